This is an optimization exercise on Yosys and OpenROAD, whose aim is small area, not a production implementation.
RTL that was checked went through simulation tests only; none was proved equivalent to the original.
Order is by start time. A run may have started before the one above it ended, and the first run may already hold edits.
The series may have gaps, and a smaller design here may also do less where the tests do not look.
Only the layout flow was run in runs 2, 9, 10 and 12; the RTL was not checked for function there.

**design/flow/run.sh**
```bash
#!/bin/bash
# synth_recipe.tcl (not shown) runs the flow's synth.tcl, then flattens the netlist and writes it again
# the make line also repeats each setting of config.mk as NAME=value (left out here)
make -C /OpenROAD-flow-scripts/flow DESIGN_CONFIG=/design/flow/config.mk WORK_HOME=/design/flow/orfs CLKGATE_MAP_FILE= SYNTH_SCRIPT=/design/flow/synth_recipe.tcl finish
```
**design/flow/config.mk**
```make
export PLATFORM = sky130hd
export DESIGN_NAME = pmu_top
export DESIGN_NICKNAME = pmu_top
export VERILOG_FILES = /design/flow/design.v
export SDC_FILE = /design/flow/constraint.sdc
export NUM_CORES = 4
export LEC_CHECK = 0
export CAP_MARGIN = 10
export CORE_MARGIN = 2
export CORE_UTILIZATION = 50
export CTS_BUF_LIST = sky130_fd_sc_hd__clkbuf_8
export CTS_CLUSTER_DIAMETER = 50
export CTS_CLUSTER_SIZE = 14
export SLEW_MARGIN = 10
export SYNTH_HIERARCHICAL = 1
export SYNTH_MINIMUM_KEEP_SIZE = 0
```
**design/flow/constraint.sdc**
```tcl
create_clock -name core_clock -period 6.0 [get_ports {clk_i}]
set_input_delay 1.2000 -clock core_clock [delete_from_list [all_inputs] [get_ports {clk_i}]]
set_output_delay 1.2000 -clock core_clock [all_outputs]
set_load 0.01 [all_outputs]
```
**design/flow/design.v**
```verilog
package pmu_pkg;
    typedef enum logic [1:0] {
        SELFTEST_NONE    = 2'b00,
        SELFTEST_ALL_ON  = 2'b01,
        SELFTEST_ALL_OFF = 2'b10,
        SELFTEST_ONE_ON  = 2'b11
    } selftest_e;
    typedef enum logic {
        BUS_IDLE = 1'b0,
        BUS_RESP = 1'b1
    } bus_state_e;
endpackage
module pmu_ao22 (
    input  logic a1,
    input  logic a2,
    input  logic b1,
    input  logic b2,
    output logic x
);
    assign x = (a1 & a2) | (b1 & b2);
endmodule
module pmu_aoi222 (
    input  logic a1,
    input  logic a2,
    input  logic b1,
    input  logic b2,
    input  logic c1,
    input  logic c2,
    output logic xn
);
    assign xn = ~((a1 & a2) | (b1 & b2) | (c1 & c2));
endmodule
module pmu_aoi22 (
    input  logic a1,
    input  logic a2,
    input  logic b1,
    input  logic b2,
    output logic xn
);
    assign xn = ~((a1 & a2) | (b1 & b2));
endmodule
module pmu_nand #(parameter int N = 2) (
    input  logic [N-1:0] a,
    output logic         x
);
    assign x = ~&a;
endmodule
module pmu_ao222 (
    input  logic a1,
    input  logic a2,
    input  logic b1,
    input  logic b2,
    input  logic c1,
    input  logic c2,
    output logic x
);
    assign x = (a1 & a2) | (b1 & b2) | (c1 & c2);
endmodule
module pmu_qsel (
    input  logic l,
    input  logic lim,
    input  logic h0,
    input  logic h1,
    input  logic q,
    input  logic z,
    output logic x
);
    assign x = (l & lim) | (h0 & q) | (h1 & (q ^ z));
endmodule
`timescale 1ns/1ns
module pmu_regs (
    input  logic              clk_i,
    input  logic              rstn_i,
    input  logic [6:0]        s_awaddr_i,
    input  logic              s_awvalid_i,
    output logic              s_awready_o,
    input  logic [31:0]       s_wdata_i,
    input  logic              s_wvalid_i,
    output logic              s_wready_o,
    output logic [1:0]        s_bresp_o,
    output logic              s_bvalid_o,
    input  logic              s_bready_i,
    input  logic [6:0]        s_araddr_i,
    input  logic              s_arvalid_i,
    output logic              s_arready_o,
    output logic [31:0]       s_rdata_o,
    output logic [1:0]        s_rresp_o,
    output logic              s_rvalid_o,
    input  logic              s_rready_i,
    output logic [31:0]       cfg_o,
    output logic [7:0]        ovf_mask_o,
    output logic [63:0]       weights_o,
    output logic [3:0][31:0]  limits_o,
    output logic [7:0]        cnt_ld_o,
    input  logic [7:0][31:0]  counter_val_i,
    input  logic [7:0]        ovf_vect_i,
    input  logic [3:0][31:0]  quota_i
);
    logic [4:0] wr_idx, rd_idx;
    logic bvalid_q, rvalid_q, wr_fire;
    logic [31:0] rdata_q, rd_data;
    logic [31:0] cfg_q;
    logic [7:0]  mask_q;
    logic [63:0] weights_q;
    logic [3:0][31:0] limits_q;
    assign wr_idx  = s_awaddr_i[6:2];
    assign rd_idx  = s_araddr_i[6:2];
    assign wr_fire = s_awvalid_i & s_wvalid_i & ~bvalid_q;
    assign s_awready_o = wr_fire;
    assign s_wready_o  = wr_fire;
    assign s_bvalid_o  = bvalid_q;
    assign s_bresp_o   = 2'b00;
    assign s_arready_o = s_arvalid_i & ~rvalid_q;
    assign s_rvalid_o  = rvalid_q;
    assign s_rdata_o   = rdata_q;
    assign s_rresp_o   = 2'b00;
    always_ff @(posedge clk_i or negedge rstn_i) begin
        if (!rstn_i) begin
            bvalid_q <= 1'b0;
            rvalid_q <= 1'b0;
        end else begin
            bvalid_q <= bvalid_q ? ~s_bready_i : (s_awvalid_i & s_wvalid_i);
            rvalid_q <= rvalid_q ? ~s_rready_i : s_arvalid_i;
        end
    end
    always_ff @(posedge clk_i) begin
        rdata_q <= rd_data;
    end
    logic [7:0] we;
    assign we[0] = wr_fire & (wr_idx == 5'd0);
    assign we[1] = wr_fire & (wr_idx == 5'd9);
    assign we[2] = wr_fire & (wr_idx == 5'd11);
    assign we[3] = wr_fire & (wr_idx == 5'd12);
    assign we[4] = wr_fire & (wr_idx == 5'd13);
    assign we[5] = wr_fire & (wr_idx == 5'd14);
    assign we[6] = wr_fire & (wr_idx == 5'd15);
    assign we[7] = wr_fire & (wr_idx == 5'd16);
    logic [7:0][31:0] wq, wd;
    assign wq[0] = cfg_q;
    assign wq[1] = {24'd0, mask_q};
    assign wq[2] = weights_q[31:0];
    assign wq[3] = weights_q[63:32];
    assign wq[4] = limits_q[0];
    assign wq[5] = limits_q[1];
    assign wq[6] = limits_q[2];
    assign wq[7] = limits_q[3];
    for (genvar r = 0; r < 8; r++) begin : g_wr
        logic wen;
        assign wen = ~we[r];
        for (genvar b = 0; b < ((r == 1) ? 8 : 32); b++) begin : g_b
            pmu_ao22 u_sel (.a1(we[r]), .a2(s_wdata_i[b]), .b1(wen), .b2(wq[r][b]), .x(wd[r][b]));
        end
    end
    always_ff @(posedge clk_i or negedge rstn_i) begin
        if (!rstn_i) begin
            cfg_q     <= '0;
            mask_q    <= '0;
            weights_q <= '0;
            limits_q  <= '0;
        end else begin
            cfg_q             <= wd[0];
            mask_q            <= wd[1][7:0];
            weights_q[31:0]   <= wd[2];
            weights_q[63:32]  <= wd[3];
            limits_q[0]       <= wd[4];
            limits_q[1]       <= wd[5];
            limits_q[2]       <= wd[6];
            limits_q[3]       <= wd[7];
        end
    end
    for (genvar i = 0; i < 8; i++) begin : g_ld
        assign cnt_ld_o[i] = wr_fire & (wr_idx == 5'(i + 1));
    end
    logic [20:0] rsel;
    logic rhold;
    assign rhold = rvalid_q;
    for (genvar k = 0; k < 21; k++) begin : g_rsel
        assign rsel[k] = ~rvalid_q & (rd_idx == 5'(k));
    end
    for (genvar b = 0; b < 32; b++) begin : g_rd
        localparam int NS = (b < 8) ? 22 : 20;
        localparam int NT = (NS + 2) / 3;
        logic [23:0] sel, dat;
        logic [NT-1:0] tn;
        always_comb begin
            sel = '0;
            dat = '0;
            sel[0] = rhold;    dat[0] = rdata_q[b];
            sel[1] = rsel[0];  dat[1] = cfg_q[b];
            for (int k = 0; k < 8; k++) begin
                sel[2+k] = rsel[1+k];  dat[2+k] = counter_val_i[k][b];
            end
            sel[10] = rsel[11]; dat[10] = weights_q[b];
            sel[11] = rsel[12]; dat[11] = weights_q[32+b];
            for (int k = 0; k < 4; k++) begin
                sel[12+k] = rsel[13+k]; dat[12+k] = limits_q[k][b];
                sel[16+k] = rsel[17+k]; dat[16+k] = quota_i[k][b];
            end
            if (b < 8) begin
                sel[20] = rsel[9];  dat[20] = mask_q[b];
                sel[21] = rsel[10]; dat[21] = ovf_vect_i[b];
            end
        end
        for (genvar t = 0; t < NT; t++) begin : g_t
            if (3*t + 2 < NS) begin : g3
                pmu_aoi222 u_t (.a1(sel[3*t]), .a2(dat[3*t]), .b1(sel[3*t+1]), .b2(dat[3*t+1]),
                                .c1(sel[3*t+2]), .c2(dat[3*t+2]), .xn(tn[t]));
            end else begin : g2
                pmu_aoi22 u_t (.a1(sel[3*t]), .a2(dat[3*t]), .b1(sel[3*t+1]), .b2(dat[3*t+1]),
                               .xn(tn[t]));
            end
        end
        pmu_nand #(.N(NT)) u_or (.a(tn), .x(rd_data[b]));
    end
    assign cfg_o      = cfg_q;
    assign ovf_mask_o = mask_q;
    assign weights_o  = weights_q;
    assign limits_o   = limits_q;
endmodule
`timescale 1ns/1ns
module pmu_event_counters (
    input  logic              clk_i,
    input  logic              rstn_i,
    input  logic [7:0]        events_i,
    input  logic              cnt_en_i,
    input  logic              cnt_softrst_i,
    input  logic              ovf_en_i,
    input  logic              ovf_softrst_i,
    input  logic [7:0]        cnt_ld_i,
    input  logic [31:0]       wdata_i,
    output logic [7:0][31:0]  counter_val_o,
    output logic [7:0]        ovf_vect_o
);
    logic [7:0][31:0] cnt_q;
    logic [7:0] ovf_q;
    logic [7:0] wrap;
    for (genvar i = 0; i < 8; i++) begin : g_cnt
        logic [31:0] c;
        logic [31:0] nxt;
        logic sel_w, sel_c;
        assign sel_w = ~cnt_softrst_i & cnt_ld_i[i];
        assign sel_c = ~cnt_softrst_i & ~cnt_ld_i[i];
        logic inc;
        logic [4:0] pall;     
        assign inc     = cnt_en_i & events_i[i];
        assign pall[0] = 1'b1;
        for (genvar j = 0; j < 4; j++) begin : g_seg
            assign pall[j+1] = pall[j] & (&cnt_q[i][8*j +: 8]);
        end
        for (genvar b = 0; b < 32; b++) begin : g_bit
            if (b % 8 == 0) begin : g_cin
                assign c[b] = inc & pall[b/8];
            end
            if (b % 8 != 7) begin : g_cy
                assign c[b+1] = c[b] & cnt_q[i][b];
            end
            pmu_ao22 u_sel (.a1(sel_w), .a2(wdata_i[b]), .b1(sel_c), .b2(cnt_q[i][b] ^ c[b]), .x(nxt[b]));
        end
        assign wrap[i] = inc & pall[4] & sel_c;
        always_ff @(posedge clk_i or negedge rstn_i) begin
            if (!rstn_i) cnt_q[i] <= '0;
            else         cnt_q[i] <= nxt;
        end
    end
    always_ff @(posedge clk_i or negedge rstn_i) begin
        if (!rstn_i)            ovf_q <= '0;
        else if (ovf_softrst_i) ovf_q <= '0;
        else if (ovf_en_i)      ovf_q <= ovf_q | wrap;
    end
    assign counter_val_o = cnt_q;
    assign ovf_vect_o    = ovf_q;
endmodule
`timescale 1ns/1ns
module pmu_mccu (
    input  logic              clk_i,
    input  logic              rstn_i,
    input  logic [7:0]        events_i,
    input  logic              mccu_en_i,
    input  logic              mccu_softrst_i,
    input  logic [3:0]        update_quota_i,
    input  logic [63:0]       weights_i,
    input  logic [3:0][31:0]  limits_i,
    output logic [3:0][31:0]  quota_o,
    output logic [3:0]        exhausted_o
);
    for (genvar c = 0; c < 4; c++) begin : g_core
        logic [7:0] wa, wb;
        logic [8:0] wab;      
        logic [8:0] ca;
        logic ea, eb, s_a, s_b, s_ab;
        logic [8:0] costn;    
        logic [8:0] dlo;
        logic [32:9] z;       
        logic bw9, sat;
        logic sel_l, sel_d;
        logic [31:0] d, q, nxt;
        logic ex;
        assign wa = weights_i[16*c +: 8];
        assign wb = weights_i[16*c+8 +: 8];
        assign ca[0] = 1'b0;
        for (genvar k = 0; k < 8; k++) begin : g_add
            assign wab[k]  = wa[k] ^ wb[k] ^ ca[k];
            assign ca[k+1] = (wa[k] & wb[k]) | (ca[k] & (wa[k] ^ wb[k]));
        end
        assign wab[8] = ca[8];
        assign ea   = mccu_en_i & events_i[c];
        assign eb   = mccu_en_i & events_i[c+4];
        assign s_a  = ea & ~eb;
        assign s_b  = ~ea & eb;
        assign s_ab = ea & eb;
        for (genvar k = 0; k < 9; k++) begin : g_cost
            if (k < 8) begin : g_w
                pmu_aoi222 u_c (.a1(s_a), .a2(wa[k]), .b1(s_b), .b2(wb[k]),
                                .c1(s_ab), .c2(wab[k]), .xn(costn[k]));
            end else begin : g_top
                assign costn[k] = ~(s_ab & wab[k]);
            end
        end
        logic [9:0] slo;
        assign slo = {1'b0, q[8:0]} + {1'b0, costn} + 10'd1;
        assign dlo = slo[8:0];
        assign bw9 = ~slo[9];
        assign z[9] = 1'b1;
        for (genvar k = 9; k < 32; k++) begin : g_z
            assign z[k+1] = z[k] & ~q[k];
        end
        assign sat = bw9 & z[32];
        assign d[8:0] = dlo;
        for (genvar k = 9; k < 32; k++) begin : g_dec
            assign d[k] = q[k] ^ (bw9 & z[k]);
        end
        assign sel_l = ~mccu_softrst_i & update_quota_i[c];
        assign sel_d = ~mccu_softrst_i & ~update_quota_i[c] & ~sat;
        for (genvar k = 0; k < 32; k++) begin : g_nxt
            pmu_ao22 u_sel (.a1(sel_l), .a2(limits_i[c][k]), .b1(sel_d), .b2(d[k]), .x(nxt[k]));
        end
        always_ff @(posedge clk_i or negedge rstn_i) begin
            if (!rstn_i) q <= '0;
            else         q <= nxt;
        end
        always_ff @(posedge clk_i or negedge rstn_i) begin
            if (!rstn_i) ex <= 1'b0;
            else         ex <= z[32] & ~|q[8:0];
        end
        assign quota_o[c]     = q;
        assign exhausted_o[c] = ex;
    end
endmodule
`timescale 1ns/1ns
module pmu_top (
    input  logic                          clk_i,
    input  logic                          rstn_i,
    input  logic [7-1:0]    s_awaddr_i,
    input  logic                          s_awvalid_i,
    output logic                          s_awready_o,
    input  logic [32-1:0]     s_wdata_i,
    input  logic [32/8-1:0]   s_wstrb_i,
    input  logic                          s_wvalid_i,
    output logic                          s_wready_o,
    output logic [1:0]                    s_bresp_o,
    output logic                          s_bvalid_o,
    input  logic                          s_bready_i,
    input  logic [7-1:0]    s_araddr_i,
    input  logic                          s_arvalid_i,
    output logic                          s_arready_o,
    output logic [32-1:0]     s_rdata_o,
    output logic [1:0]                    s_rresp_o,
    output logic                          s_rvalid_o,
    input  logic                          s_rready_i,
    input  logic [8-1:0]    events_i,
    output logic                          intr_overflow_o,
    output logic [4-1:0]       intr_mccu_o
);
    logic [31:0] cfg;
    logic [7:0]  ovf_mask;
    logic [63:0] weights;
    logic [3:0][31:0] limits;
    logic [7:0]  cnt_ld;
    logic [7:0]  events_sel;
    logic [7:0][31:0] counter_val;
    logic [7:0]  ovf_vect;
    logic [3:0][31:0] quota;
    logic [3:0]  exhausted;
    pmu_regs u_regs (
        .clk_i, .rstn_i,
        .s_awaddr_i, .s_awvalid_i, .s_awready_o,
        .s_wdata_i, .s_wvalid_i, .s_wready_o,
        .s_bresp_o, .s_bvalid_o, .s_bready_i,
        .s_araddr_i, .s_arvalid_i, .s_arready_o,
        .s_rdata_o, .s_rresp_o, .s_rvalid_o, .s_rready_i,
        .cfg_o        (cfg),
        .ovf_mask_o   (ovf_mask),
        .weights_o    (weights),
        .limits_o     (limits),
        .cnt_ld_o     (cnt_ld),
        .counter_val_i(counter_val),
        .ovf_vect_i   (ovf_vect),
        .quota_i      (quota)
    );
    always_comb begin
        case (cfg[31:30])
            2'b01:   events_sel = 8'hFF;
            2'b10:   events_sel = 8'h00;
            2'b11:   events_sel = 8'h01;
            default: events_sel = events_i;
        endcase
    end
    pmu_event_counters u_counters (
        .clk_i, .rstn_i,
        .events_i      (events_sel),
        .cnt_en_i      (cfg[0]),
        .cnt_softrst_i (cfg[1]),
        .ovf_en_i      (cfg[2]),
        .ovf_softrst_i (cfg[3]),
        .cnt_ld_i      (cnt_ld),
        .wdata_i       (s_wdata_i),
        .counter_val_o (counter_val),
        .ovf_vect_o    (ovf_vect)
    );
    pmu_mccu u_mccu (
        .clk_i, .rstn_i,
        .events_i      (events_sel),
        .mccu_en_i     (cfg[4]),
        .mccu_softrst_i(cfg[5]),
        .update_quota_i(cfg[9:6]),
        .weights_i     (weights),
        .limits_i      (limits),
        .quota_o       (quota),
        .exhausted_o   (exhausted)
    );
    assign intr_overflow_o = |(ovf_vect & ovf_mask);
    assign intr_mccu_o     = exhausted & {4{cfg[4]}};
endmodule
```
==> impl_metrics.env, run 1 <==
export IMPL_outcome="finished clean"
export IMPL_end_kind="flop"
export IMPL_tightest_slew_ps=1300
export IMPL_dr_pass1_iters=10
export IMPL_syn_to_final_growth_pct=14.8
export IMPL_fin_crit_sh_pct=96.4
export IMPL_drc=0
export IMPL_grt_pass1_vias=28209
export IMPL_worstPathRequired_ps=6600
export IMPL_wl_microns=134000
export IMPL_critical_path_most_common_cell="fa_1"
export IMPL_critPathMaxStageDelay_ps=430
export IMPL_maxCapViolations=0
export IMPL_cts_max_path_buffers=3
export IMPL_rows=95
export IMPL_synth_edf_count=0
export IMPL_setup_ws_ps=215
export IMPL_hold_viol_final=0
export IMPL_r2r_start="u_regs.weights_q[0]"
export IMPL_final_cell_mix="dfrtp_1, a22o_1, ha_1, a222oi_1, clkbuf_8"
export IMPL_detail_route_antenna_nets=0
export IMPL_port_buffers=98
export IMPL_crit_cells=20
export IMPL_cts_sinks=662
export IMPL_nNetsFinal=3344
export IMPL_gr_usage_all_layers_pct=37.9
export IMPL_max_slew_margin_rel_pct=13.4
export IMPL_dp_slack_ps=197
export IMPL_slew_violations=0
export IMPL_synth_top_area_share_pct=46.2
export IMPL_wire_per_inst_microns=34.2
export IMPL_cts_root_buf="clkbuf_8"
export IMPL_critPathKind="flop to flop"
export IMPL_clkSlewWorstSetupHoldPaths_ps=80
export IMPL_yosys_most_used_dff="dfrtp_1"
export IMPL_ys_seq_area_share_pct=48.1
export IMPL_cts_tree="done"
export IMPL_grt_max_degree=133
export IMPL_grt_antenna_before_repair=3
export IMPL_ctsHtreeMaxLevel=3
export IMPL_avgSynthCellArea_sq_um=12.6
export IMPL_fin_crit_ps=5780
export IMPL_clkLatencyLatePin_ps=740
export IMPL_yosys_area_top_type="dfrtp_1"
export IMPL_tns_ps=0
export IMPL_start_util_pct=50.6
export IMPL_path_cells="ha_1 > fa_1 > fa_1 > fa_1 > fa_1 > fa_1 > fa_1 > inv_1 > fa_1 > inv_1 > a222oi_1 > buf_4 > ha_1 > a21oi_1 > nor2b_1 > a41o_1 > buf_4 > nor4_1 > xor2_1 > a22o_1"
export IMPL_die_x_microns=265
export IMPL_finish_utilization_pct=58.1
export IMPL_gr_total_overflow=0
export IMPL_start_kind="flop"
export IMPL_r2r_cells=20
export IMPL_synthArstFlopShare_pct=95.2
export IMPL_core_area_sq_um=67400
export IMPL_mostFrequentLayoutCell="dfrtp_1"
export IMPL_cp_max_fo=25
export IMPL_skew_ps=36.6
export IMPL_synth_area_sq_um=34100
export IMPL_drt_initial_drc_count=4926
export IMPL_reg2reg_slack_ps=220
export IMPL_cts_buffers=92
export IMPL_hold_path_class="primary input to asynchronous set/reset pin"
export IMPL_die_y_microns=265
export IMPL_post_cts_resized=0
export IMPL_io_pins=111
export IMPL_ys_ff_latch=662
export IMPL_critical_path_top_delay_family="adder cells"
export IMPL_yosys_top_cells_area="dfrtp_1, a22o_1, ha_1"
export IMPL_dieArea_sq_um=70400
export IMPL_vias=29162
export IMPL_netlist_instances=2706
export IMPL_timing_fmax_mhz=173
export IMPL_place_gp_congestion=0.967
export IMPL_hpwl_microns=94700
export IMPL_path_buf_inv=4
export IMPL_cp_slowest_cell="dfrtp_1"
export IMPL_critPathArrivalTime_ps=6390
export IMPL_hold_slack_ps=506
export IMPL_setup_viol=0
export IMPL_synth_distinct_cells=65
export IMPL_grt_pass1_wl_microns=196000
export IMPL_r2r_end="u_mccu.g_core[0].q[14]"
export IMPL_drive_gt1_share_pct=12.7
export IMPL_rsz0062_at_grt="false"
export IMPL_via_per_inst=7.42
export IMPL_yosysWarnings=10
export IMPL_fill_cells=5501
-- modules after synthesis, one instance, submodules excluded, a selection --
| module | copies in the design | cell area, sq um |
|---|---|---|
| pmu_top | 1 | 144 |
| pmu_regs | 1 | 7010 |
| pmu_ao22 | 616 | 8.76 |
| pmu_mccu | 1 | 7640 |
| pmu_aoi222 | 232 | 10.0 |
| pmu_aoi22 | 32 | 12.5 |
| pmu_event_counters | 1 | 10700 |
-- worst max path at each step --
stage                              startpoint                      to  slack [ps]
after floorplan                 s_araddr_i[4]       u_regs.rdata_q[0]         110
after global placement    u_regs.weights_q[0]   u_mccu.g_core[0].q[0]         300
after detailed placement  u_regs.weights_q[0]   u_mccu.g_core[0].q[2]         200
after CTS                 u_regs.weights_q[0]  u_mccu.g_core[0].q[15]         170
after global routing      u_regs.weights_q[0]  u_mccu.g_core[0].q[21]          50
final                     u_regs.weights_q[0]  u_mccu.g_core[0].q[14]         220
-- repair_timing --
action                                  4_1_cts  5_1_grt
endpoints found under the hold margin         0        0
endpoints found under the setup margin        0       23
setup buffers                                 0        1
hold buffers                                  0        0
-- layer usage --
| metal | up-vias | track usage [%] | wire, microns |
|---|---|---|---|
| met5 | - | 0 | 0 |
| met4 | 0 | 20.8 | 8640 |
| met3 | 330 | 6.72 | 12100 |
| met2 | 1802 | 58.2 | 60300 |
| met1 | 15045 | 51.1 | 53300 |
| li1 | 11985 | - | - |
-- registers in the layout, indices dropped and copies added (netlist names) --
name and count:
u_regs.weights_q 64, u_regs.rvalid_q 1, u_counters.ovf_q 8, u_regs.limits_q 128, u_regs.bvalid_q 1, u_mccu.g_core.ex 4, u_regs.mask_q 8, u_regs.rdata_q 32
u_regs.cfg_q 32, u_counters.cnt_q 256, u_mccu.g_core.q 128
-- layout make-up --
class	instances	area, sq um	share of cell area [%]
antenna	1	2.50	0.00639
clock buffer	100	1380	3.51
clock inverter	72	677	1.73
inverter	57	214	0.546
multi-input combinational	1967	17600	44.9
sequential	662	16400	41.9
tap	873	1090	2.79
timing repair buffer	199	1820	4.64
-- synthesized netlist by cell type (30+ instances only) --
cell type,n
a22oi_2,32
nor3_1,61
fa_1,32
nor2_1,91
ha_1,268
nand4_1,95
xor2_1,88
dfxtp_1,32
nand2b_1,30
inv_1,56
nand2_1,35
dfrtp_1,630
a22o_1,616
nor4_1,35
o21ai_0,35
a222oi_1,232
-- metrics by stage --
| step | instance area [sq um] | std cells |
|---|---|---|
| 6_report | 39200 | 3931 |
| 2_1_floorplan | 34200 | 2725 |
| 4_1_cts | 39200 | 3929 |
| 3_5_place_dp | 37100 | 3757 |
| 5_1_grt | 39200 | 3931 |
| 3_3_place_gp | 37100 | 3757 |
-- cells by family (layout without fill, tap and decap cells) --
logic type / Yosys count / in the layout / share of synthesized area, %
AO/OA/AOI/OAI: 1003 / 1003 / 26.2
flip-flops: 662 / 662 / 48.1
AND/OR/NAND/NOR: 533 / 533 / 9.89
adder cells (fa/ha/maj): 300 / 300 / 11.7
XOR/XNOR: 111 / 111 / 2.85
buffers and inverters: 96 / 428 / 1.23
other: 1 / 21 / 0.0110
Power of run 1 is not shown: the default activity estimate is doubtful for this run.
==> inputs of run 2 (changes only) <==
--- a/design/flow/design.v
+++ b/design/flow/design.v
@@ -69,2 +69,9 @@
 endmodule
+module pmu_nand2 (
+    input  logic a1,
+    input  logic a2,
+    output logic xn
+);
+    assign xn = ~(a1 & a2);
+endmodule
 `timescale 1ns/1ns
@@ -207,5 +214,7 @@
                                 .c1(sel[3*t+2]), .c2(dat[3*t+2]), .xn(tn[t]));
-            end else begin : g2
+            end else if (3*t + 1 < NS) begin : g2
                 pmu_aoi22 u_t (.a1(sel[3*t]), .a2(dat[3*t]), .b1(sel[3*t+1]), .b2(dat[3*t+1]),
                                .xn(tn[t]));
+            end else begin : g1
+                pmu_nand2 u_t (.a1(sel[3*t]), .a2(dat[3*t]), .xn(tn[t]));
             end
==> design/flow/flow/run.sh (new file) <==
#!/bin/bash
# Standard ORFS layout (standard.sh) with a few extra settings:
#  - port buffers use the smallest buffer instead of the default choice
#  - clock tree without dummy balancing loads
#  - power recovery after global routing (downsizes cells off the critical paths)
# Each ORFS step writes its own log under orfs/logs; make's output goes to standard.log.
set -euo pipefail
bash standard.sh \
  "BUFFER_PORTS_ARGS=-buffer_cell sky130_fd_sc_hd__buf_1" \
  "CTS_ARGS=-sink_clustering_enable -repair_clock_nets -sink_clustering_size 14 -sink_clustering_max_diameter 50 -buf_list sky130_fd_sc_hd__clkbuf_8 -dont_use_dummy_load" \
  RECOVER_POWER=100 \
  finish > standard.log 2>&1
==> design/flow/standard.sh (new file) <==
#!/bin/bash
# synth_recipe.tcl (not shown) runs the flow's synth.tcl, then flattens the netlist and writes it again
# the make line also repeats each setting of config.mk as NAME=value (left out here)
make -C /OpenROAD-flow-scripts/flow DESIGN_CONFIG=/design/flow/config.mk WORK_HOME=/design/flow/orfs CLKGATE_MAP_FILE= SYNTH_SCRIPT=/design/flow/synth_recipe.tcl "${@:-finish}"
removed: design/flow/run.sh
==> impl_metrics.env, run 2 <==
export IMPL_largest_register_ffs=256
export IMPL_post_cts_resized=0
export IMPL_path_cells="ha_1 > fa_1 > fa_1 > fa_1 > fa_1 > fa_1 > fa_1 > inv_1 > fa_1 > inv_1 > a222oi_1 > ha_1 > a21oi_1 > nor2b_1 > a41o_1 > nor3_1 > a211oi_4 > buf_12 > a22o_1"
export IMPL_setup_viol=0
export IMPL_synth_comb_area_leader="compound AO/OA/AOI/OAI gates"
export IMPL_cts_buffers=80
export IMPL_die_y_microns=264
export IMPL_synth_top_area_share_pct=46.5
export IMPL_ys_ff_latch=662
export IMPL_synth_common_cells="dfrtp_1, a22o_1, ha_1"
export IMPL_avgSynthCellArea_sq_um=12.5
export IMPL_grt_max_degree=130
export IMPL_gr_total_overflow=0
export IMPL_cts_root_buf="clkbuf_8"
export IMPL_netlist_instances=2705
export IMPL_finish_utilization_pct=55.3
export IMPL_fin_crit_ps=5870
export IMPL_ys_seq_area_share_pct=48.4
export IMPL_cp_slowest_cell="a222oi_1"
export IMPL_worstPathRequired_ps=6560
export IMPL_port_buffers=98
export IMPL_synth_most_common_cell="dfrtp_1"
export IMPL_yosys_area_share_simple_pct=9.56
export IMPL_skew_ps=60.8
export IMPL_muxShareOfSynthArea_pct=0
export IMPL_tightest_slew_ps=3210
export IMPL_clkLatencyLatePin_ps=710
export IMPL_slew_violations=769
export IMPL_critPathArrivalTime_ps=6430
export IMPL_rsz0062_at_grt="false"
export IMPL_synthArstFlopShare_pct=95.2
export IMPL_place_gp_congestion=1.03
export IMPL_die_x_microns=264
export IMPL_crit_end="u_mccu.g_core[0].q[17]"
export IMPL_gr_usage_all_layers_pct=37.7
export IMPL_fin_crit_sh_pct=97.9
export IMPL_detail_route_antenna_nets=0
export IMPL_rows=95
export IMPL_vias=28871
export IMPL_hold_path_class="flop to flop"
export IMPL_mostFrequentLayoutCell="dfrtp_1"
export IMPL_final_cell_mix="dfrtp_1, a22o_1, ha_1, a222oi_1, nand4_1"
export IMPL_yosys_area_top_type="dfrtp_1"
export IMPL_synth_area_sq_um=33900
export IMPL_tns_ps=0
export IMPL_core_area_sq_um=67200
export IMPL_top_regs="u_counters.cnt_q x256, u_mccu.g_core.q x128, u_regs.limits_q x128"
export IMPL_critical_path_most_common_cell="fa_1"
export IMPL_outcome="finished with violations"
export IMPL_drt_initial_drc_count=4354
export IMPL_end_kind="flop"
export IMPL_wl_microns=134000
export IMPL_critPathKind="flop to flop"
export IMPL_clkSlewWorstSetupHoldPaths_ps=70
export IMPL_start_kind="flop"
export IMPL_wire_per_inst_microns=35.0
export IMPL_setup_worst_path_start="u_regs.weights_q[8]"
export IMPL_max_slew_margin_rel_pct=-114
export IMPL_dr_pass1_iters=12
export IMPL_cp_max_fo=19
export IMPL_hold_viol_final=0
export IMPL_synth_distinct_cells=62
export IMPL_ctsHtreeMaxLevel=3
export IMPL_r2r_start="u_regs.weights_q[8]"
export IMPL_reg2reg_slack_ps=130
export IMPL_drive_gt1_share_pct=8.40
export IMPL_cts_tree="done"
export IMPL_syn_to_final_growth_pct=9.66
export IMPL_critPathMaxStageDelay_ps=500
export IMPL_grt_antenna_before_repair=3
export IMPL_r2r_cells=19
export IMPL_cts_sinks=662
export IMPL_synth_compound_area_share_pct=26.1
export IMPL_nNetsFinal=3320
export IMPL_start_util_pct=50.5
export IMPL_grt_pass1_wl_microns=193000
export IMPL_timing_fmax_mhz=170
export IMPL_r2r_end="u_mccu.g_core[0].q[17]"
export IMPL_grt_pass1_vias=27713
export IMPL_synthXorXnorAreaFrac_pct=2.92
export IMPL_dieArea_sq_um=69900
export IMPL_hpwl_microns=94100
export IMPL_yosys_most_used_dff="dfrtp_1"
export IMPL_synth_edf_count=0
export IMPL_yosys_top_cells_area="dfrtp_1, a22o_1, ha_1"
export IMPL_regMostFlops="u_counters.cnt_q"
export IMPL_drc=0
export IMPL_yosysWarnings=10
export IMPL_synth_adder_area_share_pct=11.8
export IMPL_maxCapViolations=19
export IMPL_io_pins=111
export IMPL_so_violations="capacitance limit, slew limit"
export IMPL_cts_max_path_buffers=3
export IMPL_via_per_inst=7.54
## run 2: changes by cell type after synthesis, sizes merged, moves of 2 or more
cell	previous run	this run
o21ai	39	36
nand2b	30	28
nand2	35	44
a22oi	36	28
nor2	91	95
xnor2	23	25
nor3	72	69
nor4	43	45
or3	16	19
## run 2: logic make-up (layout without fill, tap and decap cells)
group / count (synthesis) / in the layout
AND/OR/NAND/NOR: 542 / 542
AO/OA/AOI/OAI: 992 / 993
XOR/XNOR: 113 / 113
adder cells (fa/ha/maj): 300 / 300
other: 1 / 7
buffers and inverters: 95 / 339
flip-flops: 662 / 662
## run 2: worst min path at each step
stage / start / endpoint / slack [ps] / cells past startpoint
floorplan: u_regs.cfg_q[10] / u_regs.cfg_q[10] / 460 / 1
global placement: u_regs.cfg_q[14] / u_regs.cfg_q[14] / 480 / 1
detailed placement: u_regs.cfg_q[26] / u_regs.cfg_q[26] / 480 / 1
CTS: u_regs.cfg_q[11] / u_regs.cfg_q[11] / 500 / 1
global route: u_regs.cfg_q[28] / u_regs.cfg_q[28] / 520 / 1
finish: u_regs.cfg_q[11] / u_regs.cfg_q[11] / 500 / 1
## run 2: repair_timing
action / 4_1_cts / 5_1_grt
hold buffers: 0 / 0
setup buffers: 0 / 0
setup endpoints to repair: 0 / 20
## run 2: per-layer routing
layer	up-vias	routed length [microns]	GRT usage, %
li1	11858	-	-
met1	14846	52100	49.7
met2	1815	59700	57.9
met3	352	12800	7.65
met4	0	9330	22.1
met5	-	0	0
## run 2: modules after synthesis, one instance, submodules excluded, a selection
module / flip-flops and latches / cells inside
pmu_event_counters: 264 / 685
pmu_top: 0 / 27
pmu_nand2: 0 / 1
pmu_regs: 266 / 350
pmu_aoi222: 0 / 1
pmu_mccu: 132 / 691
pmu_aoi22: 0 / 1
pmu_ao22: 0 / 1
## run 2: worst max-delay path: cells and delay by family, from the launching register on
| family | cells | cell delay [ps] |
|---|---|---|
| AOI/OAI and AO/OA | 5 | 1350 |
| and+or+nand+nor | 2 | 430 |
| buffers and inverters | 3 | 390 |
| DFF | 1 | 430 |
| adders and majority gates | 9 | 3140 |
## run 2: per-stage QoR
| step | worst slack, ps | std cells | instance area (sq um) | hold slack, ps |
|---|---|---|---|---|
| global route | 5.40 | 3827 | 37200 | 517 |
| CTS | 33.7 | 3825 | 37400 | 502 |
| detailed placement | 74.9 | 3745 | 36300 | 481 |
| global placement | 163 | 3745 | 36300 | 479 |
| floorplan | 28.1 | 2708 | 33900 | 463 |
| finish | 128 | 3829 | 37200 | 498 |
## run 2: layout make-up
class / count / area [sq um]
multi-input combinational: 1952 / 17200
sequential: 662 / 16400
fill: 5716 / 30000
tap: 873 / 1090
inverter: 57 / 214
timing repair buffer: 202 / 1110
clock buffer: 80 / 1100
antenna: 3 / 7.51
Power of run 2 is not shown: the default activity estimate is doubtful for this run.
==> inputs of run 3 (changes only) <==
--- a/design/flow/design.v
+++ b/design/flow/design.v
@@ -246,3 +246,2 @@
     for (genvar i = 0; i < 8; i++) begin : g_cnt
-        logic [31:0] c;
         logic [31:0] nxt;
@@ -252,13 +251,16 @@
         logic inc;
-        logic [4:0] pall;     
-        assign inc     = cnt_en_i & events_i[i];
-        assign pall[0] = 1'b1;
-        for (genvar j = 0; j < 4; j++) begin : g_seg
-            assign pall[j+1] = pall[j] & (&cnt_q[i][8*j +: 8]);
-        end
+        logic [32:0] c;
+        logic p11, p22;       
+        assign inc = cnt_en_i & events_i[i];
+        assign p11 = &cnt_q[i][10:0];
+        assign p22 = p11 & (&cnt_q[i][21:11]);
         for (genvar b = 0; b < 32; b++) begin : g_bit
-            if (b % 8 == 0) begin : g_cin
-                assign c[b] = inc & pall[b/8];
+            if (b == 0) begin : g_c0
+                assign c[b] = inc;
+            end else if (b == 11) begin : g_c11
+                assign c[b] = inc & p11;
+            end else if (b == 22) begin : g_c22
+                assign c[b] = inc & p22;
             end
-            if (b % 8 != 7) begin : g_cy
+            if (b != 10 && b != 21) begin : g_cy
                 assign c[b+1] = c[b] & cnt_q[i][b];
@@ -267,3 +269,3 @@
         end
-        assign wrap[i] = inc & pall[4] & sel_c;
+        assign wrap[i] = c[32] & sel_c;
         always_ff @(posedge clk_i or negedge rstn_i) begin
==> design/flow/run.sh (new file) <==
#!/bin/bash
# synth_recipe.tcl (not shown) runs the flow's synth.tcl, then flattens the netlist and writes it again
# the make line also repeats each setting of config.mk as NAME=value (left out here)
make -C /OpenROAD-flow-scripts/flow DESIGN_CONFIG=/design/flow/config.mk WORK_HOME=/design/flow/orfs CLKGATE_MAP_FILE= SYNTH_SCRIPT=/design/flow/synth_recipe.tcl finish
removed: design/flow/flow/run.sh
removed: design/flow/standard.sh
==> impl_metrics.env, run 3 <==
export IMPL_multiInputGateArea_sq_um=17200
export IMPL_fin_crit_sh_pct=95.9
export IMPL_start_util_pct=50.3
export IMPL_vias=28651
export IMPL_place_gp_congestion=0.961
export IMPL_slew_violations=0
export IMPL_ys_ff_latch=662
export IMPL_top_regs="u_counters.cnt_q x256, u_mccu.g_core.q x128, u_regs.limits_q x128"
export IMPL_synth_most_common_cell="dfrtp_1"
export IMPL_yosysWarnings=10
export IMPL_die_y_microns=264
export IMPL_maxCapViolations=0
export IMPL_cts_sinks=662
export IMPL_rsz0062_at_grt="false"
export IMPL_dr_pass1_iters=14
export IMPL_end_kind="flop"
export IMPL_yosys_area_top_type="dfrtp_1"
export IMPL_core_area_sq_um=66900
export IMPL_timing_fmax_mhz=174
export IMPL_syn_to_final_growth_pct=14.5
export IMPL_clkSlewWorstSetupHoldPaths_ps=90
export IMPL_gr_usage_all_layers_pct=37.9
export IMPL_fill_cells=5615
export IMPL_regMostFlops="u_counters.cnt_q"
export IMPL_outcome="finished clean"
export IMPL_synth_common_cells="dfrtp_1, a22o_1, ha_1"
export IMPL_detail_route_antenna_nets=0
export IMPL_skew_ps=40.3
export IMPL_clkLatencyLatePin_ps=720
export IMPL_grt_antenna_before_repair=6
export IMPL_netlist_instances=2674
export IMPL_yosys_most_used_dff="dfrtp_1"
export IMPL_max_slew_margin_rel_pct=12.1
export IMPL_ctsHtreeMaxLevel=3
export IMPL_synthArstFlopShare_pct=95.2
export IMPL_tightest_slew_ps=1320
export IMPL_wire_per_inst_microns=34.6
export IMPL_tns_ps=0
export IMPL_io_pins=111
export IMPL_ys_seq_area_share_pct=48.7
export IMPL_cts_tree="done"
export IMPL_gr_total_overflow=0
export IMPL_cts_max_path_buffers=3
export IMPL_via_per_inst=7.41
export IMPL_drive_gt1_share_pct=12.0
export IMPL_critPathKind="flop to flop"
export IMPL_synth_distinct_cells=60
export IMPL_cts_hold_buf=0
export IMPL_wl_microns=134000
export IMPL_setup_viol=0
export IMPL_cp_max_fo=25
export IMPL_final_seq_area_sq_um=16400
export IMPL_dieArea_sq_um=69500
export IMPL_die_x_microns=264
export IMPL_synth_top_area_share_pct=46.8
export IMPL_grt_max_degree=145
export IMPL_drt_initial_drc_count=4685
export IMPL_mostFrequentLayoutCell="dfrtp_1"
export IMPL_hpwl_microns=91300
export IMPL_start_kind="flop"
export IMPL_avgSynthCellArea_sq_um=12.6
export IMPL_hold_path_class="primary input to asynchronous set/reset pin"
export IMPL_grt_pass1_wl_microns=193000
export IMPL_synth_edf_count=0
export IMPL_nNetsFinal=3301
export IMPL_fin_crit_ps=5750
export IMPL_final_cell_mix="dfrtp_1, a22o_1, ha_1, a222oi_1, clkdlybuf4s50_1"
export IMPL_cts_buffers=81
export IMPL_rows=95
export IMPL_grt_pass1_vias=27883
export IMPL_largest_register_ffs=256
export IMPL_cts_root_buf="clkbuf_8"
export IMPL_yosys_top_cells_area="dfrtp_1, a22o_1, ha_1"
export IMPL_drc=0
export IMPL_synth_area_sq_um=33700
export IMPL_worstPathRequired_ps=6590
export IMPL_critPathArrivalTime_ps=6350
export IMPL_port_buffers=98
export IMPL_hold_viol_final=0
-- run 3: area by class of cell --
cell class,count,area share [%]
Antenna cell,3,0.0195
Multi-Input combinational cell,1912,44.5
Inverter,63,0.613
Clock inverter,64,1.61
Clock buffer,87,3.10
Sequential cell,662,42.5
Tap cell,873,2.83
Timing Repair Buffer,200,4.80
-- run 3: stage by stage --
stage          util (%)  cell area [sq um]  hold slack [ps]  cells  setup slack, ps
6_report           57.6              38600              466   3864              248
5_1_grt            57.6              38600              496   3862             14.2
4_1_cts            57.5              38500              467   3858             93.1
3_5_place_dp       54.8              36700              481   3707              125
3_3_place_gp       54.8              36700              479   3707              229
2_1_floorplan         -              33700              463   2677             28.1
-- run 3: final timing paths --
check,endpoint,slack [ps],cells past startpoint,from
setup / recovery,u_mccu.g_core[2].q[10],250,19,u_regs.weights_q[32]
hold reg to reg,u_regs.cfg_q[12],500,1,u_regs.cfg_q[12]
min in group core_clock,u_regs.cfg_q[12],500,1,u_regs.cfg_q[12]
hold / removal,u_regs.cfg_q[30],470,1,rstn_i
max in group asynchronous,u_regs.limits_q[109],4240,2,rstn_i
setup reg to reg,u_mccu.g_core[2].q[10],250,19,u_regs.weights_q[32]
-- run 3: metal layers --
layer  part of all wire (%)  up-vias  track usage [%]
met5                 0.0097        -                0
met4                    4.3        2             16.1
met3                     10      311             8.31
met2                     45     1681             57.8
met1                     41    14891             52.5
li1                       -    11766                -
-- run 3: logic make-up after synthesis --
family	share of synthesized area, %
xor+xnor	2.50
buf+inv	1.31
other cells	0.0111
compound gates	26.2
fa+ha+maj	12.5
flops	48.7
simple gates	8.84
-- run 3: timing repair --
action | 4_1_cts | 5_1_grt
setup buffers | 0 | 3
setup endpoints to repair | 0 | 44
resized for setup | 0 | 3
-- run 3: Yosys stat by module (local to each module, per instance), a selection --
module | cell area, sq um | copies in the design | flops+latches | cells inside
pmu_top | 144 | 1 | 0 | 27
pmu_aoi222 | 10.0 | 232 | 0 | 1
pmu_aoi22 | 12.5 | 24 | 0 | 1
pmu_ao22 | 8.76 | 616 | 0 | 1
pmu_event_counters | 10500 | 1 | 264 | 654
pmu_mccu | 7490 | 1 | 132 | 691
pmu_nand2 | 3.75 | 8 | 0 | 1
-- run 3: worst max-delay path, stage by stage (launching register included) --
cell      delay, ps
dfrtp_1         430
ha_1            230
fa_1            380
fa_1            410
fa_1            410
fa_1            420
fa_1            400
fa_1            370
inv_1            90
fa_1            150
inv_1            40
a222oi_1        560
ha_1            330
nand3_1         150
o31ai_4         250
buf_4           370
nor2_1           80
ha_1            190
xor2_1          150
a22o_1          180
Power of run 3 is not shown: the default activity estimate is doubtful for this run.
==> inputs of run 4 (changes only) <==
==> design/flow/flow/run.sh (new file) <==
#!/bin/bash
# Standard ORFS layout (standard.sh) with two extra settings:
#  - port buffers use the smallest buffer instead of the default choice
#  - clock tree without dummy balancing loads
# Each ORFS step writes its own log under orfs/logs; make's output goes to standard.log.
set -euo pipefail
bash standard.sh \
  "BUFFER_PORTS_ARGS=-buffer_cell sky130_fd_sc_hd__buf_1" \
  "CTS_ARGS=-sink_clustering_enable -repair_clock_nets -sink_clustering_size 14 -sink_clustering_max_diameter 50 -buf_list sky130_fd_sc_hd__clkbuf_8 -dont_use_dummy_load" \
  finish > standard.log 2>&1
==> design/flow/standard.sh (new file) <==
#!/bin/bash
# synth_recipe.tcl (not shown) runs the flow's synth.tcl, then flattens the netlist and writes it again
# the make line also repeats each setting of config.mk as NAME=value (left out here)
make -C /OpenROAD-flow-scripts/flow DESIGN_CONFIG=/design/flow/config.mk WORK_HOME=/design/flow/orfs CLKGATE_MAP_FILE= SYNTH_SCRIPT=/design/flow/synth_recipe.tcl "${@:-finish}"
removed: design/flow/run.sh
==> impl_metrics.env, run 4 <==
export IMPL_final_cell_mix="dfrtp_1, a22o_1, ha_1, a222oi_1, buf_1"
export IMPL_syn_to_final_growth_pct=10.4
export IMPL_path_buf_inv=3
export IMPL_gr_usage_all_layers_pct=37.8
export IMPL_place_gp_congestion=0.993
export IMPL_r2r_end="u_mccu.g_core[3].q[23]"
export IMPL_cts_sinks=662
export IMPL_drt_initial_drc_count=4685
export IMPL_grt_pass1_wl_microns=192000
export IMPL_detail_route_antenna_nets=0
export IMPL_grt_max_degree=144
export IMPL_cts_root_buf="clkbuf_8"
export IMPL_via_per_inst=7.51
export IMPL_critPathKind="flop to flop"
export IMPL_dp_cells=3699
export IMPL_synth_distinct_cells=60
export IMPL_end_kind="flop"
export IMPL_path_cells="ha_1 > fa_1 > fa_1 > fa_1 > fa_1 > fa_1 > fa_1 > inv_1 > fa_1 > inv_1 > a222oi_1 > ha_1 > o2111ai_1 > o22ai_2 > nor3_2 > a211oi_4 > buf_12 > a22o_1"
export IMPL_cts_hold_buf=0
export IMPL_synth_area_sq_um=33700
export IMPL_yosys_most_used_dff="dfrtp_1"
export IMPL_avgSynthCellArea_sq_um=12.6
export IMPL_skew_ps=71.2
export IMPL_worstHoldStart="u_regs.cfg_q[25]"
export IMPL_dr_pass1_iters=10
export IMPL_start_kind="flop"
export IMPL_setup_viol=0
export IMPL_grt_antenna_before_repair=9
export IMPL_grt_pass1_vias=27804
export IMPL_ys_ff_latch=662
export IMPL_maxCapViolations=0
export IMPL_port_buffers=98
export IMPL_regMostFlops="u_counters.cnt_q"
export IMPL_timing_fmax_mhz=171
export IMPL_fin_cells=3786
export IMPL_yosys_area_top_type="dfrtp_1"
export IMPL_ctsHtreeMaxLevel=3
export IMPL_drive_gt1_share_pct=9.83
export IMPL_r2r_start="u_regs.weights_q[56]"
export IMPL_fin_crit_ps=5850
export IMPL_largest_register_ffs=256
export IMPL_synth_common_cells="dfrtp_1, a22o_1, ha_1"
export IMPL_die_y_microns=264
export IMPL_gr_total_overflow=0
export IMPL_rsz0062_at_grt="false"
export IMPL_slew_violations=0
export IMPL_finish_instance_area_sq_um=37200
export IMPL_die_x_microns=264
export IMPL_reg2reg_slack_ps=150
export IMPL_start_util_pct=50.3
export IMPL_io_pins=111
export IMPL_cp_max_fo=19
export IMPL_cts_max_path_buffers=3
export IMPL_hold_end="u_regs.cfg_q[25]"
export IMPL_critical_path_top_delay_family="adder cells"
export IMPL_synth_edf_count=0
export IMPL_critical_path_most_common_cell="fa_1"
export IMPL_cp_slowest_cell="a211oi_4"
export IMPL_tightest_slew_ps=1370
export IMPL_rows=95
export IMPL_tns_ps=0
export IMPL_hpwl_microns=90100
export IMPL_finish_utilization_pct=55.6
export IMPL_mostFrequentLayoutCell="dfrtp_1"
export IMPL_fin_crit_sh_pct=97.4
export IMPL_worstPathRequired_ps=6610
export IMPL_hold_viol_final=0
export IMPL_min_path_cells=1
export IMPL_top_regs="u_counters.cnt_q x256, u_mccu.g_core.q x128, u_regs.limits_q x128"
export IMPL_synth_top_area_share_pct=46.8
export IMPL_synthArstFlopShare_pct=95.2
export IMPL_clkLatencyLatePin_ps=700
export IMPL_synth_most_common_cell="dfrtp_1"
export IMPL_netlist_instances=2674
export IMPL_r2r_cells=18
export IMPL_place_area_sq_um=36100
export IMPL_vias=28442
export IMPL_critPathMaxStageDelay_ps=800
export IMPL_core_area_sq_um=66900
export IMPL_outcome="finished clean"
export IMPL_drc=0
export IMPL_dieArea_sq_um=69500
export IMPL_cts_tree="done"
export IMPL_wire_per_inst_microns=35.0
export IMPL_nNetsFinal=3291
export IMPL_hold_path_class="flop to flop"
export IMPL_max_slew_margin_rel_pct=8.49
export IMPL_critPathArrivalTime_ps=6450
export IMPL_clkSlewWorstSetupHoldPaths_ps=80
export IMPL_wl_microns=133000
export IMPL_yosys_top_cells_area="dfrtp_1, a22o_1, ha_1"
export IMPL_cts_buffers=79
export IMPL_yosysWarnings=10
export IMPL_ys_seq_area_share_pct=48.7
## run 4: cell counts after synthesis
No cell type changed its count.
## run 4: cells by family after synthesis
family | share of synthesized area, %
fa+ha+maj | 12.5
compound gates | 26.2
flops | 48.7
xor+xnor | 2.50
other cells | 0.0111
simple gates | 8.84
buf+inv | 1.31
## run 4: worst register-to-register path, cell delays in order (launching register included)
cell	delay (ps)
dfrtp_1	430
ha_1	210
fa_1	380
fa_1	400
fa_1	400
fa_1	410
fa_1	410
fa_1	380
inv_1	80
fa_1	410
inv_1	70
a222oi_1	90
ha_1	380
o2111ai_1	150
o22ai_2	210
nor3_2	120
a211oi_4	810
buf_12	270
a22o_1	180
## run 4: modules after synthesis (local to each module, per instance), a selection
module	flip-flops and latches	cells	area (sq um)	times used
pmu_ao22	0	1	8.76	616
pmu_nand2	0	1	3.75	8
pmu_regs	266	350	7010	1
pmu_top	0	27	144	1
pmu_mccu	132	691	7490	1
pmu_aoi22	0	1	12.5	24
pmu_event_counters	264	654	10500	1
## run 4: metrics by stage
| stage | hold slack [ps] | setup WS, ps |
|---|---|---|
| floorplan | 463 | 28.1 |
| global placement | 479 | 108 |
| detailed placement | 481 | 102 |
| CTS | 501 | 42.1 |
| global route | 515 | 0.0835 |
| finish | 503 | 154 |
## run 4: area by class of cell
class | instances | area (sq um)
fillers | 5676 | 29700
multi-input cells | 1912 | 17100
flip-flops and latches | 662 | 16400
repair buffers | 192 | 1230
well taps | 873 | 1090
clock buffers | 79 | 1090
inverters | 63 | 236
diodes | 5 | 12.5
## run 4: how the worst max path moves through the flow
stage | endpoint | from | cells after the start
2_1_floorplan | u_mccu.g_core[2].q[0] | u_regs.weights_q[32] | 17
3_3_place_gp | u_mccu.g_core[0].q[2] | u_regs.weights_q[0] | 19
3_5_place_dp | u_mccu.g_core[0].q[15] | u_regs.weights_q[0] | 19
4_1_cts | u_mccu.g_core[0].q[1] | u_regs.weights_q[0] | 19
5_1_grt | u_mccu.g_core[0].q[1] | u_regs.weights_q[0] | 20
6_report | u_mccu.g_core[3].q[23] | u_regs.weights_q[56] | 18
## run 4: repair_timing
item | 4_1_cts | 5_1_grt
gates resized for setup | 0 | 1
setup endpoints to repair | 0 | 28
setup buffers | 0 | 2
## run 4: metal layers
layer  global-route usage, %  share of wire, %
met3                    9.62                11
met2                    56.6                44
met1                    51.3                40
met5                       0             0.043
met4                    18.2               5.0
Power of run 4 is not shown: the default activity estimate is doubtful for this run.
==> inputs of run 5 (changes only) <==
--- a/design/flow/design.v
+++ b/design/flow/design.v
@@ -305,3 +305,3 @@
         logic bw9, sat;
-        logic sel_l, sel_d;
+        logic sel_l;
         logic [31:0] d, q, nxt;
@@ -333,2 +333,3 @@
         assign bw9 = ~slo[9];
+        logic g;
         assign z[9] = 1'b1;
@@ -338,10 +339,13 @@
         assign sat = bw9 & z[32];
+        assign g   = bw9 & ~z[32];
         assign d[8:0] = dlo;
         for (genvar k = 9; k < 32; k++) begin : g_dec
-            assign d[k] = q[k] ^ (bw9 & z[k]);
+            assign d[k] = q[k] ^ (g & z[k]);
         end
-        assign sel_l = ~mccu_softrst_i & update_quota_i[c];
-        assign sel_d = ~mccu_softrst_i & ~update_quota_i[c] & ~sat;
+        logic sel_dl, sel_dh;
+        assign sel_l  = ~mccu_softrst_i & update_quota_i[c];
+        assign sel_dh = ~mccu_softrst_i & ~update_quota_i[c];
+        assign sel_dl = sel_dh & ~sat;
         for (genvar k = 0; k < 32; k++) begin : g_nxt
-            pmu_ao22 u_sel (.a1(sel_l), .a2(limits_i[c][k]), .b1(sel_d), .b2(d[k]), .x(nxt[k]));
+            pmu_ao22 u_sel (.a1(sel_l), .a2(limits_i[c][k]), .b1((k < 9) ? sel_dl : sel_dh), .b2(d[k]), .x(nxt[k]));
         end
==> design/flow/run.sh (new file) <==
#!/bin/bash
# synth_recipe.tcl (not shown) runs the flow's synth.tcl, then flattens the netlist and writes it again
# the make line also repeats each setting of config.mk as NAME=value (left out here)
make -C /OpenROAD-flow-scripts/flow DESIGN_CONFIG=/design/flow/config.mk WORK_HOME=/design/flow/orfs CLKGATE_MAP_FILE= SYNTH_SCRIPT=/design/flow/synth_recipe.tcl finish
--- a/design/flow/config.mk
+++ b/design/flow/config.mk
@@ -10,5 +10,5 @@
 export CORE_UTILIZATION = 50
-export CTS_BUF_LIST = sky130_fd_sc_hd__clkbuf_8
-export CTS_CLUSTER_DIAMETER = 50
-export CTS_CLUSTER_SIZE = 14
+export CTS_BUF_LIST = sky130_fd_sc_hd__clkbuf_16
+export CTS_CLUSTER_DIAMETER = 80
+export CTS_CLUSTER_SIZE = 30
 export SLEW_MARGIN = 10
removed: design/flow/flow/run.sh
removed: design/flow/standard.sh
==> impl_metrics.env, run 5 <==
export IMPL_outcome="finished clean"
export IMPL_cts_sinks=662
export IMPL_hold_path_class="flop to flop"
export IMPL_dieArea_sq_um=69700
export IMPL_die_x_microns=264
export IMPL_drt_initial_drc_count=4415
export IMPL_fill_cells=5665
export IMPL_yosys_area_top_type="dfrtp_1"
export IMPL_synth_edf_count=0
export IMPL_netlist_instances=2692
export IMPL_dp_cells=3736
export IMPL_place_gp_congestion=1.02
export IMPL_yosysWarnings=10
export IMPL_ys_seq_area_share_pct=48.6
export IMPL_rsz0062_at_grt="false"
export IMPL_syn_to_final_growth_pct=12.6
export IMPL_cp_max_fo=4
export IMPL_cts_hold_buf=0
export IMPL_critPathKind="flop to flop"
export IMPL_tightest_slew_ps=1450
export IMPL_wire_per_inst_microns=35.9
export IMPL_regMostFlops="u_counters.cnt_q"
export IMPL_top_regs="u_counters.cnt_q x256, u_mccu.g_core.q x128, u_regs.limits_q x128"
export IMPL_synth_common_cells="dfrtp_1, a22o_1, ha_1"
export IMPL_hpwl_microns=93500
export IMPL_drive_gt1_share_pct=9.46
export IMPL_maxCapViolations=0
export IMPL_setup_viol=0
export IMPL_detail_route_antenna_nets=0
export IMPL_grt_antenna_before_repair=7
export IMPL_die_y_microns=264
export IMPL_core_area_sq_um=67000
export IMPL_synth_top_area_share_pct=46.7
export IMPL_fin_cells=3802
export IMPL_io_pins=111
export IMPL_grt_max_degree=152
export IMPL_max_slew_margin_rel_pct=3.11
export IMPL_timing_fmax_mhz=172
export IMPL_yosys_top_cells_area="dfrtp_1, a22o_1, ha_1"
export IMPL_synth_area_sq_um=33800
export IMPL_via_per_inst=7.54
export IMPL_end_kind="flop"
export IMPL_clkSlewWorstSetupHoldPaths_ps=120
export IMPL_yosys_most_used_dff="dfrtp_1"
export IMPL_cts_buffers=36
export IMPL_gr_total_overflow=0
export IMPL_start_kind="flop"
export IMPL_port_buffers=98
export IMPL_clkLatencyLatePin_ps=620
export IMPL_skew_ps=32.9
export IMPL_synthArstFlopShare_pct=95.2
export IMPL_fin_crit_ps=5800
export IMPL_critPathArrivalTime_ps=6340
export IMPL_worstPathRequired_ps=6540
export IMPL_slew_violations=0
export IMPL_avgSynthCellArea_sq_um=12.6
export IMPL_grt_pass1_wl_microns=197000
export IMPL_synth_distinct_cells=64
export IMPL_cts_max_path_buffers=3
export IMPL_dr_pass1_iters=12
export IMPL_tns_ps=0
export IMPL_drc=0
export IMPL_ys_ff_latch=662
export IMPL_start_util_pct=50.4
export IMPL_synth_most_common_cell="dfrtp_1"
export IMPL_wl_microns=136000
export IMPL_vias=28683
export IMPL_mostFrequentLayoutCell="dfrtp_1"
export IMPL_gr_usage_all_layers_pct=38.7
export IMPL_final_seq_area_sq_um=16400
export IMPL_nNetsFinal=3283
export IMPL_final_cell_mix="dfrtp_1, a22o_1, ha_1, a222oi_1, buf_4"
export IMPL_cts_root_buf="clkbuf_16"
export IMPL_multiInputGateArea_sq_um=17200
export IMPL_cts_tree="done"
export IMPL_ctsHtreeMaxLevel=2
export IMPL_grt_pass1_vias=27997
export IMPL_largest_register_ffs=256
export IMPL_rows=95
export IMPL_fin_crit_sh_pct=96.7
export IMPL_hold_viol_final=0
run 5: cell types whose count changed after synthesis, moves of 11 or more:
| cell | delta |
|---|---|
| nor2_1 | +16 |
| o21ai_0 | -12 |
| o41ai_1 | -15 |
| nand2b_1 | -13 |
| or4_4 | -11 |
| xnor2_1 | +14 |
run 5: layer usage:
layer	share of wire (%)	wire [microns]	GRT usage, %	up-vias
met5	0.15	198	1.80	-
met4	5.1	6980	17.2	10
met3	12	16300	10.9	364
met2	43	59200	57.6	1859
met1	39	53600	52.6	14774
li1	-	-	-	11676
run 5: critical path: stages, from the launching register on:
cell and delay [ps]:
dfrtp_2 460, ha_1 200, fa_1 410, fa_1 400, fa_1 400, fa_1 390
fa_1 410, fa_1 370, inv_1 90, fa_1 160, inv_1 40, a222oi_1 540
ha_1 380, o2111a_1 140, o41ai_1 60, buf_4 220, or3b_4 380, or4b_1 500
nand2_1 70, a22o_1 110
run 5: worst paths after layout:
path / cells after the start / slack, ps / end / start
min reg2reg: 1 / 520 / u_regs.cfg_q[11] / u_regs.cfg_q[11]
max: 19 / 200 / u_mccu.g_core[3].q[30] / u_regs.weights_q[56]
max in group asynchronous: 2 / 3930 / u_counters.cnt_q[48] / rstn_i
max reg2reg: 19 / 200 / u_mccu.g_core[3].q[30] / u_regs.weights_q[56]
min in group asynchronous: 1 / 640 / u_regs.limits_q[96] / rstn_i
min: 1 / 520 / u_regs.cfg_q[11] / u_regs.cfg_q[11]
run 5: area by class of cell:
type                            instances  share of cell area, %
Clock inverter                         27                  0.898
Timing Repair Buffer                  205                   4.87
Multi-Input combinational cell       1935                   45.2
Clock buffer                           37                   2.43
Tap cell                              873                   2.87
Sequential cell                       662                   43.1
Inverter                               62                  0.612
Antenna cell                            1                0.00658
run 5: Yosys stat by module, one instance, submodules excluded, a selection:
module              cell area (sq um)  flops+latches  cells inside
pmu_top                           144              0            27
pmu_aoi22                        12.5              0             1
pmu_aoi222                       10.0              0             1
pmu_ao22                         8.76              0             1
pmu_nand2                        3.75              0             1
pmu_mccu                         7590            132           709
pmu_event_counters              10500            264           654
pmu_regs                         7010            266           350
run 5: timing repair:
item | CTS | global route
setup buffers | 0 | 1
endpoints found under the setup margin | 0 | 9
resized for setup | 0 | 4
run 5: stage by stage:
step	area (sq um)	worst slack [ps]	hold WS, ps	util [%]
final	38000	198	515	56.7
after global routing	38000	9.01	521	56.7
after CTS	38000	210	513	56.7
after floorplan	33800	105	463	-
after detailed placement	36700	246	481	54.8
after global placement	36700	311	479	54.8
run 5: cells by family after synthesis:
| logic type | count (synthesis) | synth area share [%] |
|---|---|---|
| buffers and inverters | 98 | 1.26 |
| adder cells (fa/ha/maj) | 316 | 12.4 |
| AND/OR/NAND/NOR | 529 | 9.00 |
| XOR/XNOR | 108 | 2.80 |
| flip-flops | 662 | 48.6 |
| other | 1 | 0.0111 |
| multiplexers | 6 | 0.200 |
| AO/OA/AOI/OAI | 972 | 25.8 |
Power of run 5 is not shown: the default activity estimate is doubtful for this run.
==> inputs of run 6 (changes only) <==
==> design/flow/flow/run.sh (new file) <==
#!/bin/bash
# Standard ORFS layout (standard.sh) with two extra settings:
#  - port buffers use the smallest buffer instead of the default choice
#  - clock tree without dummy balancing loads
# Each ORFS step writes its own log under orfs/logs; make's output goes to standard.log.
set -euo pipefail
bash standard.sh \
  "BUFFER_PORTS_ARGS=-buffer_cell sky130_fd_sc_hd__buf_1" \
  "CTS_ARGS=-sink_clustering_enable -repair_clock_nets -sink_clustering_size 30 -sink_clustering_max_diameter 80 -buf_list sky130_fd_sc_hd__clkbuf_16 -dont_use_dummy_load" \
  finish > standard.log 2>&1
==> design/flow/standard.sh (new file) <==
#!/bin/bash
# synth_recipe.tcl (not shown) runs the flow's synth.tcl, then flattens the netlist and writes it again
# the make line also repeats each setting of config.mk as NAME=value (left out here)
make -C /OpenROAD-flow-scripts/flow DESIGN_CONFIG=/design/flow/config.mk WORK_HOME=/design/flow/orfs CLKGATE_MAP_FILE= SYNTH_SCRIPT=/design/flow/synth_recipe.tcl "${@:-finish}"
removed: design/flow/run.sh
==> impl_metrics.env, run 6 <==
export IMPL_fin_crit_ps=5670
export IMPL_via_per_inst=7.56
export IMPL_regMostFlops="u_counters.cnt_q"
export IMPL_dr_pass1_iters=12
export IMPL_ys_seq_area_share_pct=48.6
export IMPL_drc=0
export IMPL_nNetsFinal=3290
export IMPL_tns_ps=0
export IMPL_tightest_slew_ps=1360
export IMPL_wl_microns=135000
export IMPL_rsz0062_at_grt="false"
export IMPL_slew_violations=0
export IMPL_critPathKind="flop to flop"
export IMPL_mostFrequentLayoutCell="dfrtp_1"
export IMPL_synthXorXnorAreaFrac_pct=2.80
export IMPL_cts_hold_buf=0
export IMPL_start_kind="flop"
export IMPL_clkLatencyLatePin_ps=620
export IMPL_cp_max_fo=4
export IMPL_port_buffers=98
export IMPL_hold_path_class="flop to flop"
export IMPL_rows=95
export IMPL_maxCapViolations=0
export IMPL_ctsHtreeMaxLevel=2
export IMPL_post_cts_resized=0
export IMPL_fin_crit_sh_pct=94.6
export IMPL_end_kind="flop"
export IMPL_detail_route_antenna_nets=0
export IMPL_core_area_sq_um=67000
export IMPL_grt_pass1_vias=28005
export IMPL_cts_max_path_buffers=3
export IMPL_num_antenna_cells=0
export IMPL_max_slew_margin_rel_pct=8.97
export IMPL_cts_tree="done"
export IMPL_worstPathRequired_ps=6490
export IMPL_critPathArrivalTime_ps=6160
export IMPL_wire_per_inst_microns=35.8
export IMPL_yosys_area_share_simple_pct=9.00
export IMPL_place_gp_congestion=1.07
export IMPL_yosysWarnings=10
export IMPL_largest_register_ffs=256
export IMPL_drt_initial_drc_count=4600
export IMPL_yosys_most_used_dff="dfrtp_1"
export IMPL_top_regs="u_counters.cnt_q x256, u_mccu.g_core.q x128, u_regs.limits_q x128"
export IMPL_yosys_top_cells_area="dfrtp_1, a22o_1, ha_1"
export IMPL_grt_antenna_before_repair=9
export IMPL_grt_max_degree=154
export IMPL_start_util_pct=50.4
export IMPL_netlist_instances=2692
export IMPL_gr_total_overflow=0
export IMPL_die_x_microns=264
export IMPL_setup_viol=0
export IMPL_hpwl_microns=93800
export IMPL_synth_adder_area_share_pct=12.4
export IMPL_outcome="finished clean"
export IMPL_final_cell_mix="dfrtp_1, a22o_1, ha_1, a222oi_1, buf_4"
export IMPL_synth_edf_count=0
export IMPL_fill_cells=5745
export IMPL_cts_root_buf="clkbuf_16"
export IMPL_vias=28593
export IMPL_gr_usage_all_layers_pct=38.5
export IMPL_synthArstFlopShare_pct=95.2
export IMPL_grt_pass1_wl_microns=196000
export IMPL_multiInputGateArea_sq_um=17200
export IMPL_final_seq_area_sq_um=16400
export IMPL_io_pins=111
export IMPL_cts_sinks=662
export IMPL_synth_area_sq_um=33800
export IMPL_muxShareOfSynthArea_pct=0.200
export IMPL_ys_ff_latch=662
export IMPL_hold_viol_final=0
export IMPL_drive_gt1_share_pct=8.81
export IMPL_synth_top_area_share_pct=46.7
export IMPL_avgSynthCellArea_sq_um=12.6
export IMPL_post_cts_buffers=0
export IMPL_synth_common_cells="dfrtp_1, a22o_1, ha_1"
export IMPL_synth_comb_area_leader="compound AO/OA/AOI/OAI gates"
export IMPL_yosys_area_top_type="dfrtp_1"
export IMPL_clkSlewWorstSetupHoldPaths_ps=80
export IMPL_synth_distinct_cells=64
export IMPL_skew_ps=56.3
export IMPL_synth_most_common_cell="dfrtp_1"
export IMPL_dieArea_sq_um=69700
export IMPL_syn_to_final_growth_pct=10.0
export IMPL_die_y_microns=264
export IMPL_timing_fmax_mhz=176
export IMPL_synth_compound_area_share_pct=25.8
export IMPL_cts_buffers=40
## run 6: cell count changes in the layout (fill, tap and decap cells not counted), moves of 2 or more
| cell | delta |
|---|---|
| buf_1 | +96 |
| buf_4 | +3 |
| clkbuf_16 | +3 |
| clkdlybuf4s50_1 | -97 |
| clkinv_2 | -2 |
| clkinv_4 | -2 |
| clkinv_8 | -3 |
| inv_12 | -3 |
| inv_16 | -4 |
| inv_6 | -4 |
| inv_8 | -5 |
## run 6: layer usage
layer  track usage (%)  wire length [microns]  vias to the layer above  share of wire [%]
met2              57.3                  59100                     1826                 44
met3              11.0                  15900                      327                 12
met1              52.6                  53600                    14792                 40
met5                 0                     57                        -              0.042
li1                  -                      -                    11640                  -
met4              16.6                   6630                        8                4.9
## run 6: per-module statistics from Yosys, one instance, submodules excluded, excerpt
| module | copies in the design | flip-flops and latches | cell area [sq um] |
|---|---|---|---|
| pmu_event_counters | 1 | 264 | 10500 |
| pmu_top | 1 | 0 | 144 |
| pmu_regs | 1 | 266 | 7010 |
| pmu_ao22 | 616 | 0 | 8.76 |
| pmu_nand2 | 8 | 0 | 3.75 |
| pmu_aoi22 | 24 | 0 | 12.5 |
| pmu_mccu | 1 | 132 | 7590 |
| pmu_aoi222 | 232 | 0 | 10.0 |
## run 6: area by class of cell
type	instances	share of cell area [%]
Clock buffer	40	2.69
Inverter	62	0.626
Multi-Input combinational cell	1935	46.2
Sequential cell	662	44.1
Tap cell	873	2.94
Timing Repair Buffer	208	3.39
## run 6: through the flow
stage / area (sq um) / hold WS (ps) / setup slack, ps / cells / util, %
final: 37200 / 502 / 326 / 3780 / 55.4
after floorplan: 33800 / 463 / 105 / 2695 / -
after detailed placement: 36200 / 481 / 422 / 3740 / 53.9
after global placement: 36200 / 480 / 444 / 3740 / 53.9
after global routing: 37200 / 509 / 48.9 / 3780 / 55.4
after CTS: 37200 / 503 / 387 / 3780 / 55.4
## run 6: worst paths after layout
check	slack (ps)	from	end	depth (start not counted)
setup reg to reg	330	u_regs.weights_q[32]	u_mccu.g_core[2].q[30]	20
hold reg to reg	500	u_regs.cfg_q[16]	u_regs.cfg_q[16]	1
min in group asynchronous	770	rstn_i	u_regs.limits_q[66]	1
hold / removal	500	u_regs.cfg_q[16]	u_regs.cfg_q[16]	1
max in group asynchronous	3760	rstn_i	u_counters.cnt_q[47]	2
setup / recovery	330	u_regs.weights_q[32]	u_mccu.g_core[2].q[30]	20
## run 6: worst max-delay path, cell delays in order, from the launching register on
cell	delay, ps
dfrtp_1	420
ha_1	230
fa_1	380
fa_1	400
fa_1	420
fa_1	400
fa_1	390
fa_1	370
inv_1	80
fa_1	400
inv_1	60
a222oi_1	80
buf_4	200
ha_1	350
o2111ai_1	150
o21ba_2	340
nor3b_1	70
buf_4	160
nand4b_1	130
mux2_2	350
a22o_1	170
## run 6: kinds of logic (layout without fill, tap and decap cells)
group | Yosys count | count (layout)
compound gates | 972 | 972
flops | 662 | 662
buf+inv | 98 | 310
simple gates | 529 | 529
mux | 6 | 6
other cells | 1 | 4
fa+ha+maj | 316 | 316
xor+xnor | 108 | 108
Power of run 6 is not shown: the default activity estimate is doubtful for this run.
==> inputs of run 7 (changes only) <==
==> design/flow/run.sh (new file) <==
#!/bin/bash
# synth_recipe.tcl (not shown) runs the flow's synth.tcl, then flattens the netlist and writes it again
# the make line also repeats each setting of config.mk as NAME=value (left out here)
make -C /OpenROAD-flow-scripts/flow DESIGN_CONFIG=/design/flow/config.mk WORK_HOME=/design/flow/orfs CLKGATE_MAP_FILE= SYNTH_SCRIPT=/design/flow/synth_recipe.tcl finish
--- a/design/flow/config.mk
+++ b/design/flow/config.mk
@@ -9,3 +9,3 @@
 export CORE_MARGIN = 2
-export CORE_UTILIZATION = 50
+export CORE_UTILIZATION = 65
 export CTS_BUF_LIST = sky130_fd_sc_hd__clkbuf_16
removed: design/flow/flow/run.sh
removed: design/flow/standard.sh
==> impl_metrics.env, run 7 <==
export IMPL_worstPathRequired_ps=6510
export IMPL_synth_distinct_cells=64
export IMPL_core_area_sq_um=51300
export IMPL_wire_per_inst_microns=35.4
export IMPL_multiInputGateArea_sq_um=17200
export IMPL_grt_busiest_layer="met2"
export IMPL_critPathKind="flop to flop"
export IMPL_gr_total_overflow=0
export IMPL_cts_max_path_buffers=3
export IMPL_yosys_area_top_type="dfrtp_1"
export IMPL_hold_viol_final=0
export IMPL_synth_area_sq_um=33800
export IMPL_dr_pass1_iters=13
export IMPL_synth_edf_count=0
export IMPL_grt_antenna_before_repair=10
export IMPL_drc=0
export IMPL_cts_sinks=662
export IMPL_grt_pass1_wl_microns=185000
export IMPL_yosys_top_cells_area="dfrtp_1, a22o_1, ha_1"
export IMPL_worstHoldStart="u_regs.cfg_q[16]"
export IMPL_grt_max_degree=116
export IMPL_synth_top_area_share_pct=46.7
export IMPL_vias=29345
export IMPL_die_x_microns=232
export IMPL_final_cell_mix="dfrtp_1, a22o_1, ha_1, a222oi_1, clkdlybuf4s50_1"
export IMPL_gr_usage_all_layers_pct=47.1
export IMPL_io_pins=111
export IMPL_critPathMaxStageDelay_ps=640
export IMPL_ys_seq_area_share_pct=48.6
export IMPL_timing_fmax_mhz=169
export IMPL_tightest_slew_ps=1390
export IMPL_largest_register_ffs=256
export IMPL_regMostFlops="u_counters.cnt_q"
export IMPL_end_kind="flop"
export IMPL_place_gp_congestion=1.08
export IMPL_syn_to_final_growth_pct=11.7
export IMPL_detail_route_antenna_nets=0
export IMPL_hold_path_class="flop to flop"
export IMPL_synthArstFlopShare_pct=95.2
export IMPL_avgSynthCellArea_sq_um=12.6
export IMPL_wl_microns=127000
export IMPL_critPathArrivalTime_ps=6440
export IMPL_clkLatencyLatePin_ps=620
export IMPL_fin_crit_sh_pct=98.8
export IMPL_critical_path_most_common_cell="fa_1"
export IMPL_synth_most_common_cell="dfrtp_1"
export IMPL_use_met1_pct=61.5
export IMPL_top_regs="u_counters.cnt_q x256, u_mccu.g_core.q x128, u_regs.limits_q x128"
export IMPL_dp_slack_ps=197
export IMPL_fill_cells=3605
export IMPL_met2_usage_pct=67.9
export IMPL_max_slew_margin_rel_pct=7.08
export IMPL_port_buffers=98
export IMPL_r2r_start="u_regs.weights_q[0]"
export IMPL_slew_violations=0
export IMPL_path_cells="ha_1 > fa_1 > fa_2 > fa_1 > fa_1 > fa_2 > fa_1 > inv_1 > fa_1 > inv_1 > a222oi_1 > buf_4 > ha_1 > a21o_1 > a21oi_2 > o31ai_4 > buf_12 > buf_4 > nor3_1 > xor2_1 > a22o_1"
export IMPL_grt_pass1_vias=28401
export IMPL_via_per_inst=8.15
export IMPL_skew_ps=27.7
export IMPL_rows=83
export IMPL_clkSlewWorstSetupHoldPaths_ps=110
export IMPL_ys_ff_latch=662
export IMPL_hpwl_microns=88600
export IMPL_outcome="finished clean"
export IMPL_setup_worst_path_start="u_regs.weights_q[0]"
export IMPL_setup_ws_ps=70.9
export IMPL_cts_buffers=36
export IMPL_die_y_microns=232
export IMPL_start_util_pct=65.9
export IMPL_synth_common_cells="dfrtp_1, a22o_1, ha_1"
export IMPL_start_kind="flop"
export IMPL_ctsHtreeMaxLevel=2
export IMPL_cts_root_buf="clkbuf_16"
export IMPL_setup_viol=0
export IMPL_drive_gt1_share_pct=9.08
export IMPL_yosys_most_used_dff="dfrtp_1"
export IMPL_netlist_instances=2692
export IMPL_dieArea_sq_um=53800
export IMPL_final_seq_area_sq_um=16400
export IMPL_fin_crit_ps=5930
export IMPL_nNetsFinal=3273
export IMPL_mostFrequentLayoutCell="dfrtp_1"
export IMPL_maxCapViolations=0
export IMPL_drt_initial_drc_count=5565
export IMPL_cts_tree="done"
export IMPL_cp_max_fo=8
export IMPL_yosysWarnings=10
export IMPL_grtUsageMet3_pct=18.2
export IMPL_cp_slowest_cell="a222oi_1"
export IMPL_hold_slack_ps=509
run 7: cell counts after synthesis:
Identical to the previous run, type by type.
run 7: kinds of logic after synthesis:
logic type,synth area share [%]
compound gates,25.8
xor+xnor,2.80
fa+ha+maj,12.4
buf+inv,1.26
flops,48.6
mux,0.200
other cells,0.0111
simple gates,9.00
run 7: cell type report:
type / instances / share of cell area, %
sequential: 662 / 43.5
timing repair buffer: 195 / 4.86
clock inverter: 27 / 0.743
multi-input combinational: 1935 / 45.6
inverter: 62 / 0.617
clock buffer: 37 / 2.45
antenna: 2 / 0.0133
tap: 680 / 2.26
run 7: path summary, 6_finish.rpt:
check | to | slack, ps | depth (start not counted)
max in group asynchronous | u_counters.cnt_q[186] | 3950 | 2
max reg2reg | u_mccu.g_core[0].q[18] | 70 | 21
max | u_mccu.g_core[0].q[18] | 70 | 21
min | u_regs.cfg_q[16] | 510 | 1
min in group asynchronous | u_regs.limits_q[6] | 680 | 1
min reg2reg | u_regs.cfg_q[16] | 510 | 1
run 7: per-module statistics from Yosys (local to each module, per instance), a selection:
module / cells / cell area (sq um) / copies in the design / flip-flops and latches
pmu_ao22: 1 / 8.76 / 616 / 0
pmu_regs: 350 / 7010 / 1 / 266
pmu_top: 27 / 144 / 1 / 0
pmu_aoi222: 1 / 10.0 / 232 / 0
pmu_aoi22: 1 / 12.5 / 24 / 0
pmu_event_counters: 654 / 10500 / 1 / 264
pmu_nand2: 1 / 3.75 / 8 / 0
pmu_mccu: 709 / 7590 / 1 / 132
run 7: repair_timing:
action,4_1_cts,5_1_grt
endpoints found under the setup margin,0,19
setup buffers,0,4
hold buffers,0,0
resized for setup,0,7
run 7: through the flow:
stage | TNS [ps] | cell area [sq um] | cells | util, %
6_report | 0 | 37700 | 3600 | 73.5
5_1_grt | -21.7 | 37700 | 3598 | 73.5
4_1_cts | 0 | 37600 | 3592 | 73.4
3_5_place_dp | 0 | 36400 | 3528 | 71.0
3_3_place_gp | 0 | 36400 | 3528 | 71.0
2_1_floorplan | 0 | 33800 | 2695 | -
run 7: per-layer routing:
| layer | up-vias | routed length (microns) |
|---|---|---|
| li1 | 11665 | - |
| met1 | 14764 | 45400 |
| met2 | 2350 | 53900 |
| met3 | 552 | 19300 |
| met4 | 14 | 8670 |
| met5 | - | 131 |
run 7: worst max-delay path: cells and delay by family (launching register included):
family,cells,cell delay (ps)
xor gates and xnor gates,1,140
DFF,1,430
adders and majority gates,9,2910
and+or+nand+nor,1,310
AOI/OAI and AO/OA,5,1310
buffers and inverters,5,730
Power of run 7 is not shown: the default activity estimate is doubtful for this run.
==> inputs of run 8 (changes only) <==
==> design/flow/flow/run.sh (new file) <==
#!/bin/bash
# Standard ORFS layout (standard.sh) with two extra settings:
#  - port buffers use the smallest buffer instead of the default choice
#  - clock tree without dummy balancing loads
# Each ORFS step writes its own log under orfs/logs; make's output goes to standard.log.
set -euo pipefail
bash standard.sh \
  "BUFFER_PORTS_ARGS=-buffer_cell sky130_fd_sc_hd__buf_1" \
  "CTS_ARGS=-sink_clustering_enable -repair_clock_nets -sink_clustering_size 30 -sink_clustering_max_diameter 80 -buf_list sky130_fd_sc_hd__clkbuf_16 -dont_use_dummy_load" \
  finish > standard.log 2>&1
==> design/flow/standard.sh (new file) <==
#!/bin/bash
# synth_recipe.tcl (not shown) runs the flow's synth.tcl, then flattens the netlist and writes it again
# the make line also repeats each setting of config.mk as NAME=value (left out here)
make -C /OpenROAD-flow-scripts/flow DESIGN_CONFIG=/design/flow/config.mk WORK_HOME=/design/flow/orfs CLKGATE_MAP_FILE= SYNTH_SCRIPT=/design/flow/synth_recipe.tcl "${@:-finish}"
--- a/design/flow/config.mk
+++ b/design/flow/config.mk
@@ -7,5 +7,5 @@
 export LEC_CHECK = 0
-export CAP_MARGIN = 10
+export CAP_MARGIN = 0
 export CORE_MARGIN = 2
-export CORE_UTILIZATION = 65
+export CORE_UTILIZATION = 50
 export CTS_BUF_LIST = sky130_fd_sc_hd__clkbuf_16
@@ -13,3 +13,3 @@
 export CTS_CLUSTER_SIZE = 30
-export SLEW_MARGIN = 10
+export SLEW_MARGIN = 0
 export SYNTH_HIERARCHICAL = 1
removed: design/flow/run.sh
==> impl_metrics.env, run 8 <==
export IMPL_outcome="finished clean"
export IMPL_vias=28593
export IMPL_yosys_area_top_type="dfrtp_1"
export IMPL_tns_ps=0
export IMPL_fin_crit_sh_pct=94.6
export IMPL_maxCapViolations=0
export IMPL_gr_total_overflow=0
export IMPL_path_buf_inv=4
export IMPL_critical_path_most_common_cell="fa_1"
export IMPL_rows=95
export IMPL_dr_pass1_iters=12
export IMPL_finish_instance_area_sq_um=37200
export IMPL_critPathMaxStageDelay_ps=420
export IMPL_wl_microns=135000
export IMPL_worstPathRequired_ps=6490
export IMPL_fill_cells=5745
export IMPL_reg2reg_slack_ps=330
export IMPL_gr_usage_all_layers_pct=38.5
export IMPL_nNetsFinal=3290
export IMPL_max_slew_margin_rel_pct=8.97
export IMPL_slew_violations=0
export IMPL_start_kind="flop"
export IMPL_synth_distinct_cells=64
export IMPL_hpwl_microns=93800
export IMPL_ys_seq_area_share_pct=48.6
export IMPL_wl_met2_microns=59100
export IMPL_cts_sinks=662
export IMPL_wl_met3_microns=15900
export IMPL_yosysWarnings=10
export IMPL_syn_to_final_growth_pct=10.0
export IMPL_place_area_sq_um=36200
export IMPL_synth_top_area_share_pct=46.7
export IMPL_end_kind="flop"
export IMPL_cts_tree="done"
export IMPL_clkSlewWorstSetupHoldPaths_ps=80
export IMPL_hold_viol_final=0
export IMPL_cts_root_buf="clkbuf_16"
export IMPL_io_pins=111
export IMPL_crit_cells=20
export IMPL_netlist_instances=2692
export IMPL_avgSynthCellArea_sq_um=12.6
export IMPL_final_cell_mix="dfrtp_1, a22o_1, ha_1, a222oi_1, buf_4"
export IMPL_synth_edf_count=0
export IMPL_grt_antenna_before_repair=9
export IMPL_synthArstFlopShare_pct=95.2
export IMPL_grt_max_degree=154
export IMPL_via_per_inst=7.56
export IMPL_place_gp_congestion=1.07
export IMPL_dieArea_sq_um=69700
export IMPL_r2r_start="u_regs.weights_q[32]"
export IMPL_setup_viol=0
export IMPL_yosys_top_cells_area="dfrtp_1, a22o_1, ha_1"
export IMPL_grt_pass1_vias=28005
export IMPL_met1_length_microns=53600
export IMPL_cp_slowest_cell="dfrtp_1"
export IMPL_clkLatencyLatePin_ps=620
export IMPL_synth_area_sq_um=33800
export IMPL_r2r_end="u_mccu.g_core[2].q[30]"
export IMPL_grt_pass1_wl_microns=196000
export IMPL_timing_fmax_mhz=176
export IMPL_r2r_cells=20
export IMPL_port_buffers=98
export IMPL_hold_path_class="flop to flop"
export IMPL_cts_max_path_buffers=3
export IMPL_start_util_pct=50.4
export IMPL_largest_register_ffs=256
export IMPL_critical_path_top_delay_family="adder cells"
export IMPL_core_area_sq_um=67000
export IMPL_top_regs="u_counters.cnt_q x256, u_mccu.g_core.q x128, u_regs.limits_q x128"
export IMPL_regMostFlops="u_counters.cnt_q"
export IMPL_ctsHtreeMaxLevel=2
export IMPL_rsz0062_at_grt="false"
export IMPL_crit_end="u_mccu.g_core[2].q[30]"
export IMPL_cp_max_fo=4
export IMPL_ys_ff_latch=662
export IMPL_critPathArrivalTime_ps=6160
export IMPL_tightest_slew_ps=1360
export IMPL_mostFrequentLayoutCell="dfrtp_1"
export IMPL_yosys_most_used_dff="dfrtp_1"
export IMPL_synth_common_cells="dfrtp_1, a22o_1, ha_1"
export IMPL_die_y_microns=264
export IMPL_synth_most_common_cell="dfrtp_1"
export IMPL_critPathKind="flop to flop"
export IMPL_cts_buffers=40
export IMPL_die_x_microns=264
export IMPL_skew_ps=56.3
export IMPL_wire_per_inst_microns=35.8
export IMPL_detail_route_antenna_nets=0
export IMPL_drive_gt1_share_pct=8.81
export IMPL_fin_crit_ps=5670
export IMPL_path_cells="ha_1 > fa_1 > fa_1 > fa_1 > fa_1 > fa_1 > fa_1 > inv_1 > fa_1 > inv_1 > a222oi_1 > buf_4 > ha_1 > o2111ai_1 > o21ba_2 > nor3b_1 > buf_4 > nand4b_1 > mux2_2 > a22o_1"
export IMPL_drt_initial_drc_count=4600
export IMPL_num_antenna_cells=0
export IMPL_setup_worst_path_start="u_regs.weights_q[32]"
export IMPL_drc=0
export IMPL_finish_utilization_pct=55.4
export IMPL_dr_max_layer_used="met5"
run 8: cell count changes in the layout (fill, tap and decap cells not counted), sizes merged:
cell,delta
buf,+110
clkinv,-12
clkbuf,+3
bufinv,-1
clkinvlp,-2
clkdlybuf4s50,-97
diode,-2
inv,-12
run 8: how the worst min path moves through the flow:
stage	from	endpoint	slack [ps]	cells after the start
finish	u_regs.cfg_q[16]	u_regs.cfg_q[16]	500	1
global route	u_regs.cfg_q[26]	u_regs.cfg_q[26]	510	1
CTS	u_regs.cfg_q[12]	u_regs.cfg_q[12]	500	1
detailed placement	u_regs.cfg_q[19]	u_regs.cfg_q[19]	480	1
global placement	u_regs.cfg_q[11]	u_regs.cfg_q[11]	480	1
floorplan	u_regs.cfg_q[10]	u_regs.cfg_q[10]	460	1
run 8: kinds of logic (layout without fill, tap and decap cells):
logic type | after synthesis | in the layout | share of synthesized area [%]
AO/OA/AOI/OAI | 972 | 972 | 25.8
other | 1 | 4 | 0.0111
multiplexers | 6 | 6 | 0.200
buffers and inverters | 98 | 310 | 1.26
adder cells (fa/ha/maj) | 316 | 316 | 12.4
flip-flops | 662 | 662 | 48.6
AND/OR/NAND/NOR | 529 | 529 | 9.00
XOR/XNOR | 108 | 108 | 2.80
run 8: cell type report:
class                           count  area [sq um]  area share, %
Clock buffer                       40          1000           2.69
Sequential cell                   662         16400           44.1
Multi-Input combinational cell   1935         17200           46.2
Timing Repair Buffer              208          1260           3.39
Inverter                           62           233          0.626
Tap cell                          873          1090           2.94
run 8: Yosys stat by module (local to each module, per instance), a selection:
module | cell area, sq um | cells | flip-flops and latches
pmu_nand2 | 3.75 | 1 | 0
pmu_aoi22 | 12.5 | 1 | 0
pmu_event_counters | 10500 | 654 | 264
pmu_regs | 7010 | 350 | 266
pmu_mccu | 7590 | 709 | 132
pmu_top | 144 | 27 | 0
pmu_ao22 | 8.76 | 1 | 0
pmu_aoi222 | 10.0 | 1 | 0
run 8: metal layers:
metal	track usage, %	up-vias
met2	57.3	1826
met4	16.6	8
met5	0	-
li1	-	11640
met1	52.6	14792
met3	11.0	327
run 8: stage by stage:
step	cells	setup WS [ps]	hold slack, ps
finish	3780	326	502
global route	3780	48.9	509
CTS	3780	387	503
detailed placement	3740	422	481
global placement	3740	444	480
floorplan	2695	105	463
run 8: what timing repair did:
action / in CTS / in global routing
setup buffers: 0 / 0
hold buffers: 0 / 0
resized for setup: 0 / 1
endpoints found under the setup margin: 0 / 2
Power of run 8 is not shown: the default activity estimate is doubtful for this run.
==> inputs of run 9 (changes only) <==
--- a/design/flow/design.v
+++ b/design/flow/design.v
@@ -76,2 +76,12 @@
 endmodule
+module pmu_qdec (
+    input  logic zi,
+    input  logic q,
+    input  logic g,
+    output logic zo,
+    output logic d
+);
+    assign zo = zi & ~q;
+    assign d  = q ^ (g & zi);
+endmodule
 `timescale 1ns/1ns
@@ -335,5 +345,2 @@
         assign z[9] = 1'b1;
-        for (genvar k = 9; k < 32; k++) begin : g_z
-            assign z[k+1] = z[k] & ~q[k];
-        end
         assign sat = bw9 & z[32];
@@ -342,3 +349,3 @@
         for (genvar k = 9; k < 32; k++) begin : g_dec
-            assign d[k] = q[k] ^ (g & z[k]);
+            pmu_qdec u_dec (.zi(z[k]), .q(q[k]), .g(g), .zo(z[k+1]), .d(d[k]));
         end
--- a/design/flow/config.mk
+++ b/design/flow/config.mk
@@ -7,3 +7,3 @@
 export LEC_CHECK = 0
-export CAP_MARGIN = 0
+export CAP_MARGIN = 10
 export CORE_MARGIN = 2
@@ -13,3 +13,3 @@
 export CTS_CLUSTER_SIZE = 30
-export SLEW_MARGIN = 0
+export SLEW_MARGIN = 10
 export SYNTH_HIERARCHICAL = 1
==> impl_metrics.env, run 9 <==
export IMPL_outcome="finished clean"
export IMPL_cp_max_fo=2
export IMPL_critical_path_most_common_cell="nor2b_2"
export IMPL_start_kind="flop"
export IMPL_cts_max_path_buffers=3
export IMPL_synthXorXnorAreaFrac_pct=3.54
export IMPL_timing_fmax_mhz=176
export IMPL_gr_usage_all_layers_pct=36.1
export IMPL_grt_pass1_wl_microns=185000
export IMPL_critPathKind="flop to flop"
export IMPL_nNetsFinal=3284
export IMPL_largest_register_ffs=256
export IMPL_top_regs="u_counters.cnt_q x256, u_mccu.g_core.q x128, u_regs.limits_q x128"
export IMPL_synth_compound_area_share_pct=25.3
export IMPL_synth_most_common_cell="dfrtp_1"
export IMPL_synth_common_cells="dfrtp_1, a22o_1, ha_1"
export IMPL_max_slew_margin_rel_pct=10.2
export IMPL_rows=95
export IMPL_ctsHtreeMaxLevel=2
export IMPL_slew_violations=0
export IMPL_detail_route_antenna_nets=0
export IMPL_drt_initial_drc_count=4497
export IMPL_netlist_instances=2689
export IMPL_via_per_inst=7.30
export IMPL_yosys_area_top_type="dfrtp_1"
export IMPL_post_cts_resized=8
export IMPL_synth_edf_count=0
export IMPL_wire_per_inst_microns=33.6
export IMPL_synth_distinct_cells=56
export IMPL_gr_total_overflow=0
export IMPL_wl_microns=127000
export IMPL_io_pins=111
export IMPL_synth_top_area_share_pct=46.8
export IMPL_avgSynthCellArea_sq_um=12.5
export IMPL_cts_tree="done"
export IMPL_skew_ps=56.3
export IMPL_critPathMaxStageDelay_ps=570
export IMPL_syn_to_final_growth_pct=10.6
export IMPL_yosysWarnings=10
export IMPL_core_area_sq_um=66900
export IMPL_ys_ff_latch=662
export IMPL_muxShareOfSynthArea_pct=0
export IMPL_cts_hold_buf=0
export IMPL_clkSlewWorstSetupHoldPaths_ps=120
export IMPL_setup_viol=0
export IMPL_hpwl_microns=85500
export IMPL_synth_adder_area_share_pct=12.3
export IMPL_vias=27592
export IMPL_cts_root_buf="clkbuf_16"
export IMPL_final_cell_mix="dfrtp_1, a22o_1, ha_1, a222oi_1, nand2_1"
export IMPL_start_util_pct=50.3
export IMPL_grt_pass1_vias=27253
export IMPL_mostFrequentLayoutCell="dfrtp_1"
export IMPL_fin_crit_sh_pct=94.5
export IMPL_synth_comb_area_leader="compound AO/OA/AOI/OAI gates"
export IMPL_grt_max_degree=165
export IMPL_synth_area_sq_um=33700
export IMPL_cts_sinks=662
export IMPL_worstPathRequired_ps=6500
export IMPL_cp_slowest_cell="or4_1"
export IMPL_yosys_area_share_simple_pct=9.05
export IMPL_yosys_top_cells_area="dfrtp_1, a22o_1, ha_1"
export IMPL_hold_viol_final=0
export IMPL_end_kind="flop"
export IMPL_clkLatencyLatePin_ps=620
export IMPL_grt_antenna_before_repair=7
export IMPL_hold_path_class="flop to flop"
export IMPL_maxCapViolations=0
export IMPL_finish_utilization_pct=55.7
export IMPL_tns_ps=0
export IMPL_tightest_slew_ps=1350
export IMPL_die_x_microns=264
export IMPL_drc=0
export IMPL_drive_gt1_share_pct=10.5
export IMPL_yosys_most_used_dff="dfrtp_1"
export IMPL_die_y_microns=264
export IMPL_place_gp_congestion=1.04
export IMPL_dr_pass1_iters=11
export IMPL_port_buffers=98
export IMPL_ys_seq_area_share_pct=48.7
export IMPL_synthArstFlopShare_pct=95.2
export IMPL_cts_buffers=37
export IMPL_post_cts_buffers=0
export IMPL_fin_crit_ps=5670
export IMPL_critPathArrivalTime_ps=6170
export IMPL_regMostFlops="u_counters.cnt_q"
export IMPL_dieArea_sq_um=69500
run 9: worst max-delay path, delay by kind of cell (launching register included):
| kind | cells | cell delay, ps |
|---|---|---|
| AND/OR/NAND/NOR | 25 | 4900 |
| flip-flops | 1 | 410 |
| buffers and inverters | 2 | 200 |
run 9: Yosys stat by module (local to each module, per instance), a selection:
module | times used | flip-flops and latches
pmu_nand2 | 8 | 0
pmu_qdec | 92 | 0
pmu_mccu | 1 | 132
pmu_ao22 | 616 | 0
pmu_aoi222 | 232 | 0
pmu_regs | 1 | 266
pmu_aoi22 | 24 | 0
pmu_top | 1 | 0
pmu_event_counters | 1 | 264
run 9: layout make-up:
cell class                      count  area (sq um)
Timing Repair Buffer              192          1190
Antenna cell                        3          7.51
Fill cell                        5744         29600
Inverter                           58           218
Sequential cell                   662         16400
Clock buffer                       37           926
Tap cell                          873          1090
Multi-Input combinational cell   1956         17400
run 9: path summary, 6_finish.rpt:
kind                                             end  slack [ps]                   from  depth (start not counted)
worst max-delay path             u_mccu.g_core[2].ex         330  u_mccu.g_core[2].q[9]                         27
worst min-delay path             u_mccu.g_core[0].ex         490  u_mccu.g_core[0].q[7]                          1
worst max register to register   u_mccu.g_core[2].ex         330  u_mccu.g_core[2].q[9]                         27
worst min register to register   u_mccu.g_core[0].ex         490  u_mccu.g_core[0].q[7]                          1
max in group asynchronous       u_regs.weights_q[10]        3880                 rstn_i                          2
min in group asynchronous            u_regs.cfg_q[2]         640                 rstn_i                          1
run 9: kinds of logic after synthesis:
| logic type | count (synthesis) |
|---|---|
| AOI/OAI and AO/OA | 947 |
| xor gates and xnor gates | 136 |
| adders and majority gates | 312 |
| buffers and inverters | 81 |
| DFF | 662 |
| other | 2 |
| and+or+nand+nor | 549 |
run 9: metal layers:
| metal | global-route usage (%) | up-vias | wire length (microns) |
|---|---|---|---|
| li1 | - | 11437 | - |
| met1 | 48.7 | 14307 | 50900 |
| met2 | 55.8 | 1539 | 57500 |
| met3 | 8.57 | 309 | 12900 |
| met4 | 15.4 | 0 | 5990 |
| met5 | 0 | - | 0 |
run 9: through the flow:
stage | cells | area, sq um | worst slack, ps | hold WS (ps)
3_5_place_dp | 3741 | 36100 | -199 | 482
2_1_floorplan | 2699 | 33700 | 105 | 435
3_3_place_gp | 3741 | 36100 | -218 | 479
4_1_cts | 3778 | 37100 | 5.10 | 463
6_report | 3781 | 37300 | 330 | 495
5_1_grt | 3778 | 37300 | -52.3 | 464
Power of run 9 is not shown: the default activity estimate is doubtful for this run.
==> inputs of run 10 (changes only) <==
--- a/design/flow/design.v
+++ b/design/flow/design.v
@@ -262,6 +262,5 @@
         logic [32:0] c;
-        logic p11, p22;       
+        logic p16;            
         assign inc = cnt_en_i & events_i[i];
-        assign p11 = &cnt_q[i][10:0];
-        assign p22 = p11 & (&cnt_q[i][21:11]);
+        assign p16 = &cnt_q[i][15:0];
         for (genvar b = 0; b < 32; b++) begin : g_bit
@@ -269,8 +268,6 @@
                 assign c[b] = inc;
-            end else if (b == 11) begin : g_c11
-                assign c[b] = inc & p11;
-            end else if (b == 22) begin : g_c22
-                assign c[b] = inc & p22;
+            end else if (b == 16) begin : g_c16
+                assign c[b] = inc & p16;
             end
-            if (b != 10 && b != 21) begin : g_cy
+            if (b != 15) begin : g_cy
                 assign c[b+1] = c[b] & cnt_q[i][b];
==> impl_metrics.env, run 10 <==
export IMPL_critPathMaxStageDelay_ps=510
export IMPL_netlist_instances=2656
export IMPL_critPathArrivalTime_ps=6210
export IMPL_yosys_top_cells_area="dfrtp_1, a22o_1, ha_1"
export IMPL_tightest_slew_ps=1280
export IMPL_cts_sinks=662
export IMPL_hold_end="u_regs.cfg_q[22]"
export IMPL_synthArstFlopShare_pct=95.2
export IMPL_setup_viol=0
export IMPL_ys_seq_area_share_pct=48.8
export IMPL_skew_ps=48.3
export IMPL_largest_register_ffs=256
export IMPL_reg2reg_slack_ps=270
export IMPL_rows=95
export IMPL_hold_slack_ps=507
export IMPL_avgSynthCellArea_sq_um=12.7
export IMPL_synth_top_area_share_pct=46.9
export IMPL_ctsHtreeMaxLevel=2
export IMPL_gr_usage_all_layers_pct=35.2
export IMPL_regMostFlops="u_counters.cnt_q"
export IMPL_cp_slowest_cell="or4_1"
export IMPL_via_per_inst=7.24
export IMPL_die_y_microns=263
export IMPL_wire_per_inst_microns=33.1
export IMPL_fin_crit_sh_pct=95.5
export IMPL_r2r_cells=26
export IMPL_port_buffers=98
export IMPL_worstHoldStart="u_regs.cfg_q[22]"
export IMPL_top_regs="u_counters.cnt_q x256, u_mccu.g_core.q x128, u_regs.limits_q x128"
export IMPL_grt_pass1_wl_microns=181000
export IMPL_syn_to_final_growth_pct=10.2
export IMPL_min_path_cells=1
export IMPL_grt_pass1_vias=26447
export IMPL_cts_tree="done"
export IMPL_synth_area_sq_um=33600
export IMPL_detail_route_antenna_nets=0
export IMPL_yosys_most_used_dff="dfrtp_1"
export IMPL_hold_viol_final=0
export IMPL_start_kind="flop"
export IMPL_grt_max_degree=139
export IMPL_drc=0
export IMPL_max_slew_margin_rel_pct=14.1
export IMPL_end_kind="flop"
export IMPL_critical_path_most_common_cell="nor2b_1"
export IMPL_synth_distinct_cells=56
export IMPL_cts_max_path_buffers=3
export IMPL_critPathKind="flop to flop"
export IMPL_finish_instance_area_sq_um=37000
export IMPL_synth_most_common_cell="dfrtp_1"
export IMPL_dr_pass1_iters=10
export IMPL_timing_fmax_mhz=175
export IMPL_die_x_microns=263
export IMPL_grt_antenna_before_repair=5
export IMPL_yosysWarnings=10
export IMPL_r2r_end="u_mccu.g_core[1].ex"
export IMPL_critical_path_top_delay_family="simple AND/OR/NAND/NOR gates"
export IMPL_post_cts_buffers=0
export IMPL_dp_cells=3708
export IMPL_slew_violations=0
export IMPL_gr_total_overflow=0
export IMPL_vias=27157
export IMPL_fin_crit_ps=5730
export IMPL_cts_root_buf="clkbuf_16"
export IMPL_fill_cells=5605
export IMPL_start_util_pct=50.3
export IMPL_core_area_sq_um=66800
export IMPL_cts_buffers=37
export IMPL_drt_initial_drc_count=4337
export IMPL_setup_worst_path_start="u_mccu.g_core[1].q[9]"
export IMPL_r2r_start="u_mccu.g_core[1].q[9]"
export IMPL_worstPathRequired_ps=6480
export IMPL_ys_ff_latch=662
export IMPL_clkSlewWorstSetupHoldPaths_ps=90
export IMPL_clkLatencyLatePin_ps=600
export IMPL_mostFrequentLayoutCell="dfrtp_1"
export IMPL_synth_edf_count=0
export IMPL_fin_cells=3750
export IMPL_place_area_sq_um=35900
export IMPL_hpwl_microns=87600
export IMPL_path_buf_inv=1
export IMPL_final_cell_mix="dfrtp_1, a22o_1, ha_1, a222oi_1, nand2_1"
export IMPL_synth_common_cells="dfrtp_1, a22o_1, ha_1"
export IMPL_maxCapViolations=0
export IMPL_yosys_area_top_type="dfrtp_1"
export IMPL_drive_gt1_share_pct=9.89
export IMPL_place_gp_congestion=0.968
export IMPL_cts_hold_buf=0
export IMPL_outcome="finished clean"
export IMPL_io_pins=111
export IMPL_cp_max_fo=2
export IMPL_dieArea_sq_um=69300
export IMPL_wl_microns=124000
export IMPL_tns_ps=0
export IMPL_nNetsFinal=3259
export IMPL_hold_path_class="flop to flop"
[run 10: final cells by class]
| type | instances | area, sq um | area share (%) |
|---|---|---|---|
| Timing Repair Buffer | 191 | 1160 | 3.14 |
| Sequential cell | 662 | 16400 | 44.3 |
| Inverter | 50 | 188 | 0.507 |
| Multi-Input combinational cell | 1932 | 17200 | 46.6 |
| Tap cell | 873 | 1090 | 2.95 |
| Antenna cell | 5 | 12.5 | 0.0338 |
| Clock buffer | 37 | 926 | 2.50 |
[run 10: timing repair]
action,in CTS,in global routing
setup endpoints to repair,2,132
hold endpoints to repair,0,0
resized for setup,7,52
pin swaps,0,0
[run 10: logic make-up (layout without fill, tap and decap cells)]
kind of cell	after synthesis	in the layout	share of synthesized area (%)
compound gates	947	947	25.4
xor+xnor	128	128	3.34
fa+ha+maj	320	320	12.6
buf+inv	72	278	0.998
flops	662	662	48.8
other cells	2	17	0.0224
simple gates	525	525	8.79
[run 10: routing by layer]
metal / vias to the layer above / global-route usage, % / part of all wire, %
li1: 11342 / - / -
met1: 14138 / 49.9 / 42
met2: 1456 / 52.9 / 44
met3: 215 / 8.99 / 11
met4: 6 / 11.5 / 3.5
met5: - / 0 / 0.033
[run 10: worst max path at each step]
| stage | to | slack [ps] | cells past startpoint |
|---|---|---|---|
| global route | u_mccu.g_core[0].ex | -10 | 26 |
| detailed placement | u_mccu.g_core[2].ex | -120 | 28 |
| global placement | u_mccu.g_core[2].ex | -80 | 28 |
| floorplan | u_regs.rdata_q[0] | 110 | 6 |
| finish | u_mccu.g_core[1].ex | 270 | 26 |
| CTS | u_mccu.g_core[0].ex | 4 | 26 |
[run 10: worst register-to-register path, stage by stage (launching register included)]
cell	delay, ps
dfrtp_1	390
nor2b_1	150
nor2b_2	170
nor2b_1	170
nor2b_2	190
nor2b_2	170
nor2b_1	170
nor2b_2	210
nor2b_1	210
nor2b_1	200
nor2b_1	210
nor2b_1	210
nor2b_2	210
nor2b_2	180
nor2b_2	220
nor2b_4	210
nor2b_1	180
nor2b_1	200
nor2b_4	190
nor2b_1	190
nor2b_1	200
nor2b_1	200
nor2b_2	210
nor2b_2	200
inv_1	70
or4_1	510
nor4_1	200
[run 10: modules after synthesis (local to each module, per instance), excerpt]
module | flops+latches | times used | area, sq um | cells
pmu_event_counters | 264 | 1 | 10400 | 621
pmu_regs | 266 | 1 | 7010 | 350
pmu_nand2 | 0 | 8 | 3.75 | 1
pmu_qdec | 0 | 92 | 18.8 | 3
pmu_aoi222 | 0 | 232 | 10.0 | 1
pmu_aoi22 | 0 | 24 | 12.5 | 1
pmu_mccu | 132 | 1 | 5770 | 430
pmu_top | 0 | 1 | 144 | 27
pmu_ao22 | 0 | 616 | 8.76 | 1
[run 10: stage by stage]
step	worst slack, ps	util [%]
detailed placement	-120	53.8
finish	272	55.4
global placement	-80.4	53.8
global route	-14.8	55.4
floorplan	105	-
CTS	3.76	55.2
Power of run 10 is not shown: the default activity estimate is doubtful for this run.
==> inputs of run 11 (changes only) <==
--- a/design/flow/design.v
+++ b/design/flow/design.v
@@ -86,2 +86,17 @@
 endmodule
+module pmu_ao21 (
+    input  logic a1,
+    input  logic a2,
+    input  logic b1,
+    output logic x
+);
+    assign x = (a1 & a2) | b1;
+endmodule
+module pmu_xor2 (
+    input  logic a,
+    input  logic b,
+    output logic x
+);
+    assign x = a ^ b;
+endmodule
 `timescale 1ns/1ns
@@ -336,6 +351,12 @@
         end
-        logic [9:0] slo;
-        assign slo = {1'b0, q[8:0]} + {1'b0, costn} + 10'd1;
-        assign dlo = slo[8:0];
-        assign bw9 = ~slo[9];
+        logic [8:0] p, gn;
+        logic [9:0] cy;
+        assign cy[0] = 1'b1;
+        for (genvar k = 0; k < 9; k++) begin : g_sub
+            assign p[k]  = q[k] ^ costn[k];
+            assign gn[k] = q[k] & costn[k];
+            pmu_ao21 u_c (.a1(p[k]), .a2(cy[k]), .b1(gn[k]), .x(cy[k+1]));
+            pmu_xor2 u_s (.a(p[k]), .b(cy[k]), .x(dlo[k]));
+        end
+        assign bw9 = ~cy[9];
         logic g;
==> impl_metrics.env, run 11 <==
export IMPL_dieArea_sq_um=68500
export IMPL_yosys_most_used_dff="dfrtp_1"
export IMPL_fin_crit_ps=5720
export IMPL_nNetsFinal=3208
export IMPL_critical_path_most_common_cell="nor2b_2"
export IMPL_core_area_sq_um=65700
export IMPL_tightest_slew_ps=1330
export IMPL_wire_per_inst_microns=33.5
export IMPL_dp_cells=3652
export IMPL_timing_fmax_mhz=175
export IMPL_finish_utilization_pct=56.0
export IMPL_max_slew_margin_rel_pct=11.4
export IMPL_cp_slowest_cell="or4b_1"
export IMPL_drc=0
export IMPL_setup_worst_path_start="u_mccu.g_core[0].q[9]"
export IMPL_grt_pass1_wl_microns=179000
export IMPL_final_cell_mix="dfrtp_1, a22o_1, ha_1, a222oi_1, nand2_1"
export IMPL_gr_total_overflow=0
export IMPL_critPathKind="flop to flop"
export IMPL_synth_common_cells="dfrtp_1, a22o_1, ha_1"
export IMPL_yosys_top_cells_area="dfrtp_1, a22o_1, ha_1"
export IMPL_hpwl_microns=84400
export IMPL_synth_distinct_cells=47
export IMPL_synth_edf_count=0
export IMPL_cp_max_fo=3
export IMPL_worstPathRequired_ps=6490
export IMPL_ys_seq_area_share_pct=49.4
export IMPL_drive_gt1_share_pct=10.9
export IMPL_critPathArrivalTime_ps=6210
export IMPL_fin_crit_sh_pct=95.4
export IMPL_hold_path_class="flop to flop"
export IMPL_gr_usage_all_layers_pct=35.9
export IMPL_synth_top_area_share_pct=47.4
export IMPL_dr_pass1_iters=7
export IMPL_ctsHtreeMaxLevel=2
export IMPL_fill_cells=5561
export IMPL_r2r_start="u_mccu.g_core[0].q[9]"
export IMPL_place_gp_congestion=0.970
export IMPL_die_x_microns=262
export IMPL_cts_tree="done"
export IMPL_setup_viol=0
export IMPL_drt_initial_drc_count=4107
export IMPL_r2r_end="u_mccu.g_core[0].ex"
export IMPL_regMostFlops="u_counters.cnt_q"
export IMPL_hold_viol_final=0
export IMPL_critical_path_top_delay_family="simple AND/OR/NAND/NOR gates"
export IMPL_reg2reg_slack_ps=280
export IMPL_skew_ps=47.1
export IMPL_start_util_pct=50.5
export IMPL_wl_microns=124000
export IMPL_cts_max_path_buffers=3
export IMPL_slew_violations=0
export IMPL_rows=94
export IMPL_yosysWarnings=10
export IMPL_avgSynthCellArea_sq_um=12.9
export IMPL_ys_ff_latch=662
export IMPL_cts_sinks=662
export IMPL_yosys_area_top_type="dfrtp_1"
export IMPL_crit_end="u_mccu.g_core[0].ex"
export IMPL_end_kind="flop"
export IMPL_mostFrequentLayoutCell="dfrtp_1"
export IMPL_crit_cells=26
export IMPL_cts_root_buf="clkbuf_16"
export IMPL_io_pins=111
export IMPL_final_seq_area_sq_um=16400
export IMPL_path_buf_inv=1
export IMPL_setup_ws_ps=279
export IMPL_cts_buffers=37
export IMPL_vias=26767
export IMPL_r2r_cells=26
export IMPL_netlist_instances=2578
export IMPL_maxCapViolations=0
export IMPL_synth_most_common_cell="dfrtp_1"
export IMPL_synth_area_sq_um=33200
export IMPL_die_y_microns=262
export IMPL_largest_register_ffs=256
export IMPL_fin_cells=3693
export IMPL_port_buffers=98
export IMPL_clkLatencyLatePin_ps=620
export IMPL_critPathMaxStageDelay_ps=460
export IMPL_tns_ps=0
export IMPL_dp_slack_ps=82.1
export IMPL_start_kind="flop"
export IMPL_grt_max_degree=167
export IMPL_synthArstFlopShare_pct=95.2
export IMPL_clkSlewWorstSetupHoldPaths_ps=110
export IMPL_grt_pass1_vias=26401
export IMPL_grt_antenna_before_repair=3
export IMPL_syn_to_final_growth_pct=10.9
export IMPL_via_per_inst=7.25
export IMPL_outcome="finished clean"
export IMPL_multiInputGateArea_sq_um=16900
export IMPL_cts_hold_buf=0
export IMPL_top_regs="u_counters.cnt_q x256, u_mccu.g_core.q x128, u_regs.limits_q x128"
export IMPL_detail_route_antenna_nets=0
-- run 11: cells by family after synthesis --
| family | after synthesis | share of synthesized area [%] |
|---|---|---|
| flops | 662 | 49.4 |
| simple gates | 478 | 8.33 |
| other cells | 2 | 0.0226 |
| buf+inv | 57 | 0.840 |
| fa+ha+maj | 316 | 12.5 |
| compound gates | 927 | 25.3 |
| xor+xnor | 136 | 3.58 |
-- run 11: worst min path at each step --
| stage | slack, ps | depth (start not counted) | to | startpoint |
|---|---|---|---|---|
| floorplan | 450 | 1 | u_mccu.g_core[2].ex | u_mccu.g_core[2].q[6] |
| global placement | 480 | 1 | u_regs.cfg_q[10] | u_regs.cfg_q[10] |
| detailed placement | 480 | 1 | u_regs.cfg_q[20] | u_regs.cfg_q[20] |
| CTS | 490 | 1 | u_mccu.g_core[3].ex | u_mccu.g_core[3].q[8] |
| global route | 520 | 1 | u_mccu.g_core[3].ex | u_mccu.g_core[3].q[8] |
| finish | 500 | 1 | u_mccu.g_core[3].ex | u_mccu.g_core[3].q[8] |
-- run 11: worst register-to-register path: cells and delay by family, from the launching register on --
kind | cells | cell delay [ps]
DFF | 1 | 400
and+or+nand+nor | 25 | 5030
buffers and inverters | 1 | 160
-- run 11: repair_timing --
| item | CTS | global route |
|---|---|---|
| setup buffers | 0 | 0 |
| endpoints found under the setup margin | 1 | 132 |
| resized for setup | 1 | 53 |
-- run 11: per-layer routing --
| metal | GRT usage (%) | share of wire [%] | routed length (microns) | vias to the layer above |
|---|---|---|---|---|
| li1 | - | - | - | 11120 |
| met1 | 48.8 | 40 | 49700 | 13813 |
| met2 | 55.1 | 44 | 54900 | 1531 |
| met3 | 6.25 | 9.2 | 11400 | 297 |
| met4 | 19.5 | 6.4 | 7900 | 6 |
| met5 | 0 | 0.033 | 41 | - |
-- run 11: through the flow --
step	cell area, sq um	hold WS, ps
floorplan	33300	447
global route	36800	516
global placement	35800	481
CTS	36700	493
detailed placement	35800	480
finish	36800	498
-- run 11: modules after synthesis, one instance, submodules excluded, excerpt --
module,area [sq um],times used,flip-flops and latches
pmu_nand2,3.75,8,0
pmu_regs,7010,1,266
pmu_xor2,8.76,36,0
pmu_event_counters,10400,1,264
pmu_aoi222,10.0,232,0
pmu_ao22,8.76,616,0
pmu_ao21,7.51,36,0
pmu_mccu,4810,1,132
pmu_aoi22,12.5,24,0
-- run 11: cell type report --
class,instances,share of cell area [%]
sequential,662,44.5
antenna,4,0.0272
clock buffer,37,2.51
tap,864,2.93
multi-input combinational,1877,46.0
inverter,35,0.357
timing repair buffer,214,3.65
Power of run 11 is not shown: the default activity estimate is doubtful for this run.
==> inputs of run 12 (changes only) <==
--- a/design/flow/design.v
+++ b/design/flow/design.v
@@ -213,3 +213,4 @@
         localparam int NS = (b < 8) ? 22 : 20;
-        localparam int NT = (NS + 2) / 3;
+        localparam int N3 = NS / 3;
+        localparam int NT = N3 + NS % 3;
         logic [23:0] sel, dat;
@@ -235,12 +236,8 @@
         end
-        for (genvar t = 0; t < NT; t++) begin : g_t
-            if (3*t + 2 < NS) begin : g3
-                pmu_aoi222 u_t (.a1(sel[3*t]), .a2(dat[3*t]), .b1(sel[3*t+1]), .b2(dat[3*t+1]),
-                                .c1(sel[3*t+2]), .c2(dat[3*t+2]), .xn(tn[t]));
-            end else if (3*t + 1 < NS) begin : g2
-                pmu_aoi22 u_t (.a1(sel[3*t]), .a2(dat[3*t]), .b1(sel[3*t+1]), .b2(dat[3*t+1]),
-                               .xn(tn[t]));
-            end else begin : g1
-                pmu_nand2 u_t (.a1(sel[3*t]), .a2(dat[3*t]), .xn(tn[t]));
-            end
+        for (genvar t = 0; t < N3; t++) begin : g_t
+            pmu_aoi222 u_t (.a1(sel[3*t]), .a2(dat[3*t]), .b1(sel[3*t+1]), .b2(dat[3*t+1]),
+                            .c1(sel[3*t+2]), .c2(dat[3*t+2]), .xn(tn[t]));
+        end
+        for (genvar t = N3; t < NT; t++) begin : g_s
+            pmu_nand2 u_t (.a1(sel[2*N3+t]), .a2(dat[2*N3+t]), .xn(tn[t]));
         end
==> impl_metrics.env, run 12 <==
export IMPL_fin_crit_ps=5670
export IMPL_hold_path_class="flop to flop"
export IMPL_cp_slowest_cell="or4b_1"
export IMPL_drt_initial_drc_count=4224
export IMPL_grt_pass1_vias=26066
export IMPL_synth_edf_count=0
export IMPL_die_y_microns=262
export IMPL_hpwl_microns=84000
export IMPL_place_gp_congestion=0.970
export IMPL_dieArea_sq_um=68500
export IMPL_hold_slack_ps=506
export IMPL_rows=94
export IMPL_gr_total_overflow=0
export IMPL_cts_buffers=37
export IMPL_cts_root_buf="clkbuf_16"
export IMPL_wire_per_inst_microns=32.6
export IMPL_syn_to_final_growth_pct=11.2
export IMPL_multiInputGateArea_sq_um=17000
export IMPL_grt_antenna_before_repair=1
export IMPL_critical_path_most_common_cell="nor2b_2"
export IMPL_post_cts_buffers=0
export IMPL_cp_max_fo=3
export IMPL_cts_max_path_buffers=3
export IMPL_cts_tree="done"
export IMPL_ys_ff_latch=662
export IMPL_via_per_inst=7.14
export IMPL_final_cell_mix="dfrtp_1, a22o_1, ha_1, a222oi_1, nand2_1"
export IMPL_setup_viol=0
export IMPL_hold_viol_final=0
export IMPL_max_slew_margin_rel_pct=16.8
export IMPL_netlist_instances=2626
export IMPL_dr_pass1_iters=10
export IMPL_fill_cells=5625
export IMPL_worstPathRequired_ps=6530
export IMPL_critPathMaxStageDelay_ps=490
export IMPL_synthArstFlopShare_pct=95.2
export IMPL_critPathArrivalTime_ps=6200
export IMPL_largest_register_ffs=256
export IMPL_port_buffers=98
export IMPL_synth_most_common_cell="dfrtp_1"
export IMPL_top_regs="u_counters.cnt_q x256, u_mccu.g_core.q x128, u_regs.limits_q x128"
export IMPL_wl_microns=122000
export IMPL_io_pins=111
export IMPL_critPathKind="flop to flop"
export IMPL_vias=26805
export IMPL_drive_gt1_share_pct=10.5
export IMPL_clkLatencyLatePin_ps=610
export IMPL_timing_fmax_mhz=176
export IMPL_slew_violations=0
export IMPL_ctsHtreeMaxLevel=2
export IMPL_maxCapViolations=0
export IMPL_nNetsFinal=3269
export IMPL_fin_crit_sh_pct=94.5
export IMPL_end_kind="flop"
export IMPL_start_kind="flop"
export IMPL_yosysWarnings=10
export IMPL_yosys_top_cells_area="dfrtp_1, a22o_1, ha_1"
export IMPL_grt_max_degree=153
export IMPL_outcome="finished clean"
export IMPL_skew_ps=55.4
export IMPL_tightest_slew_ps=1250
export IMPL_mostFrequentLayoutCell="dfrtp_1"
export IMPL_synth_area_sq_um=33200
export IMPL_ys_seq_area_share_pct=49.4
export IMPL_synth_common_cells="dfrtp_1, a22o_1, ha_1"
export IMPL_gr_usage_all_layers_pct=35.4
export IMPL_regMostFlops="u_counters.cnt_q"
export IMPL_synth_distinct_cells=46
export IMPL_drc=0
export IMPL_yosys_area_top_type="dfrtp_1"
export IMPL_grt_pass1_wl_microns=177000
export IMPL_final_seq_area_sq_um=16400
export IMPL_core_area_sq_um=65700
export IMPL_start_util_pct=50.5
export IMPL_rsz0062_at_grt="false"
export IMPL_clkSlewWorstSetupHoldPaths_ps=90
export IMPL_synth_top_area_share_pct=47.5
export IMPL_avgSynthCellArea_sq_um=12.6
export IMPL_yosys_most_used_dff="dfrtp_1"
export IMPL_cts_sinks=662
export IMPL_detail_route_antenna_nets=0
export IMPL_die_x_microns=262
[run 12: changes by cell type in the layout (fill, tap and decap cells not counted), sizes merged]
cell / before / now
and4: 33 / 9
or2: 9 / 33
diode: 4 / 2
nand4: 67 / 91
nand2: 121 / 169
clkbuf: 40 / 38
a22oi: 28 / 4
buf: 211 / 226
[run 12: repair_timing]
item | in CTS | in global routing
endpoints found under the setup margin | 2 | 132
hold buffers | 0 | 0
gates resized for setup | 2 | 61
[run 12: area by class of cell]
class / instances / area share [%]
Inverter: 35 / 0.356
Sequential cell: 662 / 44.4
Clock buffer: 37 / 2.51
Multi-Input combinational cell: 1925 / 45.9
Timing Repair Buffer: 227 / 3.87
Antenna cell: 2 / 0.0136
Tap cell: 864 / 2.93
[run 12: logic make-up after synthesis]
kind of cell	after synthesis	synth area share, %
simple gates	550	9.15
other cells	2	0.0226
xor+xnor	136	3.59
buf+inv	57	0.840
compound gates	903	24.4
flops	662	49.4
fa+ha+maj	316	12.5
[run 12: worst paths after layout]
kind                       slack, ps  depth (start not counted)                      to                   from
setup / recovery                 330                         28     u_mccu.g_core[2].ex  u_mccu.g_core[2].q[9]
hold / removal                   510                          1        u_regs.cfg_q[12]       u_regs.cfg_q[12]
setup reg to reg                 330                         28     u_mccu.g_core[2].ex  u_mccu.g_core[2].q[9]
hold reg to reg                  510                          1        u_regs.cfg_q[12]       u_regs.cfg_q[12]
max in group asynchronous       4200                          2  u_mccu.g_core[1].q[20]                 rstn_i
min in group asynchronous        540                          1   u_counters.cnt_q[134]                 rstn_i
[run 12: per-stage QoR]
stage               instances  utilization [%]  TNS, ps  instance area, sq um  worst slack [ps]
floorplan                2644                -        0                 33300               612
global placement         3713             54.5        0                 35800              7.49
detailed placement       3713             54.5    -29.3                 35800             -17.9
CTS                      3750             55.9        0                 36800              21.6
global route             3750             56.2        0                 36900              4.13
finish                   3752             56.2        0                 36900               330
[run 12: worst max-delay path, delay by kind of cell, from the launching register on]
family        cells  cell delay (ps)
flops             1              390
buf+inv           3              460
simple gates     25             4740
[run 12: layer usage]
metal  share of wire (%)  track usage, %  routed length, microns  vias up
li1                    -               -                       -    11233
met1                  42            50.3                   50800    13712
met2                  44            53.2                   53500     1598
met3                 9.6            6.33                   11800      260
met4                 5.1            15.8                    6230        2
met5               0.011               0                      13        -
[run 12: modules after synthesis, one instance, submodules excluded, a selection]
module              cells  area, sq um  flip-flops and latches  times used
pmu_event_counters    621        10400                     264           1
pmu_mccu              280         4810                     132           1
pmu_regs              350         7010                     266           1
pmu_top                27          144                       0           1
pmu_ao22                1         8.76                       0         616
pmu_aoi222              1         10.0                       0         232
pmu_ao21                1         7.51                       0          36
pmu_xor2                1         8.76                       0          36
pmu_nand2               1         3.75                       0          56
pmu_qdec                3         18.8                       0          92
Power of run 12 is not shown: the default activity estimate is doubtful for this run.
==> inputs of run 13 (changes only) <==
--- a/design/flow/design.v
+++ b/design/flow/design.v
@@ -126,2 +126,3 @@
     output logic [7:0]        cnt_ld_o,
+    output logic              rp_o,
     input  logic [7:0][31:0]  counter_val_i,
@@ -160,11 +161,19 @@
     end
+    logic rp_q;
+    always_ff @(posedge clk_i or negedge rstn_i) begin
+        if (!rstn_i) rp_q <= 1'b1;
+        else         rp_q <= 1'b0;
+    end
+    assign rp_o = rp_q;
     logic [7:0] we;
+    logic wr_ok;
+    assign wr_ok = wr_fire & rstn_i;
     assign we[0] = wr_fire & (wr_idx == 5'd0);
     assign we[1] = wr_fire & (wr_idx == 5'd9);
-    assign we[2] = wr_fire & (wr_idx == 5'd11);
-    assign we[3] = wr_fire & (wr_idx == 5'd12);
-    assign we[4] = wr_fire & (wr_idx == 5'd13);
-    assign we[5] = wr_fire & (wr_idx == 5'd14);
-    assign we[6] = wr_fire & (wr_idx == 5'd15);
-    assign we[7] = wr_fire & (wr_idx == 5'd16);
+    assign we[2] = wr_ok & (wr_idx == 5'd11);
+    assign we[3] = wr_ok & (wr_idx == 5'd12);
+    assign we[4] = wr_ok & (wr_idx == 5'd13);
+    assign we[5] = wr_ok & (wr_idx == 5'd14);
+    assign we[6] = wr_ok & (wr_idx == 5'd15);
+    assign we[7] = wr_ok & (wr_idx == 5'd16);
     logic [7:0][31:0] wq, wd;
@@ -180,3 +189,7 @@
         logic wen;
-        assign wen = ~we[r];
+        if (r < 2) begin : g_async
+            assign wen = ~we[r];
+        end else begin : g_sync
+            assign wen = ~we[r] & ~rp_q;
+        end
         for (genvar b = 0; b < ((r == 1) ? 8 : 32); b++) begin : g_b
@@ -187,19 +200,19 @@
         if (!rstn_i) begin
-            cfg_q     <= '0;
-            mask_q    <= '0;
-            weights_q <= '0;
-            limits_q  <= '0;
+            cfg_q  <= '0;
+            mask_q <= '0;
         end else begin
-            cfg_q             <= wd[0];
-            mask_q            <= wd[1][7:0];
-            weights_q[31:0]   <= wd[2];
-            weights_q[63:32]  <= wd[3];
-            limits_q[0]       <= wd[4];
-            limits_q[1]       <= wd[5];
-            limits_q[2]       <= wd[6];
-            limits_q[3]       <= wd[7];
+            cfg_q  <= wd[0];
+            mask_q <= wd[1][7:0];
         end
     end
+    always_ff @(posedge clk_i) begin
+        weights_q[31:0]  <= wd[2];
+        weights_q[63:32] <= wd[3];
+        limits_q[0]      <= wd[4];
+        limits_q[1]      <= wd[5];
+        limits_q[2]      <= wd[6];
+        limits_q[3]      <= wd[7];
+    end
     for (genvar i = 0; i < 8; i++) begin : g_ld
-        assign cnt_ld_o[i] = wr_fire & (wr_idx == 5'(i + 1));
+        assign cnt_ld_o[i] = wr_ok & (wr_idx == 5'(i + 1));
     end
@@ -209,3 +222,3 @@
     for (genvar k = 0; k < 21; k++) begin : g_rsel
-        assign rsel[k] = ~rvalid_q & (rd_idx == 5'(k));
+        assign rsel[k] = ~rvalid_q & ~rp_q & (rd_idx == 5'(k));
     end
@@ -260,2 +273,3 @@
     input  logic [7:0]        cnt_ld_i,
+    input  logic              rp_i,
     input  logic [31:0]       wdata_i,
@@ -271,3 +285,3 @@
         assign sel_w = ~cnt_softrst_i & cnt_ld_i[i];
-        assign sel_c = ~cnt_softrst_i & ~cnt_ld_i[i];
+        assign sel_c = ~cnt_softrst_i & ~cnt_ld_i[i] & ~rp_i;
         logic inc;
@@ -289,10 +303,8 @@
         assign wrap[i] = c[32] & sel_c;
-        always_ff @(posedge clk_i or negedge rstn_i) begin
-            if (!rstn_i) cnt_q[i] <= '0;
-            else         cnt_q[i] <= nxt;
+        always_ff @(posedge clk_i) begin
+            cnt_q[i] <= nxt;
         end
     end
-    always_ff @(posedge clk_i or negedge rstn_i) begin
-        if (!rstn_i)            ovf_q <= '0;
-        else if (ovf_softrst_i) ovf_q <= '0;
+    always_ff @(posedge clk_i) begin
+        if (rp_i | ovf_softrst_i) ovf_q <= '0;
         else if (ovf_en_i)      ovf_q <= ovf_q | wrap;
@@ -309,2 +321,3 @@
     input  logic              mccu_softrst_i,
+    input  logic              rp_i,
     input  logic [3:0]        update_quota_i,
@@ -368,3 +381,3 @@
         assign sel_l  = ~mccu_softrst_i & update_quota_i[c];
-        assign sel_dh = ~mccu_softrst_i & ~update_quota_i[c];
+        assign sel_dh = ~mccu_softrst_i & ~update_quota_i[c] & ~rp_i;
         assign sel_dl = sel_dh & ~sat;
@@ -373,9 +386,7 @@
         end
-        always_ff @(posedge clk_i or negedge rstn_i) begin
-            if (!rstn_i) q <= '0;
-            else         q <= nxt;
-        end
-        always_ff @(posedge clk_i or negedge rstn_i) begin
-            if (!rstn_i) ex <= 1'b0;
-            else         ex <= z[32] & ~|q[8:0];
+        always_ff @(posedge clk_i) begin
+            q <= nxt;
+        end
+        always_ff @(posedge clk_i) begin
+            ex <= (z[32] & ~|q[8:0]) | rp_i;
         end
@@ -420,2 +431,3 @@
     logic [3:0]  exhausted;
+    logic        rp;
     pmu_regs u_regs (
@@ -432,2 +444,3 @@
         .cnt_ld_o     (cnt_ld),
+        .rp_o         (rp),
         .counter_val_i(counter_val),
@@ -452,2 +465,3 @@
         .cnt_ld_i      (cnt_ld),
+        .rp_i          (rp),
         .wdata_i       (s_wdata_i),
@@ -461,2 +475,3 @@
         .mccu_softrst_i(cfg[5]),
+        .rp_i          (rp),
         .update_quota_i(cfg[9:6]),
==> impl_metrics.env, run 13 <==
export IMPL_drc=0
export IMPL_detail_route_antenna_nets=0
export IMPL_dp_cells=3612
export IMPL_path_buf_inv=1
export IMPL_reg2reg_slack_ps=400
export IMPL_syn_to_final_growth_pct=11.0
export IMPL_hold_path_class="primary input to asynchronous set/reset pin"
export IMPL_hpwl_microns=80500
export IMPL_ys_seq_area_share_pct=44.3
export IMPL_critPathArrivalTime_ps=6070
export IMPL_outcome="finished clean"
export IMPL_finish_instance_area_sq_um=33800
export IMPL_synthArstFlopShare_pct=6.49
export IMPL_drt_initial_drc_count=3786
export IMPL_cts_hold_buf=0
export IMPL_setup_ws_ps=405
export IMPL_ys_ff_latch=663
export IMPL_crit_cells=28
export IMPL_worstPathRequired_ps=6480
export IMPL_nNetsFinal=3250
export IMPL_tightest_slew_ps=1270
export IMPL_rows=90
export IMPL_final_cell_mix="dfxtp_1, a22o_1, ha_1, a222oi_1, nand2_1"
export IMPL_yosys_area_top_type="dfxtp_1"
export IMPL_maxCapViolations=0
export IMPL_top_regs="u_counters.cnt_q x256, u_mccu.g_core.q x128, u_regs.limits_q x128"
export IMPL_wl_microns=113000
export IMPL_core_area_sq_um=60200
export IMPL_setup_worst_path_start="u_mccu.g_core[1].q[9]"
export IMPL_fin_cells=3649
export IMPL_synth_edf_count=0
export IMPL_wire_per_inst_microns=31.1
export IMPL_via_per_inst=7.05
export IMPL_cp_slowest_cell="dfxtp_1"
export IMPL_synth_top_area_share_pct=40.8
export IMPL_drive_gt1_share_pct=8.69
export IMPL_num_antenna_cells=0
export IMPL_io_pins=111
export IMPL_gr_total_overflow=0
export IMPL_yosysWarnings=10
export IMPL_max_slew_margin_rel_pct=15.3
export IMPL_grt_pass1_wl_microns=166000
export IMPL_dp_slack_ps=40.9
export IMPL_slew_violations=0
export IMPL_cts_sinks=663
export IMPL_setup_viol=0
export IMPL_grt_pass1_vias=24498
export IMPL_start_kind="flop"
export IMPL_dr_pass1_iters=7
export IMPL_clkLatencyLatePin_ps=610
export IMPL_hold_viol_final=0
export IMPL_r2r_cells=28
export IMPL_avgSynthCellArea_sq_um=11.5
export IMPL_synth_common_cells="dfxtp_1, a22o_1, ha_1"
export IMPL_die_x_microns=251
export IMPL_fin_crit_sh_pct=93.3
export IMPL_end_kind="flop"
export IMPL_critical_path_most_common_cell="nor2b_1"
export IMPL_mostFrequentLayoutCell="dfxtp_1"
export IMPL_critPathMaxStageDelay_ps=350
export IMPL_vias=25743
export IMPL_rsz0062_at_grt="true"
export IMPL_synth_area_sq_um=30400
export IMPL_place_gp_congestion=0.968
export IMPL_cp_max_fo=23
export IMPL_fill_cells=5221
export IMPL_fin_crit_ps=5600
export IMPL_post_cts_resized=0
export IMPL_critPathKind="flop to flop"
export IMPL_die_y_microns=251
export IMPL_skew_ps=43.3
export IMPL_gr_usage_all_layers_pct=35.3
export IMPL_tns_ps=0
export IMPL_dieArea_sq_um=62800
export IMPL_cts_max_path_buffers=3
export IMPL_grt_max_degree=40
export IMPL_grt_antenna_before_repair=0
export IMPL_cts_root_buf="clkbuf_16"
export IMPL_start_util_pct=50.5
export IMPL_post_cts_buffers=0
export IMPL_port_buffers=98
export IMPL_critical_path_top_delay_family="simple AND/OR/NAND/NOR gates"
export IMPL_cts_buffers=37
export IMPL_largest_register_ffs=256
export IMPL_synth_distinct_cells=51
export IMPL_ctsHtreeMaxLevel=2
export IMPL_r2r_start="u_mccu.g_core[1].q[9]"
export IMPL_cts_tree="done"
export IMPL_netlist_instances=2644
export IMPL_regMostFlops="u_counters.cnt_q"
export IMPL_crit_end="u_mccu.g_core[1].q[12]"
export IMPL_synth_most_common_cell="dfxtp_1"
export IMPL_place_area_sq_um=32700
export IMPL_timing_fmax_mhz=179
export IMPL_yosys_top_cells_area="dfxtp_1, a22o_1, ha_1"
export IMPL_r2r_end="u_mccu.g_core[1].q[12]"
export IMPL_yosys_most_used_dff="dfxtp_1"
export IMPL_clkSlewWorstSetupHoldPaths_ps=90
[run 13: changes by cell type after synthesis, moves of 5 or more]
| cell | before | now |
|---|---|---|
| nor3_2 | 1 | 16 |
| nor2_1 | 69 | 56 |
| dfxtp_1 | 32 | 620 |
| or4b_1 | 5 | 0 |
| nor3_1 | 9 | 14 |
| nor4_2 | 12 | 6 |
| nor4_1 | 8 | 13 |
| dfrtp_1 | 630 | 42 |
| a31oi_1 | 8 | 13 |
[run 13: per-stage QoR]
stage	hold slack [ps]	utilization, %
2_1_floorplan	459	-
3_3_place_gp	478	54.3
3_5_place_dp	482	54.3
4_1_cts	482	55.9
5_1_grt	514	56.1
6_report	496	56.1
[run 13: logic make-up (layout without fill, tap and decap cells)]
kind of cell / after synthesis / in the layout / synth area share [%]
xor gates and xnor gates: 136 / 136 / 3.91
other: 2 / 21 / 0.0247
buffers and inverters: 63 / 267 / 1.07
DFF: 663 / 663 / 44.3
adders and majority gates: 316 / 316 / 13.7
and+or+nand+nor: 551 / 551 / 10.1
AOI/OAI and AO/OA: 913 / 913 / 26.9
[run 13: layout make-up]
cell class / count / area [sq um] / share of cell area [%]
inverters: 37 / 139 / 0.411
well taps: 782 / 978 / 2.90
flip-flops and latches: 663 / 13500 / 39.9
clock buffers: 37 / 926 / 2.74
multi-input cells: 1937 / 17100 / 50.7
repair buffers: 193 / 1110 / 3.28
[run 13: Yosys stat by module (local to each module, per instance), a selection]
module | cells | cell area [sq um] | times used | flops+latches
pmu_qdec | 3 | 18.8 | 92 | 0
pmu_event_counters | 622 | 9030 | 1 | 264
pmu_regs | 361 | 6250 | 1 | 267
pmu_aoi222 | 1 | 10.0 | 232 | 0
pmu_mccu | 286 | 4160 | 1 | 132
pmu_ao21 | 1 | 7.51 | 36 | 0
pmu_xor2 | 1 | 8.76 | 36 | 0
pmu_top | 27 | 144 | 1 | 0
pmu_ao22 | 1 | 8.76 | 616 | 0
pmu_nand2 | 1 | 3.75 | 56 | 0
[run 13: worst min-delay path by stage]
| stage | from | endpoint | slack (ps) | cells past startpoint |
|---|---|---|---|---|
| 3_3_place_gp | u_regs.limits_q[5] | u_regs.limits_q[5] | 480 | 1 |
| 6_report | rstn_i | u_regs.mask_q[6] | 500 | 1 |
| 4_1_cts | rstn_i | u_regs.mask_q[6] | 480 | 1 |
| 3_5_place_dp | u_regs.cfg_q[24] | u_regs.cfg_q[24] | 480 | 1 |
| 5_1_grt | rstn_i | u_regs.mask_q[6] | 510 | 1 |
| 2_1_floorplan | u_counters.ovf_q[4] | u_counters.ovf_q[4] | 460 | 2 |
[run 13: worst register-to-register path: cells and delay by family (launching register included)]
| family | cells | cell delay [ps] |
|---|---|---|
| AOI/OAI and AO/OA | 1 | 180 |
| xor gates and xnor gates | 1 | 80 |
| buffers and inverters | 1 | 170 |
| DFF | 1 | 350 |
| and+or+nand+nor | 25 | 4750 |
[run 13: per-layer routing]
metal | vias to the layer above | wire [microns] | track usage, %
li1 | 11218 | - | -
met1 | 12862 | 47400 | 48.6
met2 | 1413 | 49200 | 53.7
met3 | 250 | 9480 | 4.32
met4 | 0 | 7340 | 20.0
met5 | - | 0 | 0
Power of run 13 is not shown: the default activity estimate is doubtful for this run.
==> inputs of run 14 (changes only) <==
--- a/design/flow/design.v
+++ b/design/flow/design.v
@@ -170,4 +170,4 @@
     assign wr_ok = wr_fire & rstn_i;
-    assign we[0] = wr_fire & (wr_idx == 5'd0);
-    assign we[1] = wr_fire & (wr_idx == 5'd9);
+    assign we[0] = wr_ok & (wr_idx == 5'd0);
+    assign we[1] = wr_ok & (wr_idx == 5'd9);
     assign we[2] = wr_ok & (wr_idx == 5'd11);
@@ -189,7 +189,3 @@
         logic wen;
-        if (r < 2) begin : g_async
-            assign wen = ~we[r];
-        end else begin : g_sync
-            assign wen = ~we[r] & ~rp_q;
-        end
+        assign wen = ~we[r] & ~rp_q;
         for (genvar b = 0; b < ((r == 1) ? 8 : 32); b++) begin : g_b
@@ -198,12 +194,5 @@
     end
-    always_ff @(posedge clk_i or negedge rstn_i) begin
-        if (!rstn_i) begin
-            cfg_q  <= '0;
-            mask_q <= '0;
-        end else begin
-            cfg_q  <= wd[0];
-            mask_q <= wd[1][7:0];
-        end
-    end
     always_ff @(posedge clk_i) begin
+        cfg_q            <= wd[0];
+        mask_q           <= wd[1][7:0];
         weights_q[31:0]  <= wd[2];
@@ -461,3 +450,3 @@
         .cnt_en_i      (cfg[0]),
-        .cnt_softrst_i (cfg[1]),
+        .cnt_softrst_i (cfg[1] & ~rp),
         .ovf_en_i      (cfg[2]),
@@ -476,3 +465,3 @@
         .rp_i          (rp),
-        .update_quota_i(cfg[9:6]),
+        .update_quota_i(cfg[9:6] & {4{~rp}}),
         .weights_i     (weights),
@@ -482,4 +471,6 @@
     );
-    assign intr_overflow_o = |(ovf_vect & ovf_mask);
-    assign intr_mccu_o     = exhausted & {4{cfg[4]}};
+    logic mccu_int_en;
+    assign mccu_int_en     = cfg[4] & ~rp;
+    assign intr_overflow_o = |(ovf_vect & ovf_mask) & ~rp;
+    assign intr_mccu_o     = exhausted & {4{mccu_int_en}};
 endmodule
==> impl_metrics.env, run 14 <==
export IMPL_hold_path_class="primary input to asynchronous set/reset pin"
export IMPL_via_per_inst=7.04
export IMPL_nNetsFinal=3254
export IMPL_skew_ps=43.2
export IMPL_max_slew_margin_rel_pct=9.23
export IMPL_avgSynthCellArea_sq_um=11.4
export IMPL_yosysWarnings=10
export IMPL_synth_top_area_share_pct=43.8
export IMPL_mostFrequentLayoutCell="dfxtp_1"
export IMPL_start_kind="flop"
export IMPL_fin_crit_ps=5700
export IMPL_synth_area_sq_um=30200
export IMPL_synth_edf_count=0
export IMPL_netlist_instances=2648
export IMPL_ys_ff_latch=663
export IMPL_synth_most_common_cell="dfxtp_1"
export IMPL_clkLatencyLatePin_ps=600
export IMPL_synth_common_cells="dfxtp_1, a22o_1, ha_1"
export IMPL_drive_gt1_share_pct=8.29
export IMPL_dieArea_sq_um=62300
export IMPL_grt_pass1_wl_microns=168000
export IMPL_hold_viol_final=0
export IMPL_worstPathRequired_ps=6470
export IMPL_detail_route_antenna_nets=0
export IMPL_start_util_pct=50.3
export IMPL_outcome="finished clean"
export IMPL_core_area_sq_um=60000
export IMPL_synthArstFlopShare_pct=0.452
export IMPL_critical_path_most_common_cell="nor2b_1"
export IMPL_ctsHtreeMaxLevel=2
export IMPL_critical_path_top_delay_family="simple AND/OR/NAND/NOR gates"
export IMPL_ys_seq_area_share_pct=44.0
export IMPL_setup_viol=0
export IMPL_wire_per_inst_microns=31.6
export IMPL_synth_distinct_cells=51
export IMPL_reg2reg_slack_ps=300
export IMPL_gr_usage_all_layers_pct=36.0
export IMPL_wl_microns=116000
export IMPL_fin_crit_sh_pct=95.0
export IMPL_tns_ps=0
export IMPL_fin_cells=3656
export IMPL_slew_violations=0
export IMPL_top_regs="u_counters.cnt_q x256, u_mccu.g_core.q x128, u_regs.limits_q x128"
export IMPL_end_kind="flop"
export IMPL_gr_total_overflow=0
export IMPL_place_gp_congestion=0.949
export IMPL_tightest_slew_ps=1360
export IMPL_clkSlewWorstSetupHoldPaths_ps=100
export IMPL_cp_slowest_cell="dfxtp_1"
export IMPL_rsz0062_at_grt="false"
export IMPL_timing_fmax_mhz=175
export IMPL_critPathArrivalTime_ps=6170
export IMPL_grt_pass1_vias=24865
export IMPL_critPathKind="flop to flop"
export IMPL_final_cell_mix="dfxtp_1, a22o_1, ha_1, a222oi_1, nand2_1"
export IMPL_critPathMaxStageDelay_ps=350
export IMPL_die_y_microns=250
export IMPL_cts_buffers=36
export IMPL_drt_initial_drc_count=3691
export IMPL_cts_max_path_buffers=3
export IMPL_drc=0
export IMPL_yosys_most_used_dff="dfxtp_1"
export IMPL_dr_pass1_iters=12
export IMPL_dp_cells=3617
export IMPL_maxCapViolations=0
export IMPL_grt_max_degree=40
export IMPL_yosys_top_cells_area="dfxtp_1, a22o_1, ha_1"
export IMPL_regMostFlops="u_counters.cnt_q"
export IMPL_rows=90
export IMPL_port_buffers=98
export IMPL_grt_antenna_before_repair=1
export IMPL_io_pins=111
export IMPL_path_buf_inv=2
export IMPL_yosys_area_top_type="dfxtp_1"
export IMPL_hpwl_microns=80500
export IMPL_die_x_microns=250
export IMPL_largest_register_ffs=256
export IMPL_vias=25752
export IMPL_cts_sinks=663
export IMPL_cp_max_fo=12
export IMPL_syn_to_final_growth_pct=11.0
export IMPL_cts_root_buf="clkbuf_16"
export IMPL_cts_tree="done"
[run 14: path summary, 6_finish.rpt]
path                                        from  cells after the start                      to
setup / recovery           u_mccu.g_core[0].q[9]                     29  u_mccu.g_core[0].q[27]
hold / removal                            rstn_i                      1         u_regs.bvalid_q
setup reg to reg           u_mccu.g_core[0].q[9]                     29  u_mccu.g_core[0].q[27]
hold reg to reg                 u_regs.cfg_q[23]                      1        u_regs.cfg_q[23]
max in group asynchronous                 rstn_i                      1             u_regs.rp_q
min in group core_clock         u_regs.cfg_q[23]                      1        u_regs.cfg_q[23]
[run 14: layout make-up]
type                    instances  area [sq um]
fillers                      5285         26500
diodes                          3          7.51
repair buffers                192          1100
multi-input cells            1944         17100
inverters                      36           135
clock buffers                  36           901
flip-flops and latches        663         13300
well taps                     782           978
[run 14: routing by layer]
metal	share of wire [%]	global-route usage [%]	up-vias
met5	0	0	-
met4	6.1	19.8	0
met3	8.9	5.73	233
met2	44	56.2	1381
met1	41	47.8	12904
li1	-	-	11234
[run 14: per-stage QoR]
| stage | setup slack [ps] | hold WS (ps) | utilization, % | area (sq um) |
|---|---|---|---|---|
| 2_1_floorplan | 696 | 440 | - | 30200 |
| 3_3_place_gp | 239 | 453 | 54.1 | 32500 |
| 3_5_place_dp | 240 | 455 | 54.1 | 32500 |
| 4_1_cts | 121 | 418 | 55.6 | 33400 |
| 5_1_grt | 5.41 | 449 | 55.8 | 33500 |
| 6_report | 298 | 425 | 55.8 | 33500 |
[run 14: kinds of logic after synthesis]
kind of cell	share of synthesized area, %
adder cells (fa/ha/maj)	13.8
buffers and inverters	0.950
AND/OR/NAND/NOR	9.99
XOR/XNOR	3.95
AO/OA/AOI/OAI	27.2
other	0.0249
multiplexers	0.0332
flip-flops	44.0
[run 14: what timing repair did]
item | in CTS | in global routing
resized for setup | 0 | 38
setup buffers | 0 | 0
hold buffers | 0 | 0
setup endpoints to repair | 0 | 132
[run 14: Yosys stat by module, one instance, submodules excluded, excerpt]
module | cells | times used
pmu_top | 33 | 1
pmu_qdec | 3 | 92
pmu_xor2 | 1 | 36
pmu_ao22 | 1 | 616
pmu_event_counters | 622 | 1
pmu_aoi222 | 1 | 232
pmu_ao21 | 1 | 36
pmu_mccu | 286 | 1
pmu_regs | 359 | 1
pmu_nand2 | 1 | 56
Power of run 14 is not shown: the default activity estimate is doubtful for this run.
==> inputs of run 15 (changes only) <==
--- a/design/flow/design.v
+++ b/design/flow/design.v
@@ -356,4 +356,9 @@
             assign gn[k] = q[k] & costn[k];
-            pmu_ao21 u_c (.a1(p[k]), .a2(cy[k]), .b1(gn[k]), .x(cy[k+1]));
-            pmu_xor2 u_s (.a(p[k]), .b(cy[k]), .x(dlo[k]));
+            if (k == 0) begin : g_b0
+                assign cy[1]  = p[0] | gn[0];
+                assign dlo[0] = ~p[0];
+            end else begin : g_bk
+                pmu_ao21 u_c (.a1(p[k]), .a2(cy[k]), .b1(gn[k]), .x(cy[k+1]));
+                pmu_xor2 u_s (.a(p[k]), .b(cy[k]), .x(dlo[k]));
+            end
         end
@@ -366,3 +371,8 @@
         for (genvar k = 9; k < 32; k++) begin : g_dec
-            pmu_qdec u_dec (.zi(z[k]), .q(q[k]), .g(g), .zo(z[k+1]), .d(d[k]));
+            if (k == 9) begin : g_b9
+                assign z[10] = ~q[9];
+                assign d[9]  = q[9] ^ g;
+            end else begin : g_bk
+                pmu_qdec u_dec (.zi(z[k]), .q(q[k]), .g(g), .zo(z[k+1]), .d(d[k]));
+            end
         end
--- a/design/flow/flow/run.sh
+++ b/design/flow/flow/run.sh
@@ -8,3 +8,3 @@
   "BUFFER_PORTS_ARGS=-buffer_cell sky130_fd_sc_hd__buf_1" \
-  "CTS_ARGS=-sink_clustering_enable -repair_clock_nets -sink_clustering_size 30 -sink_clustering_max_diameter 80 -buf_list sky130_fd_sc_hd__clkbuf_16 -dont_use_dummy_load" \
+  "CTS_ARGS=-sink_clustering_enable -repair_clock_nets -sink_clustering_size 30 -sink_clustering_max_diameter 80 -buf_list {sky130_fd_sc_hd__clkbuf_8 sky130_fd_sc_hd__clkbuf_16} -dont_use_dummy_load" \
   finish > standard.log 2>&1
==> impl_metrics.env, run 15 <==
export IMPL_drc=0
export IMPL_timing_fmax_mhz=178
export IMPL_ys_seq_area_share_pct=44.1
export IMPL_vias=25745
export IMPL_top_regs="u_counters.cnt_q x256, u_mccu.g_core.q x128, u_regs.limits_q x128"
export IMPL_grt_pass1_wl_microns=166000
export IMPL_yosys_top_cells_area="dfxtp_1, a22o_1, ha_1"
export IMPL_gr_usage_all_layers_pct=35.8
export IMPL_largest_register_ffs=256
export IMPL_synth_edf_count=0
export IMPL_wire_per_inst_microns=31.4
export IMPL_synth_area_sq_um=30100
export IMPL_clkSlewWorstSetupHoldPaths_ps=90
export IMPL_skew_ps=59.1
export IMPL_rows=89
export IMPL_cts_sinks=663
export IMPL_port_buffers=98
export IMPL_detail_route_antenna_nets=0
export IMPL_grt_pass1_vias=24631
export IMPL_synthArstFlopShare_pct=0.452
export IMPL_hpwl_microns=80100
export IMPL_maxCapViolations=0
export IMPL_synth_common_cells="dfxtp_1, a22o_1, ha_1"
export IMPL_die_x_microns=250
export IMPL_cts_hold_buf=0
export IMPL_final_cell_mix="dfxtp_1, a22o_1, ha_1, a222oi_1, nand2_1"
export IMPL_synth_most_common_cell="dfxtp_1"
export IMPL_yosys_area_top_type="dfxtp_1"
export IMPL_setup_worst_path_start="u_mccu.g_core[0].q[9]"
export IMPL_slew_violations=0
export IMPL_end_kind="flop"
export IMPL_critical_path_most_common_cell="nor2b_1"
export IMPL_syn_to_final_growth_pct=10.7
export IMPL_r2r_end="u_mccu.g_core[0].q[15]"
export IMPL_worstPathRequired_ps=6490
export IMPL_mostFrequentLayoutCell="dfxtp_1"
export IMPL_io_pins=111
export IMPL_drt_initial_drc_count=3627
export IMPL_hold_viol_final=0
export IMPL_nNetsFinal=3241
export IMPL_max_slew_margin_rel_pct=13.0
export IMPL_synth_top_area_share_pct=43.8
export IMPL_cp_slowest_cell="dfxtp_1"
export IMPL_start_util_pct=50.8
export IMPL_fin_cells=3633
export IMPL_crit_end="u_mccu.g_core[0].q[15]"
export IMPL_cts_buffers=37
export IMPL_reg2reg_slack_ps=380
export IMPL_die_y_microns=250
export IMPL_setup_viol=0
export IMPL_fin_crit_sh_pct=93.7
export IMPL_yosysWarnings=10
export IMPL_regMostFlops="u_counters.cnt_q"
export IMPL_synth_distinct_cells=51
export IMPL_fill_cells=5189
export IMPL_critPathArrivalTime_ps=6110
export IMPL_cts_max_path_buffers=3
export IMPL_clkLatencyLatePin_ps=610
export IMPL_grt_max_degree=40
export IMPL_critPathMaxStageDelay_ps=330
export IMPL_dr_pass1_iters=12
export IMPL_ys_ff_latch=663
export IMPL_avgSynthCellArea_sq_um=11.4
export IMPL_yosys_most_used_dff="dfxtp_1"
export IMPL_cts_tree="done"
export IMPL_hold_path_class="primary input to asynchronous set/reset pin"
export IMPL_dp_cells=3594
export IMPL_place_gp_congestion=0.954
export IMPL_wl_microns=114000
export IMPL_r2r_start="u_mccu.g_core[0].q[9]"
export IMPL_gr_total_overflow=0
export IMPL_critPathKind="flop to flop"
export IMPL_ctsHtreeMaxLevel=2
export IMPL_drive_gt1_share_pct=7.84
export IMPL_fin_crit_ps=5620
export IMPL_tightest_slew_ps=1310
export IMPL_outcome="finished clean"
export IMPL_via_per_inst=7.09
export IMPL_start_kind="flop"
export IMPL_tns_ps=0
export IMPL_r2r_cells=29
export IMPL_grt_antenna_before_repair=5
export IMPL_netlist_instances=2651
export IMPL_dieArea_sq_um=62300
export IMPL_core_area_sq_um=59400
export IMPL_cp_max_fo=14
export IMPL_cts_root_buf="clkbuf_16"
## run 15: cell types whose count changed in the layout (fill, tap and decap cells not counted), sizes merged, moves of 4 or more
cell / previous run / this run
inv: 36 / 56
xor2: 44 / 40
nand2: 170 / 166
a21o: 37 / 33
nor2b: 94 / 90
conb: 21 / 5
## run 15: worst min-delay path by stage
| stage | from | to | slack (ps) | cells past startpoint |
|---|---|---|---|---|
| final | rstn_i | u_regs.rvalid_q | 430 | 1 |
| after global routing | rstn_i | u_regs.rvalid_q | 440 | 1 |
| after CTS | rstn_i | u_regs.rvalid_q | 420 | 1 |
| after detailed placement | u_regs.cfg_q[15] | u_regs.cfg_q[15] | 460 | 1 |
| after global placement | u_regs.cfg_q[28] | u_regs.cfg_q[28] | 450 | 1 |
| after floorplan | u_regs.cfg_q[10] | u_regs.cfg_q[10] | 440 | 1 |
## run 15: worst max-delay path, delay by kind of cell (launching register included)
| family | cells | cell delay (ps) |
|---|---|---|
| xor+xnor | 1 | 60 |
| simple gates | 24 | 4470 |
| flops | 1 | 330 |
| buf+inv | 3 | 480 |
| compound gates | 1 | 180 |
## run 15: repair_timing
action | CTS | global route
setup buffers | 0 | 0
resized for setup | 0 | 26
endpoints found under the setup margin | 0 | 132
endpoints found under the hold margin | 0 | 0
## run 15: kinds of logic (layout without fill, tap and decap cells)
kind of cell               count (synthesis)  after routing  share of synthesized area [%]
AOI/OAI and AO/OA                        911            911                           27.1
xor gates and xnor gates                 132            132                           3.84
adders and majority gates                316            316                           13.8
buffers and inverters                     80            283                           1.20
DFF                                      663            663                           44.1
muxes                                      1              1                         0.0332
other                                      1              7                         0.0124
and+or+nand+nor                          547            547                           9.86
## run 15: stage by stage
| step | utilization (%) | hold WS [ps] | cell area (sq um) | worst slack [ps] |
|---|---|---|---|---|
| floorplan | - | 440 | 30200 | 667 |
| finish | 56.2 | 429 | 33400 | 381 |
| global placement | 54.5 | 454 | 32400 | 244 |
| global route | 56.2 | 441 | 33400 | -2.26 |
| detailed placement | 54.5 | 455 | 32400 | 272 |
| CTS | 56.1 | 422 | 33300 | 158 |
## run 15: final cells by class
class / count / area [sq um] / share of cell area (%)
antenna: 2 / 5.00 / 0.0150
clock buffer: 37 / 926 / 2.78
inverter: 56 / 210 / 0.630
multi-input combinational: 1912 / 16900 / 50.6
sequential: 663 / 13300 / 39.8
tap: 773 / 967 / 2.90
timing repair buffer: 190 / 1080 / 3.25
## run 15: layer usage
metal  wire [microns]  up-vias  global-route usage (%)
met4             6940        2                    20.0
met1            46800    12802                    48.4
met3            10500      257                    5.54
met2            49800     1482                    54.6
li1                 -    11202                       -
met5               13        -                       0
## run 15: per-module statistics from Yosys (local to each module, per instance), excerpt
module              copies in the design  area [sq um]  cells inside  flops+latches
pmu_event_counters                     1          9030           622            264
pmu_regs                               1          5940           359            267
pmu_mccu                               1          4270           309            132
pmu_top                                1           193            33              0
pmu_qdec                              88          18.8             3              0
pmu_aoi222                           232          10.0             1              0
pmu_ao22                             616          8.76             1              0
pmu_xor2                              32          8.76             1              0
pmu_ao21                              32          7.51             1              0
pmu_nand2                             56          3.75             1              0
Power of run 15 is not shown: the default activity estimate is doubtful for this run.
==> inputs of run 16 (changes only) <==
--- a/design/flow/flow/run.sh
+++ b/design/flow/flow/run.sh
@@ -8,3 +8,3 @@
   "BUFFER_PORTS_ARGS=-buffer_cell sky130_fd_sc_hd__buf_1" \
-  "CTS_ARGS=-sink_clustering_enable -repair_clock_nets -sink_clustering_size 30 -sink_clustering_max_diameter 80 -buf_list {sky130_fd_sc_hd__clkbuf_8 sky130_fd_sc_hd__clkbuf_16} -dont_use_dummy_load" \
+  "CTS_ARGS=-sink_clustering_enable -repair_clock_nets -sink_clustering_size 30 -sink_clustering_max_diameter 80 -buf_list sky130_fd_sc_hd__clkbuf_16 -dont_use_dummy_load" \
   finish > standard.log 2>&1
==> impl_metrics.env, run 16 <==
export IMPL_grt_antenna_before_repair=5
export IMPL_cts_hold_buf=0
export IMPL_timing_fmax_mhz=178
export IMPL_fill_cells=5189
export IMPL_hold_viol_final=0
export IMPL_dp_cells=3594
export IMPL_fin_crit_sh_pct=93.7
export IMPL_critical_path_most_common_cell="nor2b_1"
export IMPL_r2r_cells=29
export IMPL_cts_root_buf="clkbuf_16"
export IMPL_synth_distinct_cells=51
export IMPL_dr_pass1_iters=12
export IMPL_regMostFlops="u_counters.cnt_q"
export IMPL_critPathMaxStageDelay_ps=330
export IMPL_cp_slowest_cell="dfxtp_1"
export IMPL_wire_per_inst_microns=31.4
export IMPL_vias=25745
export IMPL_maxCapViolations=0
export IMPL_tightest_slew_ps=1310
export IMPL_critPathKind="flop to flop"
export IMPL_largest_register_ffs=256
export IMPL_ys_seq_area_share_pct=44.1
export IMPL_end_kind="flop"
export IMPL_worstPathRequired_ps=6490
export IMPL_dp_slack_ps=272
export IMPL_gr_total_overflow=0
export IMPL_fin_crit_ps=5620
export IMPL_cp_max_fo=14
export IMPL_yosys_top_cells_area="dfxtp_1, a22o_1, ha_1"
export IMPL_synth_most_common_cell="dfxtp_1"
export IMPL_final_cell_mix="dfxtp_1, a22o_1, ha_1, a222oi_1, nand2_1"
export IMPL_max_slew_margin_rel_pct=13.0
export IMPL_ctsHtreeMaxLevel=2
export IMPL_rows=89
export IMPL_mostFrequentLayoutCell="dfxtp_1"
export IMPL_avgSynthCellArea_sq_um=11.4
export IMPL_top_regs="u_counters.cnt_q x256, u_mccu.g_core.q x128, u_regs.limits_q x128"
export IMPL_port_buffers=98
export IMPL_r2r_end="u_mccu.g_core[0].q[15]"
export IMPL_syn_to_final_growth_pct=10.7
export IMPL_via_per_inst=7.09
export IMPL_io_pins=111
export IMPL_grt_pass1_wl_microns=166000
export IMPL_fin_cells=3633
export IMPL_reg2reg_slack_ps=380
export IMPL_synth_common_cells="dfxtp_1, a22o_1, ha_1"
export IMPL_die_x_microns=250
export IMPL_post_cts_resized=0
export IMPL_clkSlewWorstSetupHoldPaths_ps=90
export IMPL_post_cts_buffers=0
export IMPL_cts_tree="done"
export IMPL_outcome="finished clean"
export IMPL_place_gp_congestion=0.954
export IMPL_setup_ws_ps=381
export IMPL_synth_edf_count=0
export IMPL_gr_usage_all_layers_pct=35.8
export IMPL_hpwl_microns=80100
export IMPL_setup_viol=0
export IMPL_grt_max_degree=40
export IMPL_core_area_sq_um=59400
export IMPL_critPathArrivalTime_ps=6110
export IMPL_drt_initial_drc_count=3627
export IMPL_clkLatencyLatePin_ps=610
export IMPL_nNetsFinal=3241
export IMPL_cts_buffers=37
export IMPL_synthArstFlopShare_pct=0.452
export IMPL_skew_ps=59.1
export IMPL_yosys_area_top_type="dfxtp_1"
export IMPL_yosysWarnings=10
export IMPL_yosys_most_used_dff="dfxtp_1"
export IMPL_cts_sinks=663
export IMPL_drive_gt1_share_pct=7.84
export IMPL_start_kind="flop"
export IMPL_slew_violations=0
export IMPL_synth_area_sq_um=30100
export IMPL_start_util_pct=50.8
export IMPL_synth_top_area_share_pct=43.8
export IMPL_grt_pass1_vias=24631
export IMPL_ys_ff_latch=663
export IMPL_wl_microns=114000
export IMPL_dieArea_sq_um=62300
export IMPL_hold_path_class="primary input to asynchronous set/reset pin"
export IMPL_netlist_instances=2651
export IMPL_drc=0
export IMPL_r2r_start="u_mccu.g_core[0].q[9]"
export IMPL_detail_route_antenna_nets=0
export IMPL_cts_max_path_buffers=3
export IMPL_die_y_microns=250
## run 16: logic make-up (layout without fill, tap and decap cells)
family | Yosys count | in the layout | share of synthesized area (%)
other | 1 | 7 | 0.0124
buffers and inverters | 80 | 283 | 1.20
adder cells (fa/ha/maj) | 316 | 316 | 13.8
AO/OA/AOI/OAI | 911 | 911 | 27.1
XOR/XNOR | 132 | 132 | 3.84
multiplexers | 1 | 1 | 0.0332
flip-flops | 663 | 663 | 44.1
AND/OR/NAND/NOR | 547 | 547 | 9.86
## run 16: how the worst max path moves through the flow
| stage | startpoint | endpoint | slack, ps | cells after the start |
|---|---|---|---|---|
| CTS | u_mccu.g_core[2].q[9] | u_mccu.g_core[2].q[12] | 160 | 29 |
| finish | u_mccu.g_core[0].q[9] | u_mccu.g_core[0].q[15] | 380 | 29 |
| global route | u_mccu.g_core[2].q[9] | u_mccu.g_core[2].q[20] | -2 | 29 |
| global placement | u_mccu.g_core[1].q[9] | u_mccu.g_core[1].q[20] | 240 | 28 |
| floorplan | u_regs.weights_q[32] | u_mccu.g_core[2].q[10] | 670 | 18 |
| detailed placement | u_mccu.g_core[2].q[9] | u_mccu.g_core[2].q[11] | 270 | 29 |
## run 16: area by class of cell
| type | count | area [sq um] | area share, % |
|---|---|---|---|
| repair buffers | 190 | 1080 | 3.25 |
| inverters | 56 | 210 | 0.630 |
| flip-flops and latches | 663 | 13300 | 39.8 |
| clock buffers | 37 | 926 | 2.78 |
| diodes | 2 | 5.00 | 0.0150 |
| well taps | 773 | 967 | 2.90 |
| multi-input cells | 1912 | 16900 | 50.6 |
## run 16: worst max-delay path: cells and delay by family (launching register included)
family | cells | cell delay [ps]
compound gates | 1 | 180
xor+xnor | 1 | 60
buf+inv | 3 | 480
flops | 1 | 330
simple gates | 24 | 4470
## run 16: metal layers
| metal | vias up | global-route usage [%] | wire length, microns |
|---|---|---|---|
| met5 | - | 0 | 13 |
| li1 | 11202 | - | - |
| met1 | 12802 | 48.4 | 46800 |
| met4 | 2 | 20.0 | 6940 |
| met2 | 1482 | 54.6 | 49800 |
| met3 | 257 | 5.54 | 10500 |
## run 16: Yosys stat by module, one instance, submodules excluded, excerpt
module / times used / cell area, sq um
pmu_qdec: 88 / 18.8
pmu_xor2: 32 / 8.76
pmu_ao21: 32 / 7.51
pmu_regs: 1 / 5940
pmu_nand2: 56 / 3.75
pmu_ao22: 616 / 8.76
pmu_event_counters: 1 / 9030
## run 16: per-stage QoR
step / hold slack, ps / cell area, sq um / setup TNS [ps] / util (%)
6_report: 429 / 33400 / 0 / 56.2
5_1_grt: 441 / 33400 / -4.18 / 56.2
4_1_cts: 422 / 33300 / 0 / 56.1
3_5_place_dp: 455 / 32400 / 0 / 54.5
3_3_place_gp: 454 / 32400 / 0 / 54.5
2_1_floorplan: 440 / 30200 / 0 / -
Power of run 16 is not shown: the default activity estimate is doubtful for this run.
==> inputs of run 17 (changes only) <==
==> design/flow/run.sh (new file) <==
#!/bin/bash
# synth_recipe.tcl (not shown) runs the flow's synth.tcl, then flattens the netlist and writes it again
# the make line also repeats each setting of config.mk as NAME=value (left out here)
make -C /OpenROAD-flow-scripts/flow DESIGN_CONFIG=/design/flow/config.mk WORK_HOME=/design/flow/orfs CLKGATE_MAP_FILE= SYNTH_SCRIPT=/design/flow/synth_recipe.tcl finish
removed: design/flow/flow/run.sh
removed: design/flow/standard.sh
==> impl_metrics.env, run 17 <==
export IMPL_synth_edf_count=0
export IMPL_synthXorXnorAreaFrac_pct=3.84
export IMPL_nNetsFinal=3242
export IMPL_yosys_most_used_dff="dfxtp_1"
export IMPL_finish_instance_area_sq_um=34400
export IMPL_drc=0
export IMPL_start_kind="flop"
export IMPL_synth_common_cells="dfxtp_1, a22o_1, ha_1"
export IMPL_grt_pass1_wl_microns=167000
export IMPL_cp_slowest_cell="dfxtp_1"
export IMPL_synthArstFlopShare_pct=0.452
export IMPL_grt_max_degree=33
export IMPL_synth_distinct_cells=51
export IMPL_synth_adder_area_share_pct=13.8
export IMPL_avgSynthCellArea_sq_um=11.4
export IMPL_rows=89
export IMPL_synth_compound_area_share_pct=27.1
export IMPL_largest_register_ffs=256
export IMPL_slew_violations=0
export IMPL_regMostFlops="u_counters.cnt_q"
export IMPL_ctsHtreeMaxLevel=2
export IMPL_core_area_sq_um=59400
export IMPL_dieArea_sq_um=62300
export IMPL_die_x_microns=250
export IMPL_muxShareOfSynthArea_pct=0.0332
export IMPL_port_buffers=98
export IMPL_cp_max_fo=23
export IMPL_clkLatencyLatePin_ps=630
export IMPL_drive_gt1_share_pct=8.97
export IMPL_fin_crit_ps=5650
export IMPL_via_per_inst=7.00
export IMPL_cts_buffers=37
export IMPL_yosys_top_cells_area="dfxtp_1, a22o_1, ha_1"
export IMPL_ys_seq_area_share_pct=44.1
export IMPL_critPathArrivalTime_ps=6160
export IMPL_place_area_sq_um=33000
export IMPL_yosys_area_top_type="dfxtp_1"
export IMPL_tns_ps=0
export IMPL_netlist_instances=2651
export IMPL_grt_antenna_before_repair=1
export IMPL_top_regs="u_counters.cnt_q x256, u_mccu.g_core.q x128, u_regs.limits_q x128"
export IMPL_critPathMaxStageDelay_ps=330
export IMPL_reg2reg_slack_ps=350
export IMPL_critPathKind="flop to flop"
export IMPL_place_gp_congestion=0.969
export IMPL_clkSlewWorstSetupHoldPaths_ps=100
export IMPL_critical_path_most_common_cell="nor2b_1"
export IMPL_cts_max_path_buffers=3
export IMPL_num_antenna_cells=0
export IMPL_maxCapViolations=0
export IMPL_synth_comb_area_leader="compound AO/OA/AOI/OAI gates"
export IMPL_end_kind="flop"
export IMPL_detail_route_antenna_nets=0
export IMPL_worstPathRequired_ps=6510
export IMPL_hold_slack_ps=483
export IMPL_hpwl_microns=80700
export IMPL_outcome="finished clean"
export IMPL_dr_pass1_iters=10
export IMPL_setup_viol=0
export IMPL_cts_root_buf="clkbuf_16"
export IMPL_wire_per_inst_microns=31.1
export IMPL_timing_fmax_mhz=177
export IMPL_grt_pass1_vias=25144
export IMPL_cts_tree="done"
export IMPL_final_cell_mix="dfxtp_1, a22o_1, ha_1, a222oi_1, nand2_1"
export IMPL_cts_sinks=663
export IMPL_tightest_slew_ps=1360
export IMPL_syn_to_final_growth_pct=14.3
export IMPL_hold_path_class="flop to flop"
export IMPL_gr_usage_all_layers_pct=35.8
export IMPL_gr_total_overflow=0
export IMPL_mostFrequentLayoutCell="dfxtp_1"
export IMPL_synth_top_area_share_pct=43.8
export IMPL_yosys_area_share_simple_pct=9.86
export IMPL_yosysWarnings=10
export IMPL_io_pins=111
export IMPL_vias=25623
export IMPL_start_util_pct=50.8
export IMPL_drt_initial_drc_count=3440
export IMPL_max_slew_margin_rel_pct=9.20
export IMPL_ys_ff_latch=663
export IMPL_synth_most_common_cell="dfxtp_1"
export IMPL_wl_microns=114000
export IMPL_cts_hold_buf=0
export IMPL_fin_crit_sh_pct=94.2
export IMPL_hold_viol_final=0
export IMPL_die_y_microns=250
export IMPL_synth_area_sq_um=30100
export IMPL_skew_ps=37.1
## run 17: cell counts after synthesis
No cell type changed its count.
## run 17: per-stage QoR
| stage | cells | setup WS [ps] | util, % |
|---|---|---|---|
| after floorplan | 2655 | 667 | - |
| after global placement | 3594 | 37.9 | 55.6 |
| after detailed placement | 3594 | 52.3 | 55.6 |
| after CTS | 3661 | 101 | 57.9 |
| after global routing | 3662 | -29.0 | 58.0 |
| final | 3662 | 348 | 58.0 |
## run 17: routing by layer
layer	routed length [microns]	vias up	GRT usage (%)
met3	10100	274	5.54
met1	46900	12703	48.1
met2	49800	1402	55.3
li1	-	11244	-
met5	0	-	0
met4	7050	0	19.8
## run 17: cell type report
cell class / count / area, sq um
Fill cell: 5025 / 24900
Clock inverter: 28 / 364
Timing Repair Buffer: 191 / 1730
Multi-Input combinational cell: 1912 / 16900
Clock buffer: 39 / 976
Sequential cell: 663 / 13300
Inverter: 56 / 210
Tap cell: 773 / 967
## run 17: worst paths after layout
kind / end / start / cells past startpoint
worst max-delay path: u_mccu.g_core[0].q[19] / u_mccu.g_core[0].q[9] / 29
worst min-delay path: u_regs.cfg_q[26] / u_regs.cfg_q[26] / 1
worst max register to register: u_mccu.g_core[0].q[19] / u_mccu.g_core[0].q[9] / 29
worst min register to register: u_regs.cfg_q[26] / u_regs.cfg_q[26] / 1
max in group asynchronous: u_regs.rp_q / rstn_i / 1
min in group asynchronous: u_regs.rvalid_q / rstn_i / 1
## run 17: worst max-delay path: cells and delay by family (launching register included)
| family | cells | cell delay (ps) |
|---|---|---|
| buffers and inverters | 3 | 450 |
| and+or+nand+nor | 24 | 4490 |
| DFF | 1 | 330 |
| AOI/OAI and AO/OA | 1 | 180 |
| xor gates and xnor gates | 1 | 70 |
## run 17: cells by family (layout without fill, tap and decap cells)
logic type                 Yosys count  in the layout
xor gates and xnor gates           132            132
DFF                                663            663
AOI/OAI and AO/OA                  911            911
muxes                                1              1
and+or+nand+nor                    547            547
adders and majority gates          316            316
other                                1              5
buffers and inverters               80            314
## run 17: repair_timing
| action | 4_1_cts | 5_1_grt |
|---|---|---|
| endpoints found under the setup margin | 0 | 132 |
| gates resized for setup | 0 | 34 |
| setup buffers | 0 | 1 |
## run 17: modules after synthesis, one instance, submodules excluded, a selection
module | cells | copies in the design | flops+latches
pmu_event_counters | 622 | 1 | 264
pmu_regs | 359 | 1 | 267
pmu_mccu | 309 | 1 | 132
pmu_top | 33 | 1 | 0
pmu_qdec | 3 | 88 | 0
pmu_aoi222 | 1 | 232 | 0
pmu_ao22 | 1 | 616 | 0
pmu_xor2 | 1 | 32 | 0
pmu_ao21 | 1 | 32 | 0
pmu_nand2 | 1 | 56 | 0
Power of run 17 is not shown: the default activity estimate is doubtful for this run.
==> inputs of run 18 (changes only) <==
==> design/flow/flow/run.sh (new file) <==
#!/bin/bash
# Standard ORFS layout (standard.sh) with two extra settings:
#  - port buffers use the smallest buffer instead of the default choice
#  - clock tree without dummy balancing loads
# Each ORFS step writes its own log under orfs/logs; make's output goes to standard.log.
set -euo pipefail
bash standard.sh \
  "BUFFER_PORTS_ARGS=-buffer_cell sky130_fd_sc_hd__buf_1" \
  "CTS_ARGS=-sink_clustering_enable -repair_clock_nets -sink_clustering_size 30 -sink_clustering_max_diameter 80 -buf_list sky130_fd_sc_hd__clkbuf_16 -dont_use_dummy_load" \
  finish > standard.log 2>&1
==> design/flow/standard.sh (new file) <==
#!/bin/bash
# synth_recipe.tcl (not shown) runs the flow's synth.tcl, then flattens the netlist and writes it again
# the make line also repeats each setting of config.mk as NAME=value (left out here)
make -C /OpenROAD-flow-scripts/flow DESIGN_CONFIG=/design/flow/config.mk WORK_HOME=/design/flow/orfs CLKGATE_MAP_FILE= SYNTH_SCRIPT=/design/flow/synth_recipe.tcl "${@:-finish}"
--- a/design/flow/config.mk
+++ b/design/flow/config.mk
@@ -9,3 +9,3 @@
 export CORE_MARGIN = 2
-export CORE_UTILIZATION = 50
+export CORE_UTILIZATION = 70
 export CTS_BUF_LIST = sky130_fd_sc_hd__clkbuf_16
removed: design/flow/run.sh
==> impl_metrics.env, run 18 <==
export IMPL_outcome="finished clean"
export IMPL_avgSynthCellArea_sq_um=11.4
export IMPL_tns_ps=0
export IMPL_mostFrequentLayoutCell="dfxtp_1"
export IMPL_port_buffers=98
export IMPL_max_slew_margin_rel_pct=9.84
export IMPL_yosys_most_used_dff="dfxtp_1"
export IMPL_fin_cells=3384
export IMPL_cp_slowest_cell="dfxtp_1"
export IMPL_dp_cells=3353
export IMPL_yosys_top_cells_area="dfxtp_1, a22o_1, ha_1"
export IMPL_post_cts_buffers=0
export IMPL_gr_usage_all_layers_pct=47.2
export IMPL_ys_seq_area_share_pct=44.1
export IMPL_yosys_area_top_type="dfxtp_1"
export IMPL_cts_hold_buf=0
export IMPL_io_pins=111
export IMPL_dr_pass1_iters=10
export IMPL_cts_tree="done"
export IMPL_clkSlewWorstSetupHoldPaths_ps=110
export IMPL_hpwl_microns=74200
export IMPL_synth_edf_count=0
export IMPL_final_cell_mix="dfxtp_1, a22o_1, ha_1, a222oi_1, nand2_1"
export IMPL_finish_instance_area_sq_um=32800
export IMPL_synth_common_cells="dfxtp_1, a22o_1, ha_1"
export IMPL_grt_pass1_wl_microns=158000
export IMPL_synth_top_area_share_pct=43.8
export IMPL_grt_antenna_before_repair=2
export IMPL_largest_register_ffs=256
export IMPL_cts_sinks=663
export IMPL_grt_pass1_vias=25587
export IMPL_cts_max_path_buffers=3
export IMPL_num_antenna_cells=0
export IMPL_synth_area_sq_um=30100
export IMPL_critical_path_most_common_cell="nor2b_1"
export IMPL_top_regs="u_counters.cnt_q x256, u_mccu.g_core.q x128, u_regs.limits_q x128"
export IMPL_die_y_microns=211
export IMPL_wl_microns=108000
export IMPL_critPathKind="flop to flop"
export IMPL_cp_max_fo=14
export IMPL_yosysWarnings=10
export IMPL_hold_slack_ps=408
export IMPL_drc=0
export IMPL_tightest_slew_ps=1350
export IMPL_worstPathRequired_ps=6490
export IMPL_critPathMaxStageDelay_ps=330
export IMPL_gr_total_overflow=0
export IMPL_fin_crit_ps=5790
export IMPL_slew_violations=0
export IMPL_end_kind="flop"
export IMPL_rows=76
export IMPL_syn_to_final_growth_pct=8.84
export IMPL_netlist_instances=2651
export IMPL_synth_most_common_cell="dfxtp_1"
export IMPL_drive_gt1_share_pct=7.26
export IMPL_start_kind="flop"
export IMPL_ctsHtreeMaxLevel=1
export IMPL_via_per_inst=7.88
export IMPL_regMostFlops="u_counters.cnt_q"
export IMPL_nNetsFinal=3221
export IMPL_timing_fmax_mhz=173
export IMPL_hold_path_class="primary input to asynchronous set/reset pin"
export IMPL_place_gp_congestion=1.04
export IMPL_skew_ps=74.4
export IMPL_synth_distinct_cells=51
export IMPL_grt_max_degree=33
export IMPL_start_util_pct=70.4
export IMPL_fill_cells=2900
export IMPL_place_area_sq_um=32000
export IMPL_clkLatencyLatePin_ps=650
export IMPL_ys_ff_latch=663
export IMPL_fin_crit_sh_pct=96.6
export IMPL_critPathArrivalTime_ps=6290
export IMPL_synthArstFlopShare_pct=0.452
export IMPL_core_area_sq_um=42800
export IMPL_cts_root_buf="clkbuf_16"
export IMPL_vias=26662
export IMPL_hold_viol_final=0
export IMPL_drt_initial_drc_count=5281
export IMPL_setup_viol=0
export IMPL_wire_per_inst_microns=32.0
export IMPL_dieArea_sq_um=44700
export IMPL_cts_buffers=30
export IMPL_die_x_microns=211
export IMPL_maxCapViolations=0
export IMPL_detail_route_antenna_nets=0
run 18: per-layer routing:
metal | wire length (microns) | GRT usage [%]
met1 | 39000 | 61.0
met2 | 45200 | 69.1
met3 | 14000 | 9.81
met4 | 10000 | 37.0
met5 | 25 | 0
run 18: cell type report:
type	count	area (sq um)	share of cell area, %
well taps	546	683	2.08
multi-input cells	1912	16900	51.5
flip-flops and latches	663	13300	40.5
inverters	56	210	0.641
clock buffers	30	751	2.29
repair buffers	177	981	2.99
run 18: metrics by stage:
| step | worst slack, ps | util, % |
|---|---|---|
| after floorplan | 667 | - |
| after global routing | -63.7 | 76.7 |
| after global placement | 415 | 74.7 |
| after detailed placement | 230 | 74.7 |
| final | 206 | 76.7 |
| after CTS | 105 | 76.4 |
run 18: timing repair:
action                                  4_1_cts  5_1_grt
resized for setup                             0       30
endpoints found under the setup margin        0      131
endpoints found under the hold margin         0        0
run 18: logic make-up (layout without fill, tap and decap cells):
family	Yosys count	count (layout)	share of synthesized area, %
AOI/OAI and AO/OA	911	911	27.1
xor gates and xnor gates	132	132	3.84
adders and majority gates	316	316	13.8
buffers and inverters	80	263	1.20
DFF	663	663	44.1
muxes	1	1	0.0332
other	1	5	0.0124
and+or+nand+nor	547	547	9.86
run 18: worst max-delay path: cells and delay by family (launching register included):
kind            cells  cell delay (ps)
flops               1              330
compound gates      1              190
buf+inv             2              320
xor+xnor            1               90
simple gates       24             4760
run 18: path summary, 6_finish.rpt:
path                                             from                endpoint  slack (ps)  cells past startpoint
worst min-delay path                           rstn_i         u_regs.bvalid_q         410                      1
worst max register to register  u_mccu.g_core[1].q[9]  u_mccu.g_core[1].q[10]         210                     28
worst max-delay path            u_mccu.g_core[1].q[9]  u_mccu.g_core[1].q[10]         210                     28
min in group core_clock              u_regs.cfg_q[17]        u_regs.cfg_q[17]         480                      1
max in group asynchronous                      rstn_i             u_regs.rp_q        5330                      1
worst min register to register       u_regs.cfg_q[17]        u_regs.cfg_q[17]         480                      1
run 18: Yosys stat by module (local to each module, per instance), a selection:
module	flops+latches	cells	cell area, sq um	copies in the design
pmu_ao21	0	1	7.51	32
pmu_qdec	0	3	18.8	88
pmu_event_counters	264	622	9030	1
pmu_ao22	0	1	8.76	616
pmu_top	0	33	193	1
pmu_aoi222	0	1	10.0	232
pmu_mccu	132	309	4270	1
pmu_xor2	0	1	8.76	32
Power of run 18 is not shown: the default activity estimate is doubtful for this run.
==> inputs of run 19 (changes only) <==
--- a/design/flow/config.mk
+++ b/design/flow/config.mk
@@ -9,3 +9,3 @@
 export CORE_MARGIN = 2
-export CORE_UTILIZATION = 70
+export CORE_UTILIZATION = 50
 export CTS_BUF_LIST = sky130_fd_sc_hd__clkbuf_16
@@ -13,2 +13,3 @@
 export CTS_CLUSTER_SIZE = 30
+export PLACE_DENSITY = 0.75
 export SLEW_MARGIN = 10
==> impl_metrics.env, run 19 <==
export IMPL_wire_per_inst_microns=30.4
export IMPL_critPathMaxStageDelay_ps=330
export IMPL_outcome="finished clean"
export IMPL_synth_distinct_cells=51
export IMPL_core_area_sq_um=59400
export IMPL_dp_slack_ps=127
export IMPL_skew_ps=73.9
export IMPL_ys_ff_latch=663
export IMPL_avgSynthCellArea_sq_um=11.4
export IMPL_cts_max_path_buffers=3
export IMPL_cts_tree="done"
export IMPL_synth_common_cells="dfxtp_1, a22o_1, ha_1"
export IMPL_start_kind="flop"
export IMPL_hold_path_class="primary input to asynchronous set/reset pin"
export IMPL_nNetsFinal=3226
export IMPL_yosys_area_share_simple_pct=9.86
export IMPL_ys_seq_area_share_pct=44.1
export IMPL_drc=0
export IMPL_gr_total_overflow=0
export IMPL_cts_root_buf="clkbuf_16"
export IMPL_syn_to_final_growth_pct=9.85
export IMPL_fin_crit_ps=5730
export IMPL_synth_edf_count=0
export IMPL_vias=26238
export IMPL_gr_usage_all_layers_pct=34.1
export IMPL_critPathKind="flop to flop"
export IMPL_critical_path_top_delay_family="simple AND/OR/NAND/NOR gates"
export IMPL_via_per_inst=7.26
export IMPL_yosys_most_used_dff="dfxtp_1"
export IMPL_maxCapViolations=0
export IMPL_path_buf_inv=3
export IMPL_critPathArrivalTime_ps=6260
export IMPL_die_x_microns=250
export IMPL_yosys_top_cells_area="dfxtp_1, a22o_1, ha_1"
export IMPL_drive_gt1_share_pct=7.39
export IMPL_muxShareOfSynthArea_pct=0.0332
export IMPL_post_cts_buffers=0
export IMPL_grt_pass1_vias=25403
export IMPL_grt_antenna_before_repair=1
export IMPL_cts_hold_buf=0
export IMPL_fill_cells=5076
export IMPL_clkLatencyLatePin_ps=650
export IMPL_dr_pass1_iters=11
export IMPL_end_kind="flop"
export IMPL_synth_adder_area_share_pct=13.8
export IMPL_slew_violations=0
export IMPL_netlist_instances=2651
export IMPL_wl_microns=110000
export IMPL_dieArea_sq_um=62300
export IMPL_synth_comb_area_leader="compound AO/OA/AOI/OAI gates"
export IMPL_fin_crit_sh_pct=95.4
export IMPL_mostFrequentLayoutCell="dfxtp_1"
export IMPL_grt_max_degree=40
export IMPL_grt_pass1_wl_microns=162000
export IMPL_critical_path_most_common_cell="nor2b_1"
export IMPL_synthArstFlopShare_pct=0.452
export IMPL_hold_viol_final=0
export IMPL_cts_sinks=663
export IMPL_synth_top_area_share_pct=43.8
export IMPL_rsz0062_at_grt="false"
export IMPL_port_buffers=98
export IMPL_crit_cells=29
export IMPL_die_y_microns=250
export IMPL_setup_ws_ps=274
export IMPL_tightest_slew_ps=1340
export IMPL_detail_route_antenna_nets=0
export IMPL_timing_fmax_mhz=175
export IMPL_rows=89
export IMPL_yosysWarnings=10
export IMPL_clkSlewWorstSetupHoldPaths_ps=100
export IMPL_num_antenna_cells=0
export IMPL_cts_buffers=30
export IMPL_synthXorXnorAreaFrac_pct=3.84
export IMPL_tns_ps=0
export IMPL_start_util_pct=50.8
export IMPL_synth_area_sq_um=30100
export IMPL_setup_viol=0
export IMPL_cp_max_fo=23
export IMPL_io_pins=111
export IMPL_dp_cells=3586
export IMPL_ctsHtreeMaxLevel=1
export IMPL_hpwl_microns=76200
export IMPL_fin_cells=3616
export IMPL_yosys_area_top_type="dfxtp_1"
export IMPL_regMostFlops="u_counters.cnt_q"
export IMPL_top_regs="u_counters.cnt_q x256, u_mccu.g_core.q x128, u_regs.limits_q x128"
export IMPL_worstPathRequired_ps=6530
export IMPL_max_slew_margin_rel_pct=11.0
export IMPL_final_cell_mix="dfxtp_1, a22o_1, ha_1, a222oi_1, nand2_1"
export IMPL_cp_slowest_cell="dfxtp_1"
export IMPL_synth_compound_area_share_pct=27.1
export IMPL_synth_most_common_cell="dfxtp_1"
export IMPL_place_gp_congestion=0.987
export IMPL_drt_initial_drc_count=4178
export IMPL_largest_register_ffs=256
export IMPL_r2r_cells=29
[run 19: Yosys stat by module, one instance, submodules excluded, excerpt]
module / times used / flip-flops and latches / area, sq um / cells
pmu_event_counters: 1 / 264 / 9030 / 622
pmu_regs: 1 / 267 / 5940 / 359
pmu_mccu: 1 / 132 / 4270 / 309
pmu_top: 1 / 0 / 193 / 33
pmu_qdec: 88 / 0 / 18.8 / 3
pmu_aoi222: 232 / 0 / 10.0 / 1
pmu_ao22: 616 / 0 / 8.76 / 1
pmu_xor2: 32 / 0 / 8.76 / 1
pmu_ao21: 32 / 0 / 7.51 / 1
pmu_nand2: 56 / 0 / 3.75 / 1
[run 19: cells by family after synthesis]
group | count (synthesis)
fa+ha+maj | 316
buf+inv | 80
simple gates | 547
other cells | 1
mux | 1
xor+xnor | 132
flops | 663
compound gates | 911
[run 19: worst register-to-register path, delay by kind of cell (launching register included)]
kind                   cells  cell delay, ps
AO/OA/AOI/OAI              1             170
XOR/XNOR                   1              70
buffers and inverters      3             460
flip-flops                 1             330
AND/OR/NAND/NOR           24            4610
[run 19: layer usage]
metal  track usage, %  wire length [microns]  vias up
met1             45.1                  42800    13011
met5                0                      0        -
met4             22.9                   8450        0
li1                 -                      -    11176
met2             50.8                  46500     1738
met3             6.26                  12200      313
[run 19: layout make-up]
cell class / count / area [sq um] / area share (%)
clock buffers: 30 / 751 / 2.27
well taps: 773 / 967 / 2.92
repair buffers: 182 / 1010 / 3.06
multi-input cells: 1912 / 16900 / 51.0
flip-flops and latches: 663 / 13300 / 40.1
inverters: 56 / 210 / 0.635
[run 19: what timing repair did]
| action | CTS | global route |
|---|---|---|
| endpoints found under the setup margin | 1 | 132 |
| resized for setup | 1 | 30 |
| endpoints found under the hold margin | 0 | 0 |
| cloned | 0 | 0 |
[run 19: worst paths after layout]
path                                        from                      to  slack, ps
setup / recovery           u_mccu.g_core[2].q[9]  u_mccu.g_core[2].q[11]        270
hold / removal                            rstn_i         u_regs.rvalid_q        390
setup reg to reg           u_mccu.g_core[2].q[9]  u_mccu.g_core[2].q[11]        270
hold reg to reg              u_regs.limits_q[22]  u_mccu.g_core[0].q[22]        470
max in group asynchronous                 rstn_i             u_regs.rp_q       5350
min in group core_clock      u_regs.limits_q[22]  u_mccu.g_core[0].q[22]        470
[run 19: stage by stage]
stage / hold slack (ps) / util, % / area (sq um)
finish: 395 / 55.8 / 33100
global route: 407 / 55.8 / 33100
CTS: 391 / 55.6 / 33000
detailed placement: 453 / 54.4 / 32300
global placement: 452 / 54.4 / 32300
floorplan: 440 / - / 30200
Power of run 19 is not shown: the default activity estimate is doubtful for this run.

separate check: timing with driven ports:
The flow's constraints put no driver on any port. The routed layouts listed below were extracted and timed again, unchanged, in two steps.
Step 1, drivers: a clkbuf_16 drives clk_i and a buf_2 each remaining input, both assumed.
Step 2 adds t to the input delays and takes it off the output delays; t is the mean of the earliest and latest rising clock arrival at the registers after step 1. Input paths then give back, and output paths get back, about the clock's delay inside the block.
Slacks: ideal / step 1 / step 2; pairs: ideal / step 1.
| run | shift t [ns] | setup slack, ns | worst setup path at the end | worst slew at a driven data input, ns | pins driven straight from the clock port |
|---|---|---|---|---|---|
| run 1 | 0.785 | 0.215 / 0.215 / 0.180 | input to register | 0.05 | 1 |
| run 2 | 0.748 | 0.128 / 0.128 / 0.128 | register to register | 0.05 | 1 |
| run 3 | 0.770 | 0.248 / 0.248 / 0.048 | input to register | 0.12 | 1 |
| run 4 | 0.725 | 0.154 / 0.154 / 0.154 | register to register | 0.11 | 1 |
| run 5 | 0.669 | 0.198 / 0.198 / 0.198 | register to register | 0.05 | 1 |
| run 6 | 0.661 | 0.326 / 0.326 / 0.326 | register to register | 0.05 | 1 |
| run 7 | 0.665 | 0.071 / 0.071 / 0.071 | register to register | 0.05 | 1 |
| run 8 | 0.661 | 0.326 / 0.326 / 0.326 | register to register | 0.05 | 1 |
| run 9 | 0.661 | 0.330 / 0.330 / 0.330 | register to register | 0.04 | 1 |
| run 10 | 0.643 | 0.272 / 0.272 / 0.272 | register to register | 0.07 | 1 |
| run 11 | 0.664 | 0.279 / 0.279 / 0.199 | input to register | 0.06 | 1 |
| run 12 | 0.649 | 0.330 / 0.330 / 0.166 | input to register | 0.07 | 1 |
| run 13 | 0.649 | 0.405 / 0.405 / 0.180 | input to register | 0.05 | 1 |
| run 14 | 0.650 | 0.298 / 0.298 / 0.141 | input to register | 0.10 | 1 |
| run 15 | 0.649 | 0.381 / 0.381 / 0.294 | input to register | 0.09 | 1 |
| run 16 | 0.649 | 0.381 / 0.381 / 0.294 | input to register | 0.09 | 1 |
| run 17 | 0.669 | 0.348 / 0.348 / 0.045 | input to register | 0.05 | 1 |
| run 18 | 0.672 | 0.206 / 0.206 / 0.206 | register to register | 0.07 | 1 |
| run 19 | 0.679 | 0.274 / 0.274 / 0.274 | register to register | 0.06 | 1 |
For run 17, which loses most, drivers alone change the setup slack by 0.000 ns; drivers and shift together by -0.303 ns.
